This design comes from an exercise in tuning for small area, a short achievable clock period and few clock cycles per item on the open sky130 flow, not from production work. At most, simulation tests tie the RTL to the original design; equivalence was not proved. Order is by start time. A run may have started before the one above it ended, and the first run may already hold edits. The series may have gaps, and a smaller design here may also do less where the tests do not look. No functional check of the RTL was part of runs 1, 2 and 5 to 7. Power figures rest on the tool's default switching activity, not on a simulated workload.

$ cat flow/run.sh
#!/bin/bash
# synth_recipe.tcl (not shown) runs the flow's synth.tcl, then flattens the netlist and writes it again
# the make line also repeats each setting of config.mk as NAME=value (left out here)
make -C /OpenROAD-flow-scripts/flow DESIGN_CONFIG=/design/flow/config.mk WORK_HOME=/design/flow/orfs CLKGATE_MAP_FILE= SYNTH_SCRIPT=/design/flow/synth_recipe.tcl finish
$ cat flow/design.v
module ex_stage_md #(
   parameter int WIDTH   = 32,
   parameter int SHAMT_W = 5,
   parameter int REG_W   = 5,
   parameter int CTRL_W  = 10
) (
   input  logic              clk,
   input  logic              rst_n,
   input  logic              in_valid,
   input  logic [WIDTH-1:0]  a_operand,
   input  logic [WIDTH-1:0]  b_operand,
   input  logic [WIDTH-1:0]  imm_ext,
   input  logic [WIDTH-1:0]  pc_plus4,
   input  logic [WIDTH-1:0]  fwd_mem,
   input  logic [WIDTH-1:0]  fwd_wb,
   input  logic [1:0]        fwd_a_sel,
   input  logic [1:0]        fwd_b_sel,
   input  logic              alu_src,
   input  logic              reg_dest,
   input  logic [REG_W-1:0]  dest_rd,
   input  logic [REG_W-1:0]  dest_rt,
   input  logic [4:0]        alu_sel,
   input  logic [CTRL_W-1:0] ctrl_in,
   input  logic              stall_in,
   output logic [WIDTH-1:0]  alu_out,
   output logic [WIDTH-1:0]  data_to_write,
   output logic [REG_W-1:0]  reg_to_write,
   output logic [WIDTH-1:0]  pc_plus4_o,
   output logic [CTRL_W-1:0] ctrl_out,
   output logic              out_valid,
   output logic              md_busy,
   output logic              md_stall,
   output logic [REG_W-1:0]  dest_hz
);
   localparam int MUL_K = 4;
   localparam int DIV_K = 1;
   localparam int MUL_N = WIDTH / MUL_K;
   localparam int DIV_N = WIDTH / DIV_K;
   localparam logic [4:0] OP_ADD   = 5'd6;
   localparam logic [4:0] OP_SUB   = 5'd7;
   localparam logic [4:0] OP_AND   = 5'd8;
   localparam logic [4:0] OP_OR    = 5'd9;
   localparam logic [4:0] OP_XOR   = 5'd10;
   localparam logic [4:0] OP_NOR   = 5'd11;
   localparam logic [4:0] OP_SLT   = 5'd12;
   localparam logic [4:0] OP_LUI   = 5'd13;
   localparam logic [4:0] OP_LINK  = 5'd14;
   localparam logic [4:0] OP_SLTU  = 5'd15;
   localparam logic [4:0] OP_MULT  = 5'd16;
   localparam logic [4:0] OP_DIV   = 5'd18;
   localparam logic [4:0] OP_DIVU  = 5'd19;
   localparam logic [4:0] OP_MFHI  = 5'd20;
   localparam logic [4:0] OP_MFLO  = 5'd21;
   function automatic logic [WIDTH-1:0] neg_or(input logic [WIDTH-1:0] x, input logic cin);
      logic [WIDTH-1:0] p, t;
      p = {x[WIDTH-2:0], cin};
      for (int l = 1; l < WIDTH; l = l * 2) begin
         t = p;
         for (int i = l; i < WIDTH; i++) t[i] = p[i] | p[i-l];
         p = t;
      end
      neg_or = x ^ p;
   endfunction
   logic [WIDTH-1:0] src_a, src_b, op_b;
   always_comb begin
      src_a = a_operand;
      if (fwd_a_sel[1])      src_a = fwd_mem;
      else if (fwd_a_sel[0]) src_a = fwd_wb;
      src_b = b_operand;
      if (fwd_b_sel[1])      src_b = fwd_mem;
      else if (fwd_b_sel[0]) src_b = fwd_wb;
      op_b = alu_src ? imm_ext : src_b;
   end
   logic [REG_W-1:0] dest;
   assign dest = (alu_sel == OP_LINK) ? '1 : (reg_dest ? dest_rd : dest_rt);
   logic             sh_var, sh_left, sh_arith;
   logic [4:0]       shamt;
   logic             sh_fill;
   logic [WIDTH-1:0] sh_in, sh_tmp, sh_rev, sh_res;
   always_comb begin
      sh_var   = (alu_sel == 5'd3) || (alu_sel == 5'd4) || (alu_sel == 5'd5);
      sh_left  = (alu_sel == 5'd0) || (alu_sel == 5'd3) || (alu_sel == OP_LUI);
      sh_arith = (alu_sel == 5'd2) || (alu_sel == 5'd5);
      if (alu_sel == OP_LUI) shamt = 5'd16;
      else if (sh_var)       shamt = src_a[4:0];
      else                   shamt = imm_ext[10:6];
      for (int i = 0; i < WIDTH; i++) sh_rev[i] = op_b[WIDTH-1-i];
      sh_fill = sh_arith & op_b[WIDTH-1];
      sh_in   = sh_left ? sh_rev : op_b;
      for (int k = 0; k < 5; k++) begin
         for (int i = 0; i < WIDTH; i++)
            sh_tmp[i] = (i + (1 << k) < WIDTH) ? sh_in[(i + (1 << k)) % WIDTH] : sh_fill;
         if (shamt[k]) sh_in = sh_tmp;
      end
      for (int i = 0; i < WIDTH; i++) sh_rev[i] = sh_in[WIDTH-1-i];
      sh_res = sh_left ? sh_rev : sh_in;
   end
   logic             do_sub, lt_s, lt_u;
   logic [WIDTH:0]   addsub;
   always_comb begin
      do_sub = (alu_sel != OP_ADD);
      addsub = {1'b0, src_a} + {1'b0, do_sub ? ~op_b : op_b} + {{WIDTH{1'b0}}, do_sub};
      lt_u   = ~addsub[WIDTH];
      lt_s   = (src_a[WIDTH-1] ^ op_b[WIDTH-1]) ? src_a[WIDTH-1] : addsub[WIDTH-1];
   end
   logic [WIDTH-1:0] hi_q, lo_q, rd_hi, rd_lo, alu_res;
   always_comb begin
      case (alu_sel)
         5'd0, 5'd1, 5'd2, 5'd3, 5'd4, 5'd5, OP_LUI:
                  alu_res = sh_res;
         OP_ADD, OP_SUB:
                  alu_res = addsub[WIDTH-1:0];
         OP_AND:  alu_res = src_a & op_b;
         OP_OR:   alu_res = src_a | op_b;
         OP_XOR:  alu_res = src_a ^ op_b;
         OP_NOR:  alu_res = ~(src_a | op_b);
         OP_SLT:  alu_res = {{(WIDTH-1){1'b0}}, lt_s};
         OP_SLTU: alu_res = {{(WIDTH-1){1'b0}}, lt_u};
         OP_LINK: alu_res = pc_plus4;
         OP_MFHI: alu_res = rd_hi;
         OP_MFLO: alu_res = rd_lo;
         default: alu_res = '0;
      endcase
   end
   logic busy_q, is_md_op, is_md_any, md_stall_w, accept, md_start;
   assign is_md_op   = (alu_sel[4:2] == 3'b100);
   assign is_md_any  = is_md_op || (alu_sel == OP_MFHI) || (alu_sel == OP_MFLO);
   assign md_stall_w = in_valid & busy_q & is_md_any;
   assign accept     = in_valid & ~md_stall_w & ~stall_in;
   assign md_start   = accept & is_md_op;
   logic [WIDTH-1:0]  alu_out_q, data_q, pc_q;
   logic [REG_W-1:0]  reg_q;
   logic [CTRL_W-1:0] ctrl_q;
   logic              vld_q;
   always_ff @(posedge clk or negedge rst_n) begin
      if (!rst_n) begin
         ctrl_q <= '0;
         vld_q  <= 1'b0;
      end else if (!stall_in) begin
         ctrl_q <= accept ? ctrl_in : '0;
         vld_q  <= accept;
      end
   end
   always_ff @(posedge clk) begin
      if (!stall_in) begin
         alu_out_q <= alu_res;
         data_q    <= src_b;
         reg_q     <= dest;
         pc_q      <= pc_plus4;
      end
   end
   logic [WIDTH-1:0] md_q;
   logic [5:0]       cnt_q;
   logic             is_div_q, neg_lo_q, neg_hi_q;
   logic             signed_op, start_div, a_neg, b_neg, b_zero;
   logic [WIDTH-1:0] a_mag, b_mag;
   assign signed_op = (alu_sel == OP_MULT) || (alu_sel == OP_DIV);
   assign start_div = (alu_sel == OP_DIV) || (alu_sel == OP_DIVU);
   assign a_neg     = signed_op & src_a[WIDTH-1];
   assign b_neg     = signed_op & src_b[WIDTH-1];
   assign b_zero    = (src_b == '0);
   assign a_mag     = a_neg ? neg_or(src_a, 1'b0) : src_a;
   assign b_mag     = b_neg ? neg_or(src_b, 1'b0) : src_b;
   logic [WIDTH+MUL_K-1:0] mul_t;
   logic [WIDTH-1:0]       mul_hi, mul_lo;
   always_comb begin
      mul_t  = {{MUL_K{1'b0}}, hi_q} + md_q * lo_q[MUL_K-1:0];
      mul_hi = mul_t[WIDTH+MUL_K-1:MUL_K];
      mul_lo = {mul_t[MUL_K-1:0], lo_q[WIDTH-1:MUL_K]};
   end
   logic [WIDTH-1:0] div_r, div_q;
   logic [WIDTH:0]   div_s, div_d;
   always_comb begin
      div_r = hi_q;
      div_q = lo_q;
      for (int j = 0; j < DIV_K; j++) begin
         div_s = {div_r, div_q[WIDTH-1]};
         div_d = div_s - {1'b0, md_q};
         div_q = {div_q[WIDTH-2:0], ~div_d[WIDTH]};
         div_r = div_d[WIDTH] ? div_s[WIDTH-1:0] : div_d[WIDTH-1:0];
      end
   end
   localparam int SKIP1 = 8;
   localparam int SKIP2 = 2;
   logic skip1, skip2;
   assign skip1 = (hi_q[WIDTH-1 -: SKIP1] == '0)
                && ({hi_q[WIDTH-SKIP1-1:0], lo_q[WIDTH-1 -: SKIP1]} < md_q)
                && (cnt_q > 6'(SKIP1));
   assign skip2 = (hi_q[WIDTH-1 -: SKIP2] == '0)
                && ({hi_q[WIDTH-SKIP2-1:0], lo_q[WIDTH-1 -: SKIP2]} < md_q)
                && (cnt_q > 6'(SKIP2));
   always_comb begin
      rd_lo = neg_lo_q ? neg_or(lo_q, 1'b0) : lo_q;
      rd_hi = neg_hi_q ? neg_or(hi_q, ~is_div_q & (lo_q != '0)) : hi_q;
   end
   always_ff @(posedge clk or negedge rst_n) begin
      if (!rst_n) begin
         hi_q     <= '0;
         lo_q     <= '0;
         busy_q   <= 1'b0;
         neg_lo_q <= 1'b0;
         neg_hi_q <= 1'b0;
      end else if (md_start) begin
         hi_q     <= '0;
         lo_q     <= a_mag;
         busy_q   <= 1'b1;
         neg_lo_q <= (a_neg ^ b_neg) & ~(start_div & b_zero);
         neg_hi_q <= start_div ? a_neg : (a_neg ^ b_neg);
      end else if (busy_q) begin
         if (!is_div_q) begin
            hi_q  <= mul_hi;
            lo_q  <= mul_lo;
         end else if (skip1) begin
            hi_q  <= {hi_q[WIDTH-SKIP1-1:0], lo_q[WIDTH-1 -: SKIP1]};
            lo_q  <= {lo_q[WIDTH-SKIP1-1:0], {SKIP1{1'b0}}};
         end else if (skip2) begin
            hi_q  <= {hi_q[WIDTH-SKIP2-1:0], lo_q[WIDTH-1 -: SKIP2]};
            lo_q  <= {lo_q[WIDTH-SKIP2-1:0], {SKIP2{1'b0}}};
         end else begin
            hi_q  <= div_r;
            lo_q  <= div_q;
         end
         if (cnt_q == 6'd1) busy_q <= 1'b0;
      end
   end
   always_ff @(posedge clk) begin
      if (md_start) begin
         md_q     <= b_mag;
         cnt_q    <= start_div ? 6'(DIV_N) : 6'(MUL_N);
         is_div_q <= start_div;
      end else if (busy_q) begin
         cnt_q    <= cnt_q - (!is_div_q ? 6'd1 : skip1 ? 6'(SKIP1) : skip2 ? 6'(SKIP2) : 6'd1);
      end
   end
   assign alu_out       = alu_out_q;
   assign data_to_write = data_q;
   assign reg_to_write  = reg_q;
   assign pc_plus4_o    = pc_q;
   assign ctrl_out      = ctrl_q;
   assign out_valid     = vld_q;
   assign md_busy       = busy_q;
   assign md_stall      = md_stall_w;
   assign dest_hz       = dest;
endmodule
$ cat flow/constraint.sdc
create_clock -name core_clock -period 7.0 [get_ports {clk}]
set_input_delay 1.4000 -clock core_clock [delete_from_list [all_inputs] [get_ports {clk}]]
set_output_delay 1.4000 -clock core_clock [all_outputs]
set_load 0.01 [all_outputs]
$ cat flow/config.mk
export PLATFORM = sky130hd
export DESIGN_NAME = ex_stage_md
export DESIGN_NICKNAME = ex_stage_md
export VERILOG_FILES = /design/flow/design.v
export SDC_FILE = /design/flow/constraint.sdc
export NUM_CORES = 4
export LEC_CHECK = 0
export CAP_MARGIN = 20
export CORE_MARGIN = 2
export CORE_UTILIZATION = 40
export SLEW_MARGIN = 20
==> run summary, run 1 <==
The maximum VDD drop is 0.000287 V. The number of endpoints with negative hold slack in the final report is 0. The total power after layout came out at 0.0152 W. Based on the critical path, the design can be clocked at up to 164 MHz. After synthesis, the largest area contributor takes up 14.0% of total cell area. The worst clock skew on the final layout came out at 0.0603 ns. The sum of met3 wire segment lengths after detailed routing is 13300 um.

The most used flip-flop cell after synthesis is sky130_fd_sc_hd__edfxtp_1. The initial antenna violation count is 4. The overall routing resource usage came out at 37.2%. The initialized floorplan defines 100 standard-cell rows.

The shortest period the worst path allows came out at 6.08 ns. The share of the yosys chip area belonging to registers came out at 20.4%. The number of search-and-repair iterations in the first detailed-routing pass came out at 8. The buffer levels on the longest clock path came out at 3.

The total of flip-flops plus latches after synthesis came out at 218. The detailed router placed 31438 vias in this run. The cell count after placement is 4870. In this run the vertical extent of the chip is 278 um. After the first detailed-routing iteration, the DRC count stood at 3604. After detailed routing, the number of vias per cell comes to 6.38. In the layout the commonest cells are sky130_fd_sc_hd__clkdlybuf4s50_1 (339), sky130_fd_sc_hd__inv_1 (325), sky130_fd_sc_hd__nand2_1 (303).

The effective utilization at floorplan came out at 40.5%. The required arrival time at the worst endpoint came out at 7.47 ns. The power density relative to cell area is 424 mW/mm2. Dividing the synthesized area by the synthesized cell count gives 8.22 um2. The top routing layer in use is met5. The flow ran to the end and the layout has no timing, DRC or antenna violations. The DRC violation count after routing came out at 0. Headroom to the max-slew limit came out at 16.0%. The average detailed-routed wire length per instance is 30.0 um. The hold-fix buffer count after cts is 0. In this run the worst path has a maximum fanout of 17. The number of distinct library cell variants in the gate-level netlist after synthesis came out at 92.

Global routing finished with a remaining overflow of 0. The count of flip-flops with a built-in enable after synthesis is 140. Of the cells placed in the final design, the portion with a size suffix greater than 1 is 7.86%.

The worst setup path is captured at a flip-flop. By area the synthesized netlist is led by sky130_fd_sc_hd__edfxtp_1 (14%), sky130_fd_sc_hd__ha_1 (10%), sky130_fd_sc_hd__dfrtp_1 (6.5%). The total of warnings raised by yosys came out at 1.

The tool flagged a number of max-cap violations equal to 0. Buffers added to address setup during post-CTS repair amount to 0. The worst-skew pair later-pin latency came out at 0.64 ns. The global-route wire length before repair came out at 213000 um. The period utilization is 86.9%.

The largest net degree at the start of global routing is 67. Measured on the finished design, the core utilization comes to 48.2%. The filler-free cell count of the finished design came out at 4927. The final antenna-violating net count came out at 0.

Setup violations remaining at the end of the flow were counted as 0. The actual slew at the worst max-slew pin came out at 1.25 ns. The count of clock tree sinks is 218. TritonCTS built the clock tree. The post-cts resize count is 0.

Data arrives at the worst endpoint at 6.56 ns. Setup repair after global routing left no endpoint under its margin. Leaving out fill and tap cells, the most frequent cell in the layout is sky130_fd_sc_hd__clkdlybuf4s50_1. The final layout net count came out at 4493. The floorplan die area is 0.0775 mm2. After technology mapping, the gate count stands at 3665. The clock-pin transition on the worst setup and hold timing paths came out at 0.06 ns. The synthesized net count is 4226. The routed design has 148000 um of wire. The type of the worst min-delay path is reg -> reg. The fraction of registers with async set/reset came out at 35.8%. The CTS buffer count is 29. The congestion estimate from routability-driven global placement came to 1.05. After detailed routing, the met2 layer carries 66100 um of wire. The kind of start point of the critical path is a flip-flop. The number of global-route vias before repair is 30288. Hold timing on the final database bottoms out at a slack of 0.485 ns.

The post-synthesis instance area came out at 0.0301 mm2. The number of I/O pins is 346. The die boundary width came out at 278 um.

The placeable core region is 0.0744 mm2. In this run the number of H-tree levels came out at 1. The cell depth of the worst min-delay path came out at 1. The detailed router put a total of 56700 um of wire on met1. Input and output buffers added on the ports amount to 345. For the final routed database, the setup TNS stands at 0 ns.

The HPWL after detailed placement came out at 121000 um. The worst setup path is of the reg -> reg kind. The CTS root buffer is sky130_fd_sc_hd__clkbuf_16. The count of final max-slew check failures is 0.

The relative area change from synthesis to final layout is 19.2%. The largest total area in the synthesized netlist belongs to sky130_fd_sc_hd__edfxtp_1. The leakage power is 15.0 nW. The depth of the worst register-to-register path is 20.
==> per-layer routing <==
layer	vias up	track usage, %
met5	-	0
met3	448	6.41
met1	15246	46.3
li1	13957	-
met2	1785	59.6
met4	2	23.8
==> cell usage after synthesis, types with 33 or more instances <==
| library cell | instances |
|---|---|
| sky130_fd_sc_hd__a211oi_1 | 62 |
| sky130_fd_sc_hd__a21o_1 | 70 |
| sky130_fd_sc_hd__a21oi_1 | 204 |
| sky130_fd_sc_hd__a221oi_1 | 36 |
| sky130_fd_sc_hd__a22oi_1 | 35 |
| sky130_fd_sc_hd__and2_1 | 77 |
| sky130_fd_sc_hd__clkbuf_1 | 194 |
| sky130_fd_sc_hd__dfrtp_1 | 78 |
| sky130_fd_sc_hd__edfxtp_1 | 140 |
| sky130_fd_sc_hd__fa_1 | 94 |
| sky130_fd_sc_hd__ha_1 | 240 |
| sky130_fd_sc_hd__inv_1 | 327 |
| sky130_fd_sc_hd__mux2_2 | 34 |
| sky130_fd_sc_hd__mux2i_1 | 139 |
| sky130_fd_sc_hd__nand2_1 | 303 |
| sky130_fd_sc_hd__nand3_1 | 79 |
| sky130_fd_sc_hd__nand4_1 | 38 |
| sky130_fd_sc_hd__nor2_1 | 247 |
| sky130_fd_sc_hd__nor3_1 | 86 |
| sky130_fd_sc_hd__o211ai_1 | 54 |
| sky130_fd_sc_hd__o21a_1 | 57 |
| sky130_fd_sc_hd__o21ai_0 | 220 |
| sky130_fd_sc_hd__o221ai_1 | 33 |
| sky130_fd_sc_hd__o31ai_1 | 40 |
| sky130_fd_sc_hd__xnor2_1 | 187 |
| sky130_fd_sc_hd__xor2_1 | 39 |
==> power by group <==
part           leakage (nW)  internal [W]  switching [W]  total [W]
Combinational          12.2       0.00448        0.00667     0.0112
Clock                 0.491      0.000923       0.000675    0.00160
Sequential             2.31       0.00171       0.000762    0.00248
==> flip-flops by register name, indices dropped and copies added (netlist names), 5 cells and up <==
name / cells
alu_out_q: 32
lo_q: 32
cnt_q: 6
md_q: 32
pc_q: 32
reg_q: 5
ctrl_q: 10
data_q: 32
hi_q: 32
==> critical path, cell delays in order (launching register included) <==
cell and delay [ns]:
sky130_fd_sc_hd__dfrtp_1 0.37, sky130_fd_sc_hd__inv_1 0.51, sky130_fd_sc_hd__buf_4 0.37, sky130_fd_sc_hd__nor2_1 0.11, sky130_fd_sc_hd__fa_1 0.49, sky130_fd_sc_hd__fa_1 0.53
sky130_fd_sc_hd__inv_1 0.05, sky130_fd_sc_hd__fa_1 0.47, sky130_fd_sc_hd__inv_1 0.05, sky130_fd_sc_hd__ha_1 0.37, sky130_fd_sc_hd__nand2_1 0.14, sky130_fd_sc_hd__nor3_1 0.47
sky130_fd_sc_hd__nand3_1 0.12, sky130_fd_sc_hd__a21oi_1 0.39, sky130_fd_sc_hd__nor4b_1 0.12, sky130_fd_sc_hd__buf_4 0.17, sky130_fd_sc_hd__o21ai_0 0.40, sky130_fd_sc_hd__a21o_1 0.18
sky130_fd_sc_hd__a21oi_1 0.07, sky130_fd_sc_hd__xnor2_1 0.16, sky130_fd_sc_hd__a221o_1 0.33
==> layout make-up <==
cell class / count / area (um2)
fillers: 7311 / 38600
multi-input cells: 2869 / 21800
flip-flops and latches: 218 / 6160
repair buffers: 477 / 4430
inverters: 337 / 1270
well taps: 969 / 1210
clock buffers: 38 / 800
clock inverters: 16 / 195
diodes: 3 / 7.51
==> final timing paths <==
path / start / to / slack, ns
min in group asynchronous: rst_n / ctrl_q[1] / 0.60
max in group asynchronous: rst_n / hi_q[30] / 5.12
worst max register to register: lo_q[1] / hi_q[28] / 0.92
worst min register to register: vld_q / vld_q / 0.48
worst max-delay path: lo_q[1] / hi_q[28] / 0.92
worst min-delay path: vld_q / vld_q / 0.48
==> cell families after synthesis <==
family / share of synthesized area [%]
XOR/XNOR: 6.57
AND/OR/NAND/NOR: 15.4
adder cells (fa/ha/maj): 16.2
buffers and inverters: 7.44
AO/OA/AOI/OAI: 25.5
flip-flops: 20.4
multiplexers: 8.44
==> per-stage QoR <==
step                      setup WS, ns  instance area [um2]
after floorplan                   1.10                30100
after global routing             0.628                35900
final                            0.919                35900
after global placement           0.355                34900
after detailed placement         0.495                34900
after CTS                        0.953                35900
==> inputs of run 2 (changes only) <==
--- a/flow/config.mk
+++ b/flow/config.mk
@@ -7,2 +7,3 @@
 export LEC_CHECK = 0
+export ABC_CLOCK_PERIOD_IN_PS = 4500
 export CAP_MARGIN = 20
@@ -10,2 +11,3 @@
 export CORE_UTILIZATION = 40
+export SETUP_SLACK_MARGIN = 2.5
 export SLEW_MARGIN = 20
==> run summary, run 2 <==
Setup repair after global routing could not meet its margin everywhere. The internal power consumption is 0.00875 W (+23%). The part of the power in registers is 13.8% (-2.5 points).

The number of standard-cell rows in the floorplan came out at 100 (unchanged). sky130_fd_sc_hd__inv_1 is the most common cell in the netlist. The number of instances in the synthesized netlist came out at 3665 (unchanged). The switching share of power is 51.2% (-2.0 points). The total of warnings raised by yosys is 1 (unchanged). The average detailed-routed wire length per instance is 30.3 um (+1.0%).

The accumulated negative setup slack came out at 0 ns (unchanged). The maximum fanout encountered on the critical timing path came out at 17 (unchanged). The number of port buffers came out at 345 (unchanged). The DRC violation count after routing is 0 (unchanged). The actual slew at the worst max-slew pin was 1.30 ns (+0.0495 ns). The global-route wire length before repair came out at 221000 um (+3.8%). The category of the most critical setup path is reg -> reg. The number of max-capacitance violations reported was 0 (unchanged). The die boundary width came out at 278 um (unchanged).

The CTS buffer count came out at 28 (-3.4%). The floorplan die area came out at 0.0775 mm2 (unchanged). The hold-fix buffer count after cts came out at 0 (unchanged). The number of global-route vias before repair came out at 31388 (+3.6%).

The effective utilization at floorplan is 40.5% (unchanged). In this run the clock root is driven by a sky130_fd_sc_hd__clkbuf_16. The period utilization came to 71.0% (-16 points). The HPWL after detailed placement is 121000 um (about the same). The worst clock skew on the final layout came out at 0.0556 ns (-0.00474 ns).

The number of endpoints with negative hold slack in the final report came out at 0 (unchanged). The kind of start point of the critical path is a flip-flop. The total of flip-flops plus latches after synthesis is 218 (unchanged). The violation count after the first detailed-routing iteration is 3991 (+11%). The most frequent standard cell in the layout excluding fill and tap cells is sky130_fd_sc_hd__inv_1. The min-delay analysis places its worst path in the category reg -> reg. Among all flip-flop cells after synthesis, the most frequent one is sky130_fd_sc_hd__edfxtp_1. The maximum VDD drop was 0.000292 V (+1.9%). The largest net degree at the start of global routing came out at 68 (+1.5%). The type of destination of the critical path is a flip-flop. The shortest period the worst path allows came out at 4.97 ns (-1.11 ns). The share of power burned in combinational logic is 76.9% (+3.6 points). The final weighted congestion in routability-driven placement came out at 1.04 (-0.84%). The power density relative to cell area came to 443 mW/mm2 (+4.5%). The worst max-slew margin expressed relative to the limit came to 13.3% (-2.7 points). By area the synthesized netlist is led by sky130_fd_sc_hd__edfxtp_1 (14%), sky130_fd_sc_hd__ha_1 (10%), sky130_fd_sc_hd__dfrtp_1 (6.5%).

The final layout net count is 4708 (+4.8%). The overall routing resource usage is 38.7% (+1.5 points). The number of distinct library cell variants in the gate-level netlist after synthesis is 92 (unchanged). The aggregate global routing overflow came to 0 (unchanged). The total number of vias came out at 32875 (+4.6%). The total power after layout is 0.0179 W (+18%). The share of the yosys chip area belonging to registers is 20.4% (unchanged). The share of layout cells above drive strength 1 is 21.6% (+14 points).

The worst-skew pair later-pin latency was 0.64 ns (about the same). The count of flip-flops with a built-in enable after synthesis is 140 (unchanged). The H-tree depth was 1 (unchanged). The via count normalized by instance count is 6.39 (+0.22%). The number of I/O pins came out at 346 (unchanged). The relative area change from synthesis to final layout came out at 34.4%. The placeable core region is 0.0744 mm2 (unchanged).

The switching power total is 0.00919 W (+13%). The height of the die is 278 um (unchanged). The run finished with no timing, DRC or antenna violations. The mean cell area of the mapped netlist came to 8.22 um2 (unchanged).

The final antenna-violating net count is 0 (unchanged). The top cell types in the final layout, fill and taps aside, are sky130_fd_sc_hd__inv_1 (302), sky130_fd_sc_hd__buf_4 (296), sky130_fd_sc_hd__nand2_1 (294). Summed over all instances, the cell type with the most area after synthesis is sky130_fd_sc_hd__edfxtp_1. TritonCTS built the clock tree. The clock network fraction of design power is 9.3% (-1.2 points). The post-synthesis instance area came out at 0.0301 mm2 (unchanged).

The count of clock tree sinks came out at 218 (unchanged). The setup-violating endpoint count in the final report was 0 (unchanged). The data arrival time of the worst path is 5.45 ns (-1.11 ns).

The fraction of registers with async set/reset came out at 35.8% (unchanged). The initial antenna violation count came out at 7 (+3). The commonest cells after synthesis are sky130_fd_sc_hd__inv_1 (327), sky130_fd_sc_hd__nand2_1 (303), sky130_fd_sc_hd__nor2_1 (247). The synthesized net count came out at 4226 (unchanged). The buffer levels on the longest clock path was 3 (unchanged). The sum of routed wire length over all layers is 156000 um (+5.4%). The required arrival time at the worst endpoint came out at 7.48 ns (about the same). The achievable clock frequency came out at 201 MHz (+22%). The area share of the largest cell type after synthesis is 14.0% (unchanged). The count of final max-slew check failures came out at 0 (unchanged). The leakage power came to 16.9 nW (+12%).

The clock-pin transition on the worst setup and hold timing paths is 0.06 ns (about the same). The number of search-and-repair iterations in the first detailed-routing pass is 8 (unchanged).
run 2: cell count changes in the layout (fill, tap and decap cells not counted), moves of 20 or more:
cell,change
sky130_fd_sc_hd__buf_4,+164
sky130_fd_sc_hd__clkdlybuf4s50_1,-50
sky130_fd_sc_hd__a21oi_1,-49
sky130_fd_sc_hd__o21ai_0,-42
sky130_fd_sc_hd__a21oi_2,+38
sky130_fd_sc_hd__ha_1,-36
sky130_fd_sc_hd__buf_6,+26
sky130_fd_sc_hd__ha_4,+26
sky130_fd_sc_hd__o21ai_2,+25
sky130_fd_sc_hd__inv_1,-23
sky130_fd_sc_hd__dlygate4sd2_1,+22
sky130_fd_sc_hd__o21ai_4,+22
sky130_fd_sc_hd__xnor2_1,-22
sky130_fd_sc_hd__o21a_1,-20
run 2: kinds of logic after synthesis:
logic type      Yosys count  synth area share, %
fa+ha+maj               334                 16.2
xor+xnor                226                 6.57
buf+inv                 578                 7.44
flops                   218                 20.4
simple gates            979                 15.4
compound gates         1118                 25.5
mux                     212                 8.44
run 2: worst paths after layout:
kind | startpoint | endpoint | slack (ns) | cells after the start
setup / recovery | lo_q[1] | hi_q[30] | 2.03 | 22
hold reg to reg | vld_q | vld_q | 0.49 | 1
max in group asynchronous | rst_n | lo_q[3] | 5.07 | 2
hold / removal | vld_q | vld_q | 0.49 | 1
min in group asynchronous | rst_n | ctrl_q[1] | 0.61 | 1
setup reg to reg | lo_q[1] | hi_q[30] | 2.03 | 22
run 2: through the flow:
step / instance area (um2) / hold WS [ns] / instances / util, % / worst slack [ns]
5_1_grt: 40500 / 0.521 / 5139 / 54.4 / 1.83
2_1_floorplan: 30800 / 0.521 / 3665 / - / 2.14
6_report: 40500 / 0.492 / 5141 / 54.4 / 2.03
4_1_cts: 39000 / 0.491 / 5060 / 52.3 / 2.07
3_3_place_gp: 35200 / 0.467 / 4854 / 47.3 / 0.799
3_5_place_dp: 35200 / 0.475 / 4854 / 47.3 / 0.642
run 2: layer usage:
layer / GRT usage, % / share of wire, % / wire length, um / vias to the layer above
met4: 27.0 / 8.7 / 13600 / 8
li1: - / - / - / 14388
met5: 0 / 0.031 / 48 / -
met1: 48.3 / 38 / 58700 / 15963
met3: 6.09 / 9.1 / 14200 / 519
met2: 61.3 / 44 / 69300 / 1997
run 2: power groups by stage:
| stage | clock network (W) | registers (W) | logic [W] |
|---|---|---|---|
| after detailed placement | 0 | 0.00247 | 0.0114 |
| after floorplan | 0 | 0.00198 | 0.00853 |
| after global placement | 0 | 0.00248 | 0.0114 |
| after global routing | 0.00173 | 0.00250 | 0.0149 |
| final | 0.00166 | 0.00248 | 0.0138 |
| after CTS | 0.00167 | 0.00243 | 0.0130 |
run 2: cell type report:
type | instances | area (um2)
clock buffers | 37 | 816
flip-flops and latches | 218 | 6170
well taps | 969 | 1210
diodes | 3 | 7.51
repair buffers | 688 | 6450
repair inverters | 1 | 5.00
multi-input cells | 2873 | 24300
inverters | 337 | 1320
fillers | 6896 | 34000
clock inverters | 15 | 238
run 2: critical path: stages, from the launching register on:
cell and delay [ns]:
sky130_fd_sc_hd__dfrtp_1 0.41, sky130_fd_sc_hd__clkinvlp_4 0.13, sky130_fd_sc_hd__buf_12 0.16, sky130_fd_sc_hd__buf_4 0.14
sky130_fd_sc_hd__nor2_2 0.11, sky130_fd_sc_hd__fa_1 0.44, sky130_fd_sc_hd__fa_1 0.58, sky130_fd_sc_hd__inv_1 0.06
sky130_fd_sc_hd__fa_1 0.50, sky130_fd_sc_hd__inv_1 0.06, sky130_fd_sc_hd__ha_4 0.25, sky130_fd_sc_hd__o21ai_1 0.10
sky130_fd_sc_hd__o211ai_1 0.10, sky130_fd_sc_hd__buf_4 0.16, sky130_fd_sc_hd__nand4_1 0.19, sky130_fd_sc_hd__a21oi_4 0.11
sky130_fd_sc_hd__nor4b_4 0.27, sky130_fd_sc_hd__buf_4 0.18, sky130_fd_sc_hd__o21ai_4 0.07, sky130_fd_sc_hd__a211o_1 0.31
sky130_fd_sc_hd__a21oi_2 0.13, sky130_fd_sc_hd__xnor2_1 0.09, sky130_fd_sc_hd__a221o_1 0.29
run 2: timing repair:
item / in CTS / in global routing
setup endpoints to repair: 97 / 85
setup buffers: 148 / 76
gates cloned: 6 / 2
gates resized for setup: 402 / 202
pin swaps: 118 / 123
==> inputs of run 3 (changes only) <==
--- a/flow/design.v
+++ b/flow/design.v
@@ -35,5 +35,3 @@
    localparam int MUL_K = 4;
-   localparam int DIV_K = 1;
    localparam int MUL_N = WIDTH / MUL_K;
-   localparam int DIV_N = WIDTH / DIV_K;
    localparam logic [4:0] OP_ADD   = 5'd6;
@@ -53,12 +51,2 @@
    localparam logic [4:0] OP_MFLO  = 5'd21;
-   function automatic logic [WIDTH-1:0] neg_or(input logic [WIDTH-1:0] x, input logic cin);
-      logic [WIDTH-1:0] p, t;
-      p = {x[WIDTH-2:0], cin};
-      for (int l = 1; l < WIDTH; l = l * 2) begin
-         t = p;
-         for (int i = l; i < WIDTH; i++) t[i] = p[i] | p[i-l];
-         p = t;
-      end
-      neg_or = x ^ p;
-   endfunction
    logic [WIDTH-1:0] src_a, src_b, op_b;
@@ -97,11 +85,21 @@
    end
-   logic             do_sub, lt_s, lt_u;
+   logic             mf_rd, md_code, add_alt, do_sub, add_cin, lt_s, lt_u;
+   logic [WIDTH-1:0] hi_q, lo_q, add_a, add_b, alu_res;
    logic [WIDTH:0]   addsub;
-   always_comb begin
-      do_sub = (alu_sel != OP_ADD);
-      addsub = {1'b0, src_a} + {1'b0, do_sub ? ~op_b : op_b} + {{WIDTH{1'b0}}, do_sub};
-      lt_u   = ~addsub[WIDTH];
-      lt_s   = (src_a[WIDTH-1] ^ op_b[WIDTH-1]) ? src_a[WIDTH-1] : addsub[WIDTH-1];
-   end
-   logic [WIDTH-1:0] hi_q, lo_q, rd_hi, rd_lo, alu_res;
+   logic             is_div_q, neg_lo_q, neg_hi_q;
+   always_comb begin
+      mf_rd   = (alu_sel == OP_MFHI) || (alu_sel == OP_MFLO);
+      md_code = (alu_sel[4:2] == 3'b100);
+      add_alt = mf_rd | md_code;
+      add_a   = add_alt ? '0 : src_a;
+      if (mf_rd)        add_b = alu_sel[0] ? lo_q : hi_q;
+      else if (md_code) add_b = src_a;
+      else              add_b = op_b;
+      if (mf_rd)        do_sub = alu_sel[0] ? neg_lo_q : neg_hi_q;
+      else              do_sub = (alu_sel != OP_ADD);
+      add_cin = do_sub & ~(mf_rd & ~alu_sel[0] & ~is_div_q & (lo_q != '0));
+      addsub  = {1'b0, add_a} + {1'b0, do_sub ? ~add_b : add_b} + {{WIDTH{1'b0}}, add_cin};
+      lt_u    = ~addsub[WIDTH];
+      lt_s    = (src_a[WIDTH-1] ^ op_b[WIDTH-1]) ? src_a[WIDTH-1] : addsub[WIDTH-1];
+   end
    always_comb begin
@@ -110,3 +108,3 @@
                   alu_res = sh_res;
-         OP_ADD, OP_SUB:
+         OP_ADD, OP_SUB, OP_MFHI, OP_MFLO:
                   alu_res = addsub[WIDTH-1:0];
@@ -119,4 +117,2 @@
          OP_LINK: alu_res = pc_plus4;
-         OP_MFHI: alu_res = rd_hi;
-         OP_MFLO: alu_res = rd_lo;
          default: alu_res = '0;
@@ -151,7 +147,8 @@
    end
+   localparam int SKIP = 8;
    logic [WIDTH-1:0] md_q;
    logic [5:0]       cnt_q;
-   logic             is_div_q, neg_lo_q, neg_hi_q;
+   logic             sgn_q;
    logic             signed_op, start_div, a_neg, b_neg, b_zero;
-   logic [WIDTH-1:0] a_mag, b_mag;
+   logic [WIDTH-1:0] a_mag;
    assign signed_op = (alu_sel == OP_MULT) || (alu_sel == OP_DIV);
@@ -161,8 +158,12 @@
    assign b_zero    = (src_b == '0);
-   assign a_mag     = a_neg ? neg_or(src_a, 1'b0) : src_a;
-   assign b_mag     = b_neg ? neg_or(src_b, 1'b0) : src_b;
-   logic [WIDTH+MUL_K-1:0] mul_t;
+   assign a_mag     = a_neg ? addsub[WIDTH-1:0] : src_a;
+   logic                   hi_ext, md_ext;
+   logic [WIDTH+MUL_K:0]   mul_t;
    logic [WIDTH-1:0]       mul_hi, mul_lo;
    always_comb begin
-      mul_t  = {{MUL_K{1'b0}}, hi_q} + md_q * lo_q[MUL_K-1:0];
+      hi_ext = sgn_q & hi_q[WIDTH-1];
+      md_ext = sgn_q & md_q[WIDTH-1];
+      mul_t  = {{MUL_K{hi_ext}}, hi_ext, hi_q};
+      for (int i = 0; i < MUL_K; i++)
+         mul_t = mul_t + (({{(MUL_K+1){md_ext}}, md_q} & {(WIDTH+MUL_K+1){lo_q[i]}}) << i);
       mul_hi = mul_t[WIDTH+MUL_K-1:MUL_K];
@@ -170,26 +171,35 @@
    end
-   logic [WIDTH-1:0] div_r, div_q;
-   logic [WIDTH:0]   div_s, div_d;
-   always_comb begin
-      div_r = hi_q;
-      div_q = lo_q;
-      for (int j = 0; j < DIV_K; j++) begin
-         div_s = {div_r, div_q[WIDTH-1]};
-         div_d = div_s - {1'b0, md_q};
-         div_q = {div_q[WIDTH-2:0], ~div_d[WIDTH]};
-         div_r = div_d[WIDTH] ? div_s[WIDTH-1:0] : div_d[WIDTH-1:0];
-      end
-   end
-   localparam int SKIP1 = 8;
-   localparam int SKIP2 = 2;
-   logic skip1, skip2;
-   assign skip1 = (hi_q[WIDTH-1 -: SKIP1] == '0)
-                && ({hi_q[WIDTH-SKIP1-1:0], lo_q[WIDTH-1 -: SKIP1]} < md_q)
-                && (cnt_q > 6'(SKIP1));
-   assign skip2 = (hi_q[WIDTH-1 -: SKIP2] == '0)
-                && ({hi_q[WIDTH-SKIP2-1:0], lo_q[WIDTH-1 -: SKIP2]} < md_q)
-                && (cnt_q > 6'(SKIP2));
-   always_comb begin
-      rd_lo = neg_lo_q ? neg_or(lo_q, 1'b0) : lo_q;
-      rd_hi = neg_hi_q ? neg_or(hi_q, ~is_div_q & (lo_q != '0)) : hi_q;
+   logic             d_pos;
+   logic [WIDTH-1:0] d_x;
+   assign d_pos = ~(sgn_q & md_q[WIDTH-1]);
+   assign d_x   = md_q ^ {WIDTH{d_pos}};
+   function automatic logic below_d(input logic [WIDTH-1:0] v);
+      logic [WIDTH+1:0] t;
+      t = {1'b0, v, 1'b1} + {1'b1, d_x, d_pos};
+      below_d = t[WIDTH+1];
+   endfunction
+   logic [WIDTH:0]   div_s1;
+   logic [WIDTH+1:0] div_s2;
+   logic [WIDTH+2:0] div_t1, div_t2;
+   logic             div_ge1, div_ge2, div_two;
+   always_comb begin
+      div_s1  = {hi_q, lo_q[WIDTH-1]};
+      div_s2  = {hi_q, lo_q[WIDTH-1 -: 2]};
+      div_t1  = {1'b0, div_s1, 1'b1} + {2'b11, d_x, d_pos};
+      div_t2  = {div_s2, 1'b1} + {2'b11, d_x, d_pos};
+      div_ge1 = ~div_t1[WIDTH+2];
+      div_ge2 = ~div_t2[WIDTH+2];
+      div_two = ~div_ge1 & (cnt_q >= 6'd2);
+   end
+   logic skip;
+   assign skip = (hi_q[WIDTH-1 -: SKIP] == '0)
+               && below_d({hi_q[WIDTH-SKIP-1:0], lo_q[WIDTH-1 -: SKIP]})
+               && (cnt_q >= 6'(SKIP));
+   logic [5:0] md_take, cnt_next;
+   always_comb begin
+      if (!is_div_q)    md_take = 6'd1;
+      else if (skip)    md_take = 6'(SKIP);
+      else if (div_two) md_take = 6'd2;
+      else              md_take = 6'd1;
+      cnt_next = cnt_q - md_take;
    end
@@ -206,4 +216,4 @@
          busy_q   <= 1'b1;
-         neg_lo_q <= (a_neg ^ b_neg) & ~(start_div & b_zero);
-         neg_hi_q <= start_div ? a_neg : (a_neg ^ b_neg);
+         neg_lo_q <= start_div ? ((a_neg ^ b_neg) & ~b_zero) : a_neg;
+         neg_hi_q <= a_neg;
       end else if (busy_q) begin
@@ -212,13 +222,16 @@
             lo_q  <= mul_lo;
-         end else if (skip1) begin
-            hi_q  <= {hi_q[WIDTH-SKIP1-1:0], lo_q[WIDTH-1 -: SKIP1]};
-            lo_q  <= {lo_q[WIDTH-SKIP1-1:0], {SKIP1{1'b0}}};
-         end else if (skip2) begin
-            hi_q  <= {hi_q[WIDTH-SKIP2-1:0], lo_q[WIDTH-1 -: SKIP2]};
-            lo_q  <= {lo_q[WIDTH-SKIP2-1:0], {SKIP2{1'b0}}};
+         end else if (skip) begin
+            hi_q  <= {hi_q[WIDTH-SKIP-1:0], lo_q[WIDTH-1 -: SKIP]};
+            lo_q  <= {lo_q[WIDTH-SKIP-1:0], {SKIP{1'b0}}};
+         end else if (div_ge1) begin
+            hi_q  <= div_t1[WIDTH:1];
+            lo_q  <= {lo_q[WIDTH-2:0], 1'b1};
+         end else if (div_two) begin
+            hi_q  <= div_ge2 ? div_t2[WIDTH:1] : div_s2[WIDTH-1:0];
+            lo_q  <= {lo_q[WIDTH-3:0], 1'b0, div_ge2};
          end else begin
-            hi_q  <= div_r;
-            lo_q  <= div_q;
+            hi_q  <= div_s1[WIDTH-1:0];
+            lo_q  <= {lo_q[WIDTH-2:0], 1'b0};
          end
-         if (cnt_q == 6'd1) busy_q <= 1'b0;
+         if (cnt_next == 6'd0) busy_q <= 1'b0;
       end
@@ -227,7 +240,8 @@
       if (md_start) begin
-         md_q     <= b_mag;
-         cnt_q    <= start_div ? 6'(DIV_N) : 6'(MUL_N);
+         md_q     <= src_b;
+         cnt_q    <= start_div ? 6'(WIDTH) : 6'(MUL_N);
          is_div_q <= start_div;
+         sgn_q    <= signed_op;
       end else if (busy_q) begin
-         cnt_q    <= cnt_q - (!is_div_q ? 6'd1 : skip1 ? 6'(SKIP1) : skip2 ? 6'(SKIP2) : 6'd1);
+         cnt_q    <= cnt_next;
       end
==> run summary, run 3 <==
The flow ran to the end and the layout has no timing, DRC or antenna violations. The filler cell count is 6640 (-3.7%). The aggregate global routing overflow came out at 0 (unchanged). The number of instances in the synthesized netlist came out at 3656 (-0.25%).

The total number of vias is 33609 (+2.2%). The setup slack after layout came out at 1.98 ns (-0.0515 ns). The floorplan die area was 0.0774 mm2 (-0.19%).

The data arrival time of the worst path is 5.38 ns (-0.07 ns). The effective utilization at floorplan is 40.4% (-0.076 points). The achievable clock frequency was 199 MHz (-1.0%).

The mean cell area of the mapped netlist came to 8.22 um2 (about the same). Among the stages of the critical path, the cell type that occurs most often is sky130_fd_sc_hd__buf_6. CTS placed an instance of sky130_fd_sc_hd__clkbuf_16 at the clock tree root. The area share of the largest cell type after synthesis came to 14.1% (+0.13 points). The fraction of registers with async set/reset came out at 35.6% (-0.16 points). The number of port buffers came to 345 (unchanged). The worst clock skew on the final layout came out at 0.0323 ns (-0.0233 ns). The power density relative to cell area is 534 mW/mm2 (+21%). By instance count, the leading cell after synthesis is sky130_fd_sc_hd__nand2_1. The initial antenna violation count is 6 (-1). The worst max-slew margin expressed relative to the limit came out at 30.1% (+17 points).

The global routing usage on met2 came to 61.8% (+0.47 points). The library cell with the largest summed area after synthesis is sky130_fd_sc_hd__edfxtp_1. The largest net degree at the start of global routing came out at 64 (-5.9%). The global-route wire length before repair was 223000 um (+0.80%). The setup slack after placement is 0.449 ns (-0.193 ns). The met3 routing resource usage after global routing was 6.64% (+0.55 points). The number of distinct library cell variants in the gate-level netlist after synthesis came to 89 (-3.3%). The worst setup path is captured at a flip-flop. The number of I/O pins is 346 (unchanged).

The delay of the slowest cell on the worst path is 0.56 ns (-0.02 ns). The leakage power is 17.4 nW (+2.9%). The final weighted congestion in routability-driven placement was 1.03 (-1.6%).

The HPWL after detailed placement came out at 118000 um (-1.8%). The CTS buffer count is 30 (+7.1%). The largest individual stage delay along the critical path comes from the cell sky130_fd_sc_hd__or4_1.

The shortest period the worst path allows is 5.02 ns (+0.0515 ns). The post-synthesis instance area is 0.0301 mm2 (-0.19%). The required arrival time at the worst endpoint came to 7.36 ns (-0.12 ns). The top cell types in the final layout, fill and taps aside, are sky130_fd_sc_hd__nand2_1 (339), sky130_fd_sc_hd__buf_4 (338), sky130_fd_sc_hd__clkdlybuf4s50_1 (295). By count the netlist is led by sky130_fd_sc_hd__nand2_1 (362), sky130_fd_sc_hd__nor2_1 (245), sky130_fd_sc_hd__a21oi_1 (241). The via count normalized by instance count is 6.47 (+1.2%). TritonCTS built the clock tree. The most used flip-flop cell after synthesis is sky130_fd_sc_hd__edfxtp_1. The cell area reported after detailed placement came out at 0.0355 mm2 (+0.85%). The number of global-route vias before repair is 31906 (+1.7%). The period utilization is 71.7% (+0.74 points). The sum of routed wire length over all layers was 157000 um (+1.0%).

The final core area utilization is 55.9% (+1.5 points). The die boundary width is 278 um (about the same). Setup repair after global routing could not meet its margin everywhere. The accumulated negative setup slack is 0 ns (unchanged). The average detailed-routed wire length per instance is 30.3 um (about the same). The count of flip-flops with a built-in enable after synthesis was 141 (+0.71%). The height of the die was 278 um (about the same). The count of clock tree sinks came out at 219 (+0.46%). The final instance area is 0.0416 mm2 (+2.7%). The maximum VDD drop is 0.000511 V (+75%). Walking the worst path, the cells encountered are buf_16 > buf_6 > mux2_4 > mux2i_4 > o21ai_4 > o211ai_1 > o21ai_1 > xor2_1 > ha_2 > or4_1 > o211ai_1 > buf_4 > buf_6 > buf_6 > a21oi_4 > o21ai_1 > nand2b_1 > a21o_1 > a21oi_4 > xnor2_4 > a221oi_4 > o21ai_2.

The relative area change from synthesis to final layout came out at 38.3%. The share of layout cells above drive strength 1 is 22.8% (+1.2 points). The worst hold path belongs to the class reg -> reg. The clock-pin transition on the worst setup and hold timing paths was 0.07 ns (about the same). The synthesized net count came to 4214 (-0.28%).

The buffer levels on the longest clock path is 3 (unchanged). The violation count after the first detailed-routing iteration came out at 3774 (-5.4%). The count of final max-slew check failures came out at 0 (unchanged). The number of search-and-repair iterations in the first detailed-routing pass came out at 6 (-2).

The met1 track demand over resource was 47.5% (-0.79 points). The DRC violation count after routing came out at 0 (unchanged). The worst-skew pair later-pin latency came out at 0.62 ns (-0.02 ns). The hold-fix buffer count after cts is 0 (unchanged). The critical path is of the in -> reg type. The number of max-capacitance violations reported is 0 (unchanged). The setup-violating endpoint count in the final report is 0 (unchanged). The actual slew at the worst max-slew pin came to 1.04 ns (-0.252 ns).

The placeable core region came out at 0.0744 mm2 (unchanged). The final layout net count is 4760 (+1.1%). The total of warnings raised by yosys came out at 1 (unchanged). The maximum fanout encountered on the critical timing path was 5 (-12). The worst setup path is launched from an input pin. The total of flip-flops plus latches after synthesis came out at 219 (+0.46%). By area the synthesized netlist is led by sky130_fd_sc_hd__edfxtp_1 (14%), sky130_fd_sc_hd__ha_1 (9.5%), sky130_fd_sc_hd__mux2i_1 (7.6%).

The number of standard-cell rows in the floorplan is 100 (unchanged). The final antenna-violating net count is 0 (unchanged). The number of endpoints with negative hold slack in the final report came out at 0 (unchanged). In this run the most used layer during global routing was met2. The overall routing resource usage came out at 38.9% (+0.23 points). The share of the yosys chip area belonging to registers came to 20.6% (+0.14 points).

The most frequent standard cell in the layout excluding fill and tap cells is sky130_fd_sc_hd__nand2_1. The H-tree depth is 1 (unchanged).
[run 3: kinds of logic (layout without fill, tap and decap cells)]
family | count (synthesis) | in the layout | synth area share, %
other cells | 0 | 1 | 0
flops | 219 | 219 | 20.6
xor+xnor | 178 | 178 | 5.19
buf+inv | 395 | 962 | 5.06
fa+ha+maj | 331 | 331 | 16.3
compound gates | 1166 | 1167 | 25.9
mux | 275 | 275 | 9.68
simple gates | 1092 | 1094 | 17.3
[run 3: power breakdown]
group | internal, W | switching [W] | total [W]
sequential | 0.00174 | 0.000779 | 0.00252
combinational | 0.00801 | 0.0100 | 0.0181
clock | 0.000928 | 0.000714 | 0.00164
total | 0.0107 | 0.0115 | 0.0222
[run 3: timing repair]
action,CTS,global route
gates cloned,5,1
resized for setup,397,319
endpoints found under the setup margin,115,99
setup buffers,130,101
pin swaps,154,183
[run 3: critical path, delay by kind of cell]
kind | cells | cell delay [ns]
mux | 2 | 0.51
buf+inv | 5 | 0.59
compound gates | 10 | 1.64
simple gates | 2 | 0.72
xor+xnor | 2 | 0.33
fa+ha+maj | 1 | 0.18
[run 3: worst paths after layout]
check                             startpoint       endpoint  slack (ns)  cells after the start
max in group asynchronous              rst_n        lo_q[0]        5.04                      2
min in group asynchronous              rst_n       hi_q[24]        0.77                      1
worst min register to register         vld_q          vld_q        0.48                      1
worst max-delay path            fwd_b_sel[0]  alu_out_q[11]        1.98                     22
worst min-delay path                   vld_q          vld_q        0.48                      1
worst max register to register       lo_q[1]       hi_q[29]        2.03                     17
[run 3: metrics by stage]
step,std cells,total power [W],hold slack (ns)
2_1_floorplan,3656,0.0119,0.447
3_3_place_gp,4902,0.0161,0.463
3_5_place_dp,4902,0.0161,0.470
4_1_cts,5093,0.0202,0.484
5_1_grt,5196,0.0234,0.492
6_report,5196,0.0222,0.479
[run 3: area by class of cell]
type / instances / area [um2] / share of cell area (%)
sequential: 219 / 6200 / 14.9
timing repair buffer: 757 / 7090 / 17.1
clock buffer: 32 / 778 / 1.87
multi-input combinational: 3045 / 25500 / 61.3
antenna: 1 / 2.50 / 0.00602
clock inverter: 24 / 251 / 0.605
inverter: 149 / 574 / 1.38
tap: 969 / 1210 / 2.92
[run 3: metal layers]
layer / share of wire (%) / wire, um
met5: 0.028 / 44
met4: 9.0 / 14100
met3: 8.9 / 14000
met2: 45 / 70500
met1: 37 / 58800
Testbench counts for the RTL of run 3, summed over its fixed seeds: cycles 3,876, items 3,200.
==> inputs of run 4 (changes only) <==
==> flow/flow/run.sh (new file) <==
#!/bin/bash
# The standard layout (standard.sh: the standard flow's synthesis and ORFS flow, unchanged), except that
# the port buffers placed on every input and output are the smallest buffer, buf_1, instead
# of the delay buffer ORFS picks; timing repair still resizes any that need more drive.
set -euo pipefail
export BUFFER_PORTS_ARGS="-buffer_cell sky130_fd_sc_hd__buf_1"
bash standard.sh > standard.log 2>&1
==> flow/standard.sh (new file) <==
#!/bin/bash
# synth_recipe.tcl (not shown) runs the flow's synth.tcl, then flattens the netlist and writes it again
# the make line also repeats each setting of config.mk as NAME=value (left out here)
make -C /OpenROAD-flow-scripts/flow DESIGN_CONFIG=/design/flow/config.mk WORK_HOME=/design/flow/orfs CLKGATE_MAP_FILE= SYNTH_SCRIPT=/design/flow/synth_recipe.tcl "${@:-finish}"
removed: flow/run.sh
==> run summary, run 4 <==
The actual slew at the worst max-slew pin came out at 1.13 ns (+0.0901 ns). The achievable clock frequency is 196 MHz (-1.4%). The area growth from synthesis to layout is 29.3%.

The buffering stage count on the worst path with inverters included was 5 (unchanged). By area, the combinational part of the netlist is dominated by compound AO/OA/AOI/OAI gates. The worst clock skew on the final layout came out at 0.0217 ns (-0.0106 ns). The area share of the largest cell type after synthesis is 14.1% (unchanged). The synthesized net count is 4214 (unchanged).

The area share of and/or/nand/nor cells after synthesis is 17.3% (unchanged). The global-route wire length before repair came to 214000 um (-4.0%). The share of layout cells above drive strength 1 is 21.6% (-1.1 points). The die boundary width came out at 278 um (unchanged). The cell depth of the worst min-delay path is 1 (unchanged). The worst hold path begins at vld_q. The setup slack after placement is 0.553 ns (+0.104 ns). The most frequent cell after synthesis is sky130_fd_sc_hd__nand2_1. The number of endpoints with negative hold slack in the final report came out at 0 (unchanged). The number of standard-cell rows in the floorplan came out at 100 (unchanged). In this run the critical register-to-register path is captured at hi_q[31]. The required arrival time at the worst endpoint came out at 7.34 ns (-0.02 ns). The hold-fix buffer count after cts is 0 (unchanged). The total of warnings raised by yosys was 1 (unchanged). The aggregate global routing overflow was 0 (unchanged).

The accumulated negative setup slack was 0 ns (unchanged). The fraction of registers with async set/reset is 35.6% (unchanged). The multiplexer share of the synthesized area came to 9.68% (unchanged). The initial antenna violation count came to 10 (+4). Counting instances in the post-synthesis netlist gives the leading cell types as sky130_fd_sc_hd__nand2_1 (362), sky130_fd_sc_hd__nor2_1 (245), sky130_fd_sc_hd__a21oi_1 (241). The worst-skew pair later-pin latency came out at 0.60 ns (-0.02 ns). The data arrival time of the worst path came out at 5.43 ns (+0.05 ns). The synthesized design spends more area on one cell type than any other, namely sky130_fd_sc_hd__edfxtp_1. The CTS buffer count came out at 29 (-3.3%). Setup repair after global routing could not meet its margin everywhere. The final weighted congestion in routability-driven placement is 1.05 (+2.5%). The total of flip-flops plus latches after synthesis came out at 219 (unchanged). The delay of the slowest cell on the worst path is 0.39 ns (-0.17 ns).

The most used flip-flop cell after synthesis is sky130_fd_sc_hd__edfxtp_1. The number of search-and-repair iterations in the first detailed-routing pass came to 7 (+1). The final antenna-violating net count came out at 0 (unchanged). The worst setup path is launched from an input pin.

The buffer levels on the longest clock path is 3 (unchanged). The average detailed-routed wire length per instance was 29.4 um (-3.0%). The startpoint of the lowest-slack register-to-register path is lo_q[1].

The number of instances in the synthesized netlist came out at 3656 (unchanged). The tightest min-delay check is of the reg -> reg type. The number of global-route vias before repair is 31608 (-0.93%). The critical path goes through clkbuf_16 > buf_12 > buf_4 > buf_12 > mux2i_1 > o21ai_0 > buf_4 > mux2_2 > o211ai_1 > o21ai_0 > xor2_1 > ha_1 > a21o_1 > or3_1 > o31a_1 > o21bai_1 > mux2i_1 > a21oi_1 > or3_1. The number of max-capacitance violations reported is 0 (unchanged). The number of port buffers is 345 (unchanged). The effective utilization at floorplan came out at 40.4% (unchanged). The worst max-slew margin expressed relative to the limit came out at 24.1% (-6.0 points). The HPWL after detailed placement came out at 114000 um (-3.9%).

The critical path starts at fwd_b_sel[0]. The post-synthesis instance area came out at 0.0301 mm2 (unchanged). The final layout net count came out at 4707 (-1.1%). The filler cell count was 6952 (+4.7%). The depth of the worst register-to-register path is 17 (unchanged). The power density relative to cell area is 557 mW/mm2 (+4.3%). The top cell types in the final layout, fill and taps aside, are sky130_fd_sc_hd__nand2_1 (350), sky130_fd_sc_hd__buf_1 (336), sky130_fd_sc_hd__buf_4 (301). The clock-pin transition on the worst setup and hold timing paths is 0.06 ns (about the same). The count of clock tree sinks is 219 (unchanged). The height of the die is 278 um (unchanged). The overall routing resource usage came out at 37.0% (-1.9 points).

The maximum fanout encountered on the critical timing path came out at 8 (+3). The mean cell area of the mapped netlist is 8.22 um2 (unchanged). The maximum VDD drop is 0.000507 V (-0.78%). The number of I/O pins is 346 (unchanged). TritonCTS built the clock tree. The count of flip-flops with a built-in enable after synthesis came out at 141 (unchanged). The setup-violating endpoint count in the final report was 0 (unchanged). The total number of vias came out at 33709 (+0.30%). By area the synthesized netlist is led by sky130_fd_sc_hd__edfxtp_1 (14%), sky130_fd_sc_hd__ha_1 (9.5%), sky130_fd_sc_hd__mux2i_1 (7.6%). Leaving out fill and tap cells, the most frequent cell in the layout is sky130_fd_sc_hd__nand2_1. The type of destination of the critical path is a flip-flop. For hold timing, the worst endpoint is vld_q. The leakage power came out at 15.9 nW (-8.6%).

The slowest stage of the critical path is the sky130_fd_sc_hd__or3_1 cell. The violation count after the first detailed-routing iteration is 4536 (+20%). The DRC violation count after routing is 0 (unchanged). The flow ran to the end and the layout has no timing, DRC or antenna violations. Clock tree synthesis selected as its root buffer the cell sky130_fd_sc_hd__clkbuf_16. The cell family contributing the most delay on the critical path is compound AO/OA/AOI/OAI gates. The flop-to-flop setup slack came out at 2.09 ns (+0.06 ns).

The synthesized-area fraction occupied by ao, oa, aoi and oai cells is 25.9% (unchanged). The synthesized-area fraction occupied by adder cells came out at 16.3% (unchanged). The sum of routed wire length over all layers is 151000 um (-4.0%). The count of final max-slew check failures came out at 0 (unchanged).

The period utilization is 72.7% (+0.99 points). The via count normalized by instance count is 6.55 (+1.3%). The filler-free cell count of the finished design came out at 5145 (-0.98%).

The setup slack after layout is 1.91 ns (-0.0696 ns). The placeable core region is 0.0744 mm2 (unchanged). The H-tree depth came out at 1 (unchanged). The floorplan die area came to 0.0774 mm2 (unchanged). The cell count after placement came out at 4883 (-0.39%). The critical path is of the in -> reg type. The share of the yosys chip area belonging to registers came out at 20.6% (unchanged).

The largest net degree at the start of global routing came out at 65 (+1.6%). The parity-gate share of the synthesized area counting xor and xnor cells is 5.19% (unchanged). The shortest period the worst path allows was 5.09 ns (+0.0696 ns). The number of distinct library cell variants in the gate-level netlist after synthesis came out at 89 (unchanged).
run 4: stage by stage:
step	power, W	instance area (um2)	hold WS, ns	util (%)
final	0.0216	38900	0.477	52.2
after CTS	0.0196	36700	0.482	49.4
after global routing	0.0229	38900	0.497	52.2
after global placement	0.0157	33200	0.461	44.6
after detailed placement	0.0157	33200	0.468	44.6
after floorplan	0.0119	30600	0.447	-
run 4: kinds of logic (layout without fill, tap and decap cells):
family,count (synthesis),count (layout)
DFF,219,219
and+or+nand+nor,1092,1095
adders and majority gates,331,331
AOI/OAI and AO/OA,1166,1167
xor gates and xnor gates,178,178
muxes,275,276
other,0,4
buffers and inverters,395,906
run 4: final cells by class:
class,count,area (um2),area share [%]
Inverter,149,572,1.47
Tap cell,969,1210,3.12
Antenna cell,4,10.0,0.0258
Timing Repair Buffer,703,4430,11.4
Sequential cell,219,6200,16.0
Multi-Input combinational cell,3047,25400,65.3
Clock buffer,30,739,1.90
Clock inverter,24,330,0.850
run 4: timing repair:
item                                    in CTS  in global routing
cloned                                       5                  1
endpoints found under the setup margin     108                100
resized for setup                          339                253
setup buffers                              106                 92
pin swaps                                  103                143
run 4: layer usage:
metal | vias to the layer above | GRT usage [%] | part of all wire [%] | routed length, um
met3 | 643 | 6.49 | 9.8 | 14700
met1 | 16303 | 45.3 | 37 | 55500
li1 | 14580 | - | - | -
met2 | 2173 | 58.5 | 44 | 66800
met4 | 10 | 27.3 | 9.3 | 14100
met5 | - | 0 | 0.042 | 64
run 4: worst max path at each step:
stage | endpoint | slack, ns | depth (start not counted)
after CTS | alu_out_q[31] | 2.06 | 19
after global placement | alu_out_q[31] | 0.67 | 19
final | alu_out_q[31] | 1.91 | 19
after global routing | alu_out_q[31] | 1.77 | 21
after floorplan | alu_out_q[28] | 1.55 | 21
after detailed placement | alu_out_q[31] | 0.55 | 19
run 4: worst register-to-register path, stage by stage, from the launching register on:
cell and delay (ns):
sky130_fd_sc_hd__dfrtp_2 0.41, sky130_fd_sc_hd__buf_6 0.14, sky130_fd_sc_hd__buf_8 0.17, sky130_fd_sc_hd__and2_1 0.18, sky130_fd_sc_hd__fa_1 0.47, sky130_fd_sc_hd__fa_1 0.53, sky130_fd_sc_hd__fa_1 0.61, sky130_fd_sc_hd__ha_4 0.24
sky130_fd_sc_hd__a21oi_2 0.19, sky130_fd_sc_hd__nor2b_1 0.06, sky130_fd_sc_hd__o21ai_0 0.42, sky130_fd_sc_hd__a31oi_2 0.20, sky130_fd_sc_hd__o41ai_2 0.33, sky130_fd_sc_hd__nor3b_4 0.29, sky130_fd_sc_hd__nor2_2 0.08, sky130_fd_sc_hd__a31oi_1 0.15
sky130_fd_sc_hd__o211ai_1 0.19, sky130_fd_sc_hd__a32oi_1 0.20
run 4: power by group:
| part | leakage [nW] | internal (W) | switching (W) |
|---|---|---|---|
| logic | 13.1 | 0.00766 | 0.00981 |
| registers | 2.30 | 0.00174 | 0.000717 |
| clock network | 0.511 | 0.00103 | 0.000686 |
==> inputs of run 5 (changes only) <==
--- a/flow/design.v
+++ b/flow/design.v
@@ -34,4 +34,2 @@
 );
-   localparam int MUL_K = 4;
-   localparam int MUL_N = WIDTH / MUL_K;
    localparam logic [4:0] OP_ADD   = 5'd6;
@@ -88,3 +86,4 @@
    logic [WIDTH:0]   addsub;
-   logic             is_div_q, neg_lo_q, neg_hi_q;
+   logic             is_div_q, neg_lo_q, neg_hi_q, corr_q;
+   logic [WIDTH-1:0] md_q;
    always_comb begin
@@ -93,3 +92,5 @@
       add_alt = mf_rd | md_code;
-      add_a   = add_alt ? '0 : src_a;
+      if (!add_alt)     add_a = src_a;
+      else if (mf_rd & ~alu_sel[0] & corr_q) add_a = md_q;
+      else              add_a = '0;
       if (mf_rd)        add_b = alu_sel[0] ? lo_q : hi_q;
@@ -99,3 +100,3 @@
       else              do_sub = (alu_sel != OP_ADD);
-      add_cin = do_sub & ~(mf_rd & ~alu_sel[0] & ~is_div_q & (lo_q != '0));
+      add_cin = do_sub;
       addsub  = {1'b0, add_a} + {1'b0, do_sub ? ~add_b : add_b} + {{WIDTH{1'b0}}, add_cin};
@@ -148,3 +149,2 @@
    localparam int SKIP = 8;
-   logic [WIDTH-1:0] md_q;
    logic [5:0]       cnt_q;
@@ -155,3 +155,3 @@
    assign start_div = (alu_sel == OP_DIV) || (alu_sel == OP_DIVU);
-   assign a_neg     = signed_op & src_a[WIDTH-1];
+   assign a_neg     = start_div & signed_op & src_a[WIDTH-1];
    assign b_neg     = signed_op & src_b[WIDTH-1];
@@ -159,13 +159,23 @@
    assign a_mag     = a_neg ? addsub[WIDTH-1:0] : src_a;
-   logic                   hi_ext, md_ext;
-   logic [WIDTH+MUL_K:0]   mul_t;
-   logic [WIDTH-1:0]       mul_hi, mul_lo;
-   always_comb begin
-      hi_ext = sgn_q & hi_q[WIDTH-1];
-      md_ext = sgn_q & md_q[WIDTH-1];
-      mul_t  = {{MUL_K{hi_ext}}, hi_ext, hi_q};
-      for (int i = 0; i < MUL_K; i++)
-         mul_t = mul_t + (({{(MUL_K+1){md_ext}}, md_q} & {(WIDTH+MUL_K+1){lo_q[i]}}) << i);
-      mul_hi = mul_t[WIDTH+MUL_K-1:MUL_K];
-      mul_lo = {mul_t[MUL_K-1:0], lo_q[WIDTH-1:MUL_K]};
+   logic                 bprev_q, m_ext;
+   logic [WIDTH+1:0]     m_x;
+   logic [WIDTH+5:0]     mul_t;
+   logic [WIDTH-1:0]     mul_hi, mul_lo;
+   function automatic logic [WIDTH+5:0] booth_pp(input logic [2:0] b, input logic [WIDTH+1:0] m);
+      logic [WIDTH+2:0] x;
+      if (b[1] ^ b[0])                        x = {m[WIDTH+1], m};
+      else if (b[2] != b[1])                  x = {m, 1'b0};
+      else                                    x = '0;
+      booth_pp = {{3{x[WIDTH+2] ^ b[2]}}, x ^ {(WIDTH+3){b[2]}}};
+   endfunction
+   always_comb begin
+      m_ext  = sgn_q & md_q[WIDTH-1];
+      m_x    = {m_ext, m_ext, md_q};
+      mul_t  = {{6{hi_q[WIDTH-1]}}, hi_q}
+             + booth_pp({lo_q[1:0], bprev_q}, m_x)
+             + (booth_pp(lo_q[3:1], m_x) << 2)
+             + (WIDTH+6)'(lo_q[1])
+             + ((WIDTH+6)'(lo_q[3]) << 2);
+      mul_hi = mul_t[WIDTH+3:4];
+      mul_lo = {mul_t[3:0], lo_q[WIDTH-1:4]};
    end
@@ -212,2 +222,3 @@
          neg_hi_q <= 1'b0;
+         corr_q   <= 1'b0;
       end else if (md_start) begin
@@ -216,4 +227,5 @@
          busy_q   <= 1'b1;
-         neg_lo_q <= start_div ? ((a_neg ^ b_neg) & ~b_zero) : a_neg;
+         neg_lo_q <= start_div & (a_neg ^ b_neg) & ~b_zero;
          neg_hi_q <= a_neg;
+         corr_q   <= ~start_div & ~signed_op & src_a[WIDTH-1];
       end else if (busy_q) begin
@@ -241,3 +253,4 @@
          md_q     <= src_b;
-         cnt_q    <= start_div ? 6'(WIDTH) : 6'(MUL_N);
+         bprev_q  <= 1'b0;
+         cnt_q    <= start_div ? 6'(WIDTH) : 6'(WIDTH / 4);
          is_div_q <= start_div;
@@ -246,2 +259,3 @@
          cnt_q    <= cnt_next;
+         bprev_q  <= lo_q[3];
       end
==> flow/run.sh (new file) <==
#!/bin/bash
# synth_recipe.tcl (not shown) runs the flow's synth.tcl, then flattens the netlist and writes it again
# the make line also repeats each setting of config.mk as NAME=value (left out here)
make -C /OpenROAD-flow-scripts/flow DESIGN_CONFIG=/design/flow/config.mk WORK_HOME=/design/flow/orfs CLKGATE_MAP_FILE= SYNTH_SCRIPT=/design/flow/synth_recipe.tcl finish
removed: flow/flow/run.sh
removed: flow/standard.sh
==> run summary, run 5 <==
The flow ran to the end and the layout has no timing, DRC or antenna violations. The number of standard-cell rows in the floorplan is 100 (unchanged). The global-route wire length before repair is 240000 um (+12%). The path class of the tightest hold or removal check is reg -> reg. The worst clock skew on the final layout is 0.0445 ns (+0.0228 ns).

The cell area reported after detailed placement came out at 0.0351 mm2 (+5.7%). Setup repair after global routing could not meet its margin everywhere. The H-tree depth came out at 1 (unchanged). The number of port buffers came to 345 (unchanged). The shortest period the worst path allows is 4.93 ns (-0.166 ns). The worst max-slew margin expressed relative to the limit came to 19.2% (-4.9 points). The global routing usage on met2 came out at 65.8% (+7.3 points).

Clock tree synthesis selected as its root buffer the cell sky130_fd_sc_hd__clkbuf_16. The effective utilization at floorplan is 40.4% (about the same). From synthesis to final layout, the design area changed by 44.3%. The number of search-and-repair iterations in the first detailed-routing pass is 10 (+3). The period utilization is 70.4% (-2.4 points). The met3 routing resource usage after global routing came out at 10.0% (+3.5 points). The share of the yosys chip area belonging to registers was 20.8% (+0.19 points). The total of flip-flops plus latches after synthesis is 221 (+0.91%).

The setup slack after layout is 2.07 ns (+0.166 ns). The number of max-capacitance violations reported came out at 0 (unchanged). The data arrival time of the worst path came to 5.26 ns (-0.17 ns).

The post-synthesis instance area came out at 0.0300 mm2 (-0.18%). The number of distinct library cell variants in the gate-level netlist after synthesis came out at 100 (+12%). The height of the die came out at 278 um (about the same).

The maximum VDD drop is 0.000673 V (+33%). The total of warnings raised by yosys came out at 1 (unchanged). The library cell used most frequently in the layout, excluding fill and tap cells, is sky130_fd_sc_hd__nand2_1.

The accumulated negative setup slack is 0 ns (unchanged). The overall routing resource usage is 42.2% (+5.2 points). The average detailed-routed wire length per instance is 31.6 um (+7.5%). The required arrival time at the worst endpoint is 7.33 ns (about the same). The HPWL after detailed placement is 124000 um (+8.9%). In this run the most used layer during global routing was met2. The actual slew at the worst max-slew pin came to 1.21 ns (+0.0732 ns). The final instance area came out at 0.0433 mm2 (+11%).

The number of I/O pins is 346 (unchanged). The DRC violation count after routing is 0 (unchanged). The setup slack after placement is 0.555 ns (+0.00237 ns). The violation count after the first detailed-routing iteration is 4855 (+7.0%). The CTS buffer count came out at 29 (unchanged). The hold-fix buffer count after cts is 0 (unchanged). The worst-skew pair later-pin latency was 0.63 ns (+0.03 ns). Leaving out fill and tap cells, the most frequent cells in the layout are sky130_fd_sc_hd__nand2_1 (411), sky130_fd_sc_hd__buf_4 (410), sky130_fd_sc_hd__clkdlybuf4s50_1 (286). The achievable clock frequency is 203 MHz (+3.4%). The via count normalized by instance count is 6.70 (+2.3%). The worst setup path is captured at a flip-flop. The maximum fanout encountered on the critical timing path is 7 (-1). The worst setup path is of the in -> reg kind. The TritonCTS clock tree is built.

The leakage power came to 18.0 nW (+13%). STA classifies the critical path startpoint as an input pin. In the synthesized netlist the dominant register cell turns out to be sky130_fd_sc_hd__edfxtp_1.

The final weighted congestion in routability-driven placement came out at 1.04 (-1.4%). The buffer levels on the longest clock path was 3 (unchanged). By count the netlist is led by sky130_fd_sc_hd__nand2_1 (434), sky130_fd_sc_hd__a21oi_1 (311), sky130_fd_sc_hd__o21ai_0 (302). The die boundary width is 278 um (about the same). The placeable core region came out at 0.0743 mm2 (-0.17%). The sum of routed wire length over all layers is 171000 um (+13%).

The floorplan die area came out at 0.0772 mm2 (-0.18%). The library cell with the largest summed area after synthesis is sky130_fd_sc_hd__edfxtp_1. The area share of the largest cell type after synthesis came out at 14.1% (+0.026 points). The number of instances in the synthesized netlist is 3790 (+3.7%).

The count of flip-flops with a built-in enable after synthesis came out at 141 (unchanged). The initial antenna violation count is 6 (-4). The share of layout cells above drive strength 1 came out at 26.8% (+5.1 points). The largest net degree at the start of global routing is 54 (-17%). The final core area utilization is 58.3% (+6.1 points). The number of endpoints with negative hold slack in the final report is 0 (unchanged). The final layout net count came out at 4950 (+5.2%). The mean cell area of the mapped netlist is 7.92 um2 (-3.7%). The fraction of registers with async set/reset is 35.7% (+0.13 points). In the post-synthesis netlist, the cell with the most instances is sky130_fd_sc_hd__nand2_1. The clock-pin transition on the worst setup and hold timing paths came out at 0.06 ns (about the same). The minimum hold slack came out at 0.479 ns (+0.00193 ns). The aggregate global routing overflow is 0 (unchanged). The count of clock tree sinks came out at 221 (+0.91%). The setup-violating endpoint count in the final report came out at 0 (unchanged). The number of global-route vias before repair was 34330 (+8.6%). The total number of vias is 36338 (+7.8%). The power density relative to cell area is 616 mW/mm2 (+11%). By area the synthesized netlist is led by sky130_fd_sc_hd__edfxtp_1 (14%), sky130_fd_sc_hd__ha_1 (11%), sky130_fd_sc_hd__dfrtp_1 (6.6%).

The final antenna-violating net count was 0 (unchanged). The synthesized net count is 4316 (+2.4%). The met1 track demand over resource is 49.0% (+3.7 points).

The count of final max-slew check failures is 0 (unchanged).
## run 5: changes by cell type in the layout (fill, tap and decap cells not counted), sizes merged, moves of 34 or more
cell	delta
a211oi	-42
a21oi	+72
a22oi	+68
and2	-127
buf	-154
clkdlybuf4s50	+285
dlygate4sd2	+34
fa	-65
inv	+55
nand2	+72
o21ai	+103
xnor2	+34
## run 5: timing repair
| action | 4_1_cts | 5_1_grt |
|---|---|---|
| resized for setup | 611 | 323 |
| pin swaps | 241 | 205 |
| endpoints found under the setup margin | 115 | 99 |
| gates cloned | 18 | 0 |
| setup buffers | 249 | 104 |
## run 5: logic make-up after synthesis
kind of cell / count (synthesis) / synth area share (%)
adder cells (fa/ha/maj): 299 / 13.4
AND/OR/NAND/NOR: 979 / 14.4
flip-flops: 221 / 20.8
buffers and inverters: 493 / 6.43
multiplexers: 253 / 10.1
XOR/XNOR: 186 / 5.43
AO/OA/AOI/OAI: 1359 / 29.5
## run 5: worst paths after layout
kind / end / slack, ns / start / cells after the start
min in group asynchronous: lo_q[5] / 0.80 / rst_n / 1
max in group asynchronous: busy_q / 4.97 / rst_n / 2
max reg2reg: hi_q[11] / 2.12 / lo_q[0] / 20
min reg2reg: vld_q / 0.48 / vld_q / 1
max: alu_out_q[29] / 2.07 / fwd_b_sel[0] / 23
min: vld_q / 0.48 / vld_q / 1
## run 5: layer usage
| layer | part of all wire [%] | vias to the layer above | routed length [um] |
|---|---|---|---|
| li1 | - | 15421 | - |
| met1 | 35 | 17247 | 60100 |
| met2 | 43 | 2793 | 74300 |
| met3 | 11 | 875 | 18200 |
| met4 | 11 | 2 | 18800 |
| met5 | 0.0070 | - | 12 |
## run 5: power by group
| part | total, W | internal [W] | switching, W |
|---|---|---|---|
| Clock | 0.00160 | 0.000905 | 0.000692 |
| Sequential | 0.00250 | 0.00174 | 0.000759 |
| Combinational | 0.0226 | 0.00983 | 0.0127 |
## run 5: final cells by class
| class | instances | area (um2) |
|---|---|---|
| fill | 6609 | 31000 |
| clock inverter | 17 | 184 |
| antenna | 6 | 15.0 |
| tap | 969 | 1210 |
| inverter | 210 | 818 |
| sequential | 221 | 6240 |
| clock buffer | 37 | 786 |
| multi-input combinational | 3082 | 25600 |
| timing repair buffer | 880 | 8480 |
## run 5: through the flow
stage | power (W) | std cells
5_1_grt | 0.0280 | 5418
4_1_cts | 0.0230 | 5310
6_report | 0.0267 | 5422
3_5_place_dp | 0.0179 | 4989
2_1_floorplan | 0.0129 | 3790
3_3_place_gp | 0.0179 | 4989
## run 5: critical path, cell delays in order
cell,delay (ns)
sky130_fd_sc_hd__buf_16,0.12
sky130_fd_sc_hd__buf_6,0.12
sky130_fd_sc_hd__buf_12,0.13
sky130_fd_sc_hd__mux2i_2,0.20
sky130_fd_sc_hd__o21ai_2,0.09
sky130_fd_sc_hd__mux2i_1,0.13
sky130_fd_sc_hd__buf_4,0.16
sky130_fd_sc_hd__nand2_2,0.05
sky130_fd_sc_hd__o211ai_1,0.07
sky130_fd_sc_hd__o21ai_1,0.10
sky130_fd_sc_hd__xnor2_1,0.24
sky130_fd_sc_hd__ha_1,0.28
sky130_fd_sc_hd__and2_4,0.15
sky130_fd_sc_hd__and4_1,0.20
sky130_fd_sc_hd__a32o_1,0.21
sky130_fd_sc_hd__o211ai_1,0.20
sky130_fd_sc_hd__a31o_2,0.30
sky130_fd_sc_hd__a31oi_4,0.11
sky130_fd_sc_hd__buf_12,0.15
sky130_fd_sc_hd__a21oi_4,0.24
sky130_fd_sc_hd__o22a_1,0.22
sky130_fd_sc_hd__xor2_2,0.22
sky130_fd_sc_hd__o221ai_1,0.15
==> inputs of run 6 (changes only) <==
--- a/flow/design.v
+++ b/flow/design.v
@@ -83,4 +83,4 @@
    end
-   logic             mf_rd, md_code, add_alt, do_sub, add_cin, lt_s, lt_u;
-   logic [WIDTH-1:0] hi_q, lo_q, add_a, add_b, alu_res;
+   logic             mf_rd, md_code, mf_neg, mf_corr, b_imm, b_src, do_sub, add_cin, lt_s, lt_u;
+   logic [WIDTH-1:0] hi_q, lo_q, mf_val, add_a, add_b, alu_res;
    logic [WIDTH:0]   addsub;
@@ -91,13 +91,13 @@
       md_code = (alu_sel[4:2] == 3'b100);
-      add_alt = mf_rd | md_code;
-      if (!add_alt)     add_a = src_a;
-      else if (mf_rd & ~alu_sel[0] & corr_q) add_a = md_q;
-      else              add_a = '0;
-      if (mf_rd)        add_b = alu_sel[0] ? lo_q : hi_q;
-      else if (md_code) add_b = src_a;
-      else              add_b = op_b;
-      if (mf_rd)        do_sub = alu_sel[0] ? neg_lo_q : neg_hi_q;
-      else              do_sub = (alu_sel != OP_ADD);
-      add_cin = do_sub;
-      addsub  = {1'b0, add_a} + {1'b0, do_sub ? ~add_b : add_b} + {{WIDTH{1'b0}}, add_cin};
+      mf_neg  = mf_rd & (alu_sel[0] ? neg_lo_q : neg_hi_q);
+      mf_corr = mf_rd & ~alu_sel[0] & corr_q;
+      mf_val  = (alu_sel[0] ? lo_q : hi_q) ^ {WIDTH{mf_neg}};
+      add_a   = mf_rd ? mf_val : src_a;
+      b_imm   = ~mf_rd & ~md_code & alu_src;
+      b_src   = ~mf_rd & ~md_code & ~alu_src;
+      do_sub  = ~mf_rd & ~md_code & (alu_sel != OP_ADD);
+      add_b   = ({WIDTH{b_src}} & src_b) | ({WIDTH{b_imm}} & imm_ext)
+              | ({WIDTH{mf_corr}} & md_q) | {WIDTH{md_code}};
+      add_cin = do_sub | mf_neg;
+      addsub  = {1'b0, add_a} + {1'b0, add_b ^ {WIDTH{do_sub}}} + {{WIDTH{1'b0}}, add_cin};
       lt_u    = ~addsub[WIDTH];
@@ -158,3 +158,3 @@
    assign b_zero    = (src_b == '0);
-   assign a_mag     = a_neg ? addsub[WIDTH-1:0] : src_a;
+   assign a_mag     = a_neg ? ~addsub[WIDTH-1:0] : src_a;
    logic                 bprev_q, m_ext;
==> flow/flow/run.sh (new file) <==
#!/bin/bash
# The standard layout (standard.sh: the standard flow's synthesis and ORFS flow, unchanged), except that
# the port buffers placed on every input and output are the smallest buffer, buf_1, instead
# of the delay buffer ORFS picks; timing repair still resizes any that need more drive.
set -euo pipefail
export BUFFER_PORTS_ARGS="-buffer_cell sky130_fd_sc_hd__buf_1"
bash standard.sh > standard.log 2>&1
==> flow/standard.sh (new file) <==
#!/bin/bash
# synth_recipe.tcl (not shown) runs the flow's synth.tcl, then flattens the netlist and writes it again
# the make line also repeats each setting of config.mk as NAME=value (left out here)
make -C /OpenROAD-flow-scripts/flow DESIGN_CONFIG=/design/flow/config.mk WORK_HOME=/design/flow/orfs CLKGATE_MAP_FILE= SYNTH_SCRIPT=/design/flow/synth_recipe.tcl "${@:-finish}"
removed: flow/run.sh
==> run summary, run 6 <==
The filler-free cell count of the finished design was 5395 (-0.50%). The clock-pin transition on the worst setup and hold timing paths was 0.07 ns (about the same). The worst-skew pair later-pin latency is 0.63 ns (about the same). The share of the yosys chip area belonging to registers came out at 20.2% (-0.56 points). The power density relative to cell area came out at 666 mW/mm2 (+8.2%). The category of the most critical setup path is in -> reg. The shortest period the worst path allows is 5.09 ns (+0.167 ns). The total number of vias is 35075 (-3.5%). The post-synthesis instance area came out at 0.0308 mm2 (+2.8%). The synthesized net count is 4412 (+2.2%). The achievable clock frequency is 196 MHz (-3.3%).

The worst max-slew margin expressed relative to the limit is 20.8% (+1.6 points). The number of search-and-repair iterations in the first detailed-routing pass came out at 6 (-4). The hold-fix buffer count after cts came out at 0 (unchanged). The filler cell count came to 7254 (+9.8%). The buffering stage count on the worst path with inverters included came out at 3 (-2). The aggregate global routing overflow came out at 0 (unchanged). The largest net degree at the start of global routing was 80 (+48%). The leakage power is 16.4 nW (-9.0%). The share of layout cells above drive strength 1 is 23.0% (-3.7 points). The sum of routed wire length over all layers came out at 167000 um (-2.3%). The via count normalized by instance count was 6.50 (-3.0%). The H-tree depth is 1 (unchanged). The CTS buffer count is 29 (unchanged). The delay of the slowest cell on the worst path came to 0.41 ns (+0.11 ns). The setup-violating endpoint count in the final report is 0 (unchanged). The cell count after placement came out at 5101 (+2.2%). The maximum VDD drop is 0.000761 V (+13%). The average detailed-routed wire length per instance was 31.0 um (-1.8%).

The number of distinct library cell variants in the gate-level netlist after synthesis was 98 (-2.0%). The fraction of registers with async set/reset is 35.7% (unchanged). The HPWL after detailed placement came out at 126000 um (+1.5%). The most frequent cell after synthesis is sky130_fd_sc_hd__nand2_1. The final weighted congestion in routability-driven placement is 1.01 (-2.4%). The height of the die came out at 282 um (+1.3%).

The effective utilization at floorplan is 40.5% (+0.16 points). The overall routing resource usage is 40.8% (-1.5 points). The final antenna-violating net count came out at 0 (unchanged).

The period utilization is 72.8% (+2.4 points). In the layout the commonest cells are sky130_fd_sc_hd__nand2_1 (415), sky130_fd_sc_hd__buf_1 (334), sky130_fd_sc_hd__buf_4 (293). The number of standard-cell rows in the floorplan came to 101 (+1.0%). The count of flip-flops with a built-in enable after synthesis came out at 141 (unchanged). The cell family with the largest share of critical-path delay is compound AO/OA/AOI/OAI gates. The placeable core region is 0.0761 mm2 (+2.4%). The required arrival time at the worst endpoint was 7.37 ns (+0.04 ns). The area share of the largest cell type after synthesis is 13.7% (-0.38 points). The accumulated negative setup slack is 0 ns (unchanged). The worst clock skew on the final layout is 0.0384 ns (-0.00605 ns). STA classifies the critical path startpoint as an input pin.

TritonCTS built the clock tree. The violation count after the first detailed-routing iteration is 4483 (-7.7%). Setup repair after global routing could not meet its margin everywhere. The total power after layout is 0.0269 W (+0.73%). The die boundary width came out at 282 um (+1.3%).

The number of max-capacitance violations reported came out at 0 (unchanged). STA classifies the critical path endpoint as a flip-flop. The number of I/O pins came to 346 (unchanged). The number of endpoints with negative hold slack in the final report is 0 (unchanged). The number of port buffers is 345 (unchanged).

The buffer levels on the longest clock path is 3 (unchanged). The relative area change from synthesis to final layout came out at 30.7%. sky130_fd_sc_hd__edfxtp_1 takes more of the synthesized area than any other cell.

The total of warnings raised by yosys is 1 (unchanged). The floorplan die area came out at 0.0793 mm2 (+2.7%). Leaving out fill and tap cells, the most frequent cell in the layout is sky130_fd_sc_hd__nand2_1. The data arrival time of the worst path was 5.46 ns (+0.20 ns).

The initial antenna violation count came to 3 (-3). The maximum fanout encountered on the critical timing path is 4 (-3). The total of flip-flops plus latches after synthesis came out at 221 (unchanged). The global-route wire length before repair is 235000 um (-1.9%). The actual slew at the worst max-slew pin came out at 1.19 ns (-0.0190 ns). The highest-delay cell along the critical path is sky130_fd_sc_hd__fa_2. The count of clock tree sinks came to 221 (unchanged).

The final layout net count is 4867 (-1.7%). By area the synthesized netlist is led by sky130_fd_sc_hd__edfxtp_1 (14%), sky130_fd_sc_hd__ha_1 (11%), sky130_fd_sc_hd__mux2i_1 (6.5%). The critical path goes through buf_6 > nand2b_4 > or2_4 > nor3b_4 > buf_6 > a221oi_4 > xor2_2 > fa_2 > fa_2 > a21o_1 > a21oi_2 > o21ai_2 > a21oi_2 > nand2b_4 > o211ai_1 > buf_4 > a31oi_4 > xor2_2 > o221ai_1 > o21bai_1. The DRC violation count after routing is 0 (unchanged). The minimum hold slack came out at 0.504 ns (+0.0252 ns). The min-delay analysis places its worst path in the category reg -> reg. Clock tree synthesis selected as its root buffer the cell sky130_fd_sc_hd__clkbuf_16. Ranked by instance count, the synthesized netlist is headed by sky130_fd_sc_hd__nand2_1 (428), sky130_fd_sc_hd__o21ai_0 (295), sky130_fd_sc_hd__a21oi_1 (286). The mean cell area of the mapped netlist is 7.94 um2 (+0.24%). The number of instances in the synthesized netlist came out at 3885 (+2.5%). Among all flip-flop cells after synthesis, the most frequent one is sky130_fd_sc_hd__edfxtp_1. The flow ran to the end and the layout has no timing, DRC or antenna violations. The count of final max-slew check failures is 0 (unchanged). The number of global-route vias before repair was 33135 (-3.5%).
==> run 6: changes by cell type in the layout (fill, tap and decap cells not counted), moves of 38 or more <==
cell                              before  now
sky130_fd_sc_hd__nor2_1              237  199
sky130_fd_sc_hd__xor2_1               35  111
sky130_fd_sc_hd__buf_1                 0  334
sky130_fd_sc_hd__buf_4               410  293
sky130_fd_sc_hd__mux2_2               12   60
sky130_fd_sc_hd__clkdlybuf4s50_1     286    0
==> run 6: cell families after synthesis <==
family                     Yosys count  share of synthesized area (%)
AOI/OAI and AO/OA                 1340                           29.0
and+or+nand+nor                    963                           14.1
adders and majority gates          331                           14.1
muxes                              271                           9.16
buffers and inverters              528                           6.88
xor gates and xnor gates           231                           6.56
DFF                                221                           20.2
==> run 6: worst paths after layout <==
kind                            startpoint             to  slack, ns  depth (start not counted)
worst max-delay path            alu_sel[3]  alu_out_q[24]       1.91                         20
worst min-delay path                 vld_q          vld_q       0.50                          1
worst max register to register     lo_q[0]       hi_q[29]       2.12                         20
worst min register to register       vld_q          vld_q       0.50                          1
max in group asynchronous            rst_n        lo_q[1]       4.99                          2
min in group asynchronous            rst_n      ctrl_q[5]       0.74                          1
==> run 6: worst register-to-register path: cells and delay by family (launching register included) <==
family | cells | cell delay (ns)
AND/OR/NAND/NOR | 1 | 0.33
buffers and inverters | 7 | 0.87
flip-flops | 1 | 0.48
AO/OA/AOI/OAI | 8 | 1.55
adder cells (fa/ha/maj) | 3 | 1.34
XOR/XNOR | 1 | 0.24
==> run 6: stage by stage <==
step	setup WS (ns)	utilization, %	area (um2)
finish	1.91	53.0	40300
floorplan	1.48	-	31100
global placement	0.442	44.0	33500
detailed placement	0.431	44.0	33500
CTS	2.05	50.9	38700
global route	1.82	53.0	40300
==> run 6: per-layer routing <==
metal	vias up	track usage (%)	wire length, um
met5	-	0	13
li1	15389	-	-
met3	645	6.43	14900
met1	16718	49.5	61600
met2	2321	63.4	72800
met4	2	34.5	18100
==> run 6: where the power goes <==
group / internal (W) / total, W / switching, W / leakage, nW
sequential: 0.00174 / 0.00250 / 0.000759 / 2.34
clock: 0.000898 / 0.00161 / 0.000716 / 0.483
combinational: 0.00980 / 0.0227 / 0.0129 / 13.6
==> run 6: cell type report <==
| cell class | instances | area (um2) | area share, % |
|---|---|---|---|
| Antenna cell | 2 | 5.00 | 0.0124 |
| Sequential cell | 221 | 6240 | 15.5 |
| Multi-Input combinational cell | 3145 | 26000 | 64.6 |
| Tap cell | 1030 | 1290 | 3.20 |
| Timing Repair Buffer | 728 | 4910 | 12.2 |
| Inverter | 215 | 822 | 2.04 |
| Clock inverter | 18 | 185 | 0.460 |
| Clock buffer | 36 | 803 | 1.99 |
==> run 6: repair_timing <==
item,CTS,global route
gates cloned,13,0
setup buffers,170,55
pin swaps,187,162
resized for setup,523,198
setup endpoints to repair,108,95
==> inputs of run 7 (changes only) <==
--- a/flow/design.v
+++ b/flow/design.v
@@ -86,2 +86,3 @@
    logic [WIDTH:0]   addsub;
+   logic [WIDTH+1:0] add_t;
    logic             is_div_q, neg_lo_q, neg_hi_q, corr_q;
@@ -101,3 +102,4 @@
       add_cin = do_sub | mf_neg;
-      addsub  = {1'b0, add_a} + {1'b0, add_b ^ {WIDTH{do_sub}}} + {{WIDTH{1'b0}}, add_cin};
+      add_t   = {1'b0, add_a, 1'b1} + {1'b0, add_b ^ {WIDTH{do_sub}}, add_cin};
+      addsub  = add_t[WIDTH+1:1];
       lt_u    = ~addsub[WIDTH];
==> run summary, run 7 <==
The sum of routed wire length over all layers came out at 164000 um (-2.1%). The multiplexer share of the synthesized area is 10.8% (+1.6 points). The placeable core region came out at 0.0759 mm2 (-0.17%).

The violation count after the first detailed-routing iteration was 4163 (-7.1%). After synthesis, the largest family of logic cells by area is compound AO/OA/AOI/OAI gates. The total of flip-flops plus latches after synthesis came out at 221 (unchanged).

The actual slew at the worst max-slew pin is 1.19 ns (+0.00583 ns). The switching share of power is 51.4% (-2.3 points). The tightest min-delay check is of the reg -> reg type. The synthesized net count is 4354 (-1.3%). The H-tree depth is 1 (unchanged).

The leakage power is 16.6 nW (+1.2%). The filler-free cell count of the finished design came out at 5380 (-0.28%). The share of power burned in combinational logic came out at 84.3% (-0.4 points). The count of flip-flops with a built-in enable after synthesis is 141 (unchanged). The clock network fraction of design power came out at 5.7% (-0.3 points).

The period utilization is 68.7% (-4.1 points). The minimum hold slack came to 0.492 ns (-0.0129 ns). The area share of and/or/nand/nor cells after synthesis is 14.1% (+0.019 points). The number of max-capacitance violations reported is 0 (unchanged). The worst clock skew on the final layout was 0.0598 ns (+0.0214 ns). The setup slack after layout came out at 2.19 ns (+0.285 ns). The final core area utilization came out at 54.2% (+1.2 points). TritonCTS built the clock tree. The achievable clock frequency is 208 MHz (+5.9%).

By area the synthesized netlist is led by sky130_fd_sc_hd__edfxtp_1 (14%), sky130_fd_sc_hd__ha_1 (11%), sky130_fd_sc_hd__mux2i_1 (8.3%). The total of warnings raised by yosys came out at 1 (unchanged). The biggest area contributor in the post-synthesis netlist is sky130_fd_sc_hd__edfxtp_1. The post-synthesis instance area came out at 0.0307 mm2 (-0.42%).

The global-route wire length before repair came out at 231000 um (-1.7%). The area share of the largest cell type after synthesis was 13.8% (+0.058 points). The largest net degree at the start of global routing is 62 (-23%). The number of search-and-repair iterations in the first detailed-routing pass is 6 (unchanged).

In the layout the commonest cells are sky130_fd_sc_hd__nand2_1 (387), sky130_fd_sc_hd__buf_1 (334), sky130_fd_sc_hd__buf_4 (313). The overall routing resource usage came to 39.9% (-0.83 points). The parity-gate share of the synthesized area counting xor and xnor cells is 6.96% (+0.40 points). The share of layout cells above drive strength 1 was 23.9% (+0.87 points). The fraction of registers with async set/reset came out at 35.7% (unchanged).

The synthesized-area fraction occupied by ao, oa, aoi and oai cells came out at 28.3% (-0.77 points). The DRC violation count after routing is 0 (unchanged). The power density relative to cell area is 641 mW/mm2 (-3.9%). The accumulated negative setup slack came out at 0 ns (unchanged). The floorplan die area came out at 0.0790 mm2 (-0.41%).

The setup slack after placement is 0.752 ns (+0.321 ns). The maximum VDD drop was 0.000624 V (-18%). The effective utilization at floorplan came out at 40.4% (-0.10 points). The number of distinct library cell variants in the gate-level netlist after synthesis is 82 (-16%). The most frequent standard cell in the layout excluding fill and tap cells is sky130_fd_sc_hd__nand2_1.

The CTS root buffer is sky130_fd_sc_hd__clkbuf_16. Among all cell types in the netlist, the one instantiated most often is sky130_fd_sc_hd__nand2_1. The data arrival time of the worst path is 5.31 ns (-0.15 ns).

The worst-skew pair later-pin latency came to 0.63 ns (about the same). The number of instances in the synthesized netlist is 3827 (-1.5%). The via count normalized by instance count came out at 6.51 (+0.17%). The number of endpoints with negative hold slack in the final report is 0 (unchanged). After synthesis, the most frequently instantiated cells are sky130_fd_sc_hd__nand2_1 (393), sky130_fd_sc_hd__o21ai_0 (306), sky130_fd_sc_hd__a21oi_1 (302).

The worst max-slew margin expressed relative to the limit came to 19.9% (-0.87 points). The most used flip-flop cell after synthesis is sky130_fd_sc_hd__edfxtp_1. The run finished with no timing, DRC or antenna violations. The worst setup path is of the reg -> reg kind. The aggregate global routing overflow came out at 0 (unchanged). The HPWL after detailed placement came to 120000 um (-4.3%). The hold-fix buffer count after cts came out at 0 (unchanged).

The clock-pin transition on the worst setup and hold timing paths is 0.08 ns (about the same). The final antenna-violating net count is 0 (unchanged). The count of clock tree sinks came out at 221 (unchanged). Setup repair after global routing could not meet its margin everywhere. The number of standard-cell rows in the floorplan is 101 (unchanged). The height of the die came to 281 um (-0.21%). The switching power total came out at 0.0136 W (-6.0%).

The maximum fanout encountered on the critical timing path is 6 (+2). Compared with the post-synthesis result, the final layout area differs by 34.0%. The initial antenna violation count came out at 4 (+1). The number of global-route vias before repair is 33243 (+0.33%). The die boundary width is 281 um (-0.21%). The cell count after placement was 5022 (-1.5%). STA classifies the critical path endpoint as a flip-flop. The share of the yosys chip area belonging to registers is 20.3% (+0.086 points).

The shortest period the worst path allows is 4.81 ns (-0.285 ns). The buffer levels on the longest clock path came out at 3 (unchanged). The total number of vias came out at 35036 (-0.11%). The CTS buffer count came out at 28 (-3.4%). The final layout net count is 4851 (-0.33%). The required arrival time at the worst endpoint came out at 7.50 ns (+0.13 ns). The part of the power in registers is 10.0% (+0.7 points). The filler cell count is 6954 (-4.1%).

The number of I/O pins was 346 (unchanged). The average detailed-routed wire length per instance came out at 30.5 um (-1.8%). The count of final max-slew check failures came out at 0 (unchanged). The mean cell area of the mapped netlist is 8.02 um2 (+1.1%). The final weighted congestion in routability-driven placement came out at 1.06 (+4.1%). The worst setup path is launched from a flip-flop. The internal power consumption came out at 0.0128 W (+2.9%). The setup-violating endpoint count in the final report is 0 (unchanged). The number of port buffers came out at 345 (unchanged). The synthesized-area fraction occupied by adder cells is 14.1% (+0.035 points).
## run 7: power by group through the flow
stage          sequential, W  combinational, W  clock, W
6_report             0.00263            0.0222   0.00150
5_1_grt              0.00264            0.0238   0.00156
4_1_cts              0.00258            0.0195   0.00152
3_5_place_dp         0.00261            0.0162         0
3_3_place_gp         0.00263            0.0163         0
2_1_floorplan        0.00215            0.0124         0
## run 7: through the flow
stage               instance area (um2)  total power, W
detailed placement                33600          0.0188
finish                            41100          0.0264
global placement                  33600          0.0189
CTS                               39300          0.0236
global route                      41100          0.0280
floorplan                         31300          0.0145
## run 7: cells by family (layout without fill, tap and decap cells)
group,after synthesis,in the layout
AO/OA/AOI/OAI,1321,1321
AND/OR/NAND/NOR,958,959
multiplexers,323,323
buffers and inverters,429,947
XOR/XNOR,244,244
flip-flops,221,221
other,0,4
adder cells (fa/ha/maj),331,331
## run 7: repair_timing
action	4_1_cts	5_1_grt
setup buffers	213	69
pin swaps	187	143
gates cloned	20	0
resized for setup	526	222
endpoints found under the setup margin	110	101
## run 7: critical path, stage by stage, from the launching register on
cell and delay [ns]:
sky130_fd_sc_hd__dfrtp_4 0.45, sky130_fd_sc_hd__buf_12 0.15, sky130_fd_sc_hd__buf_6 0.11, sky130_fd_sc_hd__nor2_4 0.04, sky130_fd_sc_hd__buf_12 0.13, sky130_fd_sc_hd__buf_12 0.12, sky130_fd_sc_hd__buf_6 0.11, sky130_fd_sc_hd__a21oi_2 0.09
sky130_fd_sc_hd__nor2_1 0.05, sky130_fd_sc_hd__a221oi_2 0.23, sky130_fd_sc_hd__fa_1 0.50, sky130_fd_sc_hd__ha_4 0.30, sky130_fd_sc_hd__ha_4 0.20, sky130_fd_sc_hd__a21o_1 0.23, sky130_fd_sc_hd__nor3_4 0.25, sky130_fd_sc_hd__a21oi_4 0.10
sky130_fd_sc_hd__a221o_2 0.46, sky130_fd_sc_hd__a211oi_2 0.27, sky130_fd_sc_hd__o211ai_1 0.13, sky130_fd_sc_hd__buf_4 0.16, sky130_fd_sc_hd__and2_4 0.15, sky130_fd_sc_hd__a211oi_4 0.23, sky130_fd_sc_hd__a2bb2oi_2 0.16, sky130_fd_sc_hd__a21oi_2 0.04
## run 7: area by class of cell
type	instances	area, um2	area share [%]
clock inverter	19	160	0.389
antenna	4	10.0	0.0243
clock buffer	33	751	1.82
inverter	129	493	1.20
sequential	221	6240	15.2
timing repair buffer	766	5780	14.0
tap	1030	1290	3.13
multi-input combinational	3178	26400	64.2
## run 7: layer usage
layer / track usage (%) / up-vias / share of wire (%)
met3: 7.68 / 615 / 9.3
met1: 47.4 / 16845 / 37
met2: 61.9 / 2228 / 43
li1: - / 15348 / -
met5: 0 / - / 0
met4: 34.4 / 0 / 10
## run 7: path summary, 6_finish.rpt
path,startpoint,endpoint,slack (ns),cells after the start
worst max-delay path,lo_q[1],hi_q[28],2.19,23
worst min-delay path,neg_lo_q,neg_lo_q,0.49,2
worst max register to register,lo_q[1],hi_q[28],2.19,23
worst min register to register,neg_lo_q,neg_lo_q,0.49,2
max in group asynchronous,rst_n,busy_q,4.90,2
min in group asynchronous,rst_n,hi_q[25],0.73,1
==> inputs of run 8 (changes only) <==
--- a/flow/design.v
+++ b/flow/design.v
@@ -34,2 +34,4 @@
 );
+   localparam int MUL_K = 4;
+   localparam int MUL_N = WIDTH / MUL_K;
    localparam logic [4:0] OP_ADD   = 5'd6;
@@ -83,8 +85,7 @@
    end
-   logic             mf_rd, md_code, mf_neg, mf_corr, b_imm, b_src, do_sub, add_cin, lt_s, lt_u;
-   logic [WIDTH-1:0] hi_q, lo_q, mf_val, add_a, add_b, alu_res;
+   logic             mf_rd, md_code, add_alt, do_sub, add_cin, lt_s, lt_u;
+   logic [WIDTH-1:0] hi_q, lo_q, add_a, add_b, alu_res;
    logic [WIDTH:0]   addsub;
    logic [WIDTH+1:0] add_t;
-   logic             is_div_q, neg_lo_q, neg_hi_q, corr_q;
-   logic [WIDTH-1:0] md_q;
+   logic             is_div_q, neg_lo_q, neg_hi_q;
    always_comb begin
@@ -92,13 +93,11 @@
       md_code = (alu_sel[4:2] == 3'b100);
-      mf_neg  = mf_rd & (alu_sel[0] ? neg_lo_q : neg_hi_q);
-      mf_corr = mf_rd & ~alu_sel[0] & corr_q;
-      mf_val  = (alu_sel[0] ? lo_q : hi_q) ^ {WIDTH{mf_neg}};
-      add_a   = mf_rd ? mf_val : src_a;
-      b_imm   = ~mf_rd & ~md_code & alu_src;
-      b_src   = ~mf_rd & ~md_code & ~alu_src;
-      do_sub  = ~mf_rd & ~md_code & (alu_sel != OP_ADD);
-      add_b   = ({WIDTH{b_src}} & src_b) | ({WIDTH{b_imm}} & imm_ext)
-              | ({WIDTH{mf_corr}} & md_q) | {WIDTH{md_code}};
-      add_cin = do_sub | mf_neg;
-      add_t   = {1'b0, add_a, 1'b1} + {1'b0, add_b ^ {WIDTH{do_sub}}, add_cin};
+      add_alt = mf_rd | md_code;
+      add_a   = add_alt ? '0 : src_a;
+      if (mf_rd)        add_b = alu_sel[0] ? lo_q : hi_q;
+      else if (md_code) add_b = src_a;
+      else              add_b = op_b;
+      if (mf_rd)        do_sub = alu_sel[0] ? neg_lo_q : neg_hi_q;
+      else              do_sub = (alu_sel != OP_ADD);
+      add_cin = do_sub & ~(mf_rd & ~alu_sel[0] & ~is_div_q & (lo_q != '0));
+      add_t   = {1'b0, add_a, 1'b1} + {1'b0, do_sub ? ~add_b : add_b, add_cin};
       addsub  = add_t[WIDTH+1:1];
@@ -151,2 +150,3 @@
    localparam int SKIP = 8;
+   logic [WIDTH-1:0] md_q;
    logic [5:0]       cnt_q;
@@ -157,27 +157,17 @@
    assign start_div = (alu_sel == OP_DIV) || (alu_sel == OP_DIVU);
-   assign a_neg     = start_div & signed_op & src_a[WIDTH-1];
+   assign a_neg     = signed_op & src_a[WIDTH-1];
    assign b_neg     = signed_op & src_b[WIDTH-1];
    assign b_zero    = (src_b == '0);
-   assign a_mag     = a_neg ? ~addsub[WIDTH-1:0] : src_a;
-   logic                 bprev_q, m_ext;
-   logic [WIDTH+1:0]     m_x;
-   logic [WIDTH+5:0]     mul_t;
-   logic [WIDTH-1:0]     mul_hi, mul_lo;
-   function automatic logic [WIDTH+5:0] booth_pp(input logic [2:0] b, input logic [WIDTH+1:0] m);
-      logic [WIDTH+2:0] x;
-      if (b[1] ^ b[0])                        x = {m[WIDTH+1], m};
-      else if (b[2] != b[1])                  x = {m, 1'b0};
-      else                                    x = '0;
-      booth_pp = {{3{x[WIDTH+2] ^ b[2]}}, x ^ {(WIDTH+3){b[2]}}};
-   endfunction
-   always_comb begin
-      m_ext  = sgn_q & md_q[WIDTH-1];
-      m_x    = {m_ext, m_ext, md_q};
-      mul_t  = {{6{hi_q[WIDTH-1]}}, hi_q}
-             + booth_pp({lo_q[1:0], bprev_q}, m_x)
-             + (booth_pp(lo_q[3:1], m_x) << 2)
-             + (WIDTH+6)'(lo_q[1])
-             + ((WIDTH+6)'(lo_q[3]) << 2);
-      mul_hi = mul_t[WIDTH+3:4];
-      mul_lo = {mul_t[3:0], lo_q[WIDTH-1:4]};
+   assign a_mag     = a_neg ? addsub[WIDTH-1:0] : src_a;
+   logic                   hi_ext, md_ext;
+   logic [WIDTH+MUL_K:0]   mul_t;
+   logic [WIDTH-1:0]       mul_hi, mul_lo;
+   always_comb begin
+      hi_ext = sgn_q & hi_q[WIDTH-1];
+      md_ext = sgn_q & md_q[WIDTH-1];
+      mul_t  = {{MUL_K{hi_ext}}, hi_ext, hi_q};
+      for (int i = 0; i < MUL_K; i++)
+         mul_t = mul_t + (({{(MUL_K+1){md_ext}}, md_q} & {(WIDTH+MUL_K+1){lo_q[i]}}) << i);
+      mul_hi = mul_t[WIDTH+MUL_K-1:MUL_K];
+      mul_lo = {mul_t[MUL_K-1:0], lo_q[WIDTH-1:MUL_K]};
    end
@@ -224,3 +214,2 @@
          neg_hi_q <= 1'b0;
-         corr_q   <= 1'b0;
       end else if (md_start) begin
@@ -229,5 +218,4 @@
          busy_q   <= 1'b1;
-         neg_lo_q <= start_div & (a_neg ^ b_neg) & ~b_zero;
+         neg_lo_q <= start_div ? ((a_neg ^ b_neg) & ~b_zero) : a_neg;
          neg_hi_q <= a_neg;
-         corr_q   <= ~start_div & ~signed_op & src_a[WIDTH-1];
       end else if (busy_q) begin
@@ -255,4 +243,3 @@
          md_q     <= src_b;
-         bprev_q  <= 1'b0;
-         cnt_q    <= start_div ? 6'(WIDTH) : 6'(WIDTH / 4);
+         cnt_q    <= start_div ? 6'(WIDTH) : 6'(MUL_N);
          is_div_q <= start_div;
@@ -261,3 +248,2 @@
          cnt_q    <= cnt_next;
-         bprev_q  <= lo_q[3];
       end
--- a/flow/config.mk
+++ b/flow/config.mk
@@ -10,3 +10,3 @@
 export CORE_MARGIN = 2
-export CORE_UTILIZATION = 40
+export CORE_UTILIZATION = 60
 export SETUP_SLACK_MARGIN = 2.5
==> run summary, run 8 <==
The number of distinct library cell variants in the gate-level netlist after synthesis came to 95 (+16%). The flow did not finish. The final weighted congestion in routability-driven placement is 1.21 (+14%).

The aggregate global routing overflow is 44. The count of clock tree sinks came out at 219 (-0.90%). The number of port buffers was 345 (unchanged). The synthesized design spends more area on one cell type than any other, namely sky130_fd_sc_hd__edfxtp_1.

The effective utilization at floorplan was 60.6% (+20 points). The endpoint pin with the least setup slack after global-route repair is alu_out_q[21]$_DFFE_PN_/D. The fraction of registers with async set/reset is 35.6% (-0.13 points).

The HPWL after detailed placement came out at 112000 um (-7.0%). The post-synthesis instance area came to 0.0303 mm2 (-1.4%). The die boundary width is 229 um (-19%). In the synthesized netlist, the cells that appear most often are sky130_fd_sc_hd__nand2_1 (343), sky130_fd_sc_hd__o21ai_0 (290), sky130_fd_sc_hd__a21oi_1 (272). The synthesized net count came out at 4270 (-1.9%). The most frequent cell after synthesis is sky130_fd_sc_hd__nand2_1. The first error in the log reads "[ERROR GRT-0232] Routing congestion too high. Check the congestion heatmap in the GUI". The number of standard-cell rows in the floorplan is 82 (-19%). The cell sitting at the root of the clock tree is a sky130_fd_sc_hd__clkbuf_16.

By area the synthesized netlist is led by sky130_fd_sc_hd__edfxtp_1 (14%), sky130_fd_sc_hd__ha_1 (9.5%), sky130_fd_sc_hd__fa_1 (6.7%). The number of I/O pins is 346 (unchanged). The total of flip-flops plus latches after synthesis is 219 (-0.90%).

Global routing used 76.9% of the available tracks across all layers. The area share of the largest cell type after synthesis came out at 14.0% (+0.19 points). The mean cell area of the mapped netlist is 8.16 um2 (+1.7%). After the last repair the worst path ends at a register data pin. The largest net degree at the start of global routing is 72.

The share of the yosys chip area belonging to registers is 20.4% (+0.14 points). For this run, the leading register cell type out of synthesis is sky130_fd_sc_hd__edfxtp_1. The cell area reported after detailed placement was 0.0327 mm2 (-2.7%).

The buffer levels on the longest clock path is 3 (unchanged). The CTS buffer count came out at 27 (-3.6%). The H-tree depth is 1 (unchanged).

The number of instances in the synthesized netlist is 3712 (-3.0%). The flow stopped in 5_1_grt. The count of flip-flops with a built-in enable after synthesis was 141 (unchanged). The total of warnings raised by yosys is 1 (unchanged). The height of the die came out at 229 um (-19%).
run 8: cell types whose count changed after synthesis, moves of 36 or more:
cell and delta:
sky130_fd_sc_hd__fa_1 +64, sky130_fd_sc_hd__and2_1 +127, sky130_fd_sc_hd__mux2i_1 -54, sky130_fd_sc_hd__o22ai_1 -39, sky130_fd_sc_hd__a221oi_1 -47, sky130_fd_sc_hd__nand2_1 -50
sky130_fd_sc_hd__mux2_2 -36, sky130_fd_sc_hd__xnor2_1 -92, sky130_fd_sc_hd__a22oi_1 -59
run 8: repair_timing:
| item | in CTS |
|---|---|
| setup buffers | 186 |
| cloned | 9 |
| gates resized for setup | 489 |
| hold buffers | 0 |
| pin swaps | 187 |
| endpoints found under the setup margin | 108 |
run 8: logic make-up after synthesis:
kind of cell / count (synthesis) / synth area share [%]
compound gates: 1227 / 27.0
xor+xnor: 182 / 5.26
fa+ha+maj: 331 / 16.2
buf+inv: 397 / 5.07
flops: 219 / 20.4
mux: 244 / 8.59
simple gates: 1112 / 17.5
run 8: worst max path at each step:
stage,endpoint,from
floorplan,alu_out_q[21],fwd_b_sel[0]
global placement,alu_out_q[30],fwd_b_sel[0]
detailed placement,alu_out_q[30],fwd_b_sel[0]
CTS,alu_out_q[21],fwd_b_sel[0]
run 8: power groups by stage:
stage / Sequential (W) / Combinational (W) / Clock, W
4_1_cts: 0.00258 / 0.0152 / 0.00154
3_5_place_dp: 0.00262 / 0.0127 / 0
3_3_place_gp: 0.00260 / 0.0122 / 0
2_1_floorplan: 0.00214 / 0.00941 / 0
run 8: stage by stage:
stage | total power (W) | hold WS (ns) | setup slack, ns | util (%) | std cells
after floorplan | 0.0115 | 0.450 | 1.84 | - | 3712
after global placement | 0.0148 | 0.463 | 0.755 | 65.4 | 4595
after detailed placement | 0.0154 | 0.474 | 0.724 | 65.4 | 4595
after CTS | 0.0193 | 0.486 | 2.15 | 75.2 | 4840
run 8: per-layer routing:
layer	overflow	track usage, %
met5	0	32.0
met3	3	61.7
met4	13	76.5
met1	0	76.5
met2	28	93.7
Testbench counts for the RTL of run 8, summed over its fixed seeds: cycles 3,876, items 3,200.
==> inputs of run 9 (changes only) <==
--- a/flow/config.mk
+++ b/flow/config.mk
@@ -10,3 +10,3 @@
 export CORE_MARGIN = 2
-export CORE_UTILIZATION = 60
+export CORE_UTILIZATION = 40
 export SETUP_SLACK_MARGIN = 2.5
==> run summary, run 9 <==
The final weighted congestion in routability-driven placement came out at 1.07 (-11%). The buffer levels on the longest clock path came to 3 (unchanged). The placeable core region came out at 0.0747 mm2. The clock-pin transition on the worst setup and hold timing paths is 0.06 ns. Of the available clock period, the critical path in the final layout requires 71.3%.

The number of port buffers came out at 345 (unchanged). The via count normalized by instance count came out at 6.60. Max-cap violations in this run came to 0. The analysis attributes to cell leakage a power of 16.0 nW. The worst setup path is launched from an input pin. The dominant combinational cell family by area after synthesis is compound AO/OA/AOI/OAI gates.

The floorplan die area is 0.0779 mm2. The synthesized-area fraction occupied by adder cells is 16.2% (unchanged). The largest net degree at the start of global routing came out at 71. The most used flip-flop cell after synthesis is sky130_fd_sc_hd__edfxtp_1. The number of search-and-repair iterations in the first detailed-routing pass came out at 6. The count of final max-slew check failures came out at 0. The synthesized net count is 4270 (unchanged).

The hold-fix buffer count after cts is 0 (unchanged). Power spread over the standard cell area amounts to 567 mW/mm2. The initial antenna violation count was 14. The final antenna-violating net count came out at 0. The total number of vias is 34487. The CTS buffer count was 28 (+3.7%). At the pin with the least slew margin, the transition time is 1.10 ns.

The synthesized-area fraction occupied by ao, oa, aoi and oai cells is 27.0% (unchanged). The count of flip-flops with a built-in enable after synthesis came to 141 (unchanged). After global routing the overflow that remains totals 0. The area share of the largest cell type after synthesis is 14.0% (unchanged).

Setup repair after global routing could not meet its margin everywhere. The first global-routing pass estimated 226000 um of wire. The achievable clock frequency is 200 MHz. The setup slack after placement came to 0.724 ns (-0.000223 ns). The most frequent cell after synthesis is sky130_fd_sc_hd__nand2_1.

The run finished with no timing, DRC or antenna violations. The biggest area contributor in the post-synthesis netlist is sky130_fd_sc_hd__edfxtp_1. The number of standard-cell rows in the floorplan came out at 100 (+22%). The maximum VDD drop is 0.000527 V. The number of global-route vias before repair is 32703. The accumulated negative setup slack is 0 ns.

Dividing the detail-routed wire length by the instance count gives 30.8 um. The HPWL after detailed placement is 121000 um (+7.9%). In the post-synthesis netlist, the biggest area contributors are sky130_fd_sc_hd__edfxtp_1 (14%), sky130_fd_sc_hd__ha_1 (9.5%), sky130_fd_sc_hd__fa_1 (6.7%). The number of instances in the synthesized netlist came out at 3712 (unchanged). The worst setup path is captured at a flip-flop. The worst path needs 4.99 ns of the cycle, external delays included. Data on the critical path is required at its endpoint by 7.44 ns. Setup violations remaining at the end of the flow were counted as 0. The CTS root buffer is sky130_fd_sc_hd__clkbuf_16. The worst clock skew on the final layout came out at 0.0438 ns. The relative area change from synthesis to final layout is 30.0%. The worst max-slew margin expressed relative to the limit came out at 26.5%. Counting instances in the post-synthesis netlist gives the leading cell types as sky130_fd_sc_hd__nand2_1 (343), sky130_fd_sc_hd__o21ai_0 (290), sky130_fd_sc_hd__a21oi_1 (272).

The cell area reported after detailed placement is 0.0335 mm2 (+2.5%). The parity-gate share of the synthesized area counting xor and xnor cells is 5.26% (unchanged). The count of clock tree sinks is 219 (unchanged). The top cell types in the final layout, fill and taps aside, are sky130_fd_sc_hd__buf_1 (334), sky130_fd_sc_hd__nand2_1 (327), sky130_fd_sc_hd__buf_4 (311). The DRC violation count after routing is 0. The number of distinct library cell variants in the gate-level netlist after synthesis is 95 (unchanged). The data arrival time of the worst path came out at 5.43 ns. The die boundary width is 279 um (+22%). The worst-skew pair later-pin latency came out at 0.61 ns. The final instance area came out at 0.0394 mm2.

The total of flip-flops plus latches after synthesis was 219 (unchanged). The critical path in this run is classified as in -> reg. The multiplexer share of the synthesized area is 8.59% (unchanged).

The maximum fanout encountered on the critical timing path came out at 9. The filler-free cell count of the finished design came out at 5227. The overall routing resource usage came out at 39.4%. The number of I/O pins came out at 346 (unchanged). The post-synthesis instance area is 0.0303 mm2 (unchanged).

The share of layout cells above drive strength 1 came out at 22.0%. In the post-route analysis, the smallest setup slack over all paths is 2.01 ns. The H-tree depth is 1 (unchanged).

The height of the die is 279 um (+22%). The share of the yosys chip area belonging to registers was 20.4% (unchanged). The minimum hold slack came out at 0.477 ns. The fraction of registers with async set/reset came out at 35.6% (unchanged).

The effective utilization at floorplan came out at 40.5% (-20 points). The total of warnings raised by yosys is 1 (unchanged). The worst hold path belongs to the class reg -> reg. TritonCTS built the clock tree. The mean cell area of the mapped netlist is 8.16 um2 (unchanged). The number of endpoints with negative hold slack in the final report is 0. The area share of and/or/nand/nor cells after synthesis is 17.5% (unchanged). The cell count after placement came out at 4951 (+7.7%). The library cell used most frequently in the layout, excluding fill and tap cells, is sky130_fd_sc_hd__buf_1. In the final design database the tool counted 4785 nets. The violation count after the first detailed-routing iteration came out at 3937.

For this block, the routed nets add up to 161000 um of wire.
==> run 9: cell counts after synthesis <==
No cell type changed its count.
==> run 9: area by class of cell <==
cell class,count,area (um2)
tap,969,1210
clock buffer,28,701
multi-input combinational,3101,25600
antenna,9,22.5
sequential,219,6190
clock inverter,24,259
inverter,144,556
timing repair buffer,733,4840
fill,7003,35300
==> run 9: metal layers <==
layer | part of all wire, % | GRT usage [%] | up-vias
met1 | 35 | 46.5 | 16525
met3 | 11 | 9.66 | 794
met5 | 0.037 | 0 | -
li1 | - | - | 14814
met2 | 43 | 60.3 | 2344
met4 | 11 | 33.8 | 10
==> run 9: kinds of logic (layout without fill, tap and decap cells) <==
family,after synthesis,in the layout
other,0,9
XOR/XNOR,182,182
adder cells (fa/ha/maj),331,331
buffers and inverters,397,929
flip-flops,219,219
AND/OR/NAND/NOR,1112,1115
multiplexers,244,244
AO/OA/AOI/OAI,1227,1229
==> run 9: final timing paths <==
path,start,endpoint,slack [ns],depth (start not counted)
max,fwd_b_sel[0],lo_q[31],2.01,16
min,vld_q,vld_q,0.48,1
max reg2reg,lo_q[1],hi_q[22],2.04,19
min reg2reg,vld_q,vld_q,0.48,1
max in group asynchronous,rst_n,lo_q[1],4.89,2
min in group asynchronous,rst_n,ctrl_q[6],0.72,1
==> run 9: worst max-delay path: stages <==
cell and delay (ns):
sky130_fd_sc_hd__clkbuf_16 0.14, sky130_fd_sc_hd__buf_12 0.15, sky130_fd_sc_hd__buf_4 0.11, sky130_fd_sc_hd__mux2i_1 0.31, sky130_fd_sc_hd__o21ai_2 0.17, sky130_fd_sc_hd__mux2_2 0.43
sky130_fd_sc_hd__o21ai_0 0.48, sky130_fd_sc_hd__a21oi_1 0.16, sky130_fd_sc_hd__xor2_1 0.43, sky130_fd_sc_hd__ha_1 0.43, sky130_fd_sc_hd__o21ai_0 0.30, sky130_fd_sc_hd__inv_1 0.08
sky130_fd_sc_hd__o41a_1 0.17, sky130_fd_sc_hd__or4_1 0.42, sky130_fd_sc_hd__a21boi_1 0.14, sky130_fd_sc_hd__o41ai_1 0.09
==> run 9: report_power, final <==
part	leakage (nW)	switching, W	internal [W]
Sequential	2.31	0.000648	0.00174
Combinational	13.3	0.0105	0.00788
Clock	0.447	0.000699	0.000858
==> run 9: per-stage QoR <==
stage,total power (W),util [%]
final,0.0223,52.7
after global routing,0.0235,52.7
after CTS,0.0194,50.3
after detailed placement,0.0159,44.8
after global placement,0.0159,44.8
after floorplan,0.0115,-
==> run 9: repair_timing <==
action,in CTS,in global routing
setup buffers,143,61
cloned,7,4
gates resized for setup,405,222
endpoints found under the setup margin,104,99
pin swaps,167,188
==> inputs of run 10 (changes only) <==
--- a/flow/config.mk
+++ b/flow/config.mk
@@ -11,3 +11,3 @@
 export CORE_UTILIZATION = 40
-export SETUP_SLACK_MARGIN = 2.5
+export SETUP_SLACK_MARGIN = 1.3
 export SLEW_MARGIN = 20
==> run summary, run 10 <==
The number of global-route vias before repair is 30761 (-5.9%). The overall routing resource usage came to 36.9% (-2.6 points). The violation count after the first detailed-routing iteration was 3823 (-2.9%). The share of layout cells above drive strength 1 came out at 8.54% (-13 points). The critical path is of the in -> reg type. TritonCTS built the clock tree. The worst clock skew on the final layout is 0.0405 ns (-0.00328 ns). The largest net degree at the start of global routing came out at 63 (-11%). The total power after layout came out at 0.0172 W (-23%). The number of I/O pins is 346 (unchanged). The share of the yosys chip area belonging to registers is 20.4% (unchanged). The share of power burned in combinational logic is 77.0% (-5.3 points). The accumulated negative setup slack is 0 ns (unchanged). The clock-pin transition on the worst setup and hold timing paths came out at 0.06 ns (about the same).

The number of max-capacitance violations reported is 0 (unchanged). The minimum hold slack came out at 0.497 ns (+0.0194 ns). sky130_fd_sc_hd__edfxtp_1 takes more of the synthesized area than any other cell.

The floorplan die area is 0.0779 mm2 (unchanged). The HPWL after detailed placement came out at 116000 um (-3.7%). The final layout net count is 4564 (-4.6%). The routed length on met1 was 55900 um (-1.8%). The most frequent cell after synthesis is sky130_fd_sc_hd__nand2_1.

The global-route wire length before repair is 213000 um (-6.0%). The buffer levels on the longest clock path came out at 3 (unchanged). The sum of routed wire length over all layers was 148000 um (-8.2%). The die boundary width came out at 279 um (unchanged).

The period utilization was 79.5% (+8.3 points). The height of the die is 279 um (unchanged). The H-tree depth is 1 (unchanged). The number of port buffers is 345 (unchanged).

Signal routing reaches up to met5. The met2 wire length came out at 65200 um (-5.8%). The total of flip-flops plus latches after synthesis is 219 (unchanged). The library cell used most frequently in the layout, excluding fill and tap cells, is sky130_fd_sc_hd__nand2_1. The actual slew at the worst max-slew pin came out at 1.05 ns (-0.0478 ns).

The effective utilization at floorplan is 40.5% (unchanged). The sum of met3 wire segment lengths after detailed routing is 13900 um (-18%). The initial antenna violation count came out at 8 (-6). The achievable clock frequency is 180 MHz (-10%). The post-synthesis instance area is 0.0303 mm2 (unchanged). The switching power total was 0.00930 W (-22%). The min-delay analysis places its worst path in the category reg -> reg. The total number of vias came out at 32452 (-5.9%). The count of flip-flops with a built-in enable after synthesis came out at 141 (unchanged). The number of search-and-repair iterations in the first detailed-routing pass came to 9 (+3).

The power density relative to cell area was 499 mW/mm2 (-12%). The final weighted congestion in routability-driven placement came out at 1.05 (-2.3%). The clock network fraction of design power came out at 8.6% (+1.6 points). The number of instances in the synthesized netlist is 3712 (unchanged). The number of endpoints with negative hold slack in the final report is 0 (unchanged). The maximum VDD drop came out at 0.000294 V (-44%). The total of warnings raised by yosys is 1 (unchanged). The internal power consumption is 0.00786 W (-25%). The shortest period the worst path allows came to 5.57 ns (+0.578 ns). The area share of the largest cell type after synthesis is 14.0% (unchanged). The relative area change from synthesis to final layout came out at 13.4%.

The data arrival time of the worst path is 5.87 ns (+0.44 ns). The placeable core region came out at 0.0747 mm2 (unchanged). The worst max-slew margin expressed relative to the limit is 29.4% (+2.9 points). The switching share of power came out at 54.2% (+1.1 points). For this run, the leading register cell type out of synthesis is sky130_fd_sc_hd__edfxtp_1. The worst setup path is launched from an input pin.

By area the synthesized netlist is led by sky130_fd_sc_hd__edfxtp_1 (14%), sky130_fd_sc_hd__ha_1 (9.5%), sky130_fd_sc_hd__fa_1 (6.7%). The hold-fix buffer count after cts came out at 0 (unchanged). The maximum fanout encountered on the critical timing path came to 15 (+6).

The flow ran to the end and the layout has no timing, DRC or antenna violations. The average detailed-routed wire length per instance came to 29.5 um (-4.1%). The part of the power in registers was 14.4% (+3.7 points). The synthesized net count is 4270 (unchanged). The mean cell area of the mapped netlist was 8.16 um2 (unchanged). The aggregate global routing overflow is 0 (unchanged). The number of standard-cell rows in the floorplan is 100 (unchanged). The CTS root buffer is sky130_fd_sc_hd__clkbuf_16. The DRC violation count after routing was 0 (unchanged). The final antenna-violating net count came to 0 (unchanged). Sorting the synthesized cells by how often they occur yields sky130_fd_sc_hd__nand2_1 (343), sky130_fd_sc_hd__o21ai_0 (290), sky130_fd_sc_hd__a21oi_1 (272). The leakage power is 14.2 nW (-11%). STA classifies the critical path endpoint as a flip-flop. The worst-skew pair later-pin latency is 0.60 ns (about the same). The fraction of registers with async set/reset is 35.6% (unchanged). The number of distinct library cell variants in the gate-level netlist after synthesis came to 95 (unchanged).

The CTS buffer count is 28 (unchanged). The required arrival time at the worst endpoint came out at 7.30 ns (-0.14 ns). The setup-violating endpoint count in the final report came out at 0 (unchanged).

The library cells used most frequently in the layout, excluding fill and tap cells, are sky130_fd_sc_hd__nand2_1 (342), sky130_fd_sc_hd__buf_1 (336), sky130_fd_sc_hd__o21ai_0 (282). The via count normalized by instance count is 6.49 (-1.7%). The count of clock tree sinks is 219 (unchanged). Setup repair after global routing left no endpoint under its margin. The count of final max-slew check failures came out at 0 (unchanged).
run 10: cell counts after synthesis:
No cell type changed its count.
run 10: timing repair:
item,CTS,global route
endpoints found under the setup margin,2,40
gates cloned,0,1
setup buffers,0,7
pin swaps,0,4
resized for setup,3,36
run 10: critical path: stages:
cell and delay, ns:
sky130_fd_sc_hd__clkbuf_2 0.35, sky130_fd_sc_hd__buf_4 0.35, sky130_fd_sc_hd__or4_4 0.63, sky130_fd_sc_hd__a31o_4 0.35, sky130_fd_sc_hd__a211oi_1 0.77, sky130_fd_sc_hd__a211oi_1 0.20
sky130_fd_sc_hd__or2_1 0.31, sky130_fd_sc_hd__a222oi_1 0.24, sky130_fd_sc_hd__mux2i_1 0.22, sky130_fd_sc_hd__mux2_2 0.34, sky130_fd_sc_hd__a221oi_1 0.45, sky130_fd_sc_hd__o221ai_1 0.22
run 10: final timing paths:
kind | cells past startpoint | slack [ns] | end | start
worst max-delay path | 12 | 1.43 | alu_out_q[25] | alu_sel[0]
worst min-delay path | 1 | 0.50 | vld_q | vld_q
worst max register to register | 16 | 1.54 | hi_q[31] | md_q[3]
worst min register to register | 1 | 0.50 | vld_q | vld_q
max in group asynchronous | 2 | 4.95 | busy_q | rst_n
min in group asynchronous | 1 | 0.76 | ctrl_q[2] | rst_n
run 10: power groups by stage:
stage / clock [W] / combinational (W) / sequential, W
global route: 0.00153 / 0.0145 / 0.00248
CTS: 0.00149 / 0.0129 / 0.00243
floorplan: 0 / 0.00918 / 0.00214
global placement: 0 / 0.0127 / 0.00245
detailed placement: 0 / 0.0128 / 0.00245
finish: 0.00148 / 0.0132 / 0.00247
run 10: final cells by class:
cell class / count / area (um2)
Fill cell: 7407 / 40300
Multi-Input combinational cell: 3096 / 22800
Sequential cell: 219 / 6190
Timing Repair Buffer: 517 / 2700
Tap cell: 969 / 1210
Clock buffer: 32 / 716
Inverter: 144 / 544
Clock inverter: 18 / 186
Antenna cell: 8 / 20.0
run 10: stage by stage:
step | utilization [%] | instance area, um2 | std cells | setup WS (ns)
final | 46.0 | 34300 | 5003 | 1.43
after global routing | 46.0 | 34300 | 4998 | 1.30
after CTS | 45.7 | 34100 | 4987 | 1.30
after global placement | 44.4 | 33200 | 4937 | 0.626
after floorplan | - | 30300 | 3712 | 1.33
after detailed placement | 44.4 | 33200 | 4937 | 0.587
run 10: kinds of logic (layout without fill, tap and decap cells):
group | after synthesis | count (layout) | share of synthesized area [%]
multiplexers | 244 | 244 | 8.59
adder cells (fa/ha/maj) | 331 | 331 | 16.2
AO/OA/AOI/OAI | 1227 | 1227 | 27.0
XOR/XNOR | 182 | 182 | 5.26
other | 0 | 8 | 0
AND/OR/NAND/NOR | 1112 | 1112 | 17.5
buffers and inverters | 397 | 711 | 5.07
flip-flops | 219 | 219 | 20.4
run 10: routing by layer:
metal | GRT usage (%) | vias up
li1 | - | 14383
met1 | 45.8 | 15564
met2 | 57.5 | 2006
met3 | 7.12 | 495
met4 | 26.0 | 4
met5 | 0 | -
==> inputs of run 11 (changes only) <==
--- a/flow/config.mk
+++ b/flow/config.mk
@@ -10,4 +10,4 @@
 export CORE_MARGIN = 2
-export CORE_UTILIZATION = 40
-export SETUP_SLACK_MARGIN = 1.3
+export CORE_UTILIZATION = 48
+export SETUP_SLACK_MARGIN = 1.8
 export SLEW_MARGIN = 20
==> run summary, run 11 <==
The flow ran to the end and the layout has no timing, DRC or antenna violations. TritonCTS built the clock tree. The worst clock skew on the final layout is 0.0309 ns (-0.00961 ns). The clock-pin transition on the worst setup and hold timing paths is 0.06 ns (about the same). The clock network fraction of design power was 8.4% (-0.2 points).

The most frequent standard cell in the layout excluding fill and tap cells is sky130_fd_sc_hd__nand2_1. The post-synthesis instance area came out at 0.0303 mm2 (unchanged). The total of flip-flops plus latches after synthesis came out at 219 (unchanged).

The initial antenna violation count is 5 (-3). The number of distinct library cell variants in the gate-level netlist after synthesis came out at 95 (unchanged). The sum of routed wire length over all layers came out at 151000 um (+2.3%). The number of instances in the synthesized netlist came to 3712 (unchanged). The number of standard-cell rows in the floorplan is 92 (-8.0%).

The placeable core region came out at 0.0627 mm2 (-16%). The share of power burned in combinational logic is 77.7% (+0.7 points). The area share of and/or/nand/nor cells after synthesis came out at 17.5% (unchanged). The violation count after the first detailed-routing iteration is 4196 (+9.8%). Clock tree synthesis selected as its root buffer the cell sky130_fd_sc_hd__clkbuf_16. Setup repair after global routing could not meet its margin everywhere. The setup-violating endpoint count in the final report came out at 0 (unchanged).

The number of max-capacitance violations reported is 0 (unchanged). The worst setup path is captured at a flip-flop. The accumulated negative setup slack came out at 0 ns (unchanged).

The internal power consumption is 0.00816 W (+3.9%). The mean cell area of the mapped netlist was 8.16 um2 (unchanged). The area of the multi-input gates is 0.0234 mm2 (+2.9%). The DRC violation count after routing came out at 0 (unchanged). By instance count, the cell type seen most on the critical path is sky130_fd_sc_hd__fa_1.

The fraction of registers with async set/reset is 35.6% (unchanged). The count of flip-flops with a built-in enable after synthesis came out at 141 (unchanged). The leakage power is 14.5 nW (+2.2%). The cell area reported after detailed placement came out at 0.0331 mm2 (-0.33%). In the layout the commonest cells are sky130_fd_sc_hd__nand2_1 (340), sky130_fd_sc_hd__buf_1 (334), sky130_fd_sc_hd__nor2_1 (261). The number of search-and-repair iterations in the first detailed-routing pass is 6 (-3).

The total number of vias came out at 33028 (+1.8%). The buffering stage count on the worst path with inverters included is 1 (-1). Among all flip-flop cells after synthesis, the most frequent one is sky130_fd_sc_hd__edfxtp_1. Sorting the synthesized cells by area gives the leading types as sky130_fd_sc_hd__edfxtp_1 (14%), sky130_fd_sc_hd__ha_1 (9.5%), sky130_fd_sc_hd__fa_1 (6.7%).

The number of I/O pins is 346 (unchanged). The actual slew at the worst max-slew pin is 1.11 ns (+0.0592 ns). The part of the power in registers came to 13.9% (-0.5 points). The HPWL after detailed placement is 115000 um (-0.65%). The share of the yosys chip area belonging to registers was 20.4% (unchanged). Summed over all instances, the cell type with the most area after synthesis is sky130_fd_sc_hd__edfxtp_1.

The synthesized-area fraction occupied by ao, oa, aoi and oai cells came out at 27.0% (unchanged). The power density relative to cell area came out at 524 mW/mm2 (+4.8%). The largest net degree at the start of global routing is 76 (+21%). The total of warnings raised by yosys is 1 (unchanged). The synthesized-area fraction occupied by adder cells was 16.2% (unchanged).

The final layout net count was 4599 (+0.77%). The count of clock tree sinks is 219 (unchanged). The switching share of power is 55.7% (+1.5 points). The count of final max-slew check failures came out at 0 (unchanged). The period utilization is 73.3% (-6.2 points). The buffer levels on the longest clock path is 3 (unchanged). The aggregate global routing overflow came out at 0 (unchanged).

The overall routing resource usage came out at 45.3% (+8.5 points). The filler cell count is 5996 (-19%). The parity-gate share of the synthesized area counting xor and xnor cells is 5.26% (unchanged). The total power after layout came out at 0.0184 W (+7.4%). The maximum fanout encountered on the critical timing path came to 8 (-7). The via count normalized by instance count was 6.72 (+3.6%). The CTS buffer count came out at 30 (+7.1%). The share of layout cells above drive strength 1 came out at 11.7% (+3.1 points). Among all cell types in the netlist, the one instantiated most often is sky130_fd_sc_hd__nand2_1. The average detailed-routed wire length per instance came to 30.8 um (+4.2%). The H-tree depth came out at 1 (unchanged). The global-route wire length before repair came out at 214000 um (+0.51%). The required arrival time at the worst endpoint came out at 7.51 ns (+0.21 ns). Counting instances in the post-synthesis netlist gives the leading cell types as sky130_fd_sc_hd__nand2_1 (343), sky130_fd_sc_hd__o21ai_0 (290), sky130_fd_sc_hd__a21oi_1 (272). The number of port buffers came out at 345 (unchanged). The final antenna-violating net count is 0 (unchanged). The worst-skew pair later-pin latency is 0.63 ns (+0.03 ns).

The register area came out at 0.00619 mm2 (about the same). The critical path in this run is classified as reg -> reg. The minimum hold slack is 0.489 ns (-0.00781 ns). The maximum VDD drop was 0.000433 V (+47%). The die boundary width came out at 255 um (-8.6%). The area share of the largest cell type after synthesis came out at 14.0% (unchanged). The achievable clock frequency came out at 195 MHz (+8.5%).

The shortest period the worst path allows came out at 5.13 ns (-0.435 ns). The kind of start point of the critical path is a flip-flop. Among cell families on the critical path, the largest total delay comes from adder cells. The relative area change from synthesis to final layout is 16.2%. The data arrival time of the worst path came out at 5.64 ns (-0.23 ns). The hold-fix buffer count after cts came out at 0 (unchanged). The effective utilization at floorplan is 48.3% (+7.7 points). The switching power total came out at 0.0103 W (+10%). The number of global-route vias before repair is 30824 (+0.20%).

The height of the die came out at 255 um (-8.6%). After synthesis, the largest family of logic cells by area is compound AO/OA/AOI/OAI gates. The delay of the slowest cell on the worst path came out at 0.79 ns (+0.02 ns). The worst hold path belongs to the class reg -> reg. The multiplexer share of the synthesized area came to 8.59% (unchanged).

The floorplan die area came out at 0.0651 mm2 (-16%). The final weighted congestion in routability-driven placement is 1.07 (+2.4%). The highest-delay cell along the critical path is sky130_fd_sc_hd__dfrtp_1.

The critical path goes through fa_1 > fa_1 > fa_1 > ha_1 > nand4_1 > or2_2 > nand3b_1 > a21oi_4 > a211oi_4 > o21ai_2 > o31ai_4 > buf_4 > nor4b_2 > a31oi_4 > a32o_1. The synthesized net count came out at 4270 (unchanged). The final instance area was 0.0352 mm2 (+2.5%). The number of endpoints with negative hold slack in the final report came to 0 (unchanged).

The worst max-slew margin expressed relative to the limit came to 25.4% (-4.0 points).
[run 11: cell counts after synthesis]
No cell type changed its count.
[run 11: repair_timing]
action | 4_1_cts | 5_1_grt
setup buffers | 13 | 28
setup endpoints to repair | 73 | 71
pin swaps | 12 | 35
resized for setup | 58 | 126
gates cloned | 2 | 1
[run 11: path summary, 6_finish.rpt]
| kind | startpoint | to | slack [ns] | cells after the start |
|---|---|---|---|---|
| min | vld_q | vld_q | 0.49 | 1 |
| min reg2reg | vld_q | vld_q | 0.49 | 1 |
| max | hi_q[13] | hi_q[31] | 1.87 | 15 |
| min in group asynchronous | rst_n | ctrl_q[1] | 0.73 | 1 |
| max in group asynchronous | rst_n | lo_q[1] | 4.99 | 2 |
| max reg2reg | hi_q[13] | hi_q[31] | 1.87 | 15 |
[run 11: per-stage QoR]
step / utilization [%] / setup WS [ns] / instances
2_1_floorplan: - / 1.78 / 3712
5_1_grt: 56.1 / 1.70 / 4912
3_3_place_gp: 52.8 / 0.751 / 4811
6_report: 56.1 / 1.87 / 4913
3_5_place_dp: 52.8 / 0.697 / 4811
4_1_cts: 54.9 / 1.77 / 4882
[run 11: cells by family (layout without fill, tap and decap cells)]
family                   after synthesis  in the layout
AO/OA/AOI/OAI                       1227           1228
AND/OR/NAND/NOR                     1112           1114
buffers and inverters                397            747
adder cells (fa/ha/maj)              331            331
multiplexers                         244            244
flip-flops                           219            219
XOR/XNOR                             182            182
other                                  0              2
[run 11: per-layer routing]
| metal | global-route usage (%) | vias up | routed length (um) |
|---|---|---|---|
| li1 | - | 14463 | - |
| met1 | 54.0 | 15807 | 54600 |
| met2 | 69.4 | 2123 | 65700 |
| met3 | 9.80 | 631 | 14800 |
| met4 | 39.3 | 4 | 15900 |
| met5 | 0 | - | 30 |
[run 11: power groups by stage]
stage / Clock, W / Sequential [W] / Combinational [W]
5_1_grt: 0.00160 / 0.00256 / 0.0155
3_5_place_dp: 0 / 0.00251 / 0.0132
4_1_cts: 0.00155 / 0.00249 / 0.0135
2_1_floorplan: 0 / 0.00214 / 0.00920
6_report: 0.00155 / 0.00256 / 0.0143
3_3_place_gp: 0 / 0.00251 / 0.0132
[run 11: area by class of cell]
type	count	area share [%]
Antenna cell	2	0.0142
Clock buffer	34	2.18
Clock inverter	22	0.498
Inverter	144	1.58
Multi-Input combinational cell	3099	66.6
Sequential cell	219	17.6
Tap cell	846	3.01
Timing Repair Buffer	547	8.52
==> inputs of run 12 (changes only) <==
--- a/flow/config.mk
+++ b/flow/config.mk
@@ -10,3 +10,3 @@
 export CORE_MARGIN = 2
-export CORE_UTILIZATION = 48
+export CORE_UTILIZATION = 40
 export SETUP_SLACK_MARGIN = 1.8
==> run summary, run 12 <==
The via count normalized by instance count is 6.53 (-2.9%). The share of layout cells above drive strength 1 came out at 11.7% (about the same). The global-route wire length before repair came to 217000 um (+1.4%). The floorplan die area is 0.0779 mm2 (+20%). The multiplexer share of the synthesized area came out at 8.59% (unchanged). The clock-pin transition on the worst setup and hold timing paths came out at 0.06 ns (about the same).

Among all flip-flop cells after synthesis, the most frequent one is sky130_fd_sc_hd__edfxtp_1. The depth of the worst register-to-register path was 16 (+1). The synthesized-area fraction occupied by adder cells came out at 16.2% (unchanged). Ranked by total cell area, the synthesized netlist is headed by sky130_fd_sc_hd__edfxtp_1 (14%), sky130_fd_sc_hd__ha_1 (9.5%), sky130_fd_sc_hd__fa_1 (6.7%). The final core area utilization came out at 47.4% (-8.7 points). The number of search-and-repair iterations in the first detailed-routing pass is 9 (+3). The period utilization came out at 75.6% (+2.3 points). The buffer levels on the longest clock path was 3 (unchanged).

The setup path with the least slack is of type in -> reg. The number of distinct library cell variants in the gate-level netlist after synthesis is 95 (unchanged). The sum of routed wire length over all layers came out at 152000 um (+0.33%). The fraction of registers with async set/reset is 35.6% (unchanged).

The relative area change from synthesis to final layout came out at 16.9%. The die boundary width came out at 279 um (+9.4%). The power density relative to cell area is 498 mW/mm2 (-4.8%). The data arrival time of the worst path came out at 5.62 ns (-0.02 ns). The most frequent cell after synthesis is sky130_fd_sc_hd__nand2_1. The placeable core region was 0.0747 mm2 (+19%).

The average detailed-routed wire length per instance came out at 30.0 um (-2.3%). The achievable clock frequency is 189 MHz (-3.0%). The maximum VDD drop came out at 0.000311 V (-28%). The area share of and/or/nand/nor cells after synthesis is 17.5% (unchanged). The synthesized-area fraction occupied by ao, oa, aoi and oai cells came out at 27.0% (unchanged). The total of warnings raised by yosys is 1 (unchanged).

The worst hold path belongs to the class reg -> reg. The type of destination of the critical path is a flip-flop. The worst clock skew on the final layout came to 0.0129 ns (-0.0180 ns). The count of flip-flops with a built-in enable after synthesis came out at 141 (unchanged). The hold-fix buffer count after cts was 0 (unchanged). The parity-gate share of the synthesized area counting xor and xnor cells is 5.26% (unchanged). The final layout net count came out at 4609 (+0.22%).

The flop-to-flop setup slack came out at 2.00 ns (+0.13 ns). The synthesized design spends more area on one cell type than any other, namely sky130_fd_sc_hd__edfxtp_1. The count of final max-slew check failures came to 0 (unchanged).

The shortest period the worst path allows was 5.29 ns (+0.158 ns). The area of the multi-input gates came out at 0.0232 mm2 (-0.82%). The number of max-capacitance violations reported is 0 (unchanged). The initial antenna violation count is 10 (+5). The run finished with no timing, DRC or antenna violations.

Leaving out fill and tap cells, the most frequent cell in the layout is sky130_fd_sc_hd__nand2_1. The mean cell area of the mapped netlist came out at 8.16 um2 (unchanged). The post-synthesis instance area came out at 0.0303 mm2 (unchanged). The synthesized net count came out at 4270 (unchanged). The kind of start point of the critical path is an input pin. The filler-free cell count of the finished design came out at 5047 (+2.7%). The HPWL after detailed placement is 118000 um (+2.3%). The maximum fanout encountered on the critical timing path is 48 (+40). The total number of vias is 32934 (-0.28%). The area share of the largest cell type after synthesis is 14.0% (unchanged). The number of endpoints with negative hold slack in the final report is 0 (unchanged).

Setup repair after global routing could not meet its margin everywhere. The number of instances in the synthesized netlist is 3712 (unchanged). The setup-violating endpoint count in the final report is 0 (unchanged). The number of standard-cell rows in the floorplan came out at 100 (+8.7%). TritonCTS built the clock tree. The final instance area was 0.0354 mm2 (+0.57%). The overall routing resource usage is 37.6% (-7.7 points). The register area is 0.00619 mm2 (about the same).

The count of clock tree sinks is 219 (unchanged). The violation count after the first detailed-routing iteration was 3996 (-4.8%). After synthesis, the largest family of logic cells by area is compound AO/OA/AOI/OAI gates.

The final antenna-violating net count came to 0 (unchanged). The DRC violation count after routing is 0 (unchanged). The number of port buffers is 345 (unchanged). The total of flip-flops plus latches after synthesis was 219 (unchanged). The CTS buffer count came to 28 (-6.7%). The final weighted congestion in routability-driven placement is 1.06 (-1.5%).

The height of the die is 279 um (+9.4%). The actual slew at the worst max-slew pin is 1.04 ns (-0.0727 ns). The worst-skew pair later-pin latency came out at 0.58 ns (-0.05 ns).

The aggregate global routing overflow came out at 0 (unchanged). The H-tree depth came out at 1 (unchanged). The largest net degree at the start of global routing is 63 (-17%). The worst max-slew margin expressed relative to the limit came out at 30.3% (+4.9 points). The CTS root buffer is sky130_fd_sc_hd__clkbuf_16. The accumulated negative setup slack came out at 0 ns (unchanged). The cell depth of the worst min-delay path was 1 (unchanged). The number of global-route vias before repair came out at 31287 (+1.5%). The number of I/O pins was 346 (unchanged). The cell count after placement is 4944 (+2.8%). The top cell types in the final layout, fill and taps aside, are sky130_fd_sc_hd__nand2_1 (341), sky130_fd_sc_hd__buf_1 (335), sky130_fd_sc_hd__nor2_1 (263). The share of the yosys chip area belonging to registers came out at 20.4% (unchanged).

The filler cell count is 7381 (+23%). The commonest cells after synthesis are sky130_fd_sc_hd__nand2_1 (343), sky130_fd_sc_hd__o21ai_0 (290), sky130_fd_sc_hd__a21oi_1 (272). The required arrival time at the worst endpoint came out at 7.33 ns (-0.18 ns). The leakage power is 14.5 nW (+0.35%). The cell area reported after detailed placement came to 0.0334 mm2 (+0.78%). The effective utilization at floorplan is 40.5% (-7.7 points).
==> run 12: timing repair <==
item	in CTS	in global routing
pin swaps	11	27
setup buffers	22	20
endpoints found under the setup margin	56	64
gates resized for setup	43	104
endpoints found under the hold margin	0	0
gates cloned	1	3
==> run 12: metrics by stage <==
step                hold WS, ns  worst slack (ns)  power, W
detailed placement        0.467             0.718    0.0152
finish                    0.476              1.71    0.0176
global placement          0.462             0.775    0.0151
CTS                       0.481              1.75    0.0169
floorplan                 0.450              1.78    0.0113
global route              0.499              1.74    0.0189
==> run 12: layout make-up <==
type | instances | share of cell area (%)
Inverter | 144 | 1.56
Sequential cell | 219 | 17.5
Tap cell | 969 | 3.43
Multi-Input combinational cell | 3098 | 65.7
Antenna cell | 6 | 0.0424
Clock inverter | 21 | 0.824
Timing Repair Buffer | 560 | 8.90
Clock buffer | 30 | 2.06
==> run 12: final timing paths <==
kind	start	endpoint
max in group asynchronous	rst_n	lo_q[1]
worst min register to register	vld_q	vld_q
worst min-delay path	vld_q	vld_q
worst max register to register	md_q[3]	hi_q[31]
min in group asynchronous	rst_n	busy_q
worst max-delay path	alu_sel[0]	alu_out_q[26]
==> run 12: kinds of logic after synthesis <==
kind of cell / Yosys count
xor+xnor: 182
compound gates: 1227
flops: 219
mux: 244
simple gates: 1112
fa+ha+maj: 331
buf+inv: 397
==> run 12: power breakdown <==
group	switching, W	internal [W]	total (W)	leakage, nW
registers	0.000747	0.00173	0.00248	2.31
logic	0.00805	0.00546	0.0135	11.7
clock network	0.000653	0.000983	0.00164	0.487
==> run 12: critical path, stage by stage <==
cell,delay [ns]
sky130_fd_sc_hd__clkbuf_2,0.39
sky130_fd_sc_hd__buf_12,0.32
sky130_fd_sc_hd__mux2i_1,0.41
sky130_fd_sc_hd__o21ai_0,0.15
sky130_fd_sc_hd__xor2_1,0.19
sky130_fd_sc_hd__ha_2,0.36
sky130_fd_sc_hd__a21oi_4,0.22
sky130_fd_sc_hd__buf_4,0.15
sky130_fd_sc_hd__o221ai_1,0.12
sky130_fd_sc_hd__a211oi_2,0.25
sky130_fd_sc_hd__o21ai_1,0.13
sky130_fd_sc_hd__nand3_1,0.12
sky130_fd_sc_hd__nand4_1,0.24
sky130_fd_sc_hd__and3_4,0.29
sky130_fd_sc_hd__or2_2,0.28
sky130_fd_sc_hd__xor2_1,0.17
sky130_fd_sc_hd__a221o_1,0.32
==> run 12: layer usage <==
| layer | routed length, um | global-route usage (%) | vias up |
|---|---|---|---|
| met4 | 15100 | 30.2 | 6 |
| met5 | 34 | 0 | - |
| met2 | 66600 | 58.6 | 1978 |
| li1 | - | - | 14487 |
| met3 | 13800 | 6.95 | 592 |
| met1 | 56100 | 45.5 | 15871 |
==> inputs of run 13 (changes only) <==
--- a/flow/config.mk
+++ b/flow/config.mk
@@ -7,6 +7,6 @@
 export LEC_CHECK = 0
-export ABC_CLOCK_PERIOD_IN_PS = 4500
+export ABC_AREA = 1
 export CAP_MARGIN = 20
 export CORE_MARGIN = 2
-export CORE_UTILIZATION = 40
+export CORE_UTILIZATION = 48
 export SETUP_SLACK_MARGIN = 1.8
==> run summary, run 13 <==
The switching share of power is 59.5% (+5.9 points). Setup repair after global routing could not meet its margin everywhere. The maximum VDD drop was 0.000404 V (+30%). The critical path in this run is classified as in -> reg.

The height of the die came out at 258 um (-7.4%). The data arrival time of the worst path came out at 5.60 ns (-0.02 ns). The share of power burned in combinational logic is 78.2% (+1.6 points).

The number of port buffers is 345 (unchanged). The type of destination of the critical path is a flip-flop. The final layout net count is 5717 (+24%). The type of the worst min-delay path is reg -> reg. The clock network fraction of design power came out at 8.1% (-1.2 points). The power density relative to cell area came out at 523 mW/mm2 (+5.0%). The filler cell count came out at 6720 (-9.0%). The HPWL after detailed placement is 126000 um (+6.4%). The via count normalized by instance count was 6.07 (-7.0%).

The DRC violation count after routing came out at 0 (unchanged). The area of the multi-input gates is 0.0219 mm2 (-5.9%). The largest net degree at the start of global routing came out at 83 (+32%). The worst max-slew margin expressed relative to the limit came out at 25.5% (-4.8 points). The accumulated negative setup slack came out at 0 ns (unchanged). The average detailed-routed wire length per instance was 25.7 um (-14%). On the critical path, the stage with the largest delay is an instance of sky130_fd_sc_hd__ha_1.

The placeable core region came out at 0.0642 mm2 (-14%). The number of standard-cell rows in the floorplan is 93 (-7.0%). The effective utilization at floorplan is 48.4% (+7.8 points). The floorplan die area is 0.0668 mm2 (-14%). The buffer levels on the longest clock path came out at 3 (unchanged). The post-synthesis instance area came out at 0.0311 mm2 (+2.6%).

The final weighted congestion in routability-driven placement came out at 1.08 (+2.1%). The filler-free cell count of the finished design is 6039 (+20%). The achievable clock frequency is 196 MHz (+3.5%). The delay of the slowest cell on the worst path was 0.52 ns (+0.11 ns).

By area the synthesized netlist is led by sky130_fd_sc_hd__nand2_1 (17%), sky130_fd_sc_hd__edfxtp_1 (14%), sky130_fd_sc_hd__ha_1 (9.3%). The aggregate global routing overflow is 0 (unchanged). The number of I/O pins came to 346 (unchanged). The area share of the largest cell type after synthesis is 16.9% (+2.9 points). The initial antenna violation count came out at 5 (-5). The synthesized design spends more area on one cell type than any other, namely sky130_fd_sc_hd__nand2_1. The CTS buffer count came to 29 (+3.6%). The critical path goes through clkbuf_2 > buf_12 > nand2_1 > nand3_1 > o21ai_0 > o21ai_0 > buf_4 > inv_1 > nor2_1 > o22ai_1 > xor2_1 > ha_1 > nand2_1 > nor2_1 > nand2_1 > o211a_1 > nand2_1 > xor2_1 > nand2_1 > nand3_1 > inv_1 > nand2_1.

The count of clock tree sinks came out at 219 (unchanged). The minimum hold slack is 0.480 ns (+0.00368 ns). The number of global-route vias before repair is 34252 (+9.5%). The number of endpoints with negative hold slack in the final report came out at 0 (unchanged).

The mean cell area of the mapped netlist came to 6.40 um2 (-22%). The period utilization came out at 73.0% (-2.6 points). The part of the power in registers is 13.7% (-0.4 points). The cell family with the largest share of critical-path delay is simple AND/OR/NAND/NOR gates. The H-tree depth is 1 (unchanged). The worst clock skew on the final layout came out at 0.0196 ns (+0.00664 ns). The sum of routed wire length over all layers is 155000 um (+2.3%). The leakage power is 17.1 nW (+17%). The count of final max-slew check failures is 0 (unchanged).

The worst-skew pair later-pin latency is 0.62 ns (+0.04 ns). The actual slew at the worst max-slew pin is 1.11 ns (+0.0798 ns). The number of max-capacitance violations reported is 0 (unchanged). The worst setup path is launched from an input pin. Leaving out fill and tap cells, the most frequent cells in the layout are sky130_fd_sc_hd__nand2_1 (1401), sky130_fd_sc_hd__inv_1 (553), sky130_fd_sc_hd__nand3_1 (526). The shortest period the worst path allows is 5.11 ns (-0.181 ns). The die boundary width came out at 258 um (-7.4%).

Sorting the synthesized cells by how often they occur yields sky130_fd_sc_hd__nand2_1 (1401), sky130_fd_sc_hd__inv_1 (556), sky130_fd_sc_hd__nand3_1 (526). The register area is 0.00619 mm2 (about the same). The switching power total is 0.0108 W (+14%).

Counting stages on the worst path, the most repeated cell is sky130_fd_sc_hd__nand2_1. The synthesized net count came out at 5410 (+27%). Compared with the post-synthesis result, the final layout area differs by 11.8%. The number of distinct library cell variants in the gate-level netlist after synthesis is 58 (-39%). The internal power consumption came out at 0.00737 W (-9.9%). The setup slack after layout is 1.89 ns (+0.181 ns). The buffering stage count on the worst path with inverters included is 5 (+2). Clock tree synthesis selected as its root buffer the cell sky130_fd_sc_hd__clkbuf_16. The number of search-and-repair iterations in the first detailed-routing pass came out at 7 (-2). The cell count after placement is 5972 (+21%). The total number of vias is 36631 (+11%). The count of flip-flops with a built-in enable after synthesis came out at 141 (unchanged).

The required arrival time at the worst endpoint came to 7.49 ns (+0.16 ns). The total of flip-flops plus latches after synthesis came out at 219 (unchanged). The maximum fanout encountered on the critical timing path came to 30 (-38%).

The total of warnings raised by yosys came out at 1 (unchanged). The clock-pin transition on the worst setup and hold timing paths is 0.06 ns (about the same). The share of the yosys chip area belonging to registers is 19.9% (-0.52 points). Leaving out fill and tap cells, the most frequent cell in the layout is sky130_fd_sc_hd__nand2_1.

TritonCTS built the clock tree. The final antenna-violating net count came out at 0 (unchanged). The run finished with no timing, DRC or antenna violations.

The setup slack after placement is 0.991 ns (+0.273 ns). The setup-violating endpoint count in the final report is 0 (unchanged). The fraction of registers with async set/reset is 35.6% (unchanged). In the synthesized netlist the dominant register cell turns out to be sky130_fd_sc_hd__edfxtp_1. The overall routing resource usage is 45.3% (+7.7 points). The hold-fix buffer count after cts is 0 (unchanged). The violation count after the first detailed-routing iteration is 4985 (+25%). Yosys instantiated no cell more often than sky130_fd_sc_hd__nand2_1. The global-route wire length before repair came out at 224000 um (+3.4%).

The share of layout cells above drive strength 1 came out at 5.56% (-6.1 points). The number of instances in the synthesized netlist is 4852 (+31%).
run 13: cell count changes in the layout (fill, tap and decap cells not counted), sizes merged, moves of 82 or more:
cell | before | now
nor2 | 269 | 351
and2 | 147 | 3
inv | 146 | 576
mux2i | 200 | 0
o21ai | 300 | 419
nand2 | 343 | 1408
nand3 | 76 | 530
run 13: path summary, 6_finish.rpt:
path,from,to,slack [ns],depth (start not counted)
setup / recovery,fwd_b_sel[0],alu_out_q[29],1.89,22
hold / removal,vld_q,vld_q,0.48,2
setup reg to reg,md_q[31],hi_q[30],2.02,19
hold reg to reg,vld_q,vld_q,0.48,2
max in group asynchronous,rst_n,ctrl_q[4],5.08,2
min in group asynchronous,rst_n,hi_q[16],0.82,1
run 13: repair_timing:
action	in CTS	in global routing
setup endpoints to repair	30	64
pin swaps	0	2
setup buffers	0	11
resized for setup	9	42
run 13: power groups by stage:
stage	clock network, W	logic, W	registers, W
3_5_place_dp	0	0.0137	0.00247
5_1_grt	0.00152	0.0156	0.00249
3_3_place_gp	0	0.0136	0.00248
6_report	0.00147	0.0142	0.00249
2_1_floorplan	0	0.00967	0.00209
4_1_cts	0.00147	0.0138	0.00245
run 13: cell type report:
type / instances / area share [%]
Tap cell: 855 / 3.08
Clock inverter: 17 / 0.418
Sequential cell: 219 / 17.8
Antenna cell: 3 / 0.0216
Multi-Input combinational cell: 3834 / 63.0
Clock buffer: 36 / 2.19
Timing Repair Buffer: 494 / 7.11
Inverter: 581 / 6.39
run 13: cell families after synthesis:
logic type,count (synthesis),share of synthesized area (%)
xor gates and xnor gates,145,4.09
adders and majority gates,331,15.8
AOI/OAI and AO/OA,945,17.5
and+or+nand+nor,2413,32.5
DFF,219,19.9
buffers and inverters,799,10.2
run 13: layer usage:
metal  wire, um  global-route usage [%]  share of wire [%]  vias up
met4      14500                    34.4                9.4        6
met5         36                       0              0.023        -
met3      16000                    8.86                 10      571
li1           -                       -                  -    16741
met1      58200                    56.3                 37    17050
met2      66400                    69.4                 43     2263
run 13: worst min-delay path, cell delays in order, from the launching register on:
cell and delay [ns]:
sky130_fd_sc_hd__dfrtp_1 0.34, sky130_fd_sc_hd__nand2_1 0.06, sky130_fd_sc_hd__nand2_1 0.05
run 13: stage by stage:
| stage | power, W | util [%] | instance area (um2) |
|---|---|---|---|
| 6_report | 0.0182 | 54.1 | 34700 |
| 5_1_grt | 0.0197 | 54.1 | 34700 |
| 4_1_cts | 0.0178 | 53.7 | 34500 |
| 3_5_place_dp | 0.0162 | 52.2 | 33500 |
| 3_3_place_gp | 0.0161 | 52.2 | 33500 |
| 2_1_floorplan | 0.0118 | - | 31100 |
==> inputs of run 14 (changes only) <==
--- a/flow/config.mk
+++ b/flow/config.mk
@@ -10,3 +10,3 @@
 export CORE_MARGIN = 2
-export CORE_UTILIZATION = 48
+export CORE_UTILIZATION = 40
 export SETUP_SLACK_MARGIN = 1.8
==> run summary, run 14 <==
The aggregate global routing overflow came out at 0 (unchanged). The switching share of power came out at 59.9% (+0.45 points). The leakage power is 17.0 nW (-0.22%). In the layout the commonest cells are sky130_fd_sc_hd__nand2_1 (1400), sky130_fd_sc_hd__inv_1 (551), sky130_fd_sc_hd__nand3_1 (526). The shortest period the worst path allows came out at 5.06 ns (-0.0497 ns). The worst setup path is captured at a flip-flop. The global-route wire length before repair is 237000 um (+5.5%). The maximum fanout encountered on the critical timing path came out at 22 (-27%). The buffer levels on the longest clock path was 3 (unchanged). The number of instances in the synthesized netlist was 4852 (unchanged).

The number of standard-cell rows in the floorplan is 102 (+9.7%). The setup-violating endpoint count in the final report came out at 0 (unchanged). The number of search-and-repair iterations in the first detailed-routing pass was 6 (-1). The CTS buffer count is 29 (unchanged).

By area the synthesized netlist is led by sky130_fd_sc_hd__nand2_1 (17%), sky130_fd_sc_hd__edfxtp_1 (14%), sky130_fd_sc_hd__ha_1 (9.3%). The area of the multi-input gates was 0.0220 mm2 (+0.42%). The final weighted congestion in routability-driven placement came out at 1.06 (-2.1%). The largest net degree at the start of global routing came out at 61 (-27%). The part of the power in registers is 13.9% (+0.2 points).

The number of port buffers is 345 (unchanged). The tree is rooted in a sky130_fd_sc_hd__clkbuf_16. The filler-free cell count of the finished design is 6207 (+2.8%). The sum of routed wire length over all layers is 167000 um (+7.6%). The DRC violation count after routing is 0 (unchanged).

The violation count after the first detailed-routing iteration is 5177 (+3.9%). The fraction of registers with async set/reset is 35.6% (unchanged). By count the netlist is led by sky130_fd_sc_hd__nand2_1 (1401), sky130_fd_sc_hd__inv_1 (556), sky130_fd_sc_hd__nand3_1 (526). The actual slew at the worst max-slew pin is 1.07 ns (-0.0466 ns). The share of power burned in combinational logic is 77.4% (-0.8 points). The worst clock skew on the final layout is 0.0279 ns (+0.00827 ns). The minimum hold slack came out at 0.495 ns (+0.0152 ns). The number of distinct library cell variants in the gate-level netlist after synthesis was 58 (unchanged). The area share of the largest cell type after synthesis is 16.9% (unchanged). The synthesized net count is 5410 (unchanged). The multiplexer share of the synthesized area came out at 0% (unchanged). The delay of the slowest cell on the worst path came out at 0.63 ns (+0.11 ns). The total power after layout came out at 0.0185 W (+1.7%). In the synthesized netlist the dominant register cell turns out to be sky130_fd_sc_hd__edfxtp_1.

The overall routing resource usage is 41.0% (-4.3 points). The total of warnings raised by yosys came to 1 (unchanged). The synthesized-area fraction occupied by ao, oa, aoi and oai cells is 17.5% (unchanged). The number of endpoints with negative hold slack in the final report is 0 (unchanged). The count of final max-slew check failures came out at 0 (unchanged). The synthesized-area fraction occupied by adder cells came out at 15.8% (unchanged). The height of the die is 283 um (+9.4%). The required arrival time at the worst endpoint is 7.36 ns (-0.13 ns). The number of global-route vias before repair is 34011 (-0.70%). The H-tree depth is 1 (unchanged).

The register area came out at 0.00619 mm2 (about the same). The internal power consumption came out at 0.00741 W (+0.60%). The min-delay analysis places its worst path in the category reg -> reg. The cell count after placement came out at 6140 (+2.8%). The final antenna-violating net count is 0 (unchanged). The hold-fix buffer count after cts was 0 (unchanged).

The most common cell in the synthesized netlist is sky130_fd_sc_hd__nand2_1. Setup repair after global routing could not meet its margin everywhere. The switching power total came out at 0.0111 W (+2.5%).

The worst-skew pair later-pin latency came out at 0.62 ns (about the same). The accumulated negative setup slack is 0 ns (unchanged). The parity-gate share of the synthesized area counting xor and xnor cells came to 4.09% (unchanged). The die boundary width came out at 283 um (+9.4%).

The average detailed-routed wire length per instance came out at 26.9 um (+4.7%). The filler cell count came out at 8327 (+24%). The signal on the critical path passes through clkbuf_2 > buf_4 > inv_1 > o21ai_0 > o22ai_1 > xor2_1 > ha_1 > nand2_1 > inv_1 > a21oi_1 > nand2_1 > a221oi_1 > nand3_1 > nand2_2 > a21oi_1 > a21oi_1 > nand2_1. The area share of and/or/nand/nor cells after synthesis is 32.5% (unchanged). TritonCTS built the clock tree.

The mean cell area of the mapped netlist is 6.40 um2 (unchanged). The count of flip-flops with a built-in enable after synthesis is 141 (unchanged). The total of flip-flops plus latches after synthesis is 219 (unchanged). The power density relative to cell area came out at 528 mW/mm2 (+0.92%). The clock network fraction of design power came out at 8.8% (+0.7 points). The floorplan die area is 0.0799 mm2 (+20%). The effective utilization at floorplan came out at 40.2% (-8.1 points). The number of max-capacitance violations reported came to 0 (unchanged). The total number of vias is 36466 (-0.45%). The final layout net count is 5700 (-0.30%).

The dominant combinational cell family by area after synthesis is simple AND/OR/NAND/NOR gates. The share of layout cells above drive strength 1 came out at 5.67% (+0.12 points). The setup slack after placement came out at 0.663 ns (-0.329 ns). By startpoint and endpoint, the worst setup path is classified as in -> reg. The share of the yosys chip area belonging to registers is 19.9% (unchanged). Relative to the synthesized area, the layout overhead comes to 12.7%.

The worst max-slew margin expressed relative to the limit is 28.0% (+2.5 points). The post-synthesis instance area was 0.0311 mm2 (unchanged). Of all cell types, the one taking the most synthesized area is sky130_fd_sc_hd__nand2_1.

The maximum VDD drop came out at 0.000404 V (about the same). The initial antenna violation count came to 6 (+1). STA classifies the critical path startpoint as an input pin.

The slowest stage of the critical path belongs to the cell sky130_fd_sc_hd__o21ai_0. The clock-pin transition on the worst setup and hold timing paths is 0.06 ns (about the same). The achievable clock frequency came to 198 MHz (+0.98%). The via count normalized by instance count came out at 5.87 (-3.1%). The placeable core region is 0.0772 mm2 (+20%). The number of I/O pins is 346 (unchanged). The period utilization came out at 72.3% (-0.71 points). The data arrival time of the worst path came out at 5.42 ns (-0.18 ns). The count of clock tree sinks came to 219 (unchanged).

Leaving out fill and tap cells, the most frequent cell in the layout is sky130_fd_sc_hd__nand2_1. The HPWL after detailed placement came out at 135000 um (+7.5%). The setup slack after layout came out at 1.94 ns (+0.0497 ns). The run finished with no timing, DRC or antenna violations.
## run 14: area by class of cell
cell class | instances | share of cell area (%)
Inverter | 581 | 6.37
Clock buffer | 34 | 2.34
Antenna cell | 3 | 0.0214
Timing Repair Buffer | 476 | 6.63
Sequential cell | 219 | 17.7
Tap cell | 1040 | 3.72
Clock inverter | 19 | 0.500
Multi-Input combinational cell | 3834 | 62.7
Timing Repair inverter | 1 | 0.0143
## run 14: critical path, delay by kind of cell
| kind | cells | cell delay [ns] |
|---|---|---|
| simple gates | 5 | 0.69 |
| compound gates | 6 | 1.59 |
| buf+inv | 4 | 1.01 |
| fa+ha+maj | 1 | 0.34 |
| xor+xnor | 1 | 0.37 |
## run 14: worst paths after layout
kind | startpoint | cells after the start | slack [ns] | end
worst max-delay path | alu_sel[0] | 17 | 1.94 | alu_out_q[0]
worst min-delay path | vld_q | 2 | 0.50 | vld_q
worst max register to register | md_q[31] | 16 | 1.98 | busy_q
worst min register to register | vld_q | 2 | 0.50 | vld_q
max in group asynchronous | rst_n | 2 | 5.04 | ctrl_q[0]
min in group asynchronous | rst_n | 1 | 0.78 | hi_q[26]
## run 14: layer usage
layer / up-vias / part of all wire (%) / global-route usage, %
met5: - / 0.016 / 0
met4: 4 / 8.8 / 29.2
met3: 500 / 9.3 / 5.75
met2: 2174 / 44 / 64.5
met1: 17103 / 38 / 51.6
li1: 16685 / - / -
## run 14: timing repair
action,CTS,global route
setup buffers,1,8
pin swaps,1,3
resized for setup,24,57
gates cloned,0,1
endpoints found under the setup margin,65,62
## run 14: kinds of logic (layout without fill, tap and decap cells)
family,Yosys count,count (layout)
AOI/OAI and AO/OA,945,945
adders and majority gates,331,331
and+or+nand+nor,2413,2413
buffers and inverters,799,1111
xor gates and xnor gates,145,145
DFF,219,219
other,0,3
## run 14: per-stage QoR
step           cell area [um2]  utilization, %
2_1_floorplan            31100               -
3_3_place_gp             33600            43.5
3_5_place_dp             33600            43.5
4_1_cts                  34700            45.0
5_1_grt                  35000            45.3
6_report                 35000            45.3
## run 14: power groups by stage
stage	clock, W	combinational (W)	sequential (W)
floorplan	0	0.00967	0.00209
global placement	0	0.0139	0.00255
detailed placement	0	0.0139	0.00255
CTS	0.00162	0.0140	0.00253
global route	0.00167	0.0158	0.00256
finish	0.00162	0.0143	0.00257
==> inputs of run 15 (changes only) <==
--- a/flow/config.mk
+++ b/flow/config.mk
@@ -11,3 +11,3 @@
 export CORE_UTILIZATION = 40
-export SETUP_SLACK_MARGIN = 1.8
+export SETUP_SLACK_MARGIN = 2.2
 export SLEW_MARGIN = 20
==> run summary, run 15 <==
The category of the most critical setup path is in -> reg. The worst setup path is captured at a flip-flop. The setup-violating endpoint count in the final report came to 0 (unchanged). The worst-skew pair later-pin latency came out at 0.63 ns (about the same). In the layout the commonest cells are sky130_fd_sc_hd__nand2_1 (1387), sky130_fd_sc_hd__inv_1 (550), sky130_fd_sc_hd__nand3_1 (526).

The minimum hold slack is 0.500 ns (+0.00488 ns). The sum of routed wire length over all layers is 169000 um (+1.4%). For this design, the slowest cell found on the critical path is sky130_fd_sc_hd__o21ai_0. The data arrival time of the worst path is 5.10 ns (-0.32 ns).

The run finished with no timing, DRC or antenna violations. The area of the multi-input gates came out at 0.0227 mm2 (+3.4%). The leakage power came out at 17.4 nW (+2.0%). The number of instances in the synthesized netlist came out at 4852 (unchanged). The setup slack after placement came out at 0.663 ns (unchanged).

The count of clock tree sinks is 219 (unchanged). The total number of vias is 36952 (+1.3%). The fraction of registers with async set/reset was 35.6% (unchanged). The achievable clock frequency is 212 MHz (+7.0%).

The placeable core region was 0.0772 mm2 (unchanged). The total of warnings raised by yosys came out at 1 (unchanged). The count of final max-slew check failures was 0 (unchanged). The final core area utilization came out at 46.9% (+1.5 points). The effective utilization at floorplan came out at 40.2% (unchanged). The worst clock skew on the final layout was 0.0314 ns (+0.00352 ns). Traced cell by cell, the critical path runs through buf_4 > inv_6 > o21ai_0 > o21ai_2 > inv_1 > nor2_1 > o22ai_1 > xor2_1 > ha_1 > nand2_1 > nor2_1 > inv_1 > nor2_1 > nor2_1 > inv_1 > a221oi_2 > nand2_1 > nand2_1 > nand2_1 > nand2_1 > nand2_1 > inv_1 > nand2_1.

The overall routing resource usage is 41.3% (+0.29 points). By instance count, the leading cell after synthesis is sky130_fd_sc_hd__nand2_1. TritonCTS built the clock tree. The number of max-capacitance violations reported came to 0 (unchanged). The buffer levels on the longest clock path is 3 (unchanged). The share of the yosys chip area belonging to registers is 19.9% (unchanged). The hold-fix buffer count after cts is 0 (unchanged). The period utilization came out at 67.5% (-4.8 points). The HPWL after detailed placement came out at 135000 um (unchanged). The mean cell area of the mapped netlist is 6.40 um2 (unchanged). The buffering stage count on the worst path with inverters included is 6 (+2). The total of flip-flops plus latches after synthesis is 219 (unchanged). The accumulated negative setup slack is 0 ns (unchanged). The maximum VDD drop came out at 0.000416 V (+2.8%). The actual slew at the worst max-slew pin came out at 1.13 ns (+0.0624 ns). The biggest area contributor in the post-synthesis netlist is sky130_fd_sc_hd__nand2_1. The cell family contributing the most delay on the critical path is compound AO/OA/AOI/OAI gates. The clock-pin transition on the worst setup and hold timing paths is 0.07 ns (about the same). The maximum fanout encountered on the critical timing path was 12 (-45%). The number of I/O pins came out at 346 (unchanged).

The height of the die came out at 283 um (unchanged). The final weighted congestion in routability-driven placement came to 1.06 (unchanged). The power density relative to cell area is 520 mW/mm2 (-1.5%). The number of distinct library cell variants in the gate-level netlist after synthesis is 58 (unchanged). The post-synthesis instance area came to 0.0311 mm2 (unchanged).

The tree is rooted in a sky130_fd_sc_hd__clkbuf_16. The number of port buffers came to 345 (unchanged). The via count normalized by instance count came out at 5.92 (+0.78%).

The filler cell count is 8240 (-1.0%). The setup slack after layout came out at 2.27 ns (+0.333 ns). The cell area reported after detailed placement is 0.0336 mm2 (unchanged). The worst max-slew margin expressed relative to the limit came out at 23.8% (-4.2 points). The final instance area is 0.0362 mm2 (+3.3%). Sorting the synthesized cells by area gives the leading types as sky130_fd_sc_hd__nand2_1 (17%), sky130_fd_sc_hd__edfxtp_1 (14%), sky130_fd_sc_hd__ha_1 (9.3%). The CTS buffer count came to 29 (unchanged). The die boundary width came to 283 um (unchanged). The library cell used most frequently in the layout, excluding fill and tap cells, is sky130_fd_sc_hd__nand2_1.

The number of global-route vias before repair is 34232 (+0.65%). The relative area change from synthesis to final layout came out at 16.5%. The H-tree depth came out at 1 (unchanged). The number of endpoints with negative hold slack in the final report is 0 (unchanged). Counting stages on the worst path, the most repeated cell is sky130_fd_sc_hd__nand2_1.

The commonest cells after synthesis are sky130_fd_sc_hd__nand2_1 (1401), sky130_fd_sc_hd__inv_1 (556), sky130_fd_sc_hd__nand3_1 (526). The type of the worst min-delay path is reg -> reg. The register area is 0.00619 mm2 (about the same). The count of flip-flops with a built-in enable after synthesis is 141 (unchanged). The required arrival time at the worst endpoint is 7.38 ns (+0.02 ns).

The number of standard-cell rows in the floorplan came to 102 (unchanged). STA classifies the critical path startpoint as an input pin. The area share of the largest cell type after synthesis came out at 16.9% (unchanged). The floorplan die area came to 0.0799 mm2 (unchanged). The delay of the slowest cell on the worst path came out at 0.67 ns (+0.04 ns).

The share of layout cells above drive strength 1 came to 8.58% (+2.9 points). Setup repair after global routing could not meet its margin everywhere. The aggregate global routing overflow is 0 (unchanged). The final antenna-violating net count came to 0 (unchanged). The final layout net count is 5734 (+0.60%). The average detailed-routed wire length per instance is 27.1 um (+0.85%). The flop-to-flop setup slack was 2.33 ns (+0.35 ns). The largest net degree at the start of global routing is 61 (unchanged). The global-route wire length before repair was 238000 um (+0.53%). The number of search-and-repair iterations in the first detailed-routing pass came out at 8 (+2).

The synthesized net count came out at 5410 (unchanged). The initial antenna violation count was 4 (-2). In the synthesized netlist the dominant register cell turns out to be sky130_fd_sc_hd__edfxtp_1. The violation count after the first detailed-routing iteration came to 5300 (+2.4%). The shortest period the worst path allows is 4.73 ns (-0.333 ns). The DRC violation count after routing was 0 (unchanged).
-- run 15: cell counts after synthesis --
Identical to the previous run, type by type.
-- run 15: final timing paths --
path | start | endpoint | cells past startpoint
hold / removal | neg_hi_q | neg_hi_q | 2
max in group asynchronous | rst_n | ctrl_q[5] | 2
min in group asynchronous | rst_n | lo_q[30] | 1
hold reg to reg | neg_hi_q | neg_hi_q | 2
setup reg to reg | hi_q[4] | hi_q[13] | 15
setup / recovery | fwd_b_sel[1] | alu_out_q[28] | 23
-- run 15: report_power, final --
part / switching, W / internal, W
Clock: 0.000730 / 0.000890
Combinational: 0.00970 / 0.00494
Sequential: 0.000835 / 0.00172
-- run 15: repair_timing --
action,in CTS,in global routing
cloned,3,4
hold endpoints to repair,0,0
gates resized for setup,111,172
pin swaps,7,16
setup buffers,15,23
endpoints found under the setup margin,103,74
-- run 15: per-layer routing --
metal / GRT usage (%) / up-vias / share of wire (%)
li1: - / 16751 / -
met1: 51.8 / 17425 / 38
met2: 65.0 / 2281 / 44
met3: 5.89 / 493 / 9.2
met4: 29.3 / 2 / 8.7
met5: 0 / - / 0.0059
-- run 15: final cells by class --
class	instances	share of cell area [%]
multi-input cells	3836	62.8
flip-flops and latches	219	17.1
repair buffers	504	7.36
inverters	581	6.30
well taps	1040	3.60
clock buffers	34	2.26
clock inverters	19	0.484
repair inverters	5	0.107
diodes	3	0.0207
-- run 15: cells by family after synthesis --
group                    Yosys count  share of synthesized area [%]
AND/OR/NAND/NOR                 2413                           32.5
flip-flops                       219                           19.9
AO/OA/AOI/OAI                    945                           17.5
XOR/XNOR                         145                           4.09
adder cells (fa/ha/maj)          331                           15.8
buffers and inverters            799                           10.2
-- run 15: worst min-delay path, cell delays in order, from the launching register on --
cell and delay (ns):
sky130_fd_sc_hd__dfrtp_1 0.35, sky130_fd_sc_hd__nand2_1 0.05, sky130_fd_sc_hd__o21ai_0 0.06
-- run 15: per-stage QoR --
step	total power, W	std cells
final	0.0188	6241
after floorplan	0.0118	4852
after detailed placement	0.0164	6140
after global routing	0.0203	6240
after CTS	0.0183	6211
after global placement	0.0164	6140
==> inputs of run 16 (changes only) <==
--- a/flow/config.mk
+++ b/flow/config.mk
@@ -11,3 +11,3 @@
 export CORE_UTILIZATION = 40
-export SETUP_SLACK_MARGIN = 2.2
+export SETUP_SLACK_MARGIN = 1.4
 export SLEW_MARGIN = 20
==> run summary, run 16 <==
The overall routing resource usage is 40.9% (-0.33 points). The flop-to-flop setup slack is 1.66 ns (-0.67 ns). The total power after layout came to 0.0184 W (-2.0%). The count of final max-slew check failures came out at 0 (unchanged). The number of I/O pins is 346 (unchanged). The global-route wire length before repair is 237000 um (-0.67%). The number of search-and-repair iterations in the first detailed-routing pass came out at 6 (-2). The number of max-capacitance violations reported is 0 (unchanged). The number of instances in the synthesized netlist was 4852 (unchanged).

The power density relative to cell area came out at 531 mW/mm2 (+2.1%). The via count normalized by instance count came to 5.87 (-0.91%). The final layout net count came out at 5691 (-0.75%).

The total of flip-flops plus latches after synthesis is 219 (unchanged). The sum of routed wire length over all layers is 167000 um (-1.5%). The CTS root buffer is sky130_fd_sc_hd__clkbuf_16.

The maximum fanout encountered on the critical timing path came out at 34 (+22). The worst-skew pair later-pin latency came out at 0.62 ns (about the same). The area share of the largest cell type after synthesis is 16.9% (unchanged). The part of the power in registers came out at 13.9% (+0.3 points). The hold-fix buffer count after cts came out at 0 (unchanged). TritonCTS built the clock tree.

The total number of vias came out at 36362 (-1.6%). Setup repair after global routing left no endpoint under its margin. The number of distinct library cell variants in the gate-level netlist after synthesis came out at 58 (unchanged). The number of endpoints with negative hold slack in the final report is 0 (unchanged). The fraction of registers with async set/reset came out at 35.6% (unchanged).

The period utilization is 77.1% (+9.6 points). Counting instances in the post-synthesis netlist gives the leading cell types as sky130_fd_sc_hd__nand2_1 (1401), sky130_fd_sc_hd__inv_1 (556), sky130_fd_sc_hd__nand3_1 (526). The H-tree depth is 1 (unchanged). The leakage power is 16.9 nW (-2.4%). The achievable clock frequency is 185 MHz (-12%). The share of layout cells above drive strength 1 was 4.95% (-3.6 points). The post-synthesis instance area came out at 0.0311 mm2 (unchanged). The total of warnings raised by yosys came out at 1 (unchanged).

The number of port buffers came to 345 (unchanged). The data arrival time of the worst path came to 5.94 ns (+0.84 ns). The min-delay analysis places its worst path in the category reg -> reg. The setup-violating endpoint count in the final report came to 0 (unchanged). The required arrival time at the worst endpoint is 7.55 ns (+0.17 ns).

The HPWL after detailed placement came to 135000 um (unchanged). The initial antenna violation count was 5 (+1). The aggregate global routing overflow came out at 0 (unchanged).

The clock network fraction of design power was 8.8% (+0.2 points). The share of power burned in combinational logic is 77.3% (-0.5 points). The switching share of power came out at 60.0% (+0.10 points). The relative area change from synthesis to final layout came out at 11.8%.

The number of global-route vias before repair came out at 34076 (-0.46%). The most frequent cell after synthesis is sky130_fd_sc_hd__nand2_1. The number of standard-cell rows in the floorplan was 102 (unchanged).

The worst setup path is captured at a flip-flop. The shortest period the worst path allows is 5.40 ns (+0.669 ns). The final core area utilization came out at 45.0% (-1.9 points).

The mean cell area of the mapped netlist came out at 6.40 um2 (unchanged). The average detailed-routed wire length per instance was 26.9 um (-0.78%). The effective utilization at floorplan was 40.2% (unchanged).

The minimum hold slack is 0.501 ns (+0.000698 ns). The switching power total came to 0.0111 W (-1.9%). The count of flip-flops with a built-in enable after synthesis is 141 (unchanged). The internal power consumption came out at 0.00738 W (-2.3%). The library cell used most frequently in the layout, excluding fill and tap cells, is sky130_fd_sc_hd__nand2_1.

The share of the yosys chip area belonging to registers is 19.9% (unchanged). The final weighted congestion in routability-driven placement was 1.06 (unchanged). The violation count after the first detailed-routing iteration is 5132 (-3.2%). In the layout the commonest cells are sky130_fd_sc_hd__nand2_1 (1401), sky130_fd_sc_hd__inv_1 (554), sky130_fd_sc_hd__nand3_1 (526). The height of the die is 283 um (unchanged).

sky130_fd_sc_hd__nand2_1 takes more of the synthesized area than any other cell. The accumulated negative setup slack is 0 ns (unchanged). The buffer levels on the longest clock path was 3 (unchanged). The largest net degree at the start of global routing came out at 61 (unchanged). The die boundary width is 283 um (unchanged). The worst max-slew margin expressed relative to the limit came to 25.5% (+1.7 points). The final antenna-violating net count is 0 (unchanged). The setup slack after layout is 1.60 ns (-0.669 ns). Yosys attributes the largest share of cell area to sky130_fd_sc_hd__nand2_1 (17%), sky130_fd_sc_hd__edfxtp_1 (14%), sky130_fd_sc_hd__ha_1 (9.3%). The worst clock skew on the final layout came out at 0.0259 ns (-0.00552 ns). The count of clock tree sinks was 219 (unchanged). The actual slew at the worst max-slew pin is 1.11 ns (-0.0247 ns).

The DRC violation count after routing is 0 (unchanged). The placeable core region was 0.0772 mm2 (unchanged). The synthesized net count is 5410 (unchanged). The worst setup path is launched from an input pin. The floorplan die area came to 0.0799 mm2 (unchanged). The clock-pin transition on the worst setup and hold timing paths came to 0.07 ns (about the same). The maximum VDD drop is 0.000403 V (-3.1%). Among all flip-flop cells after synthesis, the most frequent one is sky130_fd_sc_hd__edfxtp_1.

The CTS buffer count is 29 (unchanged). The flow ran to the end and the layout has no timing, DRC or antenna violations. The setup slack after placement came out at 0.663 ns (unchanged). The category of the most critical setup path is in -> reg.
-- run 16: cell type report --
class	instances	area (um2)
Clock buffer	34	818
Clock inverter	19	175
Antenna cell	3	7.51
Sequential cell	219	6190
Multi-Input combinational cell	3834	21800
Inverter	581	2190
Timing Repair Buffer	468	2240
Fill cell	8348	42500
Tap cell	1040	1300
-- run 16: worst paths after layout --
kind | start | endpoint | cells past startpoint
setup / recovery | fwd_a_sel[1] | lo_q[17] | 20
max in group asynchronous | rst_n | ctrl_q[0] | 2
hold reg to reg | vld_q | vld_q | 2
min in group asynchronous | rst_n | hi_q[26] | 1
setup reg to reg | md_q[31] | busy_q | 17
hold / removal | vld_q | vld_q | 2
-- run 16: worst max-delay path, stage by stage --
cell and delay, ns:
sky130_fd_sc_hd__buf_1 0.08, sky130_fd_sc_hd__inv_2 0.50, sky130_fd_sc_hd__buf_4 0.28, sky130_fd_sc_hd__nand3_1 0.08, sky130_fd_sc_hd__o21ai_1 0.53, sky130_fd_sc_hd__o21ai_0 0.20
sky130_fd_sc_hd__o22ai_1 0.32, sky130_fd_sc_hd__xor2_1 0.12, sky130_fd_sc_hd__ha_1 0.39, sky130_fd_sc_hd__inv_1 0.09, sky130_fd_sc_hd__o21bai_1 0.25, sky130_fd_sc_hd__a21oi_1 0.14
sky130_fd_sc_hd__o21ai_0 0.35, sky130_fd_sc_hd__inv_1 0.08, sky130_fd_sc_hd__nand3_1 0.09, sky130_fd_sc_hd__xor2_1 0.35, sky130_fd_sc_hd__o21ai_0 0.13, sky130_fd_sc_hd__o21ai_0 0.31
sky130_fd_sc_hd__inv_1 0.09, sky130_fd_sc_hd__a21oi_1 0.14
-- run 16: routing by layer --
metal,up-vias,global-route usage (%),wire [um]
met2,2130,64.2,72400
met4,2,29.8,14900
met3,483,5.68,15100
li1,16666,-,-
met5,-,0,13
met1,17081,51.5,64400
-- run 16: metrics by stage --
stage,instances,cell area (um2)
2_1_floorplan,4852,31100
3_3_place_gp,6140,33600
3_5_place_dp,6140,33600
4_1_cts,6193,34600
5_1_grt,6197,34700
6_report,6198,34700
-- run 16: kinds of logic after synthesis --
group | Yosys count | share of synthesized area [%]
buf+inv | 799 | 10.2
simple gates | 2413 | 32.5
fa+ha+maj | 331 | 15.8
flops | 219 | 19.9
xor+xnor | 145 | 4.09
compound gates | 945 | 17.5
-- run 16: timing repair --
item / in CTS / in global routing
setup buffers: 0 / 1
gates resized for setup: 2 / 18
pin swaps: 0 / 1
endpoints found under the setup margin: 5 / 32
-- run 16: power groups by stage --
stage                     logic [W]  registers [W]  clock network [W]
after detailed placement     0.0139        0.00255                  0
after floorplan             0.00967        0.00209                  0
after global placement       0.0139        0.00255                  0
after global routing         0.0157        0.00256            0.00167
after CTS                    0.0140        0.00253            0.00162
final                        0.0142        0.00256            0.00162
==> inputs of run 17 (changes only) <==
--- a/flow/config.mk
+++ b/flow/config.mk
@@ -11,3 +11,3 @@
 export CORE_UTILIZATION = 40
-export SETUP_SLACK_MARGIN = 1.4
+export SETUP_SLACK_MARGIN = 2.6
 export SLEW_MARGIN = 20
==> run summary, run 17 <==
The run finished with no timing, DRC or antenna violations. The final antenna-violating net count came out at 0 (unchanged). The setup slack after placement came out at 0.965 ns (+0.302 ns). The part of the power in registers is 12.0% (-1.9 points). The most frequent cell on the critical path is sky130_fd_sc_hd__nand2_1.

TritonCTS built the clock tree. The slowest stage of the critical path is the sky130_fd_sc_hd__o21ai_2 cell. The count of flip-flops with a built-in enable after synthesis is 141 (unchanged).

By count the netlist is led by sky130_fd_sc_hd__nand2_1 (1401), sky130_fd_sc_hd__inv_1 (556), sky130_fd_sc_hd__nand3_1 (526). The accumulated negative setup slack was 0 ns (unchanged). The share of layout cells above drive strength 1 came to 16.2% (+11 points). The number of instances in the synthesized netlist is 4852 (unchanged). The number of standard-cell rows in the floorplan came out at 102 (unchanged). The clock network fraction of design power is 7.3% (-1.5 points). The count of final max-slew check failures is 0 (unchanged). The via count normalized by instance count came out at 5.94 (+1.3%). STA classifies the critical path startpoint as an input pin. The die boundary width was 283 um (unchanged).

The worst-skew pair later-pin latency is 0.64 ns (+0.02 ns). The placeable core region came out at 0.0772 mm2 (unchanged). The share of power burned in combinational logic is 80.8% (+3.5 points). The data arrival time of the worst path is 4.92 ns (-1.02 ns).

The cell sitting at the root of the clock tree is a sky130_fd_sc_hd__clkbuf_16. The mean cell area of the mapped netlist came out at 6.40 um2 (unchanged). Of all cell types, the one taking the most synthesized area is sky130_fd_sc_hd__nand2_1. The worst register-to-register path ends at hi_q[25].

The required arrival time at the worst endpoint is 7.33 ns (-0.22 ns). The achievable clock frequency came out at 218 MHz (+18%). The average detailed-routed wire length per instance is 26.8 um (-0.30%).

The total of flip-flops plus latches after synthesis came to 219 (unchanged). Setup repair after global routing could not meet its margin everywhere. The power density relative to cell area came out at 540 mW/mm2 (+1.8%).

The CTS buffer count came out at 28 (-3.4%). The number of I/O pins is 346 (unchanged). The effective utilization at floorplan is 40.2% (unchanged). The number of port buffers is 345 (unchanged). The number of search-and-repair iterations in the first detailed-routing pass is 8 (+2). The final core area utilization came out at 51.3% (+6.3 points).

The fraction of registers with async set/reset is 35.6% (unchanged). The violation count after the first detailed-routing iteration came out at 4795 (-6.6%). The path length in cells of the critical path is 24 (+20%). The worst clock skew on the final layout came out at 0.0646 ns (+0.0387 ns). The relative area change from synthesis to final layout came out at 27.5%. The buffer levels on the longest clock path came to 3 (unchanged). The global-route wire length before repair is 239000 um (+0.94%). In the post-synthesis netlist, the biggest area contributors are sky130_fd_sc_hd__nand2_1 (17%), sky130_fd_sc_hd__edfxtp_1 (14%), sky130_fd_sc_hd__ha_1 (9.3%).

The number of endpoints with negative hold slack in the final report is 0 (unchanged). The filler-free cell count of the finished design came out at 6366 (+2.7%). The total of warnings raised by yosys is 1 (unchanged). The clock-pin transition on the worst setup and hold timing paths came to 0.06 ns (about the same). In this run the most critical hold path is launched from vld_q. The number of distinct library cell variants in the gate-level netlist after synthesis came to 58 (unchanged). The count of clock tree sinks is 219 (unchanged). The largest net degree at the start of global routing is 68 (+11%). The sum of routed wire length over all layers came out at 171000 um (+2.4%). The worst max-slew margin expressed relative to the limit came to 23.6% (-1.9 points).

The cell count after placement came out at 6141 (+0.016%). The actual slew at the worst max-slew pin is 1.14 ns (+0.0387 ns). The maximum VDD drop came out at 0.000507 V (+26%). The overall routing resource usage is 41.1% (+0.15 points). The cell family contributing the most delay on the critical path is simple AND/OR/NAND/NOR gates. The maximum fanout encountered on the critical timing path is 17 (-50%). The library cell used most frequently in the layout, excluding fill and tap cells, is sky130_fd_sc_hd__nand2_1. The switching power total came out at 0.0123 W (+12%). sky130_fd_sc_hd__nand2_1 is the most common cell in the netlist. The depth of the worst register-to-register path came to 21 (+4).

The period utilization came to 65.6% (-12 points). The setup-violating endpoint count in the final report is 0 (unchanged). The type of the worst min-delay path is reg -> reg. The initial antenna violation count is 11 (+6). The switching share of power came out at 57.7% (-2.3 points). The share of the yosys chip area belonging to registers is 19.9% (unchanged). The floorplan die area is 0.0799 mm2 (unchanged).

The cell depth of the worst min-delay path came out at 2 (unchanged). The number of max-capacitance violations reported came out at 0 (unchanged). The area share of the largest cell type after synthesis is 16.9% (unchanged). The critical path is of the in -> reg type. The HPWL after detailed placement came out at 132000 um (-2.6%). The buffering stage count on the worst path with inverters included came to 5 (-1). The top cell types in the final layout, fill and taps aside, are sky130_fd_sc_hd__nand2_1 (1330), sky130_fd_sc_hd__inv_1 (524), sky130_fd_sc_hd__nand3_1 (502).

The internal power consumption is 0.00905 W (+23%). The final layout net count came out at 5859 (+3.0%). STA classifies the critical path endpoint as a flip-flop. The final weighted congestion in routability-driven placement is 1.05 (-0.28%). The number of global-route vias before repair is 34798 (+2.1%).

The delay of the slowest cell on the worst path is 0.49 ns (-0.04 ns). In this run the worst setup path begins at alu_src. The post-synthesis instance area came out at 0.0311 mm2 (unchanged). The hold-fix buffer count after cts came out at 0 (unchanged). The DRC violation count after routing came out at 0 (unchanged). The most critical setup path has its endpoint at alu_out_q[0]. The leakage power came out at 18.5 nW (+9.1%). The H-tree depth is 1 (unchanged).

For this run, the leading register cell type out of synthesis is sky130_fd_sc_hd__edfxtp_1. The critical path goes through clkbuf_2 > clkinvlp_4 > buf_4 > nand2_1 > o21ai_1 > buf_4 > o21ai_2 > a21oi_2 > xor2_2 > ha_4 > nand2_2 > nor2_2 > inv_2 > nor2_4 > and3_1 > nand2_1 > nand2_2 > nand3_2 > nand2_2 > nand3_1 > nand4_1 > nand2_1 > a21oi_2 > nand2_1. The total number of vias is 37816 (+4.0%). The shortest period the worst path allows came out at 4.59 ns (-0.807 ns). The aggregate global routing overflow came out at 0 (unchanged). The synthesized net count came out at 5410 (unchanged). The setup slack after layout is 2.41 ns (+0.807 ns). The height of the die is 283 um (unchanged).

The flop-to-flop setup slack is 2.61 ns (+0.95 ns). The startpoint of the lowest-slack register-to-register path is lo_q[1].
-- run 17: cell families (layout without fill, tap and decap cells) --
family	after synthesis	count (layout)	share of synthesized area, %
AO/OA/AOI/OAI	945	946	17.5
flip-flops	219	219	19.9
adder cells (fa/ha/maj)	331	331	15.8
other	0	4	0
buffers and inverters	799	1268	10.2
AND/OR/NAND/NOR	2413	2413	32.5
XOR/XNOR	145	145	4.09
-- run 17: per-stage QoR --
| stage | hold slack [ns] | total power (W) | area (um2) |
|---|---|---|---|
| final | 0.485 | 0.0214 | 39600 |
| after floorplan | 0.448 | 0.0118 | 31100 |
| after global routing | 0.506 | 0.0228 | 39600 |
| after global placement | 0.470 | 0.0162 | 33600 |
| after CTS | 0.487 | 0.0188 | 36700 |
| after detailed placement | 0.471 | 0.0162 | 33700 |
-- run 17: power by group through the flow --
| stage | combinational (W) | clock (W) | sequential [W] |
|---|---|---|---|
| after floorplan | 0.00968 | 0 | 0.00209 |
| after global placement | 0.0137 | 0 | 0.00257 |
| after detailed placement | 0.0137 | 0 | 0.00256 |
| after CTS | 0.0147 | 0.00156 | 0.00251 |
| after global routing | 0.0187 | 0.00160 | 0.00256 |
| final | 0.0173 | 0.00156 | 0.00256 |
-- run 17: worst min-delay path by stage --
stage and end:
6_report vld_q, 2_1_floorplan neg_hi_q, 4_1_cts vld_q, 5_1_grt vld_q
3_5_place_dp vld_q, 3_3_place_gp vld_q
-- run 17: final cells by class --
type                    instances  area (um2)
clock buffers                  32         716
clock inverters                19         230
multi-input cells            3835       24700
repair inverters                6        47.5
repair buffers                630        4140
flip-flops and latches        219        6200
fillers                      7883       37600
diodes                          4        10.0
inverters                     581        2290
well taps                    1040        1300
-- run 17: worst min-delay path: cells and delay by family (launching register included) --
family	cells	cell delay (ns)
flip-flops	1	0.35
AND/OR/NAND/NOR	2	0.10
-- run 17: per-layer routing --
| metal | vias up | part of all wire, % | track usage [%] | wire length [um] |
|---|---|---|---|---|
| li1 | 16999 | - | - | - |
| met4 | 8 | 9.6 | 30.5 | 16400 |
| met1 | 17658 | 37 | 51.0 | 63500 |
| met3 | 683 | 10 | 7.34 | 17700 |
| met2 | 2468 | 43 | 63.8 | 73200 |
| met5 | - | 0.027 | 0 | 46 |
-- run 17: what timing repair did --
item	4_1_cts	5_1_grt
resized for setup	350	454
pin swaps	58	132
gates cloned	7	9
setup endpoints to repair	107	96
setup buffers	71	82
==> inputs of run 18 (changes only) <==
--- a/flow/config.mk
+++ b/flow/config.mk
@@ -11,3 +11,3 @@
 export CORE_UTILIZATION = 40
-export SETUP_SLACK_MARGIN = 2.6
+export SETUP_SLACK_MARGIN = 3.0
 export SLEW_MARGIN = 20
==> run summary, run 18 <==
The flow ran to the end and the layout has no timing, DRC or antenna violations. The CTS root buffer is sky130_fd_sc_hd__clkbuf_16. The number of I/O pins came to 346 (unchanged). The final antenna-violating net count came to 0 (unchanged). The final core area utilization came out at 57.1% (+5.8 points). The depth of the worst register-to-register path came out at 22 (+4.8%). The filler cell count was 7198 (-8.7%). The largest net degree at the start of global routing came out at 66 (-2.9%). The number of instances in the synthesized netlist is 4852 (unchanged). The type of destination of the critical path is a flip-flop. The effective utilization at floorplan came to 40.2% (unchanged). By area the synthesized netlist is led by sky130_fd_sc_hd__nand2_1 (17%), sky130_fd_sc_hd__edfxtp_1 (14%), sky130_fd_sc_hd__ha_1 (9.3%). The sum of met3 wire segment lengths after detailed routing is 19600 um (+11%).

The count of flip-flops with a built-in enable after synthesis is 141 (unchanged). The synthesized net count came to 5410 (unchanged). The worst hold path terminates at vld_q.

In the synthesized netlist, the cells that appear most often are sky130_fd_sc_hd__nand2_1 (1401), sky130_fd_sc_hd__inv_1 (556), sky130_fd_sc_hd__nand3_1 (526). The global-route wire length before repair came to 243000 um (+1.9%). sky130_fd_sc_hd__nand2_1 is the most common cell in the netlist. The sum of routed wire length over all layers came to 178000 um (+4.0%). The maximum VDD drop came out at 0.000591 V (+17%). The leakage power was 20.2 nW (+9.0%). The part of the power in registers is 10.7% (-1.3 points). The highest layer touched by signal routing is met5. The reg-to-reg endpoint is hi_q[31]. The final instance area came out at 0.0441 mm2 (+11%). The register area is 0.00619 mm2 (about the same).

The accumulated negative setup slack came out at 0 ns (unchanged). The HPWL after detailed placement came out at 130000 um (-1.3%). The worst clock skew on the final layout is 0.0419 ns (-0.0227 ns). The worst max-slew margin expressed relative to the limit came out at 26.7% (+3.1 points). The area of the multi-input gates came to 0.0270 mm2 (+9.6%). The actual slew at the worst max-slew pin is 1.09 ns (-0.0572 ns). The initial antenna violation count came to 10 (-1). The buffer levels on the longest clock path was 3 (unchanged). The count of final max-slew check failures came out at 0 (unchanged). The total of flip-flops plus latches after synthesis came out at 219 (unchanged). Setup repair after global routing could not meet its margin everywhere.

The worst hold path begins at vld_q. The required arrival time at the worst endpoint came out at 7.34 ns (about the same). The CTS buffer count is 29 (+3.6%). The highest-delay cell along the critical path is sky130_fd_sc_hd__ha_4. The fraction of registers with async set/reset is 35.6% (unchanged). The achievable clock frequency is 221 MHz (+1.3%).

The startpoint of the lowest-slack register-to-register path is lo_q[0]. The largest total area in the synthesized netlist belongs to sky130_fd_sc_hd__nand2_1. The mean cell area of the mapped netlist is 6.40 um2 (unchanged).

The average detailed-routed wire length per instance was 27.1 um (+1.1%). The maximum fanout encountered on the critical timing path is 8 (-9). The floorplan die area is 0.0799 mm2 (unchanged). The share of the yosys chip area belonging to registers is 19.9% (unchanged).

The cell area reported after detailed placement came to 0.0337 mm2 (+0.16%). The routed length on met1 is 64000 um (+0.87%). The area share of the largest cell type after synthesis came to 16.9% (unchanged).

The post-synthesis instance area came out at 0.0311 mm2 (unchanged). The H-tree depth came to 1 (unchanged). The setup slack after placement was 0.813 ns (-0.151 ns). The height of the die is 283 um (unchanged). The library cell used most frequently in the layout, excluding fill and tap cells, is sky130_fd_sc_hd__nand2_1. The filler-free cell count of the finished design is 6552 (+2.9%). The tightest min-delay check is of the reg -> reg type.

The final layout net count came out at 6045 (+3.2%). The number of global-route vias before repair was 36292 (+4.3%). The setup slack after layout came to 2.47 ns (+0.0609 ns). The period utilization was 64.7% (-0.87 points). The clock network fraction of design power is 6.7% (-0.6 points). The final weighted congestion in routability-driven placement was 1.09 (+3.4%). The setup-violating endpoint count in the final report is 0 (unchanged).

Among all flip-flop cells after synthesis, the most frequent one is sky130_fd_sc_hd__edfxtp_1. The total of warnings raised by yosys is 1 (unchanged). The number of distinct library cell variants in the gate-level netlist after synthesis is 58 (unchanged). The DRC violation count after routing is 0 (unchanged). The switching power total came out at 0.0132 W (+7.1%). The flop-to-flop setup slack came to 2.66 ns (+0.05 ns). The cell count after placement is 6129 (-0.20%).

The worst-skew pair later-pin latency came out at 0.63 ns (about the same). The via count normalized by instance count is 6.08 (+2.4%). The overall routing resource usage is 41.7% (+0.68 points). The number of search-and-repair iterations in the first detailed-routing pass came to 10 (+2). The placeable core region came to 0.0772 mm2 (unchanged). The switching share of power was 56.1% (-1.6 points).

The met2 wire length was 74900 um (+2.3%). The number of port buffers came out at 345 (unchanged). The aggregate global routing overflow was 0 (unchanged). The number of max-capacitance violations reported came out at 0 (unchanged). The violation count after the first detailed-routing iteration is 5587 (+17%).

The critical path is of the in -> reg type. The total number of vias is 39849 (+5.4%). TritonCTS built the clock tree. The share of layout cells above drive strength 1 came out at 25.3% (+9.0 points). By instance count, the cell type seen most on the critical path is sky130_fd_sc_hd__nand2_2. The number of standard-cell rows in the floorplan is 102 (unchanged).

The delay of the slowest cell on the worst path is 0.27 ns (-0.22 ns). The die boundary width came out at 283 um (unchanged). Leaving out fill and tap cells, the most frequent cells in the layout are sky130_fd_sc_hd__nand2_1 (1247), sky130_fd_sc_hd__inv_1 (485), sky130_fd_sc_hd__nand3_1 (460). The relative area change from synthesis to final layout came out at 42.0%. The cell depth of the worst min-delay path is 2 (unchanged). The worst setup path is launched from an input pin.

The shortest period the worst path allows is 4.53 ns (-0.0609 ns). The power density relative to cell area came out at 535 mW/mm2 (-1.1%). The number of endpoints with negative hold slack in the final report came to 0 (unchanged). The internal power consumption came to 0.0103 W (+14%). The count of clock tree sinks was 219 (unchanged). The share of power burned in combinational logic came out at 82.7% (+1.9 points).

The clock-pin transition on the worst setup and hold timing paths came out at 0.06 ns (about the same). The data arrival time of the worst path came to 4.87 ns (-0.05 ns).
[run 18: cell counts after synthesis]
No cell type changed its count.
[run 18: metrics by stage]
step | hold slack [ns] | total power, W
floorplan | 0.448 | 0.0119
global placement | 0.478 | 0.0163
detailed placement | 0.478 | 0.0162
CTS | 0.494 | 0.0209
global route | 0.504 | 0.0251
finish | 0.493 | 0.0236
[run 18: repair_timing]
item,4_1_cts,5_1_grt
setup buffers,161,175
gates resized for setup,782,556
pin swaps,180,253
setup endpoints to repair,150,105
hold buffers,0,0
cloned,19,9
[run 18: kinds of logic (layout without fill, tap and decap cells)]
family	after synthesis	count (layout)	synth area share [%]
XOR/XNOR	145	145	4.09
buffers and inverters	799	1455	10.2
AO/OA/AOI/OAI	945	945	17.5
flip-flops	219	219	19.9
adder cells (fa/ha/maj)	331	331	15.8
AND/OR/NAND/NOR	2413	2415	32.5
other	0	2	0
[run 18: routing by layer]
metal,track usage [%],vias up
met1,51.7,18678
li1,-,17392
met2,63.1,2849
met5,0,-
met4,34.0,10
met3,8.05,920
[run 18: cell type report]
| class | count | share of cell area [%] |
|---|---|---|
| diodes | 2 | 0.0113 |
| clock buffers | 33 | 1.68 |
| clock inverters | 21 | 0.491 |
| inverters | 581 | 5.36 |
| multi-input cells | 3836 | 61.3 |
| flip-flops and latches | 219 | 14.0 |
| well taps | 1040 | 2.95 |
| repair buffers | 814 | 14.0 |
| repair inverters | 6 | 0.142 |
[run 18: worst max-delay path by stage]
| stage | end | startpoint | depth (start not counted) |
|---|---|---|---|
| 2_1_floorplan | alu_out_q[23] | fwd_b_sel[0] | 29 |
| 3_3_place_gp | alu_out_q[0] | fwd_b_sel[1] | 19 |
| 3_5_place_dp | alu_out_q[11] | fwd_b_sel[1] | 24 |
| 4_1_cts | hi_q[31] | lo_q[0] | 22 |
| 5_1_grt | alu_out_q[29] | fwd_b_sel[1] | 29 |
| 6_report | alu_out_q[29] | fwd_b_sel[1] | 29 |
[run 18: worst max-delay path, delay by kind of cell]
| kind | cells | cell delay, ns |
|---|---|---|
| buffers and inverters | 11 | 1.10 |
| and+or+nand+nor | 10 | 0.95 |
| AOI/OAI and AO/OA | 5 | 0.69 |
| xor gates and xnor gates | 2 | 0.45 |
| adders and majority gates | 1 | 0.27 |
[run 18: power by group through the flow]
stage | registers [W] | clock network (W) | logic [W]
finish | 0.00252 | 0.00157 | 0.0195
CTS | 0.00244 | 0.00157 | 0.0169
global route | 0.00251 | 0.00163 | 0.0209
detailed placement | 0.00247 | 0 | 0.0138
global placement | 0.00247 | 0 | 0.0138
floorplan | 0.00209 | 0 | 0.00983

-- separate check: timing with driven ports --
No port has a modelled driver above. Below, the same layouts with a new extraction and two added sets of constraints. Step 1 assumes that a clkbuf_16 drives the clock port and a buf_2 every other input. Step 2 times the ports against the registers' clock, not the clock port: input delays grow and output delays shrink by t, the midpoint of the rising clock arrivals with the driver on. a / b / c = no drivers / after step 1 / after step 2; a / b = the first two.
run | shift t [ns] | setup slack, ns | hold slack, ns | worst setup path after step 2
run 1 | 0.676 | 0.919 / 0.919 / 0.378 | 0.485 / 0.485 / 0.485 | input to register
run 2 | 0.686 | 2.029 / 2.029 / 1.671 | 0.492 / 0.492 / 0.492 | input to register
run 3 | 0.676 | 1.978 / 1.874 / 1.198 | 0.479 / 0.479 / 0.479 | input to register
run 4 | 0.661 | 1.908 / 1.938 / 1.277 | 0.477 / 0.477 / 0.477 | input to register
run 5 | 0.673 | 2.074 / 1.982 / 1.308 | 0.479 / 0.479 / 0.479 | input to register
run 6 | 0.674 | 1.907 / 1.915 / 1.241 | 0.504 / 0.504 / 0.504 | input to register
run 7 | 0.663 | 2.192 / 2.127 / 1.464 | 0.492 / 0.492 / 0.492 | input to register
run 9 | 0.661 | 2.010 / 1.960 / 1.299 | 0.477 / 0.477 / 0.477 | input to register
run 10 | 0.648 | 1.432 / 1.474 / 0.826 | 0.497 / 0.497 / 0.497 | input to register
run 11 | 0.686 | 1.867 / 1.867 / 1.209 | 0.489 / 0.489 / 0.489 | input to register
run 12 | 0.643 | 1.710 / 1.750 / 1.107 | 0.476 / 0.476 / 0.476 | input to register
run 13 | 0.673 | 1.891 / 1.935 / 1.262 | 0.480 / 0.480 / 0.480 | input to register
run 14 | 0.672 | 1.940 / 1.897 / 1.293 | 0.495 / 0.495 / 0.495 | input to register
run 15 | 0.684 | 2.273 / 2.308 / 1.624 | 0.500 / 0.500 / 0.500 | input to register
run 16 | 0.679 | 1.604 / 1.643 / 0.963 | 0.501 / 0.501 / 0.501 | input to register
run 17 | 0.672 | 2.411 / 2.424 / 1.751 | 0.485 / 0.485 / 0.485 | input to register
run 18 | 0.675 | 2.471 / 2.447 / 1.772 | 0.493 / 0.493 / 0.493 | input to register
After both steps setup and hold are still met in every run listed. For run 3, which loses most, drivers alone change the setup slack by -0.104 ns; drivers and shift together by -0.780 ns.
